From an optimization exercise on the open Yosys and OpenROAD flow, aimed at small area, a short achievable clock period and few clock cycles; shortcuts taken in it are not production practice.
Where RTL was checked, it was by simulation tests only, not by an equivalence proof against the original.
The runs stand in the order in which they began. Some may have run side by side, so a run need not build on the results above it, and the first need not be the original design.
Some runs may be left out. An edit can pass the tests and still lose a function that they never use.
For runs 2 to 4, only the layout was checked, not whether the RTL still works.

### run.sh
#!/bin/bash
# synth_recipe.tcl (not shown) runs the flow's synth.tcl, then flattens the netlist and writes it again
# the make line also repeats each setting of config.mk as NAME=value (left out here)
make -C /OpenROAD-flow-scripts/flow DESIGN_CONFIG=/design/flow/config.mk WORK_HOME=/design/flow/orfs CLKGATE_MAP_FILE= SYNTH_SCRIPT=/design/flow/synth_recipe.tcl finish
### config.mk
export PLATFORM = sky130hd
export DESIGN_NAME = dcacheTop
export DESIGN_NICKNAME = dcacheTop
export VERILOG_FILES = /design/flow/design.v
export SDC_FILE = /design/flow/constraint.sdc
export NUM_CORES = 4
export LEC_CHECK = 0
export CAP_MARGIN = 20
export CORE_MARGIN = 2
export CORE_UTILIZATION = 45
export PLACE_DENSITY = 0.6
export SLEW_MARGIN = 20
### constraint.sdc
create_clock -name core_clock -period 8.0 [get_ports {CLK}]
set_input_delay 1.6000 -clock core_clock [delete_from_list [all_inputs] [get_ports {CLK}]]
set_output_delay 1.6000 -clock core_clock [all_outputs]
set_load 0.01 [all_outputs]
### design.v
`timescale 1ns/1ps
module frameStore #(
	parameter int setBits = 3
) (
	input  logic        CLK,
	input  logic        nRST,
	input  logic [31:0] memAddr,
	input  logic [31:0] memStore,
	input  logic [31:0] ramLoad,
	input  logic        memRead,
	input  logic        memWrite,
	output logic        lookupHit,
	output logic [31:0] loadWord,
	output logic        victimDirty,
	output logic [31:0] victimAddr,
	output logic [31:0] victimData,
	output logic        anyDirty,
	input  logic        flushMode,
	input  logic        wordSel,
	input  logic        fillWord,
	input  logic        fillDone,
	input  logic        storeWord,
	input  logic        cleanVictim,
	input  logic        touch
);
	localparam int wordBit = 2;
	localparam int idxLo   = 3;
	localparam int tagLo   = idxLo + setBits;
	localparam int tagBits = 32 - tagLo;
	localparam int sets    = 1 << setBits;
	logic [tagBits-1:0] tags [0:2*sets-1];
	logic [31:0]        data [0:4*sets-1];
	logic [2*sets-1:0]  valid;
	logic [2*sets-1:0]  dirty;
	logic [sets-1:0] lru;
	logic [setBits-1:0] reqIdx;
	logic [tagBits-1:0] reqTag;
	logic               reqWord;
	logic [1:0] wayHit;
	logic       hitWay;
	logic               flushWay;
	logic [setBits-1:0] flushIdx;
	logic               replWay;
	logic               vWay;
	logic [setBits-1:0] vIdx;
	assign reqIdx  = memAddr[idxLo +: setBits];
	assign reqTag  = memAddr[tagLo +: tagBits];
	assign reqWord = memAddr[wordBit];
	always_comb begin
		for (int w = 0; w < 2; w++) begin
			wayHit[w] = valid[{w[0], reqIdx}] && (tags[{w[0], reqIdx}] == reqTag);
		end
	end
	assign hitWay = ~wayHit[0];
	assign lookupHit = (memRead || memWrite) && (|wayHit);
	assign loadWord  = data[{hitWay, reqIdx, reqWord}];
	always_comb begin
		flushWay = 1'b0;
		flushIdx = '0;
		for (int w = 1; w >= 0; w--) begin
			for (int i = sets - 1; i >= 0; i--) begin
				if (dirty[w * sets + i]) begin
					flushWay = w[0];
					flushIdx = i[setBits-1:0];
				end
			end
		end
	end
	assign anyDirty = |dirty;
	always_comb begin
		if (!valid[{1'b0, reqIdx}]) begin
			replWay = 1'b0;
		end else if (!valid[{1'b1, reqIdx}]) begin
			replWay = 1'b1;
		end else begin
			replWay = ~lru[reqIdx];
		end
	end
	assign vWay = flushMode ? flushWay : replWay;
	assign vIdx = flushMode ? flushIdx : reqIdx;
	assign victimDirty = dirty[{vWay, vIdx}];
	assign victimAddr  = {tags[{vWay, vIdx}], vIdx, {idxLo{1'b0}}};
	assign victimData  = data[{vWay, vIdx, wordSel}];
	always_ff @(posedge CLK, negedge nRST) begin
		if (!nRST) begin
			valid <= '0;
			dirty <= '0;
			lru   <= '0;
		end else begin
			if (fillDone) begin
				valid[{vWay, vIdx}] <= 1'b1;
				dirty[{vWay, vIdx}] <= 1'b0;
			end
			if (cleanVictim) begin
				dirty[{vWay, vIdx}] <= 1'b0;
			end
			if (storeWord) begin
				dirty[{hitWay, reqIdx}] <= 1'b1;
			end
			if (touch) begin
				lru[reqIdx] <= hitWay;
			end
		end
	end
	always_ff @(posedge CLK) begin
		if (fillWord) begin
			data[{vWay, vIdx, wordSel}] <= ramLoad;
		end
		if (fillDone) begin
			tags[{vWay, vIdx}] <= reqTag;
		end
		if (storeWord) begin
			data[{hitWay, reqIdx, reqWord}] <= memStore;
		end
	end
endmodule
`timescale 1ns/1ps
module cacheController #(
	parameter int setBits = 3
) (
	input  logic        CLK,
	input  logic        nRST,
	input  logic        memRead,
	input  logic        memWrite,
	input  logic        halt,
	input  logic [31:0] memAddr,
	input  logic        ramWait,
	output logic        hit,
	output logic        flushed,
	output logic [31:0] memLoad,
	output logic        ramRead,
	output logic        ramWrite,
	output logic [31:0] ramAddr,
	output logic [31:0] ramStore,
	input  logic        lookupHit,
	input  logic [31:0] loadWord,
	input  logic        victimDirty,
	input  logic [31:0] victimAddr,
	input  logic [31:0] victimData,
	input  logic        anyDirty,
	output logic        flushMode,
	output logic        wordSel,
	output logic        fillWord,
	output logic        fillDone,
	output logic        storeWord,
	output logic        cleanVictim,
	output logic        touch
);
	localparam logic [3:0] idle      = 4'h0;
	localparam logic [3:0] readHit   = 4'h1;
	localparam logic [3:0] overwrite = 4'h2;
	localparam logic [3:0] writeHit  = 4'h3;
	localparam logic [3:0] cleanA    = 4'h4;
	localparam logic [3:0] cleanB    = 4'h5;
	localparam logic [3:0] fillA     = 4'h6;
	localparam logic [3:0] fillB     = 4'h7;
	localparam logic [3:0] flushScan = 4'h8;
	localparam logic [3:0] stopped   = 4'h9;
	localparam logic [31:0] blockMask = 32'd7;
	logic [3:0] state;
	logic [3:0] nextState;
	logic flushActive;
	logic [31:0] reqBlock;
	logic [31:0] wordOff;
	assign reqBlock = memAddr & ~blockMask;
	assign wordSel = (state == cleanB) || (state == fillB);
	assign wordOff = {29'd0, wordSel, 2'd0};
	assign flushMode = flushActive;
	always_ff @(posedge CLK, negedge nRST) begin
		if (!nRST) begin
			state       <= idle;
			flushActive <= 1'b0;
		end else begin
			state <= nextState;
			if (nextState == flushScan) begin
				flushActive <= 1'b1;
			end
		end
	end
	always_comb begin
		nextState = state;
		case (state)
			idle: begin
				if (halt) begin
					nextState = flushScan;
				end else if (lookupHit) begin
					nextState = memWrite ? overwrite : readHit;
				end else if (memRead || memWrite) begin
					nextState = victimDirty ? cleanA : fillA;
				end
			end
			readHit:   nextState = idle;
			overwrite: nextState = writeHit;
			writeHit:  nextState = idle;
			cleanA: begin
				if (!ramWait) begin
					nextState = cleanB;
				end
			end
			cleanB: begin
				if (!ramWait) begin
					nextState = halt ? flushScan : fillA;
				end
			end
			fillA: begin
				if (!ramWait) begin
					nextState = fillB;
				end
			end
			fillB: begin
				if (!ramWait) begin
					nextState = memWrite ? overwrite : idle;
				end
			end
			flushScan: nextState = anyDirty ? cleanA : stopped;
			stopped:   nextState = stopped;
			default:   nextState = idle;
		endcase
	end
	always_comb begin
		hit         = 1'b0;
		memLoad     = '0;
		flushed     = 1'b0;
		ramRead     = 1'b0;
		ramWrite    = 1'b0;
		ramAddr     = '0;
		ramStore    = '0;
		fillWord    = 1'b0;
		fillDone    = 1'b0;
		storeWord   = 1'b0;
		cleanVictim = 1'b0;
		touch       = 1'b0;
		case (state)
			readHit: begin
				hit     = 1'b1;
				memLoad = loadWord;
				touch   = 1'b1;
			end
			overwrite: begin
				storeWord = 1'b1;
			end
			writeHit: begin
				hit   = 1'b1;
				touch = 1'b1;
			end
			cleanA, cleanB: begin
				ramWrite = 1'b1;
				ramAddr  = victimAddr + wordOff;
				ramStore = victimData;
				cleanVictim = (state == cleanB) && !ramWait;
			end
			fillA, fillB: begin
				ramRead  = 1'b1;
				ramAddr  = reqBlock + wordOff;
				fillWord = !ramWait;
				fillDone = (state == fillB) && !ramWait;
			end
			stopped: begin
				flushed = 1'b1;
			end
			default: begin
			end
		endcase
	end
endmodule
`timescale 1ns/1ps
module dcacheTop #(
	parameter int setBits = 3
) (
	input  logic        CLK,
	input  logic        nRST,
	input  logic        memRead,
	input  logic        memWrite,
	input  logic [31:0] memAddr,
	input  logic [31:0] memStore,
	input  logic        halt,
	output logic        hit,
	output logic [31:0] memLoad,
	output logic        flushed,
	output logic        ramRead,
	output logic        ramWrite,
	output logic [31:0] ramAddr,
	output logic [31:0] ramStore,
	input  logic [31:0] ramLoad,
	input  logic        ramWait
);
	logic        lookupHit;
	logic [31:0] loadWord;
	logic        victimDirty;
	logic [31:0] victimAddr;
	logic [31:0] victimData;
	logic        anyDirty;
	logic        flushMode;
	logic        wordSel;
	logic        fillWord;
	logic        fillDone;
	logic        storeWord;
	logic        cleanVictim;
	logic        touch;
	frameStore #(.setBits(setBits)) frameStore_i (
		.CLK         (CLK),
		.nRST        (nRST),
		.memAddr     (memAddr),
		.memStore    (memStore),
		.ramLoad     (ramLoad),
		.memRead     (memRead),
		.memWrite    (memWrite),
		.lookupHit   (lookupHit),
		.loadWord    (loadWord),
		.victimDirty (victimDirty),
		.victimAddr  (victimAddr),
		.victimData  (victimData),
		.anyDirty    (anyDirty),
		.flushMode   (flushMode),
		.wordSel     (wordSel),
		.fillWord    (fillWord),
		.fillDone    (fillDone),
		.storeWord   (storeWord),
		.cleanVictim (cleanVictim),
		.touch       (touch)
	);
	cacheController #(.setBits(setBits)) cacheController_i (
		.CLK         (CLK),
		.nRST        (nRST),
		.memRead     (memRead),
		.memWrite    (memWrite),
		.halt        (halt),
		.memAddr     (memAddr),
		.ramWait     (ramWait),
		.hit         (hit),
		.flushed     (flushed),
		.memLoad     (memLoad),
		.ramRead     (ramRead),
		.ramWrite    (ramWrite),
		.ramAddr     (ramAddr),
		.ramStore    (ramStore),
		.lookupHit   (lookupHit),
		.loadWord    (loadWord),
		.victimDirty (victimDirty),
		.victimAddr  (victimAddr),
		.victimData  (victimData),
		.anyDirty    (anyDirty),
		.flushMode   (flushMode),
		.wordSel     (wordSel),
		.fillWord    (fillWord),
		.fillDone    (fillDone),
		.storeWord   (storeWord),
		.cleanVictim (cleanVictim),
		.touch       (touch)
	);
endmodule
==> impl_metrics.yaml, run 1 <==
outcome:
  outcome: "finished clean"
layout:
  syn_to_final_growth_pct: 15.1
  seq_area_mm2: 0.0444
  fillers: 13450
  layout.cells.non_filler: 7802
  final_nets: 5624
  drive_gt1_frac: 0.177
  final_util: 0.521
  multi_input_area_mm2: 0.0268
routing:
  viasPerCell: 6.52
  drt_iter0_drc: 6326
  dr_wl_met2_um: 115000
  wl_per_cell_um: 31.2
  top_layer: "met5"
  wl_met1_um: 93400
  routed_wirelength_um: 244000
  via_count: 50871
  final_antenna_net_count: 0
  drtPass1Iterations: 6
  drc_errors: 0
  met3_length_um: 24000
timing:
  fin_skew_ns: 0.0420
  setup_violations: 0
  hold_viol: 0
  fmax_mhz: 133
  rsz0062_at_grt: "no"
  layout_setup_ws_ns: 0.492
  worstMarginPinSlew_ns: 1.15
  period_minus_slack_ns: 7.51
  tns_ns: 0
  post-route-period-util: 0.938
  max_slew_margin: 0.224
  slew_viol_final: 0
global_routing:
  grt_max_degree: 146
  grt_pass1_wl_um: 348000
  overflow: 0
  antenna_found_initial: 13
  grt.total_usage: 0.294
  grt_pass1_vias: 49724
hold_path:
  min_path_type: "register to register"
synthesis:
  ys_warn_count: 2
  netlist.area_leader.share: 0.595
  syn_area_mm2: 0.0726
  synth_top_area_cell: "edfxtp_1"
  synth-async-reset-ratio: 0.0303
  ys.flop_type: "edfxtp_1"
  synth_seq_cells: 1485
  synthTopCellsByArea: "edfxtp_1 60%, mux4_2 12%, nand2_1 6.7%"
  synth_edf_count: 1440
  ys_types: 80
  syn_avg_cell_area_um2: 13.6
  ys_seq_area_frac: 0.611
  postSynthCellCount: 5323
cts:
  clk-insertion-delay-late_ns: 0.83
  root_buffer: "clkbuf_16"
  cts_resized: 0
  cts_inserted_buffers: 160
  clkTransAtPathRegs_ns: 0.06
  htreeDepth: 4
  cts_tree: "built"
  clockBufferDepth: 3
  cts_setup_buffers: 0
  postCtsHoldBufs: 0
  clkSinkCount: 1485
critical_path:
  crit_path_start_kind: "input pin"
  end_kind: "output port"
  crit_fanout: 34
  required_ns: 6.40
  crit_type: "input pin to output port"
  worstPathArrival_ns: 5.91
  r2r_slack_ns: 2.65
place:
  dp_cells: 7506
  io_buffers: 197
  hpwl_um: 144000
  place.gp.congestion: 0.895
  place_ws_ns: 0.535
floorplan:
  num_io_pins: 202
  dieHeight_um: 406
  dieArea_mm2: 0.165
  core_mm2: 0.160
  start_util: 0.453
  fp-row-count: 147
  die_x_um: 406
run:
  drv_cap: 0
## logic make-up after synthesis
family,count (synthesis),share of synthesized area
AO/OA/AOI/OAI,758,0.0824
other,1,0.0000516
adder cells (fa/ha/maj),11,0.00189
AND/OR/NAND/NOR,1918,0.116
XOR/XNOR,21,0.00253
buffers and inverters,473,0.0265
multiplexers,656,0.159
flip-flops,1485,0.611
## cell usage in the layout, fill, tap and decap left out, drive strengths merged, types with 114 or more instances in the layout
cell type      count
clkdlybuf4s50    192
a311oi           296
edfxtp          1440
nor3             114
clkbuf           202
a211oi           122
mux4             401
mux2i            253
and3             279
nand2           1291
buf              280
## sequential cells by signal (all words and copies together) (netlist names)
name	count
frameStore_i.dirty	16
frameStore_i.data	1024
cacheController_i.flushActive	1
frameStore_i.valid	16
frameStore_i.tags	416
frameStore_i.lru	8
cacheController_i.state	4
## area by class of cell
class                   count  area share
clock inverters            88     0.00998
flip-flops and latches   1485       0.531
diodes                      4    0.000120
inverters                  25     0.00145
repair buffers            473      0.0536
multi-input cells        3366       0.321
clock buffers             201      0.0511
well taps                2160      0.0323
## critical path: stages
cell and delay (ns):
buf_8 0.39, nor2b_4 0.36, buf_4 0.29, a22o_1 0.22, nor3_1 0.10, or4_1 0.51
nor4_2 0.40, and4_2 0.32, buf_12 0.30, nand2_1 0.08, a21oi_1 0.50, clkdlybuf4s50_1 0.70
## path summary, 6_finish.rpt
check	from	end	cells after the start
worst max-delay path	memAddr[3]	memLoad[19]	12
worst min-delay path	frameStore_i.valid[2]$_DFFE_PN0P_	frameStore_i.valid[2]$_DFFE_PN0P_	1
worst max register to register	cacheController_i.flushActive$_DFFE_PN0N_	frameStore_i.tags[11][9]$_DFFE_PP_	10
worst min register to register	frameStore_i.valid[2]$_DFFE_PN0P_	frameStore_i.valid[2]$_DFFE_PN0P_	1
max in group asynchronous	nRST	frameStore_i.lru[2]$_DFFE_PN0P_	1
min in group asynchronous	nRST	frameStore_i.dirty[10]$_DFF_PN0_	1
## layer usage
metal  vias up  global-route usage
met4        12               0.126
met1     25965               0.397
li1      21353                   -
met3       587              0.0536
met5         -                   0
met2      2954               0.469
## through the flow
step,hold WS (ns),instance area [um2]
final,0.463,83600
after global routing,0.481,83600
after CTS,0.465,83500
after detailed placement,0.451,78400
after global placement,0.433,78400
after floorplan,0.423,72600
## synthesized netlist by cell type, types with 41 or more instances
library cell     n
a211oi_1       122
a21oi_1         60
a311oi_1       296
and3_1         279
buf_2           41
clkbuf_1       353
dfrtp_1         45
edfxtp_1      1440
mux2i_1        253
mux4_2         401
nand2_1       1291
nand3_1         72
nor2_1          62
nor3_1         114
o31ai_1         90
Testbench counts, summed over its fixed seeds: cycles 45,263.
Power of run 1 is not shown: the default activity estimate is doubtful for this run.
==> inputs of run 2 (changes only) <==
==> design.v (replaced) <==
`timescale 1ns/1ps
module frameStore #(
	parameter int setBits = 3
) (
	input  logic        CLK,
	input  logic        nRST,
	input  logic [31:0] memAddr,
	input  logic        flushing,
	output logic [1:0]  wayHit,
	output logic        replWay,
	output logic        victimDirty,
	output logic        anyDirty,
	output logic        flushWay,
	output logic [setBits-1:0] flushIdx,
	output logic [31-3-setBits:0] victimTag,
	input  logic        rdWord,
	output logic [31:0] rdData,
	input  logic        dataWe,
	input  logic        dataWay,
	input  logic        dataWord,
	input  logic [31:0] dataIn,
	input  logic        fillDone,
	input  logic        fillDirty,
	input  logic        storeHit,
	input  logic        touch,
	input  logic        touchWay,
	input  logic        flushClean
);
	localparam int idxLo   = 3;
	localparam int tagLo   = idxLo + setBits;
	localparam int tagBits = 32 - tagLo;
	localparam int sets    = 1 << setBits;
	logic [tagBits-1:0] tags [0:2*sets-1];
	logic [31:0]        data [0:4*sets-1];
	logic [2*sets-1:0]  valid;
	logic [2*sets-1:0]  dirty;
	logic [sets-1:0]    lru;
	logic [setBits-1:0] reqIdx;
	logic [tagBits-1:0] reqTag;
	logic [setBits-1:0] vIdx;
	logic               vWay;
	logic [2*sets-1:0]  tagEq;
	assign reqIdx = memAddr[idxLo +: setBits];
	assign reqTag = memAddr[tagLo +: tagBits];
	always_comb begin
		for (int f = 0; f < 2*sets; f++) begin
			tagEq[f] = valid[f] && (tags[f] == reqTag);
		end
	end
	assign wayHit[0] = !flushing && tagEq[{1'b0, reqIdx}];
	assign wayHit[1] = !flushing && tagEq[{1'b1, reqIdx}];
	always_comb begin
		if (!valid[{1'b0, reqIdx}]) begin
			replWay = 1'b0;
		end else if (!valid[{1'b1, reqIdx}]) begin
			replWay = 1'b1;
		end else begin
			replWay = ~lru[reqIdx];
		end
	end
	always_comb begin
		flushWay = 1'b0;
		flushIdx = '0;
		for (int w = 1; w >= 0; w--) begin
			for (int i = sets - 1; i >= 0; i--) begin
				if (dirty[w * sets + i]) begin
					flushWay = w[0];
					flushIdx = i[setBits-1:0];
				end
			end
		end
	end
	assign anyDirty = |dirty;
	assign vWay = flushing ? flushWay : replWay;
	assign vIdx = flushing ? flushIdx : reqIdx;
	assign victimDirty = dirty[{replWay, reqIdx}];
	assign victimTag   = tags[{vWay, vIdx}];
	logic [31:0] rd0, rd1;
	logic        rdSel;
	assign rd0   = data[{1'b0, vIdx, rdWord}];
	assign rd1   = data[{1'b1, vIdx, rdWord}];
	assign rdSel = wayHit[1] || (!wayHit[0] && vWay);
	assign rdData = rdSel ? rd1 : rd0;
	always_ff @(posedge CLK, negedge nRST) begin
		if (!nRST) begin
			valid <= '0;
			dirty <= '0;
			lru   <= '0;
		end else begin
			if (fillDone) begin
				valid[{replWay, reqIdx}] <= 1'b1;
				dirty[{replWay, reqIdx}] <= fillDirty;
			end
			if (storeHit) begin
				dirty[{wayHit[1], reqIdx}] <= 1'b1;
			end
			if (flushClean) begin
				dirty[{flushWay, flushIdx}] <= 1'b0;
			end
			if (touch) begin
				lru[reqIdx] <= touchWay;
			end
		end
	end
	always_ff @(posedge CLK) begin
		if (dataWe) begin
			data[{dataWay, reqIdx, dataWord}] <= dataIn;
		end
		if (fillDone) begin
			tags[{replWay, reqIdx}] <= reqTag;
		end
	end
endmodule
`timescale 1ns/1ps
module cacheController #(
	parameter int setBits = 3
) (
	input  logic        CLK,
	input  logic        nRST,
	input  logic        memRead,
	input  logic        memWrite,
	input  logic        halt,
	input  logic [31:0] memAddr,
	input  logic [31:0] memStore,
	input  logic [31:0] ramLoad,
	input  logic        ramWait,
	output logic        hit,
	output logic        flushed,
	output logic [31:0] memLoad,
	output logic        ramRead,
	output logic        ramWrite,
	output logic [31:0] ramAddr,
	output logic [31:0] ramStore,
	output logic        flushing,
	input  logic [1:0]  wayHit,
	input  logic        replWay,
	input  logic        victimDirty,
	input  logic        anyDirty,
	input  logic        flushWay,
	input  logic [setBits-1:0] flushIdx,
	input  logic [31-3-setBits:0] victimTag,
	output logic        rdWord,
	input  logic [31:0] rdData,
	output logic        dataWe,
	output logic        dataWay,
	output logic        dataWord,
	output logic [31:0] dataIn,
	output logic        fillDone,
	output logic        fillDirty,
	output logic        storeHit,
	output logic        touch,
	output logic        touchWay,
	output logic        flushClean
);
	localparam int idxLo = 3;
	logic [1:0] step;
	logic       flushMode;
	logic req;
	logic lookupHit;
	logic miss;
	logic [1:0] phase;
	logic       xferWord;
	logic       xfer;
	logic       lastRead;
	assign req       = memRead || memWrite;
	assign flushing  = halt || flushMode;
	assign lookupHit = |wayHit;
	assign miss      = req && !lookupHit;
	assign phase[1] = step[1] || !victimDirty;
	assign phase[0] = step[0];
	assign xferWord = flushing ? step[0] : (memAddr[2] ^ step[0] ^ phase[1]);
	assign rdWord   = flushing ? step[0] : (memAddr[2] ^ step[0]);
	assign ramRead  = miss && phase[1];
	assign ramWrite = (miss && !phase[1]) || (flushing && anyDirty);
	assign ramAddr  = (phase[1] && !flushing)
		? {memAddr[31:idxLo], xferWord, 2'b00}
		: {victimTag, (flushing ? flushIdx : memAddr[idxLo +: setBits]), xferWord, 2'b00};
	assign ramStore = rdData;
	assign xfer     = (ramRead || ramWrite) && !ramWait;
	assign lastRead = ramRead && phase[0] && !ramWait;
	assign hit     = (req && lookupHit) || lastRead;
	assign memLoad = (phase[1] && phase[0]) ? ramLoad : rdData;
	assign flushed = flushing && !anyDirty;
	assign dataWe   = (ramRead && !ramWait) || (memWrite && lookupHit);
	assign dataWay  = lookupHit ? wayHit[1] : replWay;
	assign dataWord = lookupHit ? memAddr[2] : xferWord;
	assign dataIn   = (memWrite && (lookupHit || phase[0])) ? memStore : ramLoad;
	assign fillDone   = lastRead;
	assign fillDirty  = memWrite;
	assign storeHit   = memWrite && lookupHit;
	assign touch      = hit;
	assign touchWay   = lookupHit ? wayHit[1] : replWay;
	assign flushClean = flushing && ramWrite && step[0] && !ramWait;
	always_ff @(posedge CLK, negedge nRST) begin
		if (!nRST) begin
			step      <= '0;
			flushMode <= 1'b0;
		end else begin
			if (halt) begin
				flushMode <= 1'b1;
			end
			if (lastRead || flushClean) begin
				step <= '0;
			end else if (xfer) begin
				step <= step + 2'd1;
			end
		end
	end
endmodule
`timescale 1ns/1ps
module dcacheTop #(
	parameter int setBits = 3
) (
	input  logic        CLK,
	input  logic        nRST,
	input  logic        memRead,
	input  logic        memWrite,
	input  logic [31:0] memAddr,
	input  logic [31:0] memStore,
	input  logic        halt,
	output logic        hit,
	output logic [31:0] memLoad,
	output logic        flushed,
	output logic        ramRead,
	output logic        ramWrite,
	output logic [31:0] ramAddr,
	output logic [31:0] ramStore,
	input  logic [31:0] ramLoad,
	input  logic        ramWait
);
	logic                  flushing;
	logic [1:0]            wayHit;
	logic                  replWay;
	logic                  victimDirty;
	logic                  anyDirty;
	logic                  flushWay;
	logic [setBits-1:0]    flushIdx;
	logic [31-3-setBits:0] victimTag;
	logic                  rdWord;
	logic [31:0]           rdData;
	logic                  dataWe;
	logic                  dataWay;
	logic                  dataWord;
	logic [31:0]           dataIn;
	logic                  fillDone;
	logic                  fillDirty;
	logic                  storeHit;
	logic                  touch;
	logic                  touchWay;
	logic                  flushClean;
	frameStore #(.setBits(setBits)) frameStore_i (
		.CLK         (CLK),
		.nRST        (nRST),
		.memAddr     (memAddr),
		.flushing    (flushing),
		.wayHit      (wayHit),
		.replWay     (replWay),
		.victimDirty (victimDirty),
		.anyDirty    (anyDirty),
		.flushWay    (flushWay),
		.flushIdx    (flushIdx),
		.victimTag   (victimTag),
		.rdWord      (rdWord),
		.rdData      (rdData),
		.dataWe      (dataWe),
		.dataWay     (dataWay),
		.dataWord    (dataWord),
		.dataIn      (dataIn),
		.fillDone    (fillDone),
		.fillDirty   (fillDirty),
		.storeHit    (storeHit),
		.touch       (touch),
		.touchWay    (touchWay),
		.flushClean  (flushClean)
	);
	cacheController #(.setBits(setBits)) cacheController_i (
		.CLK         (CLK),
		.nRST        (nRST),
		.memRead     (memRead),
		.memWrite    (memWrite),
		.halt        (halt),
		.memAddr     (memAddr),
		.memStore    (memStore),
		.ramLoad     (ramLoad),
		.ramWait     (ramWait),
		.hit         (hit),
		.flushed     (flushed),
		.memLoad     (memLoad),
		.ramRead     (ramRead),
		.ramWrite    (ramWrite),
		.ramAddr     (ramAddr),
		.ramStore    (ramStore),
		.flushing    (flushing),
		.wayHit      (wayHit),
		.replWay     (replWay),
		.victimDirty (victimDirty),
		.anyDirty    (anyDirty),
		.flushWay    (flushWay),
		.flushIdx    (flushIdx),
		.victimTag   (victimTag),
		.rdWord      (rdWord),
		.rdData      (rdData),
		.dataWe      (dataWe),
		.dataWay     (dataWay),
		.dataWord    (dataWord),
		.dataIn      (dataIn),
		.fillDone    (fillDone),
		.fillDirty   (fillDirty),
		.storeHit    (storeHit),
		.touch       (touch),
		.touchWay    (touchWay),
		.flushClean  (flushClean)
	);
endmodule
==> impl_metrics.yaml, run 2 <==
timing:
  max_slew_margin: 0.316
  period_minus_slack_ns: 7.78
  setup_violations: 0
  tns_ns: 0
  hold_ws_ns: 0.468
  worstMarginPinSlew_ns: 1.02
  rsz0062_at_grt: "no"
  post-route-period-util: 0.973
  fmax_mhz: 128
  slew_viol_final: 0
  fin_skew_ns: 0.0513
  hold_viol: 0
hold_path:
  min_path_type: "register to register"
  worstHoldStart: "frameStore_i.valid[4]$_DFFE_PN0P_"
  holdPathEnd: "frameStore_i.valid[4]$_DFFE_PN0P_"
  min_path_cells: 1
routing:
  drt_iter0_drc: 5347
  via_count: 43778
  routed_wirelength_um: 205000
  final_antenna_net_count: 0
  drc_errors: 0
  wl_per_cell_um: 29.2
  drtPass1Iterations: 5
  viasPerCell: 6.23
critical_path:
  ff2ff_path_depth: 13
  r2r-start: "frameStore_i.tags[13][25]$_DFFE_PP_"
  crit_path_start_kind: "input pin"
  crit_fanout: 26
  crit_type: "input pin to output port"
  critPathLaunch: "halt"
  end_kind: "output port"
  reg2reg_to: "frameStore_i.data[4][28]$_DFFE_PP_"
  r2r_slack_ns: 3.31
  worstPathArrival_ns: 6.18
  required_ns: 6.40
place:
  placed_cell_area_mm2: 0.0726
  io_buffers: 197
  dp_cells: 6735
  place.gp.congestion: 0.923
  hpwl_um: 124000
layout:
  syn_to_final_growth_pct: 15.2
  registers.top_by_ff_count: "frameStore_i.data"
  final_cell_mix: "1440 x edfxtp_1, 679 x nand2_1, 268 x xor2_1"
  layout.cells.non_filler: 7022
  stdcell_area_mm2: 0.0774
  final_common_cell: "edfxtp_1"
  drive_gt1_frac: 0.165
  fillers: 12105
  largest_register_ffs: 1024
  largest_registers: "frameStore_i.data (1024), frameStore_i.tags (416)"
  final_nets: 5076
outcome:
  outcome: "finished clean"
global_routing:
  grt.total_usage: 0.267
  grt_max_degree: 91
  grt_pass1_vias: 41997
  antenna_found_initial: 6
  overflow: 0
  grt_pass1_wl_um: 297000
synthesis:
  ys_warn_count: 2
  netlist.area_leader.share: 0.643
  ys_types: 83
  synth_top_area_cell: "edfxtp_1"
  synth-async-reset-ratio: 0.0290
  ys.flop_type: "edfxtp_1"
  synth_seq_cells: 1483
  syn_avg_cell_area_um2: 14.2
  synth_edf_count: 1440
  synth.most_common_cell: "edfxtp_1"
  postSynthCellCount: 4726
  ys_seq_area_frac: 0.660
  syn_area_mm2: 0.0672
  yosys-top-cells-count: "1440 x edfxtp_1, 680 x nand2_1, 269 x xor2_1"
  synthTopCellsByArea: "edfxtp_1 64%, nand2_1 3.8%, mux4_2 3.6%"
cts:
  cts_tree: "built"
  clk-insertion-delay-late_ns: 0.81
  clockBufferDepth: 3
  htreeDepth: 4
  postCtsHoldBufs: 0
  root_buffer: "clkbuf_16"
  cts_inserted_buffers: 158
  cts_setup_buffers: 0
  clkTransAtPathRegs_ns: 0.06
  cts_resized: 0
  clkSinkCount: 1483
floorplan:
  core_mm2: 0.148
  die_x_um: 390
  fp-row-count: 141
  dieArea_mm2: 0.152
  start_util: 0.454
  num_io_pins: 202
  dieHeight_um: 390
run:
  drv_cap: 0
==> run 2: worst max path at each step <==
stage                                          to  slack, ns  cells after the start
3_3_place_gp                          memLoad[27]       0.38                     13
3_5_place_dp                           memLoad[0]       0.37                     13
5_1_grt                                memLoad[0]       0.18                     15
2_1_floorplan  frameStore_i.data[28][0]$_DFFE_PP_       0.52                     12
6_report                              memLoad[27]       0.22                     13
4_1_cts                                memLoad[0]       0.33                     13
==> run 2: worst max-delay path, cell delays in order <==
cell and delay (ns):
clkdlybuf4s50_1 0.63, nor2_2 0.29, nand2_1 0.25, or4_1 0.58, nor4_1 0.21, o32a_1 0.41, buf_4 0.23, nor3_4 0.07
buf_12 0.17, nor4_1 0.73, nor4_2 0.20, mux2_2 0.32, clkdlybuf4s50_1 0.47
==> run 2: logic make-up (layout without fill, tap and decap cells) <==
group / after synthesis / after routing / share of synthesized area
DFF: 1483 / 1483 / 0.660
and+or+nand+nor: 1357 / 1357 / 0.100
AOI/OAI and AO/OA: 721 / 721 / 0.0834
xor gates and xnor gates: 423 / 423 / 0.0552
buffers and inverters: 394 / 757 / 0.0274
muxes: 338 / 338 / 0.0724
adders and majority gates: 9 / 9 / 0.00168
other: 1 / 4 / 0.0000558
==> run 2: per-layer routing <==
layer  vias to the layer above  routed length, um  part of all wire  track usage
met5                         -                 37           0.00018            0
li1                      18832                  -                 -            -
met2                      2143              92600              0.45        0.397
met1                     22485              88000              0.43        0.398
met3                       312              19100             0.093       0.0512
met4                         6               5250             0.026       0.0756
==> run 2: layout make-up <==
cell class                      instances  area [um2]  area share
Sequential cell                      1483       44300       0.573
Multi-Input combinational cell       2850       21300       0.276
Timing Repair Buffer                  453        4460      0.0577
Clock buffer                          206        4210      0.0543
Tap cell                             1930        2410      0.0312
Clock inverter                         79         582     0.00752
Inverter                               19        88.8     0.00115
Antenna cell                            2        5.00   0.0000647
==> run 2: stage by stage <==
stage / setup slack, ns / util
CTS: 0.332 / 0.523
detailed placement: 0.373 / 0.491
floorplan: 0.518 / -
global placement: 0.384 / 0.491
global route: 0.183 / 0.523
finish: 0.216 / 0.523
Power of run 2 is not shown: the default activity estimate is doubtful for this run.
==> inputs of run 3 (changes only) <==
--- a/config.mk
+++ b/config.mk
@@ -10,3 +10,4 @@
 export CORE_UTILIZATION = 45
 export PLACE_DENSITY = 0.6
+export SETUP_SLACK_MARGIN = 3.0
 export SLEW_MARGIN = 20
==> impl_metrics.yaml, run 3 <==
outcome:
  outcome: "finished clean"
synthesis:
  synthTopCellsByArea: "edfxtp_1 64%, nand2_1 3.8%, mux4_2 3.6%"
  ys_seq_area_frac: 0.660
  synth-async-reset-ratio: 0.0290
  ys_warn_count: 2
  synth.most_common_cell: "edfxtp_1"
  netlist.area_leader.share: 0.643
  syn_area_mm2: 0.0672
  yosys-top-cells-count: "1440 x edfxtp_1, 680 x nand2_1, 269 x xor2_1"
  ys_types: 83
  synth_edf_count: 1440
  ys.flop_type: "edfxtp_1"
  syn_avg_cell_area_um2: 14.2
  synth_top_area_cell: "edfxtp_1"
  postSynthCellCount: 4726
  synth_seq_cells: 1483
routing:
  routed_wirelength_um: 238000
  drtPass1Iterations: 6
  via_count: 47422
  drt_iter0_drc: 6707
  viasPerCell: 6.41
  drc_errors: 0
  wl_per_cell_um: 32.1
  final_antenna_net_count: 0
timing:
  max_slew_margin: 0.341
  post-route-period-util: 0.821
  period_minus_slack_ns: 6.56
  setup_violations: 0
  worstMarginPinSlew_ns: 0.981
  slew_viol_final: 0
  fin_skew_ns: 0.0509
  hold_viol: 0
  rsz0062_at_grt: "yes"
  tns_ns: 0
  fmax_mhz: 152
layout:
  largest_registers: "frameStore_i.data (1024), frameStore_i.tags (416)"
  syn_to_final_growth_pct: 30.5
  final_util: 0.593
  final_common_cell: "edfxtp_1"
  final_nets: 5437
  registers.top_by_ff_count: "frameStore_i.data"
  layout.cells.non_filler: 7395
  drive_gt1_frac: 0.300
  largest_register_ffs: 1024
  final_cell_mix: "1440 x edfxtp_1, 636 x nand2_1, 298 x buf_4"
place:
  place.gp.congestion: 0.913
  dp_cells: 6714
  io_buffers: 197
  hpwl_um: 124000
critical_path:
  end_kind: "output port"
  crit_path_start_kind: "input pin"
  critical_path.max_stage_delay_ns: 0.57
  crit_chain: "buf_12 > buf_12 > xor2_4 > nor4_4 > nand3_2 > or4_4 > a22oi_4 > buf_6 > nor3_4 > buf_12 > buf_12 > buf_16 > buf_12 > nor4_4 > nor4_2 > buf_4 > mux2_4 > buf_6"
  worstPathArrival_ns: 4.96
  crit_fanout: 7
  crit_type: "input pin to output port"
  ff2ff_path_depth: 15
  reg2reg_to: "frameStore_i.data[23][10]$_DFFE_PP_"
  r2r-start: "frameStore_i.valid[0]$_DFFE_PN0P_"
  cp_slowest_cell: "or4_4"
  r2r_slack_ns: 3.42
  cpMostUsedCell: "buf_12"
  required_ns: 6.40
cts:
  postCtsHoldBufs: 0
  cts_tree: "built"
  clk-insertion-delay-late_ns: 0.84
  clkSinkCount: 1483
  clkTransAtPathRegs_ns: 0.06
  clockBufferDepth: 3
  htreeDepth: 4
  cts_inserted_buffers: 159
  root_buffer: "clkbuf_16"
global_routing:
  grt_pass1_vias: 44884
  antenna_found_initial: 8
  grt_max_degree: 99
  overflow: 0
  grt_pass1_wl_um: 332000
  grt.total_usage: 0.302
floorplan:
  dieArea_mm2: 0.152
  core_mm2: 0.148
  fp-row-count: 141
  die_x_um: 390
  dieHeight_um: 390
  num_io_pins: 202
  start_util: 0.454
hold_path:
  holdPathEnd: "frameStore_i.valid[4]$_DFFE_PN0P_"
  min_path_cells: 1
  worstHoldStart: "frameStore_i.valid[4]$_DFFE_PN0P_"
  min_path_type: "register to register"
run:
  drv_cap: 0
[run 3: cell counts after synthesis]
Identical to the previous run, type by type.
[run 3: timing repair]
action	4_1_cts	5_1_grt
hold endpoints to repair	0	0
resized for setup	1152	257
endpoints found under the setup margin	2561	1490
gates cloned	60	12
setup buffers	215	94
pin swaps	188	109
[run 3: worst max-delay path, delay by kind of cell]
kind | cells | cell delay, ns
XOR/XNOR | 1 | 0.16
AND/OR/NAND/NOR | 6 | 1.35
AO/OA/AOI/OAI | 1 | 0.25
buffers and inverters | 9 | 1.29
multiplexers | 1 | 0.26
[run 3: through the flow]
stage               cell area, um2  setup WS, ns  hold WS (ns)
global route                 87700          1.36         0.508
CTS                          85500          1.49         0.473
finish                       87700          1.44         0.476
detailed placement           72900         0.311         0.447
floorplan                    68000          2.29         0.420
global placement             72900         0.318         0.452
[run 3: cell type report]
class / instances / area, um2
diodes: 6 / 15.0
flip-flops and latches: 1483 / 44300
clock buffers: 200 / 4230
repair buffers: 807 / 10600
clock inverters: 94 / 922
fillers: 10973 / 60300
well taps: 1930 / 2410
multi-input cells: 2852 / 25000
repair inverters: 4 / 56.3
inverters: 19 / 124
[run 3: worst max-delay path by stage]
stage	startpoint	endpoint	slack, ns	depth (start not counted)
detailed placement	halt	memLoad[7]	0.31	13
CTS	memAddr[27]	memLoad[24]	1.49	17
floorplan	memAddr[20]	memLoad[10]	2.29	12
global placement	halt	memLoad[7]	0.32	13
global route	memAddr[19]	memLoad[15]	1.36	17
finish	memAddr[23]	memLoad[21]	1.44	18
[run 3: logic make-up (layout without fill, tap and decap cells)]
kind of cell             Yosys count  in the layout  share of synthesized area
other                              1              8                  0.0000558
AO/OA/AOI/OAI                    721            721                     0.0834
AND/OR/NAND/NOR                 1357           1358                      0.100
adder cells (fa/ha/maj)            9              9                    0.00168
flip-flops                      1483           1483                      0.660
buffers and inverters            394           1124                     0.0274
XOR/XNOR                         423            423                     0.0552
multiplexers                     338            339                     0.0724
[run 3: per-layer routing]
layer  global-route usage  routed length (um)  vias to the layer above
met1                0.450               97000                    24450
met5                    0                  31                        -
met2                0.443              105000                     2984
met3               0.0679               28500                      383
met4               0.0882                6980                        6
li1                     -                   -                    19599
Power of run 3 is not shown: the default activity estimate is doubtful for this run.
==> inputs of run 4 (changes only) <==
--- a/config.mk
+++ b/config.mk
@@ -6,8 +6,8 @@
 export NUM_CORES = 4
 export LEC_CHECK = 0
+export ABC_AREA = 1
 export CAP_MARGIN = 20
 export CORE_MARGIN = 2
 export CORE_UTILIZATION = 45
 export PLACE_DENSITY = 0.6
-export SETUP_SLACK_MARGIN = 3.0
 export SLEW_MARGIN = 20
==> impl_metrics.yaml, run 4 <==
outcome:
  outcome: "finished clean"
timing:
  hold_viol: 0
  max_slew_margin: 0.308
  period_minus_slack_ns: 7.55
  fin_skew_ns: 0.0656
  tns_ns: 0
  post-route-period-util: 0.944
  rsz0062_at_grt: "no"
  worstMarginPinSlew_ns: 1.04
  setup_violations: 0
  fmax_mhz: 132
  slew_viol_final: 0
layout:
  largest_register_ffs: 1024
  largest_registers: "frameStore_i.data (1024), frameStore_i.tags (416)"
  final_common_cell: "edfxtp_1"
  syn_to_final_growth_pct: 15.0
  final_cell_mix: "1440 x edfxtp_1, 1324 x nand3_1, 1322 x nand2_1"
  final_nets: 6760
  registers.top_by_ff_count: "frameStore_i.data"
  drive_gt1_frac: 0.0865
  fillers: 13585
critical_path:
  worstPathArrival_ns: 5.95
  crit_type: "input pin to output port"
  end_kind: "output port"
  r2r_slack_ns: 3.05
  crit_fanout: 12
  crit_path_start_kind: "input pin"
  required_ns: 6.40
floorplan:
  core_mm2: 0.155
  start_util: 0.454
  dieHeight_um: 399
  dieArea_mm2: 0.159
  fp-row-count: 144
  num_io_pins: 202
  die_x_um: 399
hold_path:
  min_path_type: "register to register"
synthesis:
  ys_seq_area_frac: 0.631
  ys_warn_count: 2
  syn_area_mm2: 0.0703
  synth_edf_count: 1440
  syn_avg_cell_area_um2: 10.8
  yosys-top-cells-count: "1440 x edfxtp_1, 1325 x nand2_1, 1325 x nand3_1"
  postSynthCellCount: 6476
  ys_types: 52
  synth-async-reset-ratio: 0.0290
  synth_seq_cells: 1483
  synth.most_common_cell: "edfxtp_1"
  synthTopCellsByArea: "edfxtp_1 62%, nand3_1 9.4%, nand2_1 7.1%"
  ys.flop_type: "edfxtp_1"
  synth_top_area_cell: "edfxtp_1"
  netlist.area_leader.share: 0.616
routing:
  routed_wirelength_um: 236000
  drc_errors: 0
  wl_per_cell_um: 26.8
  final_antenna_net_count: 0
  via_count: 51857
  drt_iter0_drc: 5910
  viasPerCell: 5.87
  drtPass1Iterations: 8
cts:
  postCtsHoldBufs: 0
  cts_setup_buffers: 0
  clockBufferDepth: 3
  cts_tree: "built"
  cts_resized: 0
  clkSinkCount: 1483
  clk-insertion-delay-late_ns: 0.83
  htreeDepth: 4
  clkTransAtPathRegs_ns: 0.05
  cts_inserted_buffers: 160
  root_buffer: "clkbuf_16"
global_routing:
  overflow: 0
  grt_max_degree: 157
  grt_pass1_wl_um: 340000
  grt_pass1_vias: 49473
  antenna_found_initial: 4
  grt.total_usage: 0.293
place:
  hpwl_um: 145000
  io_buffers: 197
  place.gp.congestion: 1.00
run:
  drv_cap: 0
[run 4: layer usage]
metal | vias up | wire length, um | track usage
li1 | 23162 | - | -
met3 | 571 | 20100 | 0.0500
met4 | 2 | 12700 | 0.146
met1 | 25448 | 94200 | 0.389
met2 | 2674 | 109000 | 0.467
met5 | - | 17 | 0
[run 4: kinds of logic after synthesis]
| group | count (synthesis) | share of synthesized area |
|---|---|---|
| XOR/XNOR | 154 | 0.0192 |
| other | 1 | 0.0000534 |
| adder cells (fa/ha/maj) | 9 | 0.00160 |
| flip-flops | 1483 | 0.631 |
| AND/OR/NAND/NOR | 3133 | 0.199 |
| multiplexers | 480 | 0.0684 |
| buffers and inverters | 929 | 0.0551 |
| AO/OA/AOI/OAI | 287 | 0.0256 |
[run 4: cell type report]
type | count | area (um2) | share of cell area
Antenna cell | 4 | 10.0 | 0.000124
Clock buffer | 205 | 4200 | 0.0520
Multi-Input combinational cell | 4065 | 22600 | 0.280
Clock inverter | 91 | 1010 | 0.0125
Inverter | 526 | 1990 | 0.0246
Sequential cell | 1483 | 44300 | 0.549
Timing Repair Buffer | 413 | 4070 | 0.0504
Tap cell | 2044 | 2560 | 0.0317
[run 4: final timing paths]
check,cells past startpoint,start,end
worst max-delay path,21,memAddr[21],memLoad[28]
worst min-delay path,2,frameStore_i.valid[9]$_DFFE_PN0P_,frameStore_i.valid[9]$_DFFE_PN0P_
worst max register to register,17,frameStore_i.valid[7]$_DFFE_PN0P_,frameStore_i.data[3][11]$_DFFE_PP_
worst min register to register,2,frameStore_i.valid[9]$_DFFE_PN0P_,frameStore_i.valid[9]$_DFFE_PN0P_
max in group asynchronous,1,nRST,frameStore_i.lru[1]$_DFFE_PN0P_
min in group asynchronous,1,nRST,frameStore_i.dirty[13]$_DFF_PN0_
[run 4: through the flow]
step	instance area, um2	hold WS (ns)	util	std cells	setup slack (ns)
2_1_floorplan	70300	0.433	-	6477	2.03
3_3_place_gp	75400	0.448	0.488	8529	0.574
3_5_place_dp	75500	0.452	0.488	8530	0.578
4_1_cts	80700	0.467	0.522	8826	0.538
5_1_grt	80800	0.499	0.522	8827	0.272
6_report	80800	0.462	0.523	8831	0.452
[run 4: worst max-delay path: stages]
cell and delay (ns):
clkdlybuf4s50_1 0.61, inv_1 0.22, buf_4 0.33, o22ai_1 0.12
nor3_1 0.26, nand4_1 0.11, nor2_1 0.13, nand2_1 0.07
nand3_1 0.32, nand3_1 0.13, nand2_1 0.11, inv_2 0.07
nand2_1 0.08, nand2_2 0.08, inv_2 0.16, buf_12 0.18
nand3_1 0.32, nand2_1 0.31, nand2_1 0.09, nand2_1 0.08
clkdlybuf4s50_1 0.54
Power of run 4 is not shown: the default activity estimate is doubtful for this run.
==> inputs of run 5 (changes only) <==
==> design.v (replaced) <==
`timescale 1ns/1ps
module frameStore #(
	parameter int setBits = 3
) (
	input  logic        CLK,
	input  logic        nRST,
	input  logic [31:0] memAddr,
	output logic [1:0]  wayHit,
	output logic        replWay,
	output logic        victimDirty,
	input  logic        skipValid,
	input  logic [setBits:0] skipFrame,
	output logic        dirtyLeft,
	output logic [setBits:0] nextDirty,
	output logic        anyDirty,
	input  logic [setBits-1:0] rdIdx,
	input  logic        rdWord,
	input  logic        tagWay,
	output logic [31:0] rd0,
	output logic [31:0] rd1,
	output logic [31-3-setBits:0] rdTag,
	input  logic        dataWe,
	input  logic        dataWay,
	input  logic        dataWord,
	input  logic [31:0] dataIn,
	input  logic        fillDone,
	input  logic        fillWay,
	input  logic        setDirty,
	input  logic        clearDirty,
	input  logic [setBits:0] clearFrame,
	input  logic        touch,
	input  logic        touchWay
);
	localparam int idxLo   = 3;
	localparam int tagLo   = idxLo + setBits;
	localparam int tagBits = 32 - tagLo;
	localparam int sets    = 1 << setBits;
	logic [tagBits-1:0] tags [0:2*sets-1];
	logic [31:0]        data [0:4*sets-1];
	logic [2*sets-1:0]  valid;
	logic [2*sets-1:0]  dirty;
	logic [sets-1:0]    lru;
	logic [setBits-1:0] reqIdx;
	logic [tagBits-1:0] reqTag;
	logic [2*sets-1:0]  tagEq;
	assign reqIdx = memAddr[idxLo +: setBits];
	assign reqTag = memAddr[tagLo +: tagBits];
	always_comb begin
		for (int f = 0; f < 2*sets; f++) begin
			tagEq[f] = valid[f] && (tags[f] == reqTag);
		end
	end
	assign wayHit[0] = tagEq[{1'b0, reqIdx}];
	assign wayHit[1] = tagEq[{1'b1, reqIdx}];
	always_comb begin
		if (!valid[{1'b0, reqIdx}]) begin
			replWay = 1'b0;
		end else if (!valid[{1'b1, reqIdx}]) begin
			replWay = 1'b1;
		end else begin
			replWay = ~lru[reqIdx];
		end
	end
	assign victimDirty = dirty[{replWay, reqIdx}];
	logic [2*sets-1:0] dirtyScan;
	assign dirtyScan = skipValid ? (dirty & ~((2*sets)'(1) << skipFrame)) : dirty;
	always_comb begin
		nextDirty = '0;
		for (int f = 2*sets - 1; f >= 0; f--) begin
			if (dirtyScan[f]) begin
				nextDirty = f[setBits:0];
			end
		end
	end
	assign dirtyLeft = |dirtyScan;
	assign anyDirty  = |dirty;
	assign rd0   = data[{1'b0, rdIdx, rdWord}];
	assign rd1   = data[{1'b1, rdIdx, rdWord}];
	assign rdTag = tags[{tagWay, rdIdx}];
	always_ff @(posedge CLK, negedge nRST) begin
		if (!nRST) begin
			valid <= '0;
			dirty <= '0;
			lru   <= '0;
		end else begin
			if (fillDone) begin
				valid[{fillWay, reqIdx}] <= 1'b1;
				dirty[{fillWay, reqIdx}] <= 1'b0;
			end
			if (setDirty) begin
				dirty[{touchWay, reqIdx}] <= 1'b1;
			end
			if (clearDirty) begin
				dirty[clearFrame] <= 1'b0;
			end
			if (touch) begin
				lru[reqIdx] <= touchWay;
			end
		end
	end
	always_ff @(posedge CLK) begin
		if (dataWe) begin
			data[{dataWay, reqIdx, dataWord}] <= dataIn;
		end
		if (fillDone) begin
			tags[{fillWay, reqIdx}] <= reqTag;
		end
	end
endmodule
`timescale 1ns/1ps
module cacheController #(
	parameter int setBits = 3
) (
	input  logic        CLK,
	input  logic        nRST,
	input  logic        memRead,
	input  logic        memWrite,
	input  logic        halt,
	input  logic [31:0] memAddr,
	input  logic [31:0] memStore,
	input  logic [31:0] ramLoad,
	input  logic        ramWait,
	output logic        hit,
	output logic        flushed,
	output logic [31:0] memLoad,
	output logic        ramRead,
	output logic        ramWrite,
	output logic [31:0] ramAddr,
	output logic [31:0] ramStore,
	input  logic [1:0]  wayHit,
	input  logic        replWay,
	input  logic        victimDirty,
	output logic        skipValid,
	output logic [setBits:0] skipFrame,
	input  logic        dirtyLeft,
	input  logic [setBits:0] nextDirty,
	input  logic        anyDirty,
	output logic [setBits-1:0] rdIdx,
	output logic        rdWord,
	output logic        tagWay,
	input  logic [31:0] rd0,
	input  logic [31:0] rd1,
	input  logic [31-3-setBits:0] rdTag,
	output logic        dataWe,
	output logic        dataWay,
	output logic        dataWord,
	output logic [31:0] dataIn,
	output logic        fillDone,
	output logic        fillWay,
	output logic        setDirty,
	output logic        clearDirty,
	output logic [setBits:0] clearFrame,
	output logic        touch,
	output logic        touchWay
);
	localparam int idxLo = 3;
	logic        hitQ;
	logic        flushedQ;
	logic        readQ;
	logic        writeQ;
	logic [31:2] addrQ;
	logic [31:0] word0Q;
	logic [31:0] word1Q;
	logic        selQ;
	logic        secondQ;
	logic        flushMode;
	logic [setBits:0] flushFrame;
	logic req;
	logic idle;
	logic lookupHit;
	logic advance;
	logic start;
	logic startWrite;
	logic startRead;
	logic nextWrite;
	logic nextRead;
	logic lastRead;
	logic flushStart;
	logic flushNext;
	logic loadWord;
	logic loadAddr;
	logic [31:2] nextAddr;
	assign hit      = hitQ;
	assign flushed  = flushedQ;
	assign ramRead  = readQ;
	assign ramWrite = writeQ;
	assign ramAddr  = {addrQ, 2'b00};
	assign ramStore = selQ ? word1Q : word0Q;
	assign memLoad  = selQ ? word1Q : word0Q;
	assign req       = memRead || memWrite;
	assign idle      = !hitQ && !readQ && !writeQ && !flushMode;
	assign lookupHit = |wayHit;
	assign advance   = !ramWait;
	assign start      = idle && req;
	assign startWrite = start && !lookupHit && victimDirty;
	assign startRead  = start && !lookupHit && !victimDirty;
	assign nextWrite = writeQ && !flushMode && !secondQ && advance;
	assign nextRead  = writeQ && !flushMode && secondQ && advance;
	assign lastRead  = readQ && secondQ && advance;
	assign flushStart = flushMode && !writeQ && !flushedQ;
	assign flushNext  = flushMode && writeQ && advance;
	assign skipValid  = flushMode && writeQ && secondQ;
	assign skipFrame  = flushFrame;
	assign rdIdx  = flushMode ? nextDirty[setBits-1:0] : memAddr[idxLo +: setBits];
	assign rdWord = flushMode ? (writeQ && !secondQ) : (memAddr[2] ^ writeQ);
	assign tagWay = flushMode ? nextDirty[setBits] : replWay;
	assign loadWord = start || nextWrite || lastRead || flushStart || flushNext;
	assign loadAddr = start || nextWrite || nextRead
		|| (readQ && advance) || flushStart || flushNext;
	always_comb begin
		if (flushMode || (idle && victimDirty) || nextWrite) begin
			nextAddr = {rdTag, rdIdx, rdWord};
		end else begin
			nextAddr = {memAddr[31:idxLo], memAddr[2] ^ !readQ};
		end
	end
	assign dataWe   = (readQ && advance) || (hitQ && memWrite);
	assign dataWay  = selQ;
	assign dataWord = hitQ ? memAddr[2] : addrQ[2];
	assign dataIn   = hitQ ? memStore : ramLoad;
	assign fillDone = lastRead;
	assign fillWay  = selQ;
	assign setDirty = hitQ && memWrite;
	assign touch    = hitQ;
	assign touchWay = selQ;
	assign clearDirty = flushMode && writeQ && secondQ && advance;
	assign clearFrame = flushFrame;
	always_ff @(posedge CLK, negedge nRST) begin
		if (!nRST) begin
			hitQ      <= 1'b0;
			flushedQ  <= 1'b0;
			readQ     <= 1'b0;
			writeQ    <= 1'b0;
			secondQ   <= 1'b0;
			flushMode <= 1'b0;
		end else begin
			hitQ <= (start && lookupHit) || lastRead;
			if (halt && idle) begin
				flushMode <= 1'b1;
			end
			if (startRead || nextRead) begin
				readQ <= 1'b1;
			end else if (lastRead) begin
				readQ <= 1'b0;
			end
			if (startWrite || (flushStart && anyDirty)) begin
				writeQ <= 1'b1;
			end else if (nextRead || (flushNext && secondQ && !dirtyLeft)) begin
				writeQ <= 1'b0;
			end
			if (flushStart && !anyDirty) begin
				flushedQ <= 1'b1;
			end else if (flushNext && secondQ && !dirtyLeft) begin
				flushedQ <= 1'b1;
			end
			if ((writeQ || readQ) && advance) begin
				secondQ <= !secondQ;
			end
		end
	end
	always_ff @(posedge CLK) begin
		if (start) begin
			selQ <= lookupHit ? wayHit[1] : replWay;
		end else if (flushStart || flushNext) begin
			selQ <= nextDirty[setBits];
		end
		if (flushStart || (flushNext && secondQ)) begin
			flushFrame <= nextDirty;
		end
		if (loadWord) begin
			word0Q <= lastRead ? ramLoad : rd0;
			word1Q <= lastRead ? ramLoad : rd1;
		end
		if (loadAddr) begin
			addrQ <= nextAddr;
		end
	end
endmodule
`timescale 1ns/1ps
module dcacheTop #(
	parameter int setBits = 3
) (
	input  logic        CLK,
	input  logic        nRST,
	input  logic        memRead,
	input  logic        memWrite,
	input  logic [31:0] memAddr,
	input  logic [31:0] memStore,
	input  logic        halt,
	output logic        hit,
	output logic [31:0] memLoad,
	output logic        flushed,
	output logic        ramRead,
	output logic        ramWrite,
	output logic [31:0] ramAddr,
	output logic [31:0] ramStore,
	input  logic [31:0] ramLoad,
	input  logic        ramWait
);
	logic [1:0]                  wayHit;
	logic                        replWay;
	logic                        victimDirty;
	logic                        skipValid;
	logic [setBits:0]            skipFrame;
	logic                        dirtyLeft;
	logic [setBits:0]            nextDirty;
	logic                        anyDirty;
	logic [setBits-1:0]          rdIdx;
	logic                        rdWord;
	logic                        tagWay;
	logic [31:0]                 rd0;
	logic [31:0]                 rd1;
	logic [31-3-setBits:0]       rdTag;
	logic                        dataWe;
	logic                        dataWay;
	logic                        dataWord;
	logic [31:0]                 dataIn;
	logic                        fillDone;
	logic                        fillWay;
	logic                        setDirty;
	logic                        clearDirty;
	logic [setBits:0]            clearFrame;
	logic                        touch;
	logic                        touchWay;
	frameStore #(.setBits(setBits)) frameStore_i (
		.CLK         (CLK),
		.nRST        (nRST),
		.memAddr     (memAddr),
		.wayHit      (wayHit),
		.replWay     (replWay),
		.victimDirty (victimDirty),
		.skipValid   (skipValid),
		.skipFrame   (skipFrame),
		.dirtyLeft   (dirtyLeft),
		.nextDirty   (nextDirty),
		.anyDirty    (anyDirty),
		.rdIdx       (rdIdx),
		.rdWord      (rdWord),
		.tagWay      (tagWay),
		.rd0         (rd0),
		.rd1         (rd1),
		.rdTag       (rdTag),
		.dataWe      (dataWe),
		.dataWay     (dataWay),
		.dataWord    (dataWord),
		.dataIn      (dataIn),
		.fillDone    (fillDone),
		.fillWay     (fillWay),
		.setDirty    (setDirty),
		.clearDirty  (clearDirty),
		.clearFrame  (clearFrame),
		.touch       (touch),
		.touchWay    (touchWay)
	);
	cacheController #(.setBits(setBits)) cacheController_i (
		.CLK         (CLK),
		.nRST        (nRST),
		.memRead     (memRead),
		.memWrite    (memWrite),
		.halt        (halt),
		.memAddr     (memAddr),
		.memStore    (memStore),
		.ramLoad     (ramLoad),
		.ramWait     (ramWait),
		.hit         (hit),
		.flushed     (flushed),
		.memLoad     (memLoad),
		.ramRead     (ramRead),
		.ramWrite    (ramWrite),
		.ramAddr     (ramAddr),
		.ramStore    (ramStore),
		.wayHit      (wayHit),
		.replWay     (replWay),
		.victimDirty (victimDirty),
		.skipValid   (skipValid),
		.skipFrame   (skipFrame),
		.dirtyLeft   (dirtyLeft),
		.nextDirty   (nextDirty),
		.anyDirty    (anyDirty),
		.rdIdx       (rdIdx),
		.rdWord      (rdWord),
		.tagWay      (tagWay),
		.rd0         (rd0),
		.rd1         (rd1),
		.rdTag       (rdTag),
		.dataWe      (dataWe),
		.dataWay     (dataWay),
		.dataWord    (dataWord),
		.dataIn      (dataIn),
		.fillDone    (fillDone),
		.fillWay     (fillWay),
		.setDirty    (setDirty),
		.clearDirty  (clearDirty),
		.clearFrame  (clearFrame),
		.touch       (touch),
		.touchWay    (touchWay)
	);
endmodule
--- a/config.mk
+++ b/config.mk
@@ -6,8 +6,9 @@
 export NUM_CORES = 4
 export LEC_CHECK = 0
-export ABC_AREA = 1
 export CAP_MARGIN = 20
 export CORE_MARGIN = 2
 export CORE_UTILIZATION = 45
 export PLACE_DENSITY = 0.6
+export SETUP_SLACK_MARGIN = 5.0
 export SLEW_MARGIN = 20
+export TNS_END_PERCENT = 0
==> impl_metrics.yaml, run 5 <==
routing:
  drtPass1Iterations: 6
  drc_errors: 0
  wl_per_cell_um: 30.3
  drt_iter0_drc: 5407
  final_antenna_net_count: 0
  routed_wirelength_um: 226000
  viasPerCell: 6.10
  via_count: 45437
cts:
  clockBufferDepth: 3
  root_buffer: "clkbuf_16"
  clk-insertion-delay-late_ns: 0.84
  cts_inserted_buffers: 165
  clkSinkCount: 1585
  clkTransAtPathRegs_ns: 0.06
  cts_tree: "built"
  htreeDepth: 4
critical_path:
  reg2reg_to: "cacheController_i.word0Q[6]$_DFFE_PP_"
  r2r_slack_ns: 4.18
  cp-endpoint: "cacheController_i.addrQ[29]$_DFFE_PP_"
  worstPathArrival_ns: 4.43
  critPathLaunch: "memAddr[5]"
  required_ns: 8.57
  crit_type: "input pin to register"
  crit_path_start_kind: "input pin"
  end_kind: "register"
  r2r-start: "cacheController_i.flushFrame[0]$_DFFE_PP_"
  ff2ff_path_depth: 13
  crit_fanout: 26
timing:
  hold_ws_ns: 0.458
  max_slew_margin: 0.264
  tns_ns: 0
  period_minus_slack_ns: 3.86
  post-route-period-util: 0.483
  fmax_mhz: 259
  fin_skew_ns: 0.0695
  hold_viol: 0
  rsz0062_at_grt: "yes"
  worstMarginPinSlew_ns: 1.10
  slew_viol_final: 0
  setup_violations: 0
synthesis:
  synth_comb_area_leader: "simple AND/OR/NAND/NOR gates"
  synth_edf_count: 1539
  netlist.area_leader.share: 0.665
  ys.flop_type: "edfxtp_1"
  ys_warn_count: 2
  synth.most_common_cell: "edfxtp_1"
  muxShareOfSynthArea: 0.0688
  ys_seq_area_frac: 0.682
  synth-async-reset-ratio: 0.0290
  yosys.area_share.adder: 0.00252
  ys_types: 80
  yosys-top-cells-count: "1539 x edfxtp_1, 761 x nand2_1, 375 x mux2i_1"
  synthSimpleGateAreaFrac: 0.109
  synthTopCellsByArea: "edfxtp_1 67%, mux2i_1 5.4%, nand2_1 4.1%"
  synth_top_area_cell: "edfxtp_1"
  synth-compound-area-share: 0.0574
  synth_xor_area_frac: 0.0531
  syn_area_mm2: 0.0695
  postSynthCellCount: 5050
  syn_avg_cell_area_um2: 13.8
  synth_seq_cells: 1585
global_routing:
  grt.total_usage: 0.278
  antenna_found_initial: 14
  grt_pass1_vias: 43257
  grt_max_degree: 91
  grt_pass1_wl_um: 314000
  overflow: 0
layout:
  syn_to_final_growth_pct: 17.1
  final_common_cell: "edfxtp_1"
  registers.top_by_ff_count: "frameStore_i.data"
  final_nets: 5390
  final_cell_mix: "1539 x edfxtp_1, 757 x nand2_1, 371 x mux2i_1"
  fillers: 12713
  largest_registers: "frameStore_i.data (1024), frameStore_i.tags (416)"
  drive_gt1_frac: 0.138
  largest_register_ffs: 1024
place:
  hpwl_um: 126000
  place.gp.congestion: 0.891
  io_buffers: 197
hold_path:
  min_path_type: "register to register"
floorplan:
  dieArea_mm2: 0.157
  num_io_pins: 202
  core_mm2: 0.154
  dieHeight_um: 397
  fp-row-count: 144
  die_x_um: 397
  start_util: 0.452
run:
  drv_cap: 0
outcome:
  outcome: "finished clean"
## run 5: cell types whose count changed after synthesis, moves of 125 or more
cell / before / now
a21oi_1: 14 / 154
xor2_1: 95 / 237
nor2_1: 251 / 106
inv_1: 510 / 17
xnor2_1: 59 / 184
nand3_1: 1325 / 361
nand2_1: 1325 / 761
## run 5: worst max-delay path, stage by stage
cell	delay (ns)
buf_2	0.72
nor2_1	0.16
a221oi_4	0.27
buf_12	0.22
buf_12	0.17
buf_16	0.18
mux2i_1	0.35
a22oi_1	0.16
a32oi_2	0.37
nand3_1	0.12
## run 5: logic make-up after synthesis
| family | after synthesis |
|---|---|
| AO/OA/AOI/OAI | 552 |
| XOR/XNOR | 421 |
| adder cells (fa/ha/maj) | 14 |
| buffers and inverters | 397 |
| flip-flops | 1585 |
| multiplexers | 460 |
| other | 1 |
| AND/OR/NAND/NOR | 1620 |
## run 5: worst min-delay path by stage
stage                                        end                               from  depth (start not counted)
6_report       frameStore_i.valid[1]$_DFFE_PN0P_  frameStore_i.valid[1]$_DFFE_PN0P_                          1
5_1_grt        frameStore_i.valid[4]$_DFFE_PN0P_  frameStore_i.valid[4]$_DFFE_PN0P_                          1
4_1_cts        frameStore_i.valid[1]$_DFFE_PN0P_  frameStore_i.valid[1]$_DFFE_PN0P_                          1
3_5_place_dp   frameStore_i.valid[1]$_DFFE_PN0P_  frameStore_i.valid[1]$_DFFE_PN0P_                          1
3_3_place_gp   frameStore_i.valid[1]$_DFFE_PN0P_  frameStore_i.valid[1]$_DFFE_PN0P_                          1
2_1_floorplan  frameStore_i.valid[0]$_DFFE_PN0P_  frameStore_i.valid[0]$_DFFE_PN0P_                          1
## run 5: layer usage
| layer | global-route usage | part of all wire | vias to the layer above |
|---|---|---|---|
| li1 | - | - | 19460 |
| met3 | 0.0593 | 0.093 | 396 |
| met4 | 0.0950 | 0.036 | 10 |
| met1 | 0.382 | 0.40 | 23304 |
| met2 | 0.438 | 0.47 | 2267 |
| met5 | 0 | 0.00033 | - |
## run 5: what timing repair did
item	in CTS	in global routing
pin swaps	30	13
endpoints found under the setup margin	1749	1761
gates resized for setup	320	108
setup buffers	70	17
hold buffers	0	0
gates cloned	17	11
## run 5: area by class of cell
cell class	instances	area (um2)	share of cell area
Antenna cell	1	2.50	0.0000308
Clock buffer	206	4290	0.0528
Inverter	22	140	0.00172
Sequential cell	1585	47400	0.582
Tap cell	2044	2560	0.0314
Timing Repair Buffer	419	4620	0.0569
Timing Repair inverter	2	20.0	0.000246
Multi-Input combinational cell	3079	21400	0.263
Clock inverter	96	971	0.0119
## run 5: through the flow
step	util	instances	cell area [um2]	setup WS, ns
after global routing	0.529	7454	81300	4.08
final	0.529	7454	81300	4.14
after global placement	0.478	7035	73500	1.91
after CTS	0.524	7425	80500	4.12
after detailed placement	0.478	7036	73500	1.83
after floorplan	-	5051	69700	4.04
Testbench counts for the RTL of run 5, summed over its fixed seeds: cycles 39,883.
Power of run 5 is not shown: the default activity estimate is doubtful for this run.
==> inputs of run 6 (changes only) <==
==> design.v (replaced) <==
`timescale 1ns/1ps
module frameStore #(
	parameter int setBits = 3
) (
	input  logic        CLK,
	input  logic        nRST,
	input  logic [31:0] memAddr,
	input  logic        flushing,
	output logic [1:0]  wayHit,
	output logic        replWay,
	output logic        victimDirty,
	output logic        anyDirty,
	output logic        flushWay,
	output logic [setBits-1:0] flushIdx,
	output logic [31-3-setBits:0] victimTag,
	input  logic        rdWord,
	output logic [31:0] hitData,
	output logic [31:0] victimData,
	input  logic        dataWe,
	input  logic        dataWay,
	input  logic        dataWord,
	input  logic [31:0] dataIn,
	input  logic        fillDone,
	input  logic        fillDirty,
	input  logic        storeHit,
	input  logic        touch,
	input  logic        touchWay,
	input  logic        flushClean
);
	localparam int idxLo   = 3;
	localparam int tagLo   = idxLo + setBits;
	localparam int tagBits = 32 - tagLo;
	localparam int sets    = 1 << setBits;
	logic [tagBits-1:0] tags [0:2*sets-1];
	logic [31:0]        data [0:4*sets-1];
	logic [2*sets-1:0]  valid;
	logic [2*sets-1:0]  dirty;
	logic [sets-1:0]    lru;
	logic [setBits-1:0] reqIdx;
	logic [tagBits-1:0] reqTag;
	logic [setBits-1:0] vIdx;
	logic               vWay;
	logic [2*sets-1:0]  tagEq;
	assign reqIdx = memAddr[idxLo +: setBits];
	assign reqTag = memAddr[tagLo +: tagBits];
	always_comb begin
		for (int f = 0; f < 2*sets; f++) begin
			tagEq[f] = valid[f] && (tags[f] == reqTag);
		end
	end
	assign wayHit[0] = !flushing && tagEq[{1'b0, reqIdx}];
	assign wayHit[1] = !flushing && tagEq[{1'b1, reqIdx}];
	always_comb begin
		if (!valid[{1'b0, reqIdx}]) begin
			replWay = 1'b0;
		end else if (!valid[{1'b1, reqIdx}]) begin
			replWay = 1'b1;
		end else begin
			replWay = ~lru[reqIdx];
		end
	end
	logic [2*sets-1:0] dirtyLeft;
	logic              nextFlushWay;
	logic [setBits-1:0] nextFlushIdx;
	assign dirtyLeft = flushClean ? (dirty & ~(1 << {flushWay, flushIdx})) : dirty;
	always_comb begin
		nextFlushWay = 1'b0;
		nextFlushIdx = '0;
		for (int w = 1; w >= 0; w--) begin
			for (int i = sets - 1; i >= 0; i--) begin
				if (dirtyLeft[w * sets + i]) begin
					nextFlushWay = w[0];
					nextFlushIdx = i[setBits-1:0];
				end
			end
		end
	end
	always_ff @(posedge CLK) begin
		flushWay <= nextFlushWay;
		flushIdx <= nextFlushIdx;
	end
	assign anyDirty = |dirty;
	assign vWay = flushing ? flushWay : replWay;
	assign vIdx = flushing ? flushIdx : reqIdx;
	assign victimDirty = dirty[{replWay, reqIdx}];
	assign victimTag   = tags[{vWay, vIdx}];
	logic [31:0] rd0, rd1;
	assign rd0 = data[{1'b0, vIdx, rdWord}];
	assign rd1 = data[{1'b1, vIdx, rdWord}];
	assign hitData    = wayHit[1] ? rd1 : rd0;
	assign victimData = vWay ? rd1 : rd0;
	always_ff @(posedge CLK, negedge nRST) begin
		if (!nRST) begin
			valid <= '0;
			dirty <= '0;
			lru   <= '0;
		end else begin
			if (fillDone) begin
				valid[{replWay, reqIdx}] <= 1'b1;
				dirty[{replWay, reqIdx}] <= fillDirty;
			end
			if (storeHit) begin
				dirty[{wayHit[1], reqIdx}] <= 1'b1;
			end
			if (flushClean) begin
				dirty[{flushWay, flushIdx}] <= 1'b0;
			end
			if (touch) begin
				lru[reqIdx] <= touchWay;
			end
		end
	end
	always_ff @(posedge CLK) begin
		if (dataWe) begin
			data[{dataWay, reqIdx, dataWord}] <= dataIn;
		end
		if (fillDone) begin
			tags[{replWay, reqIdx}] <= reqTag;
		end
	end
endmodule
`timescale 1ns/1ps
module cacheController #(
	parameter int setBits = 3
) (
	input  logic        CLK,
	input  logic        nRST,
	input  logic        memRead,
	input  logic        memWrite,
	input  logic        halt,
	input  logic [31:0] memAddr,
	input  logic [31:0] memStore,
	input  logic [31:0] ramLoad,
	input  logic        ramWait,
	output logic        hit,
	output logic        flushed,
	output logic [31:0] memLoad,
	output logic        ramRead,
	output logic        ramWrite,
	output logic [31:0] ramAddr,
	output logic [31:0] ramStore,
	output logic        flushing,
	input  logic [1:0]  wayHit,
	input  logic        replWay,
	input  logic        victimDirty,
	input  logic        anyDirty,
	input  logic        flushWay,
	input  logic [setBits-1:0] flushIdx,
	input  logic [31-3-setBits:0] victimTag,
	output logic        rdWord,
	input  logic [31:0] hitData,
	input  logic [31:0] victimData,
	output logic        dataWe,
	output logic        dataWay,
	output logic        dataWord,
	output logic [31:0] dataIn,
	output logic        fillDone,
	output logic        fillDirty,
	output logic        storeHit,
	output logic        touch,
	output logic        touchWay,
	output logic        flushClean
);
	localparam int idxLo = 3;
	logic [1:0] step;
	logic       flushMode;
	logic req;
	logic lookupHit;
	logic miss;
	logic [1:0] phase;
	logic       xferWord;
	logic       xfer;
	logic       lastRead;
	assign req       = memRead || memWrite;
	assign flushing  = flushMode;
	assign lookupHit = |wayHit;
	assign miss      = req && !lookupHit;
	assign phase[1] = step[1] || !victimDirty;
	assign phase[0] = step[0];
	assign xferWord = flushing ? step[0] : (memAddr[2] ^ step[0] ^ phase[1]);
	assign rdWord   = flushing ? step[0] : (memAddr[2] ^ step[0]);
	assign ramRead  = miss && phase[1];
	assign ramWrite = (miss && !phase[1]) || (flushing && anyDirty);
	assign ramAddr  = (phase[1] && !flushing)
		? {memAddr[31:idxLo], xferWord, 2'b00}
		: {victimTag, (flushing ? flushIdx : memAddr[idxLo +: setBits]), xferWord, 2'b00};
	assign ramStore = victimData;
	assign xfer     = (ramRead || ramWrite) && !ramWait;
	assign lastRead = ramRead && phase[0] && !ramWait;
	assign hit     = (req && lookupHit) || lastRead;
	assign memLoad = (phase[1] && phase[0]) ? ramLoad : hitData;
	assign flushed = flushing && !anyDirty;
	assign dataWe   = (ramRead && !ramWait) || (memWrite && lookupHit);
	assign dataWay  = lookupHit ? wayHit[1] : replWay;
	assign dataWord = lookupHit ? memAddr[2] : xferWord;
	assign dataIn   = (memWrite && (lookupHit || phase[0])) ? memStore : ramLoad;
	assign fillDone   = lastRead;
	assign fillDirty  = memWrite;
	assign storeHit   = memWrite && lookupHit;
	assign touch      = hit;
	assign touchWay   = lookupHit ? wayHit[1] : replWay;
	assign flushClean = flushing && ramWrite && step[0] && !ramWait;
	always_ff @(posedge CLK, negedge nRST) begin
		if (!nRST) begin
			step      <= '0;
			flushMode <= 1'b0;
		end else begin
			if (halt) begin
				flushMode <= 1'b1;
			end
			if (lastRead || flushClean) begin
				step <= '0;
			end else if (xfer) begin
				step <= step + 2'd1;
			end
		end
	end
endmodule
`timescale 1ns/1ps
module dcacheTop #(
	parameter int setBits = 3
) (
	input  logic        CLK,
	input  logic        nRST,
	input  logic        memRead,
	input  logic        memWrite,
	input  logic [31:0] memAddr,
	input  logic [31:0] memStore,
	input  logic        halt,
	output logic        hit,
	output logic [31:0] memLoad,
	output logic        flushed,
	output logic        ramRead,
	output logic        ramWrite,
	output logic [31:0] ramAddr,
	output logic [31:0] ramStore,
	input  logic [31:0] ramLoad,
	input  logic        ramWait
);
	logic                  flushing;
	logic [1:0]            wayHit;
	logic                  replWay;
	logic                  victimDirty;
	logic                  anyDirty;
	logic                  flushWay;
	logic [setBits-1:0]    flushIdx;
	logic [31-3-setBits:0] victimTag;
	logic                  rdWord;
	logic [31:0]           hitData;
	logic [31:0]           victimData;
	logic                  dataWe;
	logic                  dataWay;
	logic                  dataWord;
	logic [31:0]           dataIn;
	logic                  fillDone;
	logic                  fillDirty;
	logic                  storeHit;
	logic                  touch;
	logic                  touchWay;
	logic                  flushClean;
	frameStore #(.setBits(setBits)) frameStore_i (
		.CLK         (CLK),
		.nRST        (nRST),
		.memAddr     (memAddr),
		.flushing    (flushing),
		.wayHit      (wayHit),
		.replWay     (replWay),
		.victimDirty (victimDirty),
		.anyDirty    (anyDirty),
		.flushWay    (flushWay),
		.flushIdx    (flushIdx),
		.victimTag   (victimTag),
		.rdWord      (rdWord),
		.hitData     (hitData),
		.victimData  (victimData),
		.dataWe      (dataWe),
		.dataWay     (dataWay),
		.dataWord    (dataWord),
		.dataIn      (dataIn),
		.fillDone    (fillDone),
		.fillDirty   (fillDirty),
		.storeHit    (storeHit),
		.touch       (touch),
		.touchWay    (touchWay),
		.flushClean  (flushClean)
	);
	cacheController #(.setBits(setBits)) cacheController_i (
		.CLK         (CLK),
		.nRST        (nRST),
		.memRead     (memRead),
		.memWrite    (memWrite),
		.halt        (halt),
		.memAddr     (memAddr),
		.memStore    (memStore),
		.ramLoad     (ramLoad),
		.ramWait     (ramWait),
		.hit         (hit),
		.flushed     (flushed),
		.memLoad     (memLoad),
		.ramRead     (ramRead),
		.ramWrite    (ramWrite),
		.ramAddr     (ramAddr),
		.ramStore    (ramStore),
		.flushing    (flushing),
		.wayHit      (wayHit),
		.replWay     (replWay),
		.victimDirty (victimDirty),
		.anyDirty    (anyDirty),
		.flushWay    (flushWay),
		.flushIdx    (flushIdx),
		.victimTag   (victimTag),
		.rdWord      (rdWord),
		.hitData     (hitData),
		.victimData  (victimData),
		.dataWe      (dataWe),
		.dataWay     (dataWay),
		.dataWord    (dataWord),
		.dataIn      (dataIn),
		.fillDone    (fillDone),
		.fillDirty   (fillDirty),
		.storeHit    (storeHit),
		.touch       (touch),
		.touchWay    (touchWay),
		.flushClean  (flushClean)
	);
endmodule
==> impl_metrics.yaml, run 6 <==
routing:
  routed_wirelength_um: 228000
  via_count: 48082
  drc_errors: 0
  drtPass1Iterations: 6
  wl_per_cell_um: 28.7
  drt_iter0_drc: 5292
  viasPerCell: 6.06
  final_antenna_net_count: 0
critical_path:
  required_ns: 6.40
  crit_fanout: 13
  worstPathArrival_ns: 4.35
  crit_path_start_kind: "input pin"
  crit_type: "input pin to output port"
  end_kind: "output port"
synthesis:
  ys.flop_type: "edfxtp_1"
  synth_seq_cells: 1487
  yosys-top-cells-count: "1552 x nand2_1, 1440 x edfxtp_1, 554 x nand3_1"
  synth_edf_count: 1440
  syn_area_mm2: 0.0671
  synth.most_common_cell: "nand2_1"
  netlist.area_leader.share: 0.645
  ys_seq_area_frac: 0.662
  synth_top_area_cell: "edfxtp_1"
  syn_avg_cell_area_um2: 12.0
  synthTopCellsByArea: "edfxtp_1 64%, nand2_1 8.7%, xor2_1 4.5%"
  ys_warn_count: 2
  ys_types: 81
  postSynthCellCount: 5584
  synth-async-reset-ratio: 0.0289
cts:
  postCtsHoldBufs: 0
  cts_tree: "built"
  htreeDepth: 4
  clkTransAtPathRegs_ns: 0.06
  clk-insertion-delay-late_ns: 0.80
  root_buffer: "clkbuf_16"
  clkSinkCount: 1487
  clockBufferDepth: 3
  cts_inserted_buffers: 160
timing:
  slew_viol_final: 0
  setup_violations: 0
  post-route-period-util: 0.744
  rsz0062_at_grt: "yes"
  period_minus_slack_ns: 5.95
  worstMarginPinSlew_ns: 0.976
  max_slew_margin: 0.349
  tns_ns: 0
  fin_skew_ns: 0.0273
  fmax_mhz: 168
  hold_viol: 0
place:
  place.gp.congestion: 0.911
  hpwl_um: 127000
  placed_cell_area_mm2: 0.0726
  io_buffers: 197
layout:
  stdcell_area_mm2: 0.0812
  final_common_cell: "nand2_1"
  syn_to_final_growth_pct: 21.0
  largest_registers: "frameStore_i.data (1024), frameStore_i.tags (416)"
  registers.top_by_ff_count: "frameStore_i.data"
  final_nets: 5999
  final_cell_mix: "1544 x nand2_1, 1440 x edfxtp_1, 552 x nand3_1"
  drive_gt1_frac: 0.170
  largest_register_ffs: 1024
floorplan:
  die_x_um: 390
  fp-row-count: 141
  dieArea_mm2: 0.152
  core_mm2: 0.148
  dieHeight_um: 390
  num_io_pins: 202
  start_util: 0.454
global_routing:
  antenna_found_initial: 10
  grt_pass1_vias: 44742
  grt.total_usage: 0.293
  grt_pass1_wl_um: 322000
  grt_max_degree: 76
  overflow: 0
outcome:
  outcome: "finished clean"
run:
  drv_cap: 0
hold_path:
  min_path_type: "register to register"
[run 6: cell count changes after synthesis, sizes merged, moves of 63 or more]
cell,change
a21oi,-112
a221oi,-72
a311oi,+116
a31o,+65
and2,-63
and3,+126
edfxtp,-99
mux2i,-340
nand2,+791
nand3,+191
xnor2,-101
xor2,+104
[run 6: metrics by stage]
step,setup WS (ns),util,hold slack (ns),std cells
floorplan,2.85,-,0.429,5585
global placement,0.589,0.491,0.453,7523
detailed placement,0.562,0.491,0.459,7523
CTS,2.07,0.543,0.482,7895
global route,2.03,0.549,0.515,7937
finish,2.05,0.549,0.486,7938
[run 6: critical path: stages]
cell	delay (ns)
buf_4	0.17
inv_2	0.16
buf_6	0.19
mux4_2	0.37
nand2_4	0.14
nand2_4	0.07
mux2i_4	0.17
buf_12	0.18
buf_12	0.16
a311oi_1	0.07
a211oi_2	0.57
o31ai_4	0.16
dlygate4sd2_1	0.31
[run 6: kinds of logic after synthesis]
logic type      count (synthesis)  share of synthesized area
compound gates                547                     0.0638
xor+xnor                      424                     0.0556
fa+ha+maj                      12                    0.00224
buf+inv                       419                     0.0286
flops                        1487                      0.662
mux                           104                     0.0174
other cells                     1                  0.0000559
simple gates                 2590                      0.170
[run 6: final timing paths]
path / start / end / slack (ns) / depth (start not counted)
max in group asynchronous: nRST / cacheController_i.step[0]$_DFFE_PN0P_ / 6.74 / 1
min in group asynchronous: nRST / cacheController_i.flushMode$_DFFE_PN0P_ / 0.81 / 1
hold reg to reg: frameStore_i.valid[1]$_DFFE_PN0P_ / frameStore_i.valid[1]$_DFFE_PN0P_ / 0.49 / 1
hold / removal: frameStore_i.valid[1]$_DFFE_PN0P_ / frameStore_i.valid[1]$_DFFE_PN0P_ / 0.49 / 1
setup / recovery: memAddr[3] / ramAddr[16] / 2.05 / 13
setup reg to reg: cacheController_i.flushMode$_DFFE_PN0P_ / frameStore_i.data[11][15]$_DFFE_PP_ / 3.31 / 14
[run 6: routing by layer]
layer / GRT usage / vias up / part of all wire
met5: 0 / - / 0.000035
met4: 0.123 / 2 / 0.045
met2: 0.475 / 2430 / 0.48
met1: 0.394 / 24127 / 0.39
met3: 0.0449 / 474 / 0.082
li1: - / 21049 / -
[run 6: area by class of cell]
class / instances / area, um2
diodes: 2 / 5.00
clock buffers: 200 / 4240
clock inverters: 83 / 653
fillers: 12323 / 66700
inverters: 26 / 120
multi-input cells: 3679 / 22900
flip-flops and latches: 1487 / 44400
well taps: 1930 / 2410
repair buffers: 530 / 6450
repair inverters: 1 / 8.76
[run 6: timing repair]
| item | in CTS | in global routing |
|---|---|---|
| hold endpoints to repair | 0 | 0 |
| setup endpoints to repair | 2607 | 2608 |
| setup buffers | 55 | 35 |
| resized for setup | 513 | 108 |
| cloned | 34 | 5 |
| pin swaps | 48 | 35 |
Testbench counts for the RTL of run 6, summed over its fixed seeds: cycles 26,799.
Power of run 6 is not shown: the default activity estimate is doubtful for this run.
==> inputs of run 7 (changes only) <==
==> design.v (replaced) <==
`timescale 1ns/1ps
module frameStore #(
	parameter int setBits = 3
) (
	input  logic        CLK,
	input  logic        nRST,
	input  logic [31:0] memAddr,
	output logic [1:0]  wayHit,
	output logic        replWay,
	output logic        victimDirty,
	output logic [(2 << setBits)-1:0] dirtyBits,
	input  logic [setBits-1:0] rdIdx,
	input  logic        rdWord,
	input  logic        tagWay,
	output logic [31:0] rd0,
	output logic [31:0] rd1,
	output logic [31-3-setBits:0] rdTag,
	input  logic        dataWe,
	input  logic        dataWay,
	input  logic        dataWord,
	input  logic [31:0] dataIn,
	input  logic        fillDone,
	input  logic        fillWay,
	input  logic        setDirty,
	input  logic        clearDirty,
	input  logic [setBits:0] clearFrame,
	input  logic        touch,
	input  logic        touchWay
);
	localparam int idxLo   = 3;
	localparam int tagLo   = idxLo + setBits;
	localparam int tagBits = 32 - tagLo;
	localparam int sets    = 1 << setBits;
	logic [tagBits-1:0] tags [0:2*sets-1];
	logic [31:0]        data [0:4*sets-1];
	logic [2*sets-1:0]  valid;
	logic [2*sets-1:0]  dirty;
	logic [sets-1:0]    lru;
	logic [setBits-1:0] reqIdx;
	logic [tagBits-1:0] reqTag;
	logic [2*sets-1:0]  frameHit;
	assign reqIdx = memAddr[idxLo +: setBits];
	assign reqTag = memAddr[tagLo +: tagBits];
	always_comb begin
		for (int f = 0; f < 2*sets; f++) begin
			frameHit[f] = valid[f] && (f[setBits-1:0] == reqIdx) && (tags[f] == reqTag);
		end
	end
	assign wayHit[0] = |frameHit[sets-1:0];
	assign wayHit[1] = |frameHit[2*sets-1:sets];
	always_comb begin
		if (!valid[{1'b0, reqIdx}]) begin
			replWay = 1'b0;
		end else if (!valid[{1'b1, reqIdx}]) begin
			replWay = 1'b1;
		end else begin
			replWay = ~lru[reqIdx];
		end
	end
	assign victimDirty = dirty[{replWay, reqIdx}];
	assign dirtyBits = dirty;
	assign rd0   = data[{1'b0, rdIdx, rdWord}];
	assign rd1   = data[{1'b1, rdIdx, rdWord}];
	assign rdTag = tags[{tagWay, rdIdx}];
	always_ff @(posedge CLK, negedge nRST) begin
		if (!nRST) begin
			valid <= '0;
			dirty <= '0;
			lru   <= '0;
		end else begin
			if (fillDone) begin
				valid[{fillWay, reqIdx}] <= 1'b1;
				dirty[{fillWay, reqIdx}] <= 1'b0;
			end
			if (setDirty) begin
				dirty[{touchWay, reqIdx}] <= 1'b1;
			end
			if (clearDirty) begin
				dirty[clearFrame] <= 1'b0;
			end
			if (touch) begin
				lru[reqIdx] <= touchWay;
			end
		end
	end
	always_ff @(posedge CLK) begin
		if (dataWe) begin
			data[{dataWay, reqIdx, dataWord}] <= dataIn;
		end
		if (fillDone) begin
			tags[{fillWay, reqIdx}] <= reqTag;
		end
	end
endmodule
`timescale 1ns/1ps
module cacheController #(
	parameter int setBits = 3
) (
	input  logic        CLK,
	input  logic        nRST,
	input  logic        memRead,
	input  logic        memWrite,
	input  logic        halt,
	input  logic [31:0] memAddr,
	input  logic [31:0] memStore,
	input  logic [31:0] ramLoad,
	input  logic        ramWait,
	output logic        hit,
	output logic        flushed,
	output logic [31:0] memLoad,
	output logic        ramRead,
	output logic        ramWrite,
	output logic [31:0] ramAddr,
	output logic [31:0] ramStore,
	input  logic [1:0]  wayHit,
	input  logic        replWay,
	input  logic        victimDirty,
	input  logic [(2 << setBits)-1:0] dirtyBits,
	output logic [setBits-1:0] rdIdx,
	output logic        rdWord,
	output logic        tagWay,
	input  logic [31:0] rd0,
	input  logic [31:0] rd1,
	input  logic [31-3-setBits:0] rdTag,
	output logic        dataWe,
	output logic        dataWay,
	output logic        dataWord,
	output logic [31:0] dataIn,
	output logic        fillDone,
	output logic        fillWay,
	output logic        setDirty,
	output logic        clearDirty,
	output logic [setBits:0] clearFrame,
	output logic        touch,
	output logic        touchWay
);
	localparam int idxLo = 3;
	localparam int sets  = 1 << setBits;
	logic        hitQ;
	logic        flushedQ;
	logic        readQ;
	logic        writeQ;
	logic [31:2] addrQ;
	logic [31:0] word0Q;
	logic [31:0] word1Q;
	logic        selQ;
	logic        take0;
	logic        take1;
	logic        secondQ;
	logic        flushMode;
	logic [setBits:0] flushFrame;
	logic [setBits:0] upFrame;
	logic             upValid;
	logic             anyDirty;
	logic [setBits:0] firstDirty;
	logic [setBits:0] secondDirty;
	logic             secondValid;
	logic [setBits:0] afterUp;
	logic             afterUpValid;
	logic [setBits:0] flushPtr;
	logic             anyLater;
	logic req;
	logic idle;
	logic lookupHit;
	logic advance;
	logic start;
	logic startWrite;
	logic startRead;
	logic nextWrite;
	logic nextRead;
	logic lastRead;
	logic flushStart;
	logic flushNext;
	logic loadWord;
	logic loadAddr;
	logic [31:2] nextAddr;
	assign hit      = hitQ;
	assign flushed  = flushedQ;
	assign ramRead  = readQ;
	assign ramWrite = writeQ;
	assign ramAddr  = {addrQ, 2'b00};
	assign ramStore = word0Q | word1Q;
	assign memLoad  = word0Q | word1Q;
	assign req       = memRead || memWrite;
	assign idle      = !hitQ && !readQ && !writeQ && !flushMode;
	assign lookupHit = |wayHit;
	assign advance   = !ramWait;
	assign start      = idle && req;
	assign startWrite = start && !lookupHit && victimDirty;
	assign startRead  = start && !lookupHit && !victimDirty;
	assign nextWrite = writeQ && !flushMode && !secondQ && advance;
	assign nextRead  = writeQ && !flushMode && secondQ && advance;
	assign lastRead  = readQ && secondQ && advance;
	assign flushStart = flushMode && !writeQ && !flushedQ;
	assign flushNext  = flushMode && writeQ && advance;
	assign anyDirty = |dirtyBits;
	always_comb begin
		firstDirty   = '0;
		secondDirty  = '0;
		secondValid  = 1'b0;
		afterUp      = '0;
		afterUpValid = 1'b0;
		anyLater     = 1'b0;
		for (int f = 2*sets - 1; f >= 0; f--) begin
			if (dirtyBits[f]) begin
				secondDirty = firstDirty;
				secondValid = anyLater;
				firstDirty  = f[setBits:0];
			end
			anyLater = anyLater || dirtyBits[f];
		end
		for (int f = 2*sets - 1; f >= 0; f--) begin
			if (dirtyBits[f] && (f != int'(flushFrame)) && (f != int'(upFrame))) begin
				afterUp      = f[setBits:0];
				afterUpValid = 1'b1;
			end
		end
	end
	assign flushPtr = (writeQ && secondQ) ? upFrame : flushFrame;
	assign rdIdx  = flushMode ? flushPtr[setBits-1:0] : memAddr[idxLo +: setBits];
	assign rdWord = flushMode ? (writeQ && !secondQ) : (memAddr[2] ^ writeQ);
	assign tagWay = flushMode ? flushPtr[setBits] : replWay;
	assign take1 = flushMode ? flushPtr[setBits]
		: (idle ? (wayHit[1] || (!wayHit[0] && replWay)) : replWay);
	assign take0 = flushMode ? !flushPtr[setBits]
		: (idle ? (wayHit[0] || (!wayHit[1] && !replWay)) : !replWay);
	assign loadWord = start || nextWrite || lastRead || flushStart || flushNext;
	assign loadAddr = start || nextWrite || nextRead
		|| (readQ && advance) || flushStart || flushNext;
	always_comb begin
		if (flushMode || (idle && victimDirty) || nextWrite) begin
			nextAddr = {rdTag, rdIdx, rdWord};
		end else begin
			nextAddr = {memAddr[31:idxLo], memAddr[2] ^ !readQ};
		end
	end
	assign dataWe   = (readQ && advance) || (hitQ && memWrite);
	assign dataWay  = selQ;
	assign dataWord = hitQ ? memAddr[2] : addrQ[2];
	assign dataIn   = hitQ ? memStore : ramLoad;
	assign fillDone = lastRead;
	assign fillWay  = selQ;
	assign setDirty = hitQ && memWrite;
	assign touch    = hitQ;
	assign touchWay = selQ;
	assign clearDirty = flushMode && writeQ && secondQ && advance;
	assign clearFrame = flushFrame;
	always_ff @(posedge CLK, negedge nRST) begin
		if (!nRST) begin
			hitQ      <= 1'b0;
			flushedQ  <= 1'b0;
			readQ     <= 1'b0;
			writeQ    <= 1'b0;
			secondQ   <= 1'b0;
			flushMode <= 1'b0;
		end else begin
			hitQ <= (start && lookupHit) || lastRead;
			if (halt && idle) begin
				flushMode <= 1'b1;
			end
			if (startRead || nextRead) begin
				readQ <= 1'b1;
			end else if (lastRead) begin
				readQ <= 1'b0;
			end
			if (startWrite || (flushStart && anyDirty)) begin
				writeQ <= 1'b1;
			end else if (nextRead || (flushNext && secondQ && !upValid)) begin
				writeQ <= 1'b0;
			end
			if (flushStart && !anyDirty) begin
				flushedQ <= 1'b1;
			end else if (flushNext && secondQ && !upValid) begin
				flushedQ <= 1'b1;
			end
			if ((writeQ || readQ) && advance) begin
				secondQ <= !secondQ;
			end
		end
	end
	always_ff @(posedge CLK) begin
		if (start) begin
			selQ <= lookupHit ? wayHit[1] : replWay;
		end
		if (!flushMode) begin
			flushFrame <= firstDirty;
			upFrame    <= secondDirty;
			upValid    <= secondValid;
		end else if (flushNext && secondQ) begin
			flushFrame <= upFrame;
			upFrame    <= afterUp;
			upValid    <= afterUpValid;
		end
		if (loadWord) begin
			word0Q <= lastRead ? ramLoad : (rd0 & {32{take0}});
			word1Q <= lastRead ? '0 : (rd1 & {32{take1}});
		end
		if (loadAddr) begin
			addrQ <= nextAddr;
		end
	end
endmodule
`timescale 1ns/1ps
module dcacheTop #(
	parameter int setBits = 3
) (
	input  logic        CLK,
	input  logic        nRST,
	input  logic        memRead,
	input  logic        memWrite,
	input  logic [31:0] memAddr,
	input  logic [31:0] memStore,
	input  logic        halt,
	output logic        hit,
	output logic [31:0] memLoad,
	output logic        flushed,
	output logic        ramRead,
	output logic        ramWrite,
	output logic [31:0] ramAddr,
	output logic [31:0] ramStore,
	input  logic [31:0] ramLoad,
	input  logic        ramWait
);
	logic [1:0]                        wayHit;
	logic                              replWay;
	logic                              victimDirty;
	logic [(2 << setBits)-1:0]         dirtyBits;
	logic [setBits-1:0]                rdIdx;
	logic                              rdWord;
	logic                              tagWay;
	logic [31:0]                       rd0;
	logic [31:0]                       rd1;
	logic [31-3-setBits:0]             rdTag;
	logic                              dataWe;
	logic                              dataWay;
	logic                              dataWord;
	logic [31:0]                       dataIn;
	logic                              fillDone;
	logic                              fillWay;
	logic                              setDirty;
	logic                              clearDirty;
	logic [setBits:0]                  clearFrame;
	logic                              touch;
	logic                              touchWay;
	frameStore #(.setBits(setBits)) frameStore_i (
		.CLK         (CLK),
		.nRST        (nRST),
		.memAddr     (memAddr),
		.wayHit      (wayHit),
		.replWay     (replWay),
		.victimDirty (victimDirty),
		.dirtyBits   (dirtyBits),
		.rdIdx       (rdIdx),
		.rdWord      (rdWord),
		.tagWay      (tagWay),
		.rd0         (rd0),
		.rd1         (rd1),
		.rdTag       (rdTag),
		.dataWe      (dataWe),
		.dataWay     (dataWay),
		.dataWord    (dataWord),
		.dataIn      (dataIn),
		.fillDone    (fillDone),
		.fillWay     (fillWay),
		.setDirty    (setDirty),
		.clearDirty  (clearDirty),
		.clearFrame  (clearFrame),
		.touch       (touch),
		.touchWay    (touchWay)
	);
	cacheController #(.setBits(setBits)) cacheController_i (
		.CLK         (CLK),
		.nRST        (nRST),
		.memRead     (memRead),
		.memWrite    (memWrite),
		.halt        (halt),
		.memAddr     (memAddr),
		.memStore    (memStore),
		.ramLoad     (ramLoad),
		.ramWait     (ramWait),
		.hit         (hit),
		.flushed     (flushed),
		.memLoad     (memLoad),
		.ramRead     (ramRead),
		.ramWrite    (ramWrite),
		.ramAddr     (ramAddr),
		.ramStore    (ramStore),
		.wayHit      (wayHit),
		.replWay     (replWay),
		.victimDirty (victimDirty),
		.dirtyBits   (dirtyBits),
		.rdIdx       (rdIdx),
		.rdWord      (rdWord),
		.tagWay      (tagWay),
		.rd0         (rd0),
		.rd1         (rd1),
		.rdTag       (rdTag),
		.dataWe      (dataWe),
		.dataWay     (dataWay),
		.dataWord    (dataWord),
		.dataIn      (dataIn),
		.fillDone    (fillDone),
		.fillWay     (fillWay),
		.setDirty    (setDirty),
		.clearDirty  (clearDirty),
		.clearFrame  (clearFrame),
		.touch       (touch),
		.touchWay    (touchWay)
	);
endmodule
==> flow/run.sh (new file) <==
#!/bin/bash
# Standard layout, with two changes: timing repair may resize cells
# across footprints, and the port buffers start as buf_4 cells.
set -euo pipefail
bash standard.sh MATCH_CELL_FOOTPRINT=0 \
	"BUFFER_PORTS_ARGS=-buffer_cell sky130_fd_sc_hd__buf_4" \
	finish > flow_make.log 2>&1
==> standard.sh (new file) <==
#!/bin/bash
# synth_recipe.tcl (not shown) runs the flow's synth.tcl, then flattens the netlist and writes it again
# the make line also repeats each setting of config.mk as NAME=value (left out here)
make -C /OpenROAD-flow-scripts/flow DESIGN_CONFIG=/design/flow/config.mk WORK_HOME=/design/flow/orfs CLKGATE_MAP_FILE= SYNTH_SCRIPT=/design/flow/synth_recipe.tcl "${@:-finish}"
removed: run.sh
==> impl_metrics.yaml, run 7 <==
outcome:
  outcome: "finished clean"
timing:
  hold_viol: 0
  post-route-period-util: 0.459
  max_slew_margin: 0.248
  setup_violations: 0
  fmax_mhz: 273
  slew_viol_final: 0
  tns_ns: 0
  worstMarginPinSlew_ns: 1.13
  period_minus_slack_ns: 3.67
  fin_skew_ns: 0.0367
  rsz0062_at_grt: "yes"
run:
  drv_cap: 0
synthesis:
  synth_edf_count: 1544
  yosys-top-cells-count: "1544 x edfxtp_1, 424 x nand2_1, 418 x xor2_1"
  synth.most_common_cell: "edfxtp_1"
  ys_warn_count: 2
  synth_comb_area_leader: "multiplexers"
  postSynthCellCount: 4203
  synth_top_area_cell: "edfxtp_1"
  ys_types: 65
  synthSimpleGateAreaFrac: 0.0687
  yosys.area_share.adder: 0.00299
  synth_seq_cells: 1590
  synth-async-reset-ratio: 0.0289
  ys_seq_area_frac: 0.684
  synth-compound-area-share: 0.0409
  synth_xor_area_frac: 0.0537
  synthTopCellsByArea: "edfxtp_1 67%, mux4_2 12%, xor2_1 5.3%"
  netlist.area_leader.share: 0.668
  syn_avg_cell_area_um2: 16.5
  syn_area_mm2: 0.0694
  muxShareOfSynthArea: 0.129
  ys.flop_type: "edfxtp_1"
critical_path:
  critical_path.max_stage_delay_ns: 0.54
  crit_type: "input pin to register"
  end_kind: "register"
  cp_slowest_cell: "mux4_2"
  worstPathArrival_ns: 4.23
  crit_path_start_kind: "input pin"
  critPathLaunch: "memAddr[4]"
  r2r-start: "cacheController_i.hitQ$_DFF_PN0_"
  required_ns: 8.56
  crit_fanout: 12
  crit_chain: "buf_16 > clkinvlp_4 > a32o_1 > mux4_2 > mux4_2 > a221oi_4 > buf_12 > buf_12 > buf_8 > a311oi_1 > a21o_1"
cts:
  cts_tree: "built"
  postCtsHoldBufs: 0
  clkSinkCount: 1590
  htreeDepth: 4
  clockBufferDepth: 3
  clkTransAtPathRegs_ns: 0.06
  root_buffer: "clkbuf_16"
  cts_inserted_buffers: 168
  clk-insertion-delay-late_ns: 0.81
place:
  hpwl_um: 121000
  place.gp.congestion: 0.936
  io_buffers: 197
layout:
  final_nets: 4537
  drive_gt1_frac: 0.240
  registers.top_by_ff_count: "frameStore_i.data"
  final_cell_mix: "1544 x edfxtp_1, 421 x nand2_1, 418 x xor2_1"
  largest_registers: "frameStore_i.data (1024), frameStore_i.tags (416)"
  syn_to_final_growth_pct: 14.5
  final_common_cell: "edfxtp_1"
  largest_register_ffs: 1024
  fillers: 12474
floorplan:
  fp-row-count: 144
  dieHeight_um: 397
  core_mm2: 0.154
  die_x_um: 397
  dieArea_mm2: 0.157
  num_io_pins: 202
  start_util: 0.452
routing:
  routed_wirelength_um: 210000
  final_antenna_net_count: 0
  via_count: 40848
  drc_errors: 0
  viasPerCell: 6.19
  drtPass1Iterations: 8
  wl_per_cell_um: 31.9
  drt_iter0_drc: 5200
hold_path:
  worstHoldStart: "frameStore_i.lru[5]$_DFFE_PN0P_"
  min_path_type: "register to register"
global_routing:
  grt_max_degree: 74
  grt_pass1_vias: 39562
  grt.total_usage: 0.265
  overflow: 0
  grt_pass1_wl_um: 296000
  antenna_found_initial: 6
run 7: cell count changes in the layout (fill, tap and decap cells not counted), moves of 125 or more:
| cell | delta |
|---|---|
| a21oi_1 | +159 |
| a311oi_1 | -125 |
| and3_1 | -142 |
| mux4_2 | +363 |
| nand2_1 | -1123 |
| nand3_1 | -495 |
run 7: repair_timing:
action | in CTS | in global routing
pin swaps | 14 | 6
setup endpoints to repair | 1683 | 1670
gates cloned | 12 | 1
resized for setup | 71 | 22
setup buffers | 30 | 17
run 7: kinds of logic (layout without fill, tap and decap cells):
family | count (synthesis) | after routing
and+or+nand+nor | 986 | 986
other | 1 | 4
AOI/OAI and AO/OA | 440 | 444
DFF | 1590 | 1590
xor gates and xnor gates | 426 | 426
adders and majority gates | 17 | 17
buffers and inverters | 310 | 651
muxes | 433 | 433
run 7: path summary, 6_finish.rpt:
path / end / slack (ns) / cells past startpoint
min in group asynchronous: frameStore_i.dirty[7]$_DFF_PN0_ / 0.81 / 1
max in group asynchronous: cacheController_i.flushMode$_DFFE_PN0P_ / 6.73 / 1
setup / recovery: cacheController_i.addrQ[13]$_DFFE_PP_ / 4.33 / 11
hold reg to reg: frameStore_i.lru[5]$_DFFE_PN0P_ / 0.49 / 2
hold / removal: frameStore_i.lru[5]$_DFFE_PN0P_ / 0.49 / 2
setup reg to reg: frameStore_i.data[24][13]$_DFFE_PP_ / 4.36 / 5
run 7: per-stage QoR:
step / hold slack, ns / area [um2] / setup slack (ns) / util / std cells
after detailed placement: 0.478 / 73300 / 2.04 / 0.477 / 6234
after global placement: 0.472 / 73300 / 2.10 / 0.477 / 6234
after global routing: 0.513 / 79500 / 4.29 / 0.517 / 6593
final: 0.493 / 79500 / 4.33 / 0.517 / 6595
after CTS: 0.490 / 79100 / 4.39 / 0.515 / 6575
after floorplan: 0.448 / 69400 / 2.83 / - / 4204
run 7: layer usage:
| layer | share of wire | GRT usage | up-vias |
|---|---|---|---|
| li1 | - | - | 17037 |
| met1 | 0.41 | 0.375 | 21461 |
| met2 | 0.47 | 0.422 | 2048 |
| met4 | 0.035 | 0.0878 | 2 |
| met5 | 0.000081 | 0 | - |
| met3 | 0.085 | 0.0423 | 300 |
run 7: area by class of cell:
| class | count | area, um2 | share of cell area |
|---|---|---|---|
| diodes | 2 | 5.00 | 0.0000630 |
| clock inverters | 82 | 587 | 0.00738 |
| well taps | 2044 | 2560 | 0.0322 |
| inverters | 19 | 91.3 | 0.00115 |
| repair buffers | 333 | 3100 | 0.0391 |
| multi-input cells | 2308 | 21200 | 0.266 |
| clock buffers | 217 | 4450 | 0.0560 |
| flip-flops and latches | 1590 | 47500 | 0.598 |
run 7: critical path: cells and delay by family:
family	cells	cell delay, ns
buf+inv	5	0.66
compound gates	4	0.87
mux	2	1.08
Testbench counts for the RTL of run 7, summed over its fixed seeds: cycles 39,883.
Power of run 7 is not shown: the default activity estimate is doubtful for this run.
==> inputs of run 8 (changes only) <==
==> run.sh (new file) <==
#!/bin/bash
# synth_recipe.tcl (not shown) runs the flow's synth.tcl, then flattens the netlist and writes it again
# the make line also repeats each setting of config.mk as NAME=value (left out here)
make -C /OpenROAD-flow-scripts/flow DESIGN_CONFIG=/design/flow/config.mk WORK_HOME=/design/flow/orfs CLKGATE_MAP_FILE= SYNTH_SCRIPT=/design/flow/synth_recipe.tcl finish
removed: flow/run.sh
removed: standard.sh
==> impl_metrics.yaml, run 8 <==
global_routing:
  grt_pass1_vias: 39713
  grt_pass1_wl_um: 298000
  grt.total_usage: 0.266
  grt_max_degree: 91
  overflow: 0
  antenna_found_initial: 10
cts:
  clkTransAtPathRegs_ns: 0.06
  cts_inserted_buffers: 167
  clockBufferDepth: 3
  clk-insertion-delay-late_ns: 0.84
  cts_tree: "built"
  postCtsHoldBufs: 0
  clkSinkCount: 1590
  htreeDepth: 4
  root_buffer: "clkbuf_16"
floorplan:
  die_x_um: 397
  start_util: 0.452
  fp-row-count: 144
  core_mm2: 0.154
  dieHeight_um: 397
  num_io_pins: 202
  dieArea_mm2: 0.157
timing:
  setup_violations: 0
  rsz0062_at_grt: "yes"
  period_minus_slack_ns: 3.84
  fin_skew_ns: 0.0778
  post-route-period-util: 0.480
  tns_ns: 0
  fmax_mhz: 261
  max_slew_margin: 0.305
  hold_viol: 0
  slew_viol_final: 0
  worstMarginPinSlew_ns: 1.03
layout:
  drive_gt1_frac: 0.215
  final_common_cell: "edfxtp_1"
  syn_to_final_growth_pct: 16.5
  largest_registers: "frameStore_i.data (1024), frameStore_i.tags (416)"
  largest_register_ffs: 1024
  fillers: 12362
  final_nets: 4585
  registers.top_by_ff_count: "frameStore_i.data"
  stdcell_area_mm2: 0.0809
  final_cell_mix: "1544 x edfxtp_1, 421 x nand2_1, 416 x xor2_1"
synthesis:
  synth_xor_area_frac: 0.0537
  synth-compound-area-share: 0.0409
  synth-async-reset-ratio: 0.0289
  yosys-top-cells-count: "1544 x edfxtp_1, 424 x nand2_1, 418 x xor2_1"
  syn_avg_cell_area_um2: 16.5
  ys_warn_count: 2
  postSynthCellCount: 4203
  ys_types: 65
  synth_top_area_cell: "edfxtp_1"
  synth_edf_count: 1544
  yosys.area_share.adder: 0.00299
  ys.flop_type: "edfxtp_1"
  synth_seq_cells: 1590
  synthSimpleGateAreaFrac: 0.0687
  muxShareOfSynthArea: 0.129
  synth.most_common_cell: "edfxtp_1"
  netlist.area_leader.share: 0.668
  synthTopCellsByArea: "edfxtp_1 67%, mux4_2 12%, xor2_1 5.3%"
  ys_seq_area_frac: 0.684
  syn_area_mm2: 0.0694
  synth_comb_area_leader: "multiplexers"
routing:
  final_antenna_net_count: 0
  drc_errors: 0
  viasPerCell: 6.18
  wl_per_cell_um: 31.6
  via_count: 41125
  drt_iter0_drc: 4945
  drtPass1Iterations: 7
  routed_wirelength_um: 210000
place:
  io_buffers: 197
  placed_cell_area_mm2: 0.0739
  place.gp.congestion: 0.909
  hpwl_um: 125000
critical_path:
  critical_path.max_stage_delay_ns: 0.72
  crit_type: "input pin to register"
  required_ns: 8.42
  end_kind: "register"
  critical_path.top_delay_family: "buffers and inverters"
  crit_buf_inv: 2
  worstPathArrival_ns: 4.26
  crit_chain: "clkdlybuf4s50_1 > nand2_1 > a21oi_1 > nand3_1 > nor2_4 > buf_4"
  crit_path_start_kind: "input pin"
  crit_fanout: 32
  cp_slowest_cell: "clkdlybuf4s50_1"
outcome:
  outcome: "finished clean"
hold_path:
  min_path_type: "register to register"
run:
  drv_cap: 0
==> run 8: worst min-delay path, cell delays in order, from the launching register on <==
cell     delay, ns
dfrtp_1       0.35
nand2_1       0.05
o21ai_0       0.06
==> run 8: per-stage QoR <==
stage,utilization,hold WS (ns),cells,worst slack (ns)
2_1_floorplan,-,0.448,4204,2.83
3_3_place_gp,0.480,0.465,6264,1.87
3_5_place_dp,0.481,0.475,6266,1.82
4_1_cts,0.525,0.490,6631,4.27
5_1_grt,0.526,0.517,6649,4.16
6_report,0.526,0.490,6651,4.16
==> run 8: cell families (layout without fill, tap and decap cells) <==
kind of cell / after synthesis / count (layout)
other cells: 1 / 4
flops: 1590 / 1590
compound gates: 440 / 444
simple gates: 986 / 986
mux: 433 / 433
xor+xnor: 426 / 426
fa+ha+maj: 17 / 17
buf+inv: 310 / 707
==> run 8: metal layers <==
layer / global-route usage / wire length (um)
met5: 0 / 23
met4: 0.0812 / 6310
met3: 0.0468 / 19000
met2: 0.421 / 99100
met1: 0.379 / 86000
==> run 8: final cells by class <==
cell class	instances	area [um2]	area share
Sequential cell	1590	47500	0.588
Multi-Input combinational cell	2308	21100	0.261
Antenna cell	2	5.00	0.0000619
Clock buffer	206	4350	0.0538
Timing Repair Buffer	381	4010	0.0496
Tap cell	2044	2560	0.0316
Clock inverter	100	1170	0.0144
Timing Repair inverter	1	8.76	0.000108
Inverter	19	97.6	0.00121
==> run 8: what timing repair did <==
action                      CTS  global route
setup endpoints to repair  1732          1759
gates resized for setup     143            22
setup buffers                43            18
gates cloned                 16             0
pin swaps                    16             8
==> run 8: path summary, 6_finish.rpt <==
path	startpoint	end	slack, ns	cells past startpoint
max	memWrite	frameStore_i.data[28][15]$_DFFE_PP_	4.16	6
min	frameStore_i.lru[5]$_DFFE_PN0P_	frameStore_i.lru[5]$_DFFE_PN0P_	0.49	2
max reg2reg	cacheController_i.secondQ$_DFFE_PN0P_	cacheController_i.addrQ[7]$_DFFE_PP_	4.55	8
min reg2reg	frameStore_i.lru[5]$_DFFE_PN0P_	frameStore_i.lru[5]$_DFFE_PN0P_	0.49	2
max in group asynchronous	nRST	cacheController_i.hitQ$_DFF_PN0_	6.59	2
min in group asynchronous	nRST	cacheController_i.secondQ$_DFFE_PN0P_	0.93	2
Power of run 8 is not shown: the default activity estimate is doubtful for this run.
==> inputs of run 9 (changes only) <==
==> flow/run.sh (new file) <==
#!/bin/bash
# Standard layout, with two changes: timing repair may resize cells
# across footprints, and the port buffers start as buf_4 cells.
set -euo pipefail
bash standard.sh MATCH_CELL_FOOTPRINT=0 \
	"BUFFER_PORTS_ARGS=-buffer_cell sky130_fd_sc_hd__buf_4" \
	finish > flow_make.log 2>&1
==> standard.sh (new file) <==
#!/bin/bash
# synth_recipe.tcl (not shown) runs the flow's synth.tcl, then flattens the netlist and writes it again
# the make line also repeats each setting of config.mk as NAME=value (left out here)
make -C /OpenROAD-flow-scripts/flow DESIGN_CONFIG=/design/flow/config.mk WORK_HOME=/design/flow/orfs CLKGATE_MAP_FILE= SYNTH_SCRIPT=/design/flow/synth_recipe.tcl "${@:-finish}"
--- a/config.mk
+++ b/config.mk
@@ -8,6 +8,9 @@
 export CAP_MARGIN = 20
 export CORE_MARGIN = 2
-export CORE_UTILIZATION = 45
-export PLACE_DENSITY = 0.6
+export CORE_UTILIZATION = 60
+export CTS_BUF_LIST = sky130_fd_sc_hd__clkbuf_8
+export CTS_CLUSTER_DIAMETER = 60
+export CTS_CLUSTER_SIZE = 14
+export PLACE_DENSITY = 0.75
 export SETUP_SLACK_MARGIN = 5.0
 export SLEW_MARGIN = 20
removed: run.sh
==> impl_metrics.yaml, run 9 <==
routing:
  viasPerCell: 6.85
  wl_per_cell_um: 32.6
  drtPass1Iterations: 5
  drc_errors: 0
  routed_wirelength_um: 194000
  drt_iter0_drc: 5691
  final_antenna_net_count: 0
  via_count: 40747
floorplan:
  core_mm2: 0.115
  dieHeight_um: 344
  start_util: 0.606
  dieArea_mm2: 0.118
  fp-row-count: 124
  die_x_um: 344
  num_io_pins: 202
global_routing:
  grt_pass1_vias: 39665
  grt_max_degree: 103
  grt.total_usage: 0.329
  overflow: 0
  antenna_found_initial: 5
  grt_pass1_wl_um: 276000
synthesis:
  synth_comb_area_leader: "multiplexers"
  synth_xor_area_frac: 0.0537
  ys_seq_area_frac: 0.684
  syn_area_mm2: 0.0694
  postSynthCellCount: 4203
  yosys-top-cells-count: "1544 x edfxtp_1, 424 x nand2_1, 418 x xor2_1"
  synthSimpleGateAreaFrac: 0.0687
  syn_avg_cell_area_um2: 16.5
  muxShareOfSynthArea: 0.129
  synthTopCellsByArea: "edfxtp_1 67%, mux4_2 12%, xor2_1 5.3%"
  synth_seq_cells: 1590
  ys_warn_count: 2
  synth_edf_count: 1544
  ys_types: 65
  synth-async-reset-ratio: 0.0289
  synth-compound-area-share: 0.0409
  netlist.area_leader.share: 0.668
  ys.flop_type: "edfxtp_1"
  yosys.area_share.adder: 0.00299
  synth.most_common_cell: "edfxtp_1"
  synth_top_area_cell: "edfxtp_1"
layout:
  layout.cells.non_filler: 5947
  final_nets: 4505
  stdcell_area_mm2: 0.0761
  syn_to_final_growth_pct: 9.56
  final_cell_mix: "1544 x edfxtp_1, 420 x nand2_1, 418 x xor2_1"
  final_common_cell: "edfxtp_1"
  largest_register_ffs: 1024
  registers.top_by_ff_count: "frameStore_i.data"
  drive_gt1_frac: 0.239
  largest_registers: "frameStore_i.data (1024), frameStore_i.tags (416)"
  fillers: 7659
critical_path:
  crit_type: "input pin to register"
  crit_path_start_kind: "input pin"
  required_ns: 8.60
  worstPathArrival_ns: 4.23
  crit_fanout: 33
  end_kind: "register"
place:
  placed_cell_area_mm2: 0.0726
  io_buffers: 197
  hpwl_um: 116000
  dp_cells: 5699
  place.gp.congestion: 0.982
cts:
  root_buffer: "clkbuf_8"
  cts_inserted_buffers: 141
  htreeDepth: 4
  clockBufferDepth: 3
  clkTransAtPathRegs_ns: 0.08
  cts_tree: "built"
  clk-insertion-delay-late_ns: 0.89
  clkSinkCount: 1590
timing:
  setup_violations: 0
  max_slew_margin: 0.293
  rsz0062_at_grt: "yes"
  worstMarginPinSlew_ns: 1.05
  fin_skew_ns: 0.0416
  fmax_mhz: 275
  post-route-period-util: 0.454
  slew_viol_final: 0
  tns_ns: 0
  hold_viol: 0
  period_minus_slack_ns: 3.63
run:
  drv_cap: 0
outcome:
  outcome: "finished clean"
hold_path:
  min_path_type: "register to register"
-- run 9: per-stage QoR --
stage | setup slack [ns] | utilization | hold WS (ns)
floorplan | 2.83 | - | 0.448
global route | 4.32 | 0.664 | 0.520
global placement | 1.96 | 0.634 | 0.469
CTS | 4.41 | 0.661 | 0.491
detailed placement | 1.94 | 0.634 | 0.472
finish | 4.37 | 0.664 | 0.494
-- run 9: final timing paths --
kind	start	to	slack [ns]	cells past startpoint
max	memAddr[22]	cacheController_i.word1Q[3]$_SDFFCE_PP0P_	4.37	9
min	frameStore_i.lru[3]$_DFFE_PN0P_	frameStore_i.lru[3]$_DFFE_PN0P_	0.49	2
max reg2reg	cacheController_i.secondQ$_DFFE_PN0P_	cacheController_i.addrQ[31]$_DFFE_PP_	4.44	8
min reg2reg	frameStore_i.lru[3]$_DFFE_PN0P_	frameStore_i.lru[3]$_DFFE_PN0P_	0.49	2
max in group asynchronous	nRST	frameStore_i.dirty[11]$_DFF_PN0_	6.81	1
min in group asynchronous	nRST	cacheController_i.secondQ$_DFFE_PN0P_	0.72	1
-- run 9: worst max-delay path, cell delays in order --
cell and delay, ns:
buf_4 0.36, xor2_1 0.19, nor4_2 0.53, nand4_1 0.18, o22ai_1 0.40, or4_4 0.30, a21o_1 0.15, buf_6 0.35
a21oi_1 0.12
-- run 9: repair_timing --
action                                  in CTS  in global routing
gates cloned                                 7                  4
pin swaps                                   13                  7
setup buffers                               26                 21
resized for setup                           56                 32
hold buffers                                 0                  0
endpoints found under the setup margin    1659               1671
-- run 9: cell type report --
cell class | count | area (um2) | area share
sequential | 1590 | 47500 | 0.625
multi-input combinational | 2309 | 21200 | 0.279
timing repair buffer | 327 | 2840 | 0.0374
clock buffer | 144 | 1980 | 0.0261
tap | 1512 | 1890 | 0.0249
clock inverter | 45 | 512 | 0.00673
inverter | 19 | 90.1 | 0.00118
antenna | 1 | 2.50 | 0.0000329
-- run 9: cells by family after synthesis --
group / Yosys count
adder cells (fa/ha/maj): 17
buffers and inverters: 310
AND/OR/NAND/NOR: 986
multiplexers: 433
other: 1
AO/OA/AOI/OAI: 440
XOR/XNOR: 426
flip-flops: 1590
-- run 9: routing by layer --
metal / vias up / wire, um / GRT usage
li1: 16835 / - / -
met1: 20892 / 71500 / 0.457
met2: 2655 / 92000 / 0.519
met3: 361 / 22300 / 0.0704
met4: 4 / 7970 / 0.126
met5: - / 30 / 0
Power of run 9 is not shown: the default activity estimate is doubtful for this run.
==> inputs of run 10 (changes only) <==
--- a/config.mk
+++ b/config.mk
@@ -11,5 +11,5 @@
 export CTS_BUF_LIST = sky130_fd_sc_hd__clkbuf_8
 export CTS_CLUSTER_DIAMETER = 60
-export CTS_CLUSTER_SIZE = 14
+export CTS_CLUSTER_SIZE = 18
 export PLACE_DENSITY = 0.75
 export SETUP_SLACK_MARGIN = 5.0
==> impl_metrics.yaml, run 10 <==
layout:
  final_nets: 4468
  seq_area_mm2: 0.0475
  final_common_cell: "edfxtp_1"
  largest_registers: "frameStore_i.data (1024), frameStore_i.tags (416)"
  final_cell_mix: "1544 x edfxtp_1, 421 x nand2_1, 418 x xor2_1"
  multi_input_area_mm2: 0.0212
  largest_register_ffs: 1024
  drive_gt1_frac: 0.233
  fillers: 7726
  registers.top_by_ff_count: "frameStore_i.data"
  syn_to_final_growth_pct: 8.95
timing:
  max_slew_margin: 0.297
  post-route-period-util: 0.457
  tns_ns: 0
  setup_violations: 0
  hold_viol: 0
  rsz0062_at_grt: "yes"
  worstMarginPinSlew_ns: 1.04
  fmax_mhz: 273
  period_minus_slack_ns: 3.66
  fin_skew_ns: 0.0646
  hold_ws_ns: 0.498
  slew_viol_final: 0
hold_path:
  min_path_type: "register to register"
  holdPathEnd: "frameStore_i.lru[5]$_DFFE_PN0P_"
  worstHoldStart: "frameStore_i.lru[5]$_DFFE_PN0P_"
  min_path_cells: 2
synthesis:
  syn_area_mm2: 0.0694
  ys.flop_type: "edfxtp_1"
  syn_avg_cell_area_um2: 16.5
  synth.most_common_cell: "edfxtp_1"
  ys_warn_count: 2
  yosys-top-cells-count: "1544 x edfxtp_1, 424 x nand2_1, 418 x xor2_1"
  ys_types: 65
  synth_edf_count: 1544
  ys_seq_area_frac: 0.684
  synth-async-reset-ratio: 0.0289
  netlist.area_leader.share: 0.668
  synth_top_area_cell: "edfxtp_1"
  synth_seq_cells: 1590
  postSynthCellCount: 4203
  synthTopCellsByArea: "edfxtp_1 67%, mux4_2 12%, xor2_1 5.3%"
global_routing:
  use_met3: 0.0680
  antenna_found_initial: 6
  grt_pass1_wl_um: 276000
  overflow: 0
  grt_pass1_vias: 39295
  gr-usage-met1: 0.459
  gr-max-usage-layer: "met2"
  grt_max_degree: 103
  grt.total_usage: 0.328
  grtUsageMet2: 0.523
cts:
  htreeDepth: 3
  clk-insertion-delay-late_ns: 0.87
  clkTransAtPathRegs_ns: 0.12
  cts_inserted_buffers: 115
  root_buffer: "clkbuf_8"
  cts_tree: "built"
  clockBufferDepth: 3
  clkSinkCount: 1590
floorplan:
  start_util: 0.606
  die_x_um: 344
  fp-row-count: 124
  num_io_pins: 202
  core_mm2: 0.115
  dieArea_mm2: 0.118
  dieHeight_um: 344
routing:
  final_antenna_net_count: 0
  via_count: 40664
  viasPerCell: 6.86
  drtPass1Iterations: 6
  drc_errors: 0
  routed_wirelength_um: 193000
  wl_per_cell_um: 32.6
  drt_iter0_drc: 5907
run:
  drv_cap: 0
critical_path:
  critPathLaunch: "memAddr[4]"
  required_ns: 8.58
  r2r_slack_ns: 4.57
  crit_path_start_kind: "input pin"
  reg2reg_to: "cacheController_i.addrQ[31]$_DFFE_PP_"
  worstPathArrival_ns: 4.23
  crit_type: "input pin to register"
  r2r-start: "cacheController_i.writeQ$_DFFE_PN0P_"
  ff2ff_path_depth: 9
  end_kind: "register"
  crit_fanout: 32
  critical_path.max_stage_delay_ns: 0.40
  cp_slowest_cell: "o22ai_1"
  crit_chain: "buf_12 > clkinvlp_4 > buf_4 > ha_4 > nand3b_1 > nor4_1 > nand4_1 > o22ai_1 > or4_4 > a21o_1 > buf_8 > a21oi_1"
outcome:
  outcome: "finished clean"
place:
  hpwl_um: 116000
  place.gp.congestion: 0.982
  io_buffers: 197
## run 10: worst max path at each step
stage	slack [ns]	endpoint	depth (start not counted)
2_1_floorplan	2.83	cacheController_i.word0Q[0]$_DFFE_PP_	1
3_3_place_gp	1.96	cacheController_i.word1Q[9]$_SDFFCE_PP0P_	12
3_5_place_dp	1.94	cacheController_i.word1Q[1]$_SDFFCE_PP0P_	12
4_1_cts	4.40	cacheController_i.word0Q[13]$_DFFE_PP_	13
5_1_grt	4.38	cacheController_i.word0Q[6]$_DFFE_PP_	14
6_report	4.34	cacheController_i.word1Q[9]$_SDFFCE_PP0P_	12
## run 10: repair_timing
action	in CTS	in global routing
gates resized for setup	55	33
pin swaps	12	9
hold buffers	0	0
cloned	7	2
setup buffers	21	17
endpoints found under the hold margin	0	0
setup endpoints to repair	1661	1673
## run 10: cells by family (layout without fill, tap and decap cells)
group,after synthesis,in the layout,synth area share
AOI/OAI and AO/OA,440,442,0.0409
xor gates and xnor gates,426,426,0.0537
adders and majority gates,17,17,0.00299
buffers and inverters,310,513,0.0202
DFF,1590,1590,0.684
muxes,433,433,0.129
other,1,7,0.0000540
and+or+nand+nor,986,989,0.0687
## run 10: critical path: cells and delay by family
family	cells	cell delay [ns]
fa+ha+maj	1	0.24
simple gates	4	0.95
compound gates	3	0.68
buf+inv	4	0.71
## run 10: area by class of cell
cell class | instances | share of cell area
Sequential cell | 1590 | 0.628
Multi-Input combinational cell | 2309 | 0.280
Antenna cell | 5 | 0.000165
Clock inverter | 62 | 0.00796
Inverter | 19 | 0.00121
Timing Repair Buffer | 316 | 0.0359
Tap cell | 1512 | 0.0250
Clock buffer | 116 | 0.0211
## run 10: metrics by stage
stage          area (um2)  std cells  utilization  worst slack [ns]
3_5_place_dp        72600       5699        0.634              1.94
6_report            75600       5929        0.661              4.34
2_1_floorplan       69400       4204            -              2.83
3_3_place_gp        72500       5697        0.634              1.96
4_1_cts             75300       5905        0.658              4.40
5_1_grt             75600       5927        0.661              4.38
## run 10: per-layer routing
metal  part of all wire  up-vias
li1                   -    16771
met1               0.37    20891
met2               0.48     2643
met3               0.11      353
met4              0.039        6
met5            0.00023        -
Power of run 10 is not shown: the default activity estimate is doubtful for this run.
==> inputs of run 11 (changes only) <==
==> flow/run.sh (replaced) <==
#!/bin/bash
# Standard layout, with two changes: timing repair may resize cells
# across footprints, and the port buffers start as buf_2 cells.
set -euo pipefail
bash standard.sh MATCH_CELL_FOOTPRINT=0 \
	"BUFFER_PORTS_ARGS=-buffer_cell sky130_fd_sc_hd__buf_2" \
	finish > flow_make.log 2>&1
--- a/config.mk
+++ b/config.mk
@@ -8,9 +8,9 @@
 export CAP_MARGIN = 20
 export CORE_MARGIN = 2
-export CORE_UTILIZATION = 60
+export CORE_UTILIZATION = 65
 export CTS_BUF_LIST = sky130_fd_sc_hd__clkbuf_8
 export CTS_CLUSTER_DIAMETER = 60
-export CTS_CLUSTER_SIZE = 18
-export PLACE_DENSITY = 0.75
+export CTS_CLUSTER_SIZE = 14
+export PLACE_DENSITY = 0.8
 export SETUP_SLACK_MARGIN = 5.0
 export SLEW_MARGIN = 20
==> impl_metrics.yaml, run 11 <==
timing:
  tns_ns: 0
  fin_skew_ns: 0.0470
  period_minus_slack_ns: 3.69
  setup_violations: 0
  worstMarginPinSlew_ns: 1.14
  rsz0062_at_grt: "yes"
  slew_viol_final: 0
  max_slew_margin: 0.241
  fmax_mhz: 271
  hold_viol: 0
  post-route-period-util: 0.461
synthesis:
  ys.flop_type: "edfxtp_1"
  synth_seq_cells: 1590
  syn_area_mm2: 0.0694
  ys_types: 65
  synth-async-reset-ratio: 0.0289
  synth_edf_count: 1544
  synth_top_area_cell: "edfxtp_1"
  netlist.area_leader.share: 0.668
  postSynthCellCount: 4203
  yosys-top-cells-count: "1544 x edfxtp_1, 424 x nand2_1, 418 x xor2_1"
  ys_warn_count: 2
  ys_seq_area_frac: 0.684
  synth.most_common_cell: "edfxtp_1"
  syn_avg_cell_area_um2: 16.5
  synthTopCellsByArea: "edfxtp_1 67%, mux4_2 12%, xor2_1 5.3%"
routing:
  routed_wirelength_um: 194000
  via_count: 41279
  drtPass1Iterations: 6
  wl_per_cell_um: 33.3
  final_antenna_net_count: 0
  viasPerCell: 7.10
  drt_iter0_drc: 5941
  drc_errors: 0
layout:
  stdcell_area_mm2: 0.0753
  final_common_cell: "edfxtp_1"
  drive_gt1_frac: 0.234
  layout.cells.non_filler: 5813
  final_nets: 4490
  syn_to_final_growth_pct: 8.42
  largest_registers: "frameStore_i.data (1024), frameStore_i.tags (416)"
  largest_register_ffs: 1024
  registers.top_by_ff_count: "frameStore_i.data"
  final_cell_mix: "1544 x edfxtp_1, 423 x nand2_1, 418 x xor2_1"
global_routing:
  overflow: 0
  grt_max_degree: 145
  grt_pass1_wl_um: 277000
  grt.total_usage: 0.359
  antenna_found_initial: 6
  grt_pass1_vias: 40751
floorplan:
  die_x_um: 331
  start_util: 0.658
  dieHeight_um: 331
  core_mm2: 0.106
  num_io_pins: 202
  fp-row-count: 119
  dieArea_mm2: 0.109
critical_path:
  crit_type: "input pin to register"
  ff2ff_path_depth: 6
  end_kind: "register"
  crit_fanout: 32
  worstPathArrival_ns: 4.40
  r2r-start: "cacheController_i.hitQ$_DFF_PN0_"
  reg2reg_to: "frameStore_i.data[31][6]$_DFFE_PP_"
  r2r_slack_ns: 4.40
  crit_path_start_kind: "input pin"
  required_ns: 8.71
place:
  place.gp.congestion: 0.997
  dp_cells: 5572
  placed_cell_area_mm2: 0.0720
  hpwl_um: 117000
  io_buffers: 197
cts:
  clockBufferDepth: 3
  clkSinkCount: 1590
  clk-insertion-delay-late_ns: 0.90
  htreeDepth: 4
  root_buffer: "clkbuf_8"
  clkTransAtPathRegs_ns: 0.09
  cts_inserted_buffers: 139
  cts_tree: "built"
hold_path:
  holdPathEnd: "cacheController_i.flushedQ$_DFFE_PN0P_"
  worstHoldStart: "cacheController_i.flushedQ$_DFFE_PN0P_"
  min_path_type: "register to register"
  min_path_cells: 1
outcome:
  outcome: "finished clean"
run:
  drv_cap: 0
[run 11: changes by cell type in the layout (fill, tap and decap cells not counted), sizes merged]
cell,delta
clkbuf,+49
buf,-27
clkinv,-10
inv,-8
bufinv,-3
a21o,+2
clkinvlp,+2
diode,+2
nor2,-2
[run 11: worst max-delay path by stage]
| stage | startpoint | end | slack [ns] | depth (start not counted) |
|---|---|---|---|---|
| after CTS | memAddr[4] | cacheController_i.addrQ[23]$_DFFE_PP_ | 4.45 | 10 |
| after detailed placement | memAddr[3] | cacheController_i.word1Q[19]$_SDFFCE_PP0P_ | 2.28 | 12 |
| after global placement | memAddr[3] | cacheController_i.word1Q[8]$_SDFFCE_PP0P_ | 2.38 | 12 |
| final | memAddr[12] | cacheController_i.word1Q[12]$_SDFFCE_PP0P_ | 4.31 | 10 |
| after floorplan | ramWait | cacheController_i.word0Q[0]$_DFFE_PP_ | 2.83 | 1 |
| after global routing | memAddr[4] | cacheController_i.addrQ[26]$_DFFE_PP_ | 4.32 | 10 |
[run 11: layout make-up]
cell class | instances | area (um2)
diodes | 7 | 17.5
clock inverters | 43 | 337
repair buffers | 314 | 2420
clock buffers | 140 | 1930
flip-flops and latches | 1590 | 47500
inverters | 19 | 95.1
fillers | 6443 | 30300
multi-input cells | 2309 | 21200
well taps | 1391 | 1740
[run 11: logic make-up (layout without fill, tap and decap cells)]
kind of cell	count (synthesis)	in the layout	synth area share
AOI/OAI and AO/OA	440	444	0.0409
buffers and inverters	310	516	0.0202
adders and majority gates	17	17	0.00299
other	1	9	0.0000540
muxes	433	433	0.129
and+or+nand+nor	986	987	0.0687
xor gates and xnor gates	426	426	0.0537
DFF	1590	1590	0.684
[run 11: through the flow]
step / setup slack (ns) / hold slack (ns) / util
3_3_place_gp: 2.38 / 0.465 / 0.681
2_1_floorplan: 2.83 / 0.448 / -
5_1_grt: 4.32 / 0.544 / 0.713
6_report: 4.31 / 0.507 / 0.713
4_1_cts: 4.45 / 0.507 / 0.712
3_5_place_dp: 2.28 / 0.490 / 0.682
[run 11: critical path: stages]
cell,delay [ns]
clkbuf_4,0.38
buf_4,0.31
xor2_1,0.41
nor4_1,0.08
nand3_1,0.17
o22ai_1,0.11
or4_4,0.60
a21o_1,0.23
buf_6,0.20
a21oi_1,0.24
[run 11: metal layers]
layer	global-route usage	vias up	wire [um]
met2	0.559	3022	91800
li1	-	16826	-
met5	0	-	39
met1	0.481	20905	67100
met4	0.176	6	10200
met3	0.0900	520	24500
[run 11: repair_timing]
item                       4_1_cts  5_1_grt
setup endpoints to repair     1654     1659
pin swaps                       13        4
resized for setup               97       14
cloned                          10        1
hold buffers                     0        0
setup buffers                   38        2
Power of run 11 is not shown: the default activity estimate is doubtful for this run.
==> inputs of run 12 (changes only) <==
--- a/design.v
+++ b/design.v
@@ -21,4 +21,5 @@
 	input  logic [31:0] dataIn,
 	input  logic        fillDone,
+	input  logic        fillDirty,
 	input  logic        fillWay,
 	input  logic        setDirty,
@@ -71,5 +72,5 @@
 			if (fillDone) begin
 				valid[{fillWay, reqIdx}] <= 1'b1;
-				dirty[{fillWay, reqIdx}] <= 1'b0;
+				dirty[{fillWay, reqIdx}] <= fillDirty;
 			end
 			if (setDirty) begin
@@ -128,4 +129,5 @@
 	output logic [31:0] dataIn,
 	output logic        fillDone,
+	output logic        fillDirty,
 	output logic        fillWay,
 	output logic        setDirty,
@@ -147,4 +149,5 @@
 	logic        take0;
 	logic        take1;
+	logic        finalQ;
 	logic        secondQ;
 	logic        flushMode;
@@ -169,4 +172,5 @@
 	logic nextWrite;
 	logic nextRead;
+	logic firstRead;
 	logic lastRead;
 	logic flushStart;
@@ -175,5 +179,5 @@
 	logic loadAddr;
 	logic [31:2] nextAddr;
-	assign hit      = hitQ;
+	assign hit      = hitQ || (finalQ && !ramWait);
 	assign flushed  = flushedQ;
 	assign ramRead  = readQ;
@@ -191,4 +195,5 @@
 	assign nextWrite = writeQ && !flushMode && !secondQ && advance;
 	assign nextRead  = writeQ && !flushMode && secondQ && advance;
+	assign firstRead = readQ && !secondQ && advance;
 	assign lastRead  = readQ && secondQ && advance;
 	assign flushStart = flushMode && !writeQ && !flushedQ;
@@ -225,5 +230,5 @@
 	assign take0 = flushMode ? !flushPtr[setBits]
 		: (idle ? (wayHit[0] || (!wayHit[1] && !replWay)) : !replWay);
-	assign loadWord = start || nextWrite || lastRead || flushStart || flushNext;
+	assign loadWord = start || nextWrite || firstRead || flushStart || flushNext;
 	assign loadAddr = start || nextWrite || nextRead
 		|| (readQ && advance) || flushStart || flushNext;
@@ -232,5 +237,5 @@
 			nextAddr = {rdTag, rdIdx, rdWord};
 		end else begin
-			nextAddr = {memAddr[31:idxLo], memAddr[2] ^ !readQ};
+			nextAddr = {memAddr[31:idxLo], memAddr[2] ^ readQ};
 		end
 	end
@@ -238,9 +243,10 @@
 	assign dataWay  = selQ;
 	assign dataWord = hitQ ? memAddr[2] : addrQ[2];
-	assign dataIn   = hitQ ? memStore : ramLoad;
+	assign dataIn   = (hitQ || (!secondQ && memWrite)) ? memStore : ramLoad;
 	assign fillDone = lastRead;
+	assign fillDirty = memWrite;
 	assign fillWay  = selQ;
 	assign setDirty = hitQ && memWrite;
-	assign touch    = hitQ;
+	assign touch    = hitQ || lastRead;
 	assign touchWay = selQ;
 	assign clearDirty = flushMode && writeQ && secondQ && advance;
@@ -249,4 +255,5 @@
 		if (!nRST) begin
 			hitQ      <= 1'b0;
+			finalQ    <= 1'b0;
 			flushedQ  <= 1'b0;
 			readQ     <= 1'b0;
@@ -255,5 +262,10 @@
 			flushMode <= 1'b0;
 		end else begin
-			hitQ <= (start && lookupHit) || lastRead;
+			hitQ <= start && lookupHit;
+			if (firstRead) begin
+				finalQ <= 1'b1;
+			end else if (lastRead) begin
+				finalQ <= 1'b0;
+			end
 			if (halt && idle) begin
 				flushMode <= 1'b1;
@@ -293,6 +305,6 @@
 		end
 		if (loadWord) begin
-			word0Q <= lastRead ? ramLoad : (rd0 & {32{take0}});
-			word1Q <= lastRead ? '0 : (rd1 & {32{take1}});
+			word0Q <= firstRead ? ramLoad : (rd0 & {32{take0}});
+			word1Q <= firstRead ? '0 : (rd1 & {32{take1}});
 		end
 		if (loadAddr) begin
@@ -337,4 +349,5 @@
 	logic [31:0]                       dataIn;
 	logic                              fillDone;
+	logic                              fillDirty;
 	logic                              fillWay;
 	logic                              setDirty;
@@ -362,4 +375,5 @@
 		.dataIn      (dataIn),
 		.fillDone    (fillDone),
+		.fillDirty   (fillDirty),
 		.fillWay     (fillWay),
 		.setDirty    (setDirty),
@@ -401,4 +415,5 @@
 		.dataIn      (dataIn),
 		.fillDone    (fillDone),
+		.fillDirty   (fillDirty),
 		.fillWay     (fillWay),
 		.setDirty    (setDirty),
==> impl_metrics.yaml, run 12 <==
timing:
  fin_skew_ns: 0.0592
  setup_violations: 0
  fmax_mhz: 268
  slew_viol_final: 0
  tns_ns: 0
  max_slew_margin: 0.271
  post-route-period-util: 0.467
  hold_viol: 0
  period_minus_slack_ns: 3.73
  rsz0062_at_grt: "yes"
  worstMarginPinSlew_ns: 1.09
layout:
  final_nets: 4390
  multi_input_area_mm2: 0.0206
  final_common_cell: "edfxtp_1"
  seq_area_mm2: 0.0475
  largest_register_ffs: 1024
  drive_gt1_frac: 0.236
  registers.top_by_ff_count: "frameStore_i.data"
  final_cell_mix: "1544 x edfxtp_1, 456 x nand2_1, 365 x mux4_2"
  largest_registers: "frameStore_i.data (1024), frameStore_i.tags (416)"
  fillers: 6428
  syn_to_final_growth_pct: 8.01
critical_path:
  crit_type: "input pin to register"
  critical_path.max_stage_delay_ns: 0.53
  crit_fanout: 33
  crit_chain: "clkbuf_4 > xor2_1 > nor4_2 > nand4_1 > o32ai_2 > nor4_4 > or2_1 > o211ai_4 > clkbuf_16 > o2111a_1"
  end_kind: "register"
  crit_path_start_kind: "input pin"
  critical_path.top_delay_family: "simple AND/OR/NAND/NOR gates"
  worstPathArrival_ns: 4.44
  required_ns: 8.71
  crit_buf_inv: 2
  cp_slowest_cell: "nor4_2"
routing:
  via_count: 39409
  final_antenna_net_count: 0
  drc_errors: 0
  viasPerCell: 6.91
  routed_wirelength_um: 182000
  drt_iter0_drc: 5638
  drtPass1Iterations: 9
  wl_per_cell_um: 31.9
global_routing:
  antenna_found_initial: 5
  grt_pass1_wl_um: 262000
  overflow: 0
  grt_max_degree: 98
  grt_pass1_vias: 38983
  grt.total_usage: 0.340
synthesis:
  synth_edf_count: 1544
  syn_avg_cell_area_um2: 16.7
  ys_warn_count: 2
  synth_top_area_cell: "edfxtp_1"
  ys_seq_area_frac: 0.690
  postSynthCellCount: 4123
  synth-async-reset-ratio: 0.0295
  ys_types: 70
  yosys-top-cells-count: "1544 x edfxtp_1, 459 x nand2_1, 365 x mux4_2"
  synthTopCellsByArea: "edfxtp_1 67%, mux4_2 12%, xor2_1 2.7%"
  synth_seq_cells: 1591
  netlist.area_leader.share: 0.673
  ys.flop_type: "edfxtp_1"
  syn_area_mm2: 0.0689
  synth.most_common_cell: "edfxtp_1"
cts:
  clkSinkCount: 1591
  cts_inserted_buffers: 137
  clockBufferDepth: 3
  cts_tree: "built"
  clkTransAtPathRegs_ns: 0.09
  htreeDepth: 4
  root_buffer: "clkbuf_8"
  clk-insertion-delay-late_ns: 0.88
outcome:
  outcome: "finished clean"
floorplan:
  die_x_um: 330
  dieArea_mm2: 0.109
  core_mm2: 0.105
  num_io_pins: 202
  dieHeight_um: 330
  start_util: 0.655
  fp-row-count: 119
hold_path:
  min_path_type: "register to register"
place:
  hpwl_um: 107000
  io_buffers: 197
  place.gp.congestion: 0.930
run:
  drv_cap: 0
run 12: changes by cell type after synthesis, sizes merged, moves of 35 or more:
cell and change:
nor4 -109, xnor2 +206, nand3 +160, a21oi -132, nand2 +35, xor2 -202, clkbuf -36, buf +36
run 12: final cells by class:
| cell class | count | area share |
|---|---|---|
| flip-flops and latches | 1591 | 0.639 |
| clock buffers | 140 | 0.0259 |
| multi-input cells | 2221 | 0.277 |
| well taps | 1391 | 0.0234 |
| clock inverters | 39 | 0.00462 |
| diodes | 2 | 0.0000672 |
| inverters | 24 | 0.00165 |
| repair buffers | 298 | 0.0291 |
run 12: repair_timing:
action / 4_1_cts / 5_1_grt
setup buffers: 19 / 3
endpoints found under the setup margin: 1461 / 1695
hold buffers: 0 / 0
resized for setup: 107 / 33
pin swaps: 12 / 11
cloned: 6 / 1
run 12: kinds of logic (layout without fill, tap and decap cells):
group / count (synthesis) / in the layout / synth area share
fa+ha+maj: 15 / 15 / 0.00272
buf+inv: 315 / 501 / 0.0229
compound gates: 246 / 248 / 0.0259
other cells: 1 / 4 / 0.0000544
flops: 1591 / 1591 / 0.690
mux: 437 / 438 / 0.130
simple gates: 1088 / 1088 / 0.0737
xor+xnor: 430 / 430 / 0.0546
run 12: path summary, 6_finish.rpt:
check / start / slack [ns] / to / cells past startpoint
min reg2reg: cacheController_i.finalQ$_DFFE_PN0P_ / 0.49 / cacheController_i.finalQ$_DFFE_PN0P_ / 2
max in group asynchronous: nRST / 6.78 / cacheController_i.writeQ$_DFFE_PN0P_ / 1
min in group asynchronous: nRST / 0.76 / frameStore_i.lru[5]$_DFFE_PN0P_ / 1
min: cacheController_i.finalQ$_DFFE_PN0P_ / 0.49 / cacheController_i.finalQ$_DFFE_PN0P_ / 2
max: memAddr[30] / 4.27 / cacheController_i.word0Q[8]$_DFFE_PP_ / 10
max reg2reg: cacheController_i.writeQ$_DFFE_PN0P_ / 4.41 / cacheController_i.word0Q[2]$_DFFE_PP_ / 8
run 12: routing by layer:
layer / vias up / share of wire / global-route usage
met5: - / 0.00011 / 0
met4: 4 / 0.057 / 0.173
met3: 523 / 0.12 / 0.0755
met2: 2702 / 0.48 / 0.538
met1: 19964 / 0.35 / 0.452
li1: 16216 / - / -
run 12: worst register-to-register path: stages (launching register included):
cell and delay (ns):
dfrtp_2 0.55, nand2_1 0.28, mux2i_4 0.48, a21o_4 0.41
buf_8 0.44, buf_16 0.42, mux2i_1 0.42, nand3_1 0.12
o2111a_1 0.20
run 12: stage by stage:
stage	hold slack, ns	util	cells	worst slack (ns)	cell area (um2)
final	0.488	0.707	5706	4.27	74400
after global routing	0.517	0.707	5705	4.31	74400
after floorplan	0.439	-	4124	4.05	69100
after CTS	0.487	0.706	5699	4.36	74300
after detailed placement	0.465	0.677	5495	2.37	71300
after global placement	0.462	0.677	5495	2.47	71300
Testbench counts for the RTL of run 12, summed over its fixed seeds: cycles 36,210.
Power of run 12 is not shown: the default activity estimate is doubtful for this run.
==> inputs of run 13 (changes only) <==
--- a/design.v
+++ b/design.v
@@ -139,4 +139,5 @@
 	localparam int idxLo = 3;
 	localparam int sets  = 1 << setBits;
+	localparam int tagLo = idxLo + setBits;
 	logic        hitQ;
 	logic        flushedQ;
@@ -178,5 +179,7 @@
 	logic loadWord;
 	logic loadAddr;
-	logic [31:2] nextAddr;
+	logic loadTag;
+	logic [31:tagLo] nextTag;
+	logic nextWordBit;
 	assign hit      = hitQ || (finalQ && !ramWait);
 	assign flushed  = flushedQ;
@@ -231,13 +234,9 @@
 		: (idle ? (wayHit[0] || (!wayHit[1] && !replWay)) : !replWay);
 	assign loadWord = start || nextWrite || firstRead || flushStart || flushNext;
-	assign loadAddr = start || nextWrite || nextRead
-		|| (readQ && advance) || flushStart || flushNext;
-	always_comb begin
-		if (flushMode || (idle && victimDirty) || nextWrite) begin
-			nextAddr = {rdTag, rdIdx, rdWord};
-		end else begin
-			nextAddr = {memAddr[31:idxLo], memAddr[2] ^ readQ};
-		end
-	end
+	assign loadTag  = start || nextRead || flushStart || flushNext;
+	assign loadAddr = loadTag || nextWrite || (readQ && advance);
+	assign nextTag  = (flushMode || (idle && victimDirty)) ? rdTag : memAddr[31:tagLo];
+	assign nextWordBit = flushMode ? (writeQ && !secondQ)
+		: (memAddr[2] ^ (readQ || (writeQ && !secondQ)));
 	assign dataWe   = (readQ && advance) || (hitQ && memWrite);
 	assign dataWay  = selQ;
@@ -308,6 +307,10 @@
 			word1Q <= firstRead ? '0 : (rd1 & {32{take1}});
 		end
+		if (loadTag) begin
+			addrQ[31:tagLo] <= nextTag;
+			addrQ[tagLo-1:idxLo] <= rdIdx;
+		end
 		if (loadAddr) begin
-			addrQ <= nextAddr;
+			addrQ[2] <= nextWordBit;
 		end
 	end
==> impl_metrics.yaml, run 13 <==
place:
  placed_cell_area_mm2: 0.0719
  io_buffers: 197
  place.gp.congestion: 0.985
  hpwl_um: 115000
critical_path:
  required_ns: 8.62
  r2r_slack_ns: 4.49
  crit_fanout: 23
  end_kind: "register"
  reg2reg_to: "cacheController_i.word0Q[28]$_DFFE_PP_"
  cp-endpoint: "cacheController_i.word1Q[30]$_SDFFCE_PP0P_"
  r2r-start: "cacheController_i.secondQ$_DFFE_PN0P_"
  critPathLaunch: "memAddr[9]"
  worstPathArrival_ns: 4.27
  ff2ff_path_depth: 8
  crit_type: "input pin to register"
  crit_path_start_kind: "input pin"
floorplan:
  die_x_um: 331
  num_io_pins: 202
  dieArea_mm2: 0.110
  core_mm2: 0.106
  start_util: 0.658
  dieHeight_um: 331
  fp-row-count: 119
cts:
  clkSinkCount: 1591
  clockBufferDepth: 3
  htreeDepth: 4
  root_buffer: "clkbuf_8"
  clk-insertion-delay-late_ns: 0.91
  clkTransAtPathRegs_ns: 0.08
  postCtsHoldBufs: 0
  cts_tree: "built"
  cts_inserted_buffers: 139
synthesis:
  synth_seq_cells: 1591
  synth.most_common_cell: "edfxtp_1"
  syn_avg_cell_area_um2: 16.8
  synthTopCellsByArea: "edfxtp_1 67%, mux4_2 12%, xor2_1 4.7%"
  ys_warn_count: 2
  ys.flop_type: "edfxtp_1"
  netlist.area_leader.share: 0.667
  ys_types: 84
  syn_area_mm2: 0.0695
  yosys-top-cells-count: "1544 x edfxtp_1, 370 x xor2_1, 364 x mux4_2"
  synth-async-reset-ratio: 0.0295
  synth_edf_count: 1544
  postSynthCellCount: 4138
  ys_seq_area_frac: 0.684
  synth_top_area_cell: "edfxtp_1"
layout:
  final_cell_mix: "1544 x edfxtp_1, 370 x xor2_1, 364 x mux4_2"
  largest_registers: "frameStore_i.data (1024), frameStore_i.tags (416)"
  drive_gt1_frac: 0.249
  syn_to_final_growth_pct: 8.31
  final_nets: 4409
  multi_input_area_mm2: 0.0212
  fillers: 6398
  final_common_cell: "edfxtp_1"
  stdcell_area_mm2: 0.0753
  registers.top_by_ff_count: "frameStore_i.data"
  seq_area_mm2: 0.0475
  largest_register_ffs: 1024
timing:
  fmax_mhz: 274
  setup_violations: 0
  slew_viol_final: 0
  hold_viol: 0
  rsz0062_at_grt: "yes"
  worstMarginPinSlew_ns: 1.12
  tns_ns: 0
  hold_ws_ns: 0.483
  period_minus_slack_ns: 3.65
  max_slew_margin: 0.250
  post-route-period-util: 0.456
  fin_skew_ns: 0.0522
routing:
  drc_errors: 0
  viasPerCell: 7.03
  final_antenna_net_count: 0
  via_count: 40350
  drt_iter0_drc: 5888
  routed_wirelength_um: 187000
  drtPass1Iterations: 6
  wl_per_cell_um: 32.5
run:
  drv_cap: 0
hold_path:
  min_path_type: "register to register"
global_routing:
  grt.total_usage: 0.344
  antenna_found_initial: 6
  overflow: 0
  grt_max_degree: 117
  grt_pass1_vias: 39326
  grt_pass1_wl_um: 268000
outcome:
  outcome: "finished clean"
[run 13: changes by cell type after synthesis, moves of 27 or more]
cell / before / now
xnor2_1: 214 / 55
xor2_1: 216 / 370
nand2_1: 459 / 348
nor4_1: 65 / 104
o211ai_1: 2 / 41
nand4_1: 67 / 30
a32oi_1: 5 / 40
and3_1: 39 / 4
a21oi_1: 40 / 74
o2111a_1: 32 / 0
a21oi_2: 0 / 31
a21o_1: 4 / 31
nand3_1: 220 / 193
[run 13: final cells by class]
| type | instances | area share |
|---|---|---|
| clock inverter | 48 | 0.00548 |
| multi-input combinational | 2219 | 0.281 |
| clock buffer | 141 | 0.0258 |
| timing repair buffer | 318 | 0.0317 |
| sequential | 1591 | 0.631 |
| tap | 1391 | 0.0231 |
| inverter | 23 | 0.00145 |
| antenna | 5 | 0.000166 |
[run 13: worst min path at each step]
stage | startpoint | to | slack, ns | depth (start not counted)
floorplan | cacheController_i.finalQ$_DFFE_PN0P_ | cacheController_i.finalQ$_DFFE_PN0P_ | 0.45 | 2
global placement | cacheController_i.flushedQ$_DFFE_PN0P_ | cacheController_i.flushedQ$_DFFE_PN0P_ | 0.46 | 1
detailed placement | cacheController_i.flushedQ$_DFFE_PN0P_ | cacheController_i.flushedQ$_DFFE_PN0P_ | 0.47 | 1
CTS | cacheController_i.flushedQ$_DFFE_PN0P_ | cacheController_i.flushedQ$_DFFE_PN0P_ | 0.49 | 1
global route | cacheController_i.flushedQ$_DFFE_PN0P_ | cacheController_i.flushedQ$_DFFE_PN0P_ | 0.50 | 1
finish | cacheController_i.flushedQ$_DFFE_PN0P_ | cacheController_i.flushedQ$_DFFE_PN0P_ | 0.48 | 1
[run 13: logic make-up after synthesis]
| group | count (synthesis) | share of synthesized area |
|---|---|---|
| mux | 434 | 0.129 |
| other cells | 1 | 0.0000539 |
| buf+inv | 331 | 0.0242 |
| compound gates | 419 | 0.0431 |
| flops | 1591 | 0.684 |
| fa+ha+maj | 17 | 0.00299 |
| simple gates | 920 | 0.0638 |
| xor+xnor | 425 | 0.0535 |
[run 13: worst max-delay path: stages]
cell	delay, ns
clkbuf_4	0.27
buf_6	0.30
xor2_1	0.17
nor4_1	0.56
nand4_1	0.26
o32ai_1	0.21
nor4_2	0.09
buf_4	0.19
o21ai_4	0.26
buf_12	0.24
a211oi_1	0.11
[run 13: what timing repair did]
action                                   CTS  global route
endpoints found under the setup margin  1323          1403
setup buffers                             15             8
resized for setup                        140            48
gates cloned                               3             1
pin swaps                                  5             7
[run 13: per-layer routing]
metal	up-vias	routed length, um	track usage
met5	-	121	0.00609
met4	6	9230	0.145
met3	509	21200	0.0690
met2	2888	90200	0.550
met1	20427	65900	0.468
li1	16520	-	-
[run 13: through the flow]
stage / utilization / setup slack (ns) / cells
final: 0.712 / 4.35 / 5736
after global routing: 0.712 / 4.35 / 5734
after CTS: 0.709 / 4.34 / 5721
after detailed placement: 0.680 / 2.13 / 5514
after global placement: 0.680 / 2.22 / 5514
after floorplan: - / 2.83 / 4139
Testbench counts for the RTL of run 13, summed over its fixed seeds: cycles 36,210.
Power of run 13 is not shown: the default activity estimate is doubtful for this run.
==> inputs of run 14 (changes only) <==
--- a/design.v
+++ b/design.v
@@ -22,4 +22,5 @@
 	input  logic        fillDone,
 	input  logic        fillDirty,
+	input  logic [31-3-setBits:0] fillTag,
 	input  logic        fillWay,
 	input  logic        setDirty,
@@ -90,5 +91,5 @@
 		end
 		if (fillDone) begin
-			tags[{fillWay, reqIdx}] <= reqTag;
+			tags[{fillWay, reqIdx}] <= fillTag;
 		end
 	end
@@ -130,4 +131,5 @@
 	output logic        fillDone,
 	output logic        fillDirty,
+	output logic [31-3-setBits:0] fillTag,
 	output logic        fillWay,
 	output logic        setDirty,
@@ -139,5 +141,4 @@
 	localparam int idxLo = 3;
 	localparam int sets  = 1 << setBits;
-	localparam int tagLo = idxLo + setBits;
 	logic        hitQ;
 	logic        flushedQ;
@@ -179,7 +180,5 @@
 	logic loadWord;
 	logic loadAddr;
-	logic loadTag;
-	logic [31:tagLo] nextTag;
-	logic nextWordBit;
+	logic [31:2] nextAddr;
 	assign hit      = hitQ || (finalQ && !ramWait);
 	assign flushed  = flushedQ;
@@ -234,9 +233,13 @@
 		: (idle ? (wayHit[0] || (!wayHit[1] && !replWay)) : !replWay);
 	assign loadWord = start || nextWrite || firstRead || flushStart || flushNext;
-	assign loadTag  = start || nextRead || flushStart || flushNext;
-	assign loadAddr = loadTag || nextWrite || (readQ && advance);
-	assign nextTag  = (flushMode || (idle && victimDirty)) ? rdTag : memAddr[31:tagLo];
-	assign nextWordBit = flushMode ? (writeQ && !secondQ)
-		: (memAddr[2] ^ (readQ || (writeQ && !secondQ)));
+	assign loadAddr = start || nextWrite || nextRead
+		|| (readQ && advance) || flushStart || flushNext;
+	always_comb begin
+		if (flushMode || (idle && victimDirty) || nextWrite) begin
+			nextAddr = {rdTag, rdIdx, rdWord};
+		end else begin
+			nextAddr = {memAddr[31:idxLo], memAddr[2] ^ readQ};
+		end
+	end
 	assign dataWe   = (readQ && advance) || (hitQ && memWrite);
 	assign dataWay  = selQ;
@@ -245,4 +248,5 @@
 	assign fillDone = lastRead;
 	assign fillDirty = memWrite;
+	assign fillTag   = addrQ[31:idxLo+setBits];
 	assign fillWay  = selQ;
 	assign setDirty = hitQ && memWrite;
@@ -307,10 +311,6 @@
 			word1Q <= firstRead ? '0 : (rd1 & {32{take1}});
 		end
-		if (loadTag) begin
-			addrQ[31:tagLo] <= nextTag;
-			addrQ[tagLo-1:idxLo] <= rdIdx;
-		end
 		if (loadAddr) begin
-			addrQ[2] <= nextWordBit;
+			addrQ <= nextAddr;
 		end
 	end
@@ -353,4 +353,5 @@
 	logic                              fillDone;
 	logic                              fillDirty;
+	logic [31-3-setBits:0]             fillTag;
 	logic                              fillWay;
 	logic                              setDirty;
@@ -379,4 +380,5 @@
 		.fillDone    (fillDone),
 		.fillDirty   (fillDirty),
+		.fillTag     (fillTag),
 		.fillWay     (fillWay),
 		.setDirty    (setDirty),
@@ -419,4 +421,5 @@
 		.fillDone    (fillDone),
 		.fillDirty   (fillDirty),
+		.fillTag     (fillTag),
 		.fillWay     (fillWay),
 		.setDirty    (setDirty),
==> impl_metrics.yaml, run 14 <==
timing:
  slew_viol_final: 0
  setup_violations: 0
  fin_skew_ns: 0.0650
  tns_ns: 0
  worstMarginPinSlew_ns: 1.16
  hold_ws_ns: 0.489
  rsz0062_at_grt: "yes"
  max_slew_margin: 0.227
  fmax_mhz: 266
  post-route-period-util: 0.469
  hold_viol: 0
  period_minus_slack_ns: 3.75
critical_path:
  ff2ff_path_depth: 6
  r2r-start: "cacheController_i.readQ$_DFFE_PN0P_"
  cp_slowest_cell: "xnor2_1"
  crit_chain: "clkbuf_4 > xnor2_1 > nand4_1 > nor4_1 > a31oi_1 > a31oi_4 > o211ai_4 > clkbuf_16 > o2111a_1"
  crit_fanout: 17
  required_ns: 8.62
  crit_buf_inv: 2
  crit_type: "input pin to register"
  critical_path.max_stage_delay_ns: 0.56
  crit_path_start_kind: "input pin"
  r2r_slack_ns: 4.46
  end_kind: "register"
  worstPathArrival_ns: 4.37
  reg2reg_to: "cacheController_i.word1Q[13]$_SDFFCE_PP0P_"
  critical_path.top_delay_family: "compound AO/OA/AOI/OAI gates"
place:
  dp_cells: 5500
  place.gp.congestion: 0.946
  hpwl_um: 118000
  io_buffers: 197
global_routing:
  antenna_found_initial: 13
  grt_max_degree: 127
  grt.total_usage: 0.355
  grt_pass1_wl_um: 270000
  grt_pass1_vias: 38724
  overflow: 0
floorplan:
  core_mm2: 0.105
  start_util: 0.655
  dieArea_mm2: 0.109
  num_io_pins: 202
  dieHeight_um: 330
  die_x_um: 330
  fp-row-count: 119
hold_path:
  holdPathEnd: "cacheController_i.flushedQ$_DFFE_PN0P_"
  worstHoldStart: "cacheController_i.flushedQ$_DFFE_PN0P_"
  min_path_type: "register to register"
  min_path_cells: 1
cts:
  htreeDepth: 4
  clockBufferDepth: 3
  root_buffer: "clkbuf_8"
  clkSinkCount: 1591
  postCtsHoldBufs: 0
  cts_inserted_buffers: 138
  cts_tree: "built"
  clk-insertion-delay-late_ns: 0.88
  clkTransAtPathRegs_ns: 0.09
routing:
  via_count: 39767
  wl_per_cell_um: 33.3
  drt_iter0_drc: 5852
  viasPerCell: 6.94
  routed_wirelength_um: 191000
  drtPass1Iterations: 6
  final_antenna_net_count: 0
  drc_errors: 0
synthesis:
  ys_types: 70
  netlist.area_leader.share: 0.673
  ys.flop_type: "edfxtp_1"
  synth-async-reset-ratio: 0.0295
  ys_warn_count: 2
  synth_seq_cells: 1591
  syn_avg_cell_area_um2: 16.7
  ys_seq_area_frac: 0.690
  syn_area_mm2: 0.0689
  synth.most_common_cell: "edfxtp_1"
  synthTopCellsByArea: "edfxtp_1 67%, mux4_2 12%, xor2_1 2.7%"
  postSynthCellCount: 4123
  synth_top_area_cell: "edfxtp_1"
  yosys-top-cells-count: "1544 x edfxtp_1, 459 x nand2_1, 365 x mux4_2"
  synth_edf_count: 1544
layout:
  largest_register_ffs: 1024
  final_nets: 4406
  final_common_cell: "edfxtp_1"
  final_cell_mix: "1544 x edfxtp_1, 456 x nand2_1, 365 x mux4_2"
  fillers: 6429
  layout.cells.non_filler: 5727
  largest_registers: "frameStore_i.data (1024), frameStore_i.tags (416)"
  registers.top_by_ff_count: "frameStore_i.data"
  drive_gt1_frac: 0.243
  syn_to_final_growth_pct: 8.25
run:
  drv_cap: 0
outcome:
  outcome: "finished clean"
## run 14: cell types whose count changed after synthesis, moves of 31 or more
cell	delta
a21oi_1	-34
a21oi_2	-31
a32oi_1	-35
and3_1	+35
nand2_1	+111
nand4_1	+37
nor4_1	-39
o2111a_1	+32
o211ai_1	-39
xnor2_1	+159
xor2_1	-154
## run 14: worst register-to-register path: cells and delay by family (launching register included)
kind	cells	cell delay [ns]
AO/OA/AOI/OAI	1	0.19
flip-flops	1	0.58
buffers and inverters	1	0.54
AND/OR/NAND/NOR	4	1.87
## run 14: routing by layer
layer	vias to the layer above	GRT usage	wire, um
met3	496	0.0724	22400
met4	6	0.194	11700
met2	2925	0.554	90600
li1	16256	-	-
met1	20084	0.478	65900
met5	-	0	35
## run 14: repair_timing
item                                    4_1_cts  5_1_grt
gates resized for setup                      73       74
cloned                                        3        1
setup buffers                                22       14
pin swaps                                     5       12
endpoints found under the setup margin     1396     1381
## run 14: area by class of cell
cell class                      instances  area [um2]  share of cell area
Multi-Input combinational cell       2219       20700               0.278
Clock buffer                          139        1910              0.0256
Inverter                               24         120             0.00161
Clock inverter                         39         310             0.00416
Antenna cell                            9        22.5            0.000302
Tap cell                             1391        1740              0.0233
Sequential cell                      1591       47500               0.637
Timing Repair Buffer                  315        2220              0.0297
## run 14: per-stage QoR
stage	cell area, um2	util	worst slack [ns]
finish	74600	0.709	4.25
CTS	74100	0.704	4.34
global route	74600	0.709	4.26
detailed placement	71300	0.677	2.35
global placement	71300	0.677	2.49
floorplan	69100	-	4.05
## run 14: how the worst max path moves through the flow
stage,cells past startpoint,start,slack (ns),to
5_1_grt,10,memAddr[24],4.26,cacheController_i.word0Q[23]$_DFFE_PP_
2_1_floorplan,14,memAddr[3],4.05,cacheController_i.word1Q[0]$_SDFFCE_PP0P_
4_1_cts,4,ramWait,4.34,hit
3_5_place_dp,11,memAddr[3],2.35,cacheController_i.word0Q[24]$_DFFE_PP_
3_3_place_gp,11,memAddr[3],2.49,cacheController_i.word0Q[12]$_DFFE_PP_
6_report,9,memAddr[25],4.25,cacheController_i.word0Q[29]$_DFFE_PP_
## run 14: cell families after synthesis
group | Yosys count | share of synthesized area
flip-flops | 1591 | 0.690
adder cells (fa/ha/maj) | 15 | 0.00272
AND/OR/NAND/NOR | 1088 | 0.0737
buffers and inverters | 315 | 0.0229
other | 1 | 0.0000544
AO/OA/AOI/OAI | 246 | 0.0259
multiplexers | 437 | 0.130
XOR/XNOR | 430 | 0.0546
Testbench counts for the RTL of run 14, summed over its fixed seeds: cycles 36,210.
Power of run 14 is not shown: the default activity estimate is doubtful for this run.
==> inputs of run 15 (changes only) <==
--- a/design.v
+++ b/design.v
@@ -141,4 +141,5 @@
 	localparam int idxLo = 3;
 	localparam int sets  = 1 << setBits;
+	localparam int tagLo = idxLo + setBits;
 	logic        hitQ;
 	logic        flushedQ;
@@ -180,5 +181,7 @@
 	logic loadWord;
 	logic loadAddr;
-	logic [31:2] nextAddr;
+	logic loadTag;
+	logic [31:tagLo] nextTag;
+	logic nextWordBit;
 	assign hit      = hitQ || (finalQ && !ramWait);
 	assign flushed  = flushedQ;
@@ -233,13 +236,9 @@
 		: (idle ? (wayHit[0] || (!wayHit[1] && !replWay)) : !replWay);
 	assign loadWord = start || nextWrite || firstRead || flushStart || flushNext;
-	assign loadAddr = start || nextWrite || nextRead
-		|| (readQ && advance) || flushStart || flushNext;
-	always_comb begin
-		if (flushMode || (idle && victimDirty) || nextWrite) begin
-			nextAddr = {rdTag, rdIdx, rdWord};
-		end else begin
-			nextAddr = {memAddr[31:idxLo], memAddr[2] ^ readQ};
-		end
-	end
+	assign loadTag  = start || nextRead || flushStart || flushNext;
+	assign loadAddr = loadTag || nextWrite || (readQ && advance);
+	assign nextTag  = (flushMode || (idle && victimDirty)) ? rdTag : memAddr[31:tagLo];
+	assign nextWordBit = flushMode ? (writeQ && !secondQ)
+		: (memAddr[2] ^ (readQ || (writeQ && !secondQ)));
 	assign dataWe   = (readQ && advance) || (hitQ && memWrite);
 	assign dataWay  = selQ;
@@ -248,5 +247,5 @@
 	assign fillDone = lastRead;
 	assign fillDirty = memWrite;
-	assign fillTag   = addrQ[31:idxLo+setBits];
+	assign fillTag   = addrQ[31:tagLo];
 	assign fillWay  = selQ;
 	assign setDirty = hitQ && memWrite;
@@ -311,6 +310,10 @@
 			word1Q <= firstRead ? '0 : (rd1 & {32{take1}});
 		end
+		if (loadTag) begin
+			addrQ[31:tagLo] <= nextTag;
+			addrQ[tagLo-1:idxLo] <= rdIdx;
+		end
 		if (loadAddr) begin
-			addrQ <= nextAddr;
+			addrQ[2] <= nextWordBit;
 		end
 	end
==> impl_metrics.yaml, run 15 <==
layout:
  final_cell_mix: "1544 x edfxtp_1, 368 x xor2_1, 364 x mux4_2"
  fillers: 6463
  final_nets: 4410
  drive_gt1_frac: 0.249
  multi_input_area_mm2: 0.0211
  largest_register_ffs: 1024
  seq_area_mm2: 0.0475
  syn_to_final_growth_pct: 8.18
  largest_registers: "frameStore_i.data (1024), frameStore_i.tags (416)"
  final_common_cell: "edfxtp_1"
  registers.top_by_ff_count: "frameStore_i.data"
critical_path:
  r2r-start: "cacheController_i.writeQ$_DFFE_PN0P_"
  worstPathArrival_ns: 4.38
  r2r_slack_ns: 4.47
  ff2ff_path_depth: 9
  end_kind: "register"
  required_ns: 8.63
  crit_fanout: 17
  crit_path_start_kind: "input pin"
  crit_type: "input pin to register"
  reg2reg_to: "cacheController_i.word0Q[11]$_DFFE_PP_"
synthesis:
  ys_seq_area_frac: 0.684
  synth-async-reset-ratio: 0.0295
  netlist.area_leader.share: 0.667
  synth_top_area_cell: "edfxtp_1"
  ys.flop_type: "edfxtp_1"
  syn_area_mm2: 0.0695
  synthTopCellsByArea: "edfxtp_1 67%, mux4_2 12%, xor2_1 4.7%"
  syn_avg_cell_area_um2: 16.8
  synth_edf_count: 1544
  ys_warn_count: 2
  ys_types: 84
  postSynthCellCount: 4138
  synth.most_common_cell: "edfxtp_1"
  yosys-top-cells-count: "1544 x edfxtp_1, 370 x xor2_1, 364 x mux4_2"
  synth_seq_cells: 1591
timing:
  slew_viol_final: 0
  setup_violations: 0
  fin_skew_ns: 0.0434
  worstMarginPinSlew_ns: 1.11
  hold_ws_ns: 0.497
  max_slew_margin: 0.260
  tns_ns: 0
  post-route-period-util: 0.469
  hold_viol: 0
  fmax_mhz: 267
  period_minus_slack_ns: 3.75
  rsz0062_at_grt: "yes"
routing:
  via_count: 40763
  drc_errors: 0
  drt_iter0_drc: 5933
  final_antenna_net_count: 0
  wl_per_cell_um: 34.5
  routed_wirelength_um: 197000
  drtPass1Iterations: 6
  viasPerCell: 7.12
floorplan:
  num_io_pins: 202
  dieHeight_um: 331
  fp-row-count: 119
  start_util: 0.658
  die_x_um: 331
  dieArea_mm2: 0.110
  core_mm2: 0.106
cts:
  clkSinkCount: 1591
  cts_tree: "built"
  clk-insertion-delay-late_ns: 0.89
  root_buffer: "clkbuf_8"
  clkTransAtPathRegs_ns: 0.08
  cts_inserted_buffers: 138
  clockBufferDepth: 3
  htreeDepth: 4
  postCtsHoldBufs: 0
hold_path:
  min_path_type: "register to register"
  holdPathEnd: "cacheController_i.finalQ$_DFFE_PN0P_"
  min_path_cells: 2
  worstHoldStart: "cacheController_i.finalQ$_DFFE_PN0P_"
place:
  place.gp.congestion: 0.999
  hpwl_um: 119000
  io_buffers: 197
global_routing:
  grt.total_usage: 0.362
  grt_pass1_vias: 39357
  overflow: 0
  grt_max_degree: 119
  grt_pass1_wl_um: 277000
  antenna_found_initial: 6
outcome:
  outcome: "finished clean"
run:
  drv_cap: 0
## run 15: cell count changes after synthesis, moves of 37 or more
cell and delta:
xnor2_1 -159, nand4_1 -37, nor4_1 +39, o211ai_1 +39
nand2_1 -111, xor2_1 +154
## run 15: critical path, stage by stage
cell and delay, ns:
clkbuf_4 0.31, xor2_1 0.29, nor4_1 0.45, nand2_1 0.28, o32ai_1 0.43, nor4_1 0.13
buf_4 0.19, o21ai_4 0.17, buf_12 0.16, buf_4 0.22, a21oi_1 0.11
## run 15: area by class of cell
type,count,share of cell area
sequential,1591,0.632
multi-input combinational,2217,0.281
timing repair buffer,322,0.0320
clock buffer,140,0.0256
tap,1391,0.0231
clock inverter,40,0.00438
inverter,23,0.00146
antenna,5,0.000166
## run 15: worst max-delay path by stage
stage                            from                                    endpoint  slack [ns]  cells after the start
after floorplan               ramWait       cacheController_i.word0Q[0]$_DFFE_PP_        2.83                      1
after global placement     memAddr[3]       cacheController_i.word0Q[6]$_DFFE_PP_        2.28                     12
after detailed placement   memAddr[3]      cacheController_i.word0Q[13]$_DFFE_PP_        2.24                     12
after CTS                     ramWait                                         hit        4.33                      4
after global routing       memAddr[4]  cacheController_i.word1Q[30]$_SDFFCE_PP0P_        4.32                     13
final                     memAddr[17]      cacheController_i.word0Q[26]$_DFFE_PP_        4.25                     11
## run 15: through the flow
stage | util | setup WS, ns | std cells | cell area (um2)
after global placement | 0.679 | 2.28 | 5498 | 71800
final | 0.711 | 4.25 | 5729 | 75200
after detailed placement | 0.679 | 2.24 | 5498 | 71800
after floorplan | - | 2.83 | 4139 | 69500
after global routing | 0.711 | 4.32 | 5728 | 75200
after CTS | 0.706 | 4.33 | 5700 | 74700
## run 15: what timing repair did
item                                   4_1_cts  5_1_grt
endpoints found under the hold margin        0        0
setup buffers                               20       18
pin swaps                                    5        8
setup endpoints to repair                 1334     1627
cloned                                       2        6
resized for setup                           77       55
## run 15: kinds of logic after synthesis
family                   share of synthesized area
AND/OR/NAND/NOR                             0.0638
buffers and inverters                       0.0242
AO/OA/AOI/OAI                               0.0431
XOR/XNOR                                    0.0535
other                                    0.0000539
adder cells (fa/ha/maj)                    0.00299
flip-flops                                   0.684
multiplexers                                 0.129
## run 15: layer usage
metal  vias to the layer above  routed length, um  GRT usage
met4                         2              10700      0.186
met3                       465              23800     0.0781
met2                      3082              94600      0.565
li1                      16478                  -          -
met5                         -                 13          0
met1                     20736              68300      0.488
Testbench counts for the RTL of run 15, summed over its fixed seeds: cycles 36,210.
Power of run 15 is not shown: the default activity estimate is doubtful for this run.
==> inputs of run 16 (changes only) <==
--- a/design.v
+++ b/design.v
@@ -141,5 +141,4 @@
 	localparam int idxLo = 3;
 	localparam int sets  = 1 << setBits;
-	localparam int tagLo = idxLo + setBits;
 	logic        hitQ;
 	logic        flushedQ;
@@ -181,7 +180,5 @@
 	logic loadWord;
 	logic loadAddr;
-	logic loadTag;
-	logic [31:tagLo] nextTag;
-	logic nextWordBit;
+	logic [31:2] nextAddr;
 	assign hit      = hitQ || (finalQ && !ramWait);
 	assign flushed  = flushedQ;
@@ -236,9 +233,13 @@
 		: (idle ? (wayHit[0] || (!wayHit[1] && !replWay)) : !replWay);
 	assign loadWord = start || nextWrite || firstRead || flushStart || flushNext;
-	assign loadTag  = start || nextRead || flushStart || flushNext;
-	assign loadAddr = loadTag || nextWrite || (readQ && advance);
-	assign nextTag  = (flushMode || (idle && victimDirty)) ? rdTag : memAddr[31:tagLo];
-	assign nextWordBit = flushMode ? (writeQ && !secondQ)
-		: (memAddr[2] ^ (readQ || (writeQ && !secondQ)));
+	assign loadAddr = start || nextWrite || nextRead
+		|| (readQ && advance) || flushStart || flushNext;
+	always_comb begin
+		if (flushMode || (idle && victimDirty) || nextWrite) begin
+			nextAddr = {rdTag, rdIdx, rdWord};
+		end else begin
+			nextAddr = {memAddr[31:idxLo], memAddr[2] ^ readQ};
+		end
+	end
 	assign dataWe   = (readQ && advance) || (hitQ && memWrite);
 	assign dataWay  = selQ;
@@ -247,5 +248,5 @@
 	assign fillDone = lastRead;
 	assign fillDirty = memWrite;
-	assign fillTag   = addrQ[31:tagLo];
+	assign fillTag   = addrQ[31:idxLo+setBits];
 	assign fillWay  = selQ;
 	assign setDirty = hitQ && memWrite;
@@ -310,10 +311,6 @@
 			word1Q <= firstRead ? '0 : (rd1 & {32{take1}});
 		end
-		if (loadTag) begin
-			addrQ[31:tagLo] <= nextTag;
-			addrQ[tagLo-1:idxLo] <= rdIdx;
-		end
 		if (loadAddr) begin
-			addrQ[2] <= nextWordBit;
+			addrQ <= nextAddr;
 		end
 	end
==> flow/run.sh (replaced) <==
#!/bin/bash
# Standard layout, with two changes: timing repair may resize cells
# across footprints, and the port buffers start as buf_4 cells.
set -euo pipefail
bash standard.sh MATCH_CELL_FOOTPRINT=0 \
	"BUFFER_PORTS_ARGS=-buffer_cell sky130_fd_sc_hd__buf_4" \
	finish > flow_make.log 2>&1
--- a/config.mk
+++ b/config.mk
@@ -8,9 +8,9 @@
 export CAP_MARGIN = 20
 export CORE_MARGIN = 2
-export CORE_UTILIZATION = 65
+export CORE_UTILIZATION = 60
 export CTS_BUF_LIST = sky130_fd_sc_hd__clkbuf_8
 export CTS_CLUSTER_DIAMETER = 60
 export CTS_CLUSTER_SIZE = 14
-export PLACE_DENSITY = 0.8
+export PLACE_DENSITY = 0.75
 export SETUP_SLACK_MARGIN = 5.0
 export SLEW_MARGIN = 20
==> impl_metrics.yaml, run 16 <==
outcome:
  outcome: "finished clean"
timing:
  worstMarginPinSlew_ns: 1.11
  slew_viol_final: 0
  tns_ns: 0
  fmax_mhz: 269
  setup_violations: 0
  fin_skew_ns: 0.0626
  hold_ws_ns: 0.488
  hold_viol: 0
  post-route-period-util: 0.464
  period_minus_slack_ns: 3.71
  rsz0062_at_grt: "yes"
  max_slew_margin: 0.258
synthesis:
  syn_avg_cell_area_um2: 16.7
  synthTopCellsByArea: "edfxtp_1 67%, mux4_2 12%, xor2_1 2.7%"
  ys_types: 70
  yosys-top-cells-count: "1544 x edfxtp_1, 459 x nand2_1, 365 x mux4_2"
  ys_seq_area_frac: 0.690
  synth-async-reset-ratio: 0.0295
  syn_area_mm2: 0.0689
  netlist.area_leader.share: 0.673
  ys_warn_count: 2
  synth.most_common_cell: "edfxtp_1"
  postSynthCellCount: 4123
  synth_edf_count: 1544
  ys.flop_type: "edfxtp_1"
  synth_top_area_cell: "edfxtp_1"
  synth_seq_cells: 1591
cts:
  postCtsHoldBufs: 0
  cts_tree: "built"
  root_buffer: "clkbuf_8"
  clkTransAtPathRegs_ns: 0.08
  htreeDepth: 4
  cts_inserted_buffers: 138
  clk-insertion-delay-late_ns: 0.89
  clkSinkCount: 1591
  clockBufferDepth: 3
critical_path:
  worstPathArrival_ns: 4.32
  required_ns: 8.61
  crit_path_start_kind: "input pin"
  ff2ff_path_depth: 12
  cpMostUsedCell: "nand4_1"
  critical_path.max_stage_delay_ns: 0.45
  cp_slowest_cell: "xnor2_1"
  r2r_slack_ns: 4.47
  critical_path_depth: 11
  reg2reg_to: "cacheController_i.word0Q[30]$_DFFE_PP_"
  r2r-start: "cacheController_i.writeQ$_DFFE_PN0P_"
  crit_chain: "buf_4 > xnor2_1 > nand4_1 > nor4_4 > nand4_1 > and4_1 > a31oi_4 > o211ai_4 > buf_12 > clkbuf_16 > o2111a_1"
  crit_buf_inv: 3
  cp-endpoint: "cacheController_i.word0Q[14]$_DFFE_PP_"
  crit_fanout: 17
  critical_path.top_delay_family: "simple AND/OR/NAND/NOR gates"
  end_kind: "register"
  crit_type: "input pin to register"
  critPathLaunch: "memAddr[28]"
floorplan:
  dieArea_mm2: 0.118
  num_io_pins: 202
  core_mm2: 0.114
  start_util: 0.604
  dieHeight_um: 343
  die_x_um: 343
  fp-row-count: 124
place:
  io_buffers: 197
  dp_cells: 5622
  hpwl_um: 114000
  place.gp.congestion: 0.958
routing:
  drtPass1Iterations: 6
  wl_per_cell_um: 32.4
  via_count: 39672
  drc_errors: 0
  viasPerCell: 6.76
  routed_wirelength_um: 190000
  final_antenna_net_count: 0
  drt_iter0_drc: 5374
layout:
  registers.top_by_ff_count: "frameStore_i.data"
  drive_gt1_frac: 0.241
  final_common_cell: "edfxtp_1"
  final_nets: 4418
  syn_to_final_growth_pct: 9.23
  layout.cells.non_filler: 5865
  final_cell_mix: "1544 x edfxtp_1, 456 x nand2_1, 365 x mux4_2"
  largest_register_ffs: 1024
  largest_registers: "frameStore_i.data (1024), frameStore_i.tags (416)"
global_routing:
  grt_pass1_wl_um: 271000
  grt.total_usage: 0.325
  antenna_found_initial: 7
  overflow: 0
  grt_pass1_vias: 38520
  grt_max_degree: 126
hold_path:
  worstHoldStart: "cacheController_i.flushedQ$_DFFE_PN0P_"
  min_path_type: "register to register"
run:
  drv_cap: 0
run 16: cell types whose count changed after synthesis, sizes merged, moves of 37 or more:
cell	previous run	this run
a21oi	105	40
nand2	348	459
nand4	30	67
nor4	106	65
o211ai	41	3
xnor2	55	214
xor2	370	216
run 16: what timing repair did:
action                                  4_1_cts  5_1_grt
pin swaps                                     5        7
endpoints found under the setup margin     1139     1536
cloned                                        6        1
hold endpoints to repair                      0        0
setup buffers                                24       20
resized for setup                            62       26
run 16: how the worst min path moves through the flow:
stage | to | slack, ns | depth (start not counted)
2_1_floorplan | frameStore_i.valid[1]$_DFFE_PN0P_ | 0.44 | 2
3_3_place_gp | frameStore_i.lru[5]$_DFFE_PN0P_ | 0.46 | 2
3_5_place_dp | cacheController_i.flushedQ$_DFFE_PN0P_ | 0.47 | 1
4_1_cts | cacheController_i.flushedQ$_DFFE_PN0P_ | 0.49 | 1
5_1_grt | frameStore_i.lru[7]$_DFFE_PN0P_ | 0.52 | 2
6_report | cacheController_i.flushedQ$_DFFE_PN0P_ | 0.49 | 1
run 16: metal layers:
layer  global-route usage  vias to the layer above  share of wire
li1                     -                    16284              -
met1                0.456                    20343           0.37
met2                0.514                     2675           0.48
met3               0.0619                      366           0.11
met4                0.122                        4          0.039
met5                    0                        -        0.00011
run 16: cells by family after synthesis:
logic type               after synthesis  synth area share
flip-flops                          1591             0.690
AND/OR/NAND/NOR                     1088            0.0737
multiplexers                         437             0.130
XOR/XNOR                             430            0.0546
buffers and inverters                315            0.0229
AO/OA/AOI/OAI                        246            0.0259
adder cells (fa/ha/maj)               15           0.00272
other                                  1         0.0000544
run 16: area by class of cell:
cell class,count,area [um2]
antenna,6,15.0
clock buffer,141,1940
clock inverter,45,374
fill,7701,38900
inverter,24,133
multi-input combinational,2220,20600
sequential,1591,47500
tap,1512,1890
timing repair buffer,326,2800
run 16: per-stage QoR:
stage                util  setup slack (ns)  cell area, um2
CTS                 0.656              4.34           74900
global placement    0.630              2.45           72000
floorplan               -              4.05           69100
detailed placement  0.630              2.35           72000
global route        0.659              4.34           75300
finish              0.659              4.29           75300
Testbench counts for the RTL of run 16, summed over its fixed seeds: cycles 36,210.
Power of run 16 is not shown: the default activity estimate is doubtful for this run.
==> inputs of run 17 (changes only) <==
==> flow/run.sh (replaced) <==
#!/bin/bash
# Standard layout, with two changes: timing repair may resize cells
# across footprints, and the port buffers start as buf_2 cells.
set -euo pipefail
bash standard.sh MATCH_CELL_FOOTPRINT=0 \
	"BUFFER_PORTS_ARGS=-buffer_cell sky130_fd_sc_hd__buf_2" \
	finish > flow_make.log 2>&1
--- a/config.mk
+++ b/config.mk
@@ -8,9 +8,9 @@
 export CAP_MARGIN = 20
 export CORE_MARGIN = 2
-export CORE_UTILIZATION = 60
+export CORE_UTILIZATION = 70
 export CTS_BUF_LIST = sky130_fd_sc_hd__clkbuf_8
 export CTS_CLUSTER_DIAMETER = 60
 export CTS_CLUSTER_SIZE = 14
-export PLACE_DENSITY = 0.75
+export PLACE_DENSITY = 0.85
 export SETUP_SLACK_MARGIN = 5.0
 export SLEW_MARGIN = 20
==> impl_metrics.yaml, run 17 <==
routing:
  drtPass1Iterations: 7
  via_count: 40566
  viasPerCell: 7.22
  wl_per_cell_um: 34.2
  routed_wirelength_um: 192000
  drc_errors: 0
  drt_iter0_drc: 6690
  final_antenna_net_count: 0
synthesis:
  ys_seq_area_frac: 0.690
  yosys-top-cells-count: "1544 x edfxtp_1, 459 x nand2_1, 365 x mux4_2"
  syn_area_mm2: 0.0689
  synth_comb_area_leader: "multiplexers"
  synth-compound-area-share: 0.0259
  synth_seq_cells: 1591
  synth_edf_count: 1544
  syn_avg_cell_area_um2: 16.7
  postSynthCellCount: 4123
  synth.most_common_cell: "edfxtp_1"
  synth-async-reset-ratio: 0.0295
  ys_warn_count: 2
  synth_xor_area_frac: 0.0546
  ys.flop_type: "edfxtp_1"
  yosys.area_share.adder: 0.00272
  muxShareOfSynthArea: 0.130
  ys_types: 70
  synthSimpleGateAreaFrac: 0.0737
  synth_top_area_cell: "edfxtp_1"
  netlist.area_leader.share: 0.673
  synthTopCellsByArea: "edfxtp_1 67%, mux4_2 12%, xor2_1 2.7%"
cts:
  clk-insertion-delay-late_ns: 0.88
  root_buffer: "clkbuf_8"
  clkSinkCount: 1591
  clkTransAtPathRegs_ns: 0.08
  clockBufferDepth: 3
  htreeDepth: 4
  cts_tree: "built"
  cts_inserted_buffers: 136
timing:
  rsz0062_at_grt: "yes"
  tns_ns: 0
  setup_violations: 0
  max_slew_margin: 0.229
  hold_viol: 0
  fmax_mhz: 267
  worstMarginPinSlew_ns: 1.16
  post-route-period-util: 0.468
  fin_skew_ns: 0.0615
  slew_viol_final: 0
  period_minus_slack_ns: 3.74
floorplan:
  dieArea_mm2: 0.101
  fp-row-count: 115
  core_mm2: 0.0980
  num_io_pins: 202
  dieHeight_um: 318
  die_x_um: 318
  start_util: 0.703
layout:
  largest_registers: "frameStore_i.data (1024), frameStore_i.tags (416)"
  final_nets: 4407
  final_common_cell: "edfxtp_1"
  drive_gt1_frac: 0.235
  syn_to_final_growth_pct: 7.61
  largest_register_ffs: 1024
  registers.top_by_ff_count: "frameStore_i.data"
  final_cell_mix: "1544 x edfxtp_1, 457 x nand2_1, 365 x mux4_2"
critical_path:
  cp_slowest_cell: "nor4_1"
  worstPathArrival_ns: 4.46
  critical_path.top_delay_family: "simple AND/OR/NAND/NOR gates"
  critical_path.max_stage_delay_ns: 0.50
  crit_chain: "clkbuf_4 > xor2_1 > nor4_1 > nand4_1 > o32ai_2 > nor4_2 > buf_4 > or2_0 > o211ai_4 > buf_12 > o2111a_1"
  required_ns: 8.72
  end_kind: "register"
  crit_buf_inv: 3
  crit_path_start_kind: "input pin"
  crit_fanout: 32
  crit_type: "input pin to register"
place:
  io_buffers: 197
  place.gp.congestion: 0.982
  hpwl_um: 118000
global_routing:
  overflow: 0
  grt_max_degree: 102
  grt_pass1_vias: 40393
  antenna_found_initial: 8
  grt_pass1_wl_um: 275000
  grt.total_usage: 0.385
run:
  drv_cap: 0
hold_path:
  min_path_type: "register to register"
outcome:
  outcome: "finished clean"
run 17: cell counts after synthesis:
Identical to the previous run, type by type.
run 17: metal layers:
layer / up-vias / routed length [um] / track usage
met5: - / 23 / 0
li1: 16261 / - / -
met1: 20197 / 62700 / 0.506
met3: 627 / 24600 / 0.0766
met2: 3477 / 92700 / 0.615
met4: 4 / 12200 / 0.212
run 17: what timing repair did:
action                     4_1_cts  5_1_grt
setup buffers                   41        0
hold buffers                     0        0
pin swaps                        4        0
gates cloned                     3        0
setup endpoints to repair     1540     1586
resized for setup               84       17
run 17: worst paths after layout:
kind,slack [ns],end,cells after the start,from
worst max register to register,4.32,cacheController_i.addrQ[25]$_DFFE_PP_,11,cacheController_i.flushMode$_DFFE_PN0P_
worst min-delay path,0.49,cacheController_i.flushedQ$_DFFE_PN0P_,1,cacheController_i.flushedQ$_DFFE_PN0P_
min in group asynchronous,0.74,frameStore_i.dirty[14]$_DFF_PN0_,1,nRST
worst min register to register,0.49,cacheController_i.flushedQ$_DFFE_PN0P_,1,cacheController_i.flushedQ$_DFFE_PN0P_
max in group asynchronous,6.80,cacheController_i.writeQ$_DFFE_PN0P_,1,nRST
worst max-delay path,4.26,cacheController_i.word0Q[27]$_DFFE_PP_,11,memAddr[8]
run 17: area by class of cell:
class	instances	area [um2]
Clock buffer	137	1890
Inverter	24	126
Antenna cell	4	10.0
Fill cell	5401	23800
Multi-Input combinational cell	2219	20400
Clock inverter	40	339
Sequential cell	1591	47500
Tap cell	1287	1610
Timing Repair Buffer	318	2200
run 17: logic make-up (layout without fill, tap and decap cells):
| group | after synthesis | after routing |
|---|---|---|
| buffers and inverters | 315 | 519 |
| AO/OA/AOI/OAI | 246 | 246 |
| other | 1 | 6 |
| XOR/XNOR | 430 | 430 |
| adder cells (fa/ha/maj) | 15 | 15 |
| multiplexers | 437 | 437 |
| flip-flops | 1591 | 1591 |
| AND/OR/NAND/NOR | 1088 | 1089 |
run 17: worst register-to-register path: cells and delay by family, from the launching register on:
family	cells	cell delay [ns]
buffers and inverters	4	1.63
muxes	1	0.40
DFF	1	0.37
and+or+nand+nor	4	0.79
AOI/OAI and AO/OA	2	0.26
run 17: per-stage QoR:
| stage | cells | hold WS [ns] | worst slack, ns | instance area [um2] | util |
|---|---|---|---|---|---|
| after floorplan | 4124 | 0.439 | 4.05 | 69100 | - |
| after global placement | 5395 | 0.463 | 2.59 | 71200 | 0.726 |
| after detailed placement | 5395 | 0.474 | 2.39 | 71200 | 0.726 |
| after CTS | 5616 | 0.492 | 4.39 | 74100 | 0.756 |
| after global routing | 5617 | 0.516 | 4.27 | 74200 | 0.757 |
| final | 5620 | 0.487 | 4.26 | 74200 | 0.757 |
Power of run 17 is not shown: the default activity estimate is doubtful for this run.

re-timing with driven ports:
No port has a modelled driver above. Below, the same layouts with a new extraction and two added sets of constraints. Step 1 assumes that a clkbuf_16 drives the clock port and a buf_2 every other input. Step 2 also shifts input and output timing later by t, the mid clock arrival at the registers, as if the neighbouring blocks saw the same clock. Three values: ideal ports, drivers, drivers and shift; two values: the first two.
| run | t (ns) | setup WS [ns] | slew at the worst register clock pin (ns) | worst slew at a driven data input, ns | pins driven straight from the clock port |
|---|---|---|---|---|---|
| run 1 | 0.889 | 0.492 / 0.443 / 0.443 | 0.07 / 0.07 | 0.18 | 1 |
| run 2 | 0.872 | 0.216 / 0.188 / 0.188 | 0.06 / 0.06 | 0.15 | 1 |
| run 3 | 0.903 | 1.436 / 1.328 / 1.328 | 0.06 / 0.06 | 0.18 | 1 |
| run 4 | 0.881 | 0.452 / 0.425 / 0.425 | 0.06 / 0.06 | 0.05 | 1 |
| run 5 | 0.881 | 4.137 / 4.073 / 3.255 | 0.07 / 0.07 | 0.13 | 1 |
| run 6 | 0.867 | 2.052 / 2.004 / 1.977 | 0.06 / 0.06 | 0.25 | 1 |
| run 7 | 0.873 | 4.332 / 4.304 / 3.431 | 0.06 / 0.06 | 0.14 | 1 |
| run 8 | 0.884 | 4.162 / 4.171 / 3.287 | 0.07 / 0.07 | 0.09 | 1 |
| run 9 | 0.943 | 4.370 / 4.363 / 3.420 | 0.10 / 0.10 | 0.19 | 1 |
| run 10 | 0.918 | 4.343 / 4.367 / 3.449 | 0.12 / 0.12 | 0.17 | 1 |
| run 11 | 0.955 | 4.309 / 4.205 / 3.250 | 0.10 / 0.10 | 0.19 | 1 |
| run 12 | 0.927 | 4.266 / 4.266 / 3.338 | 0.10 / 0.10 | 0.15 | 1 |
| run 13 | 0.954 | 4.352 / 4.289 / 3.427 | 0.10 / 0.10 | 0.09 | 1 |
| run 14 | 0.924 | 4.246 / 4.163 / 3.238 | 0.10 / 0.10 | 0.24 | 1 |
| run 15 | 0.943 | 4.251 / 4.273 / 3.342 | 0.10 / 0.10 | 0.20 | 1 |
| run 16 | 0.936 | 4.289 / 4.247 / 3.310 | 0.10 / 0.10 | 0.15 | 1 |
| run 17 | 0.926 | 4.258 / 4.308 / 3.381 | 0.10 / 0.10 | 0.14 | 1 |
After both steps setup and hold are still met in every run listed. The setup slack of run 11, which loses most, moves by -0.104 ns with the drivers and by -1.059 ns with both steps.
